Background: an optimization exercise with open tools, aiming at small area. Do not read the settings as production practice.
The RTL was checked by simulation tests, not by an equivalence proof against the original design.
The runs stand in the order in which they began. Some may have run side by side, so a run need not build on the results above it, and the first need not be the original design.
Some runs may be left out. An edit can pass the tests and still lose a function that they never use.
No activity file was given, so power comes from the tool's default toggle rates.

==> design/flow/design.v <==
package ex_isa_pkg;
    typedef logic [31:0] word_t;        
    typedef logic [4:0]  reg_idx_t;     
    typedef logic [4:0]  shamt_t;       
    typedef logic [6:0]  opcode_t;      
    typedef logic [2:0]  funct3_t;      
    typedef logic [6:0]  funct7_t;      
    localparam opcode_t OPC_OP     = 7'b0110011;     
    localparam opcode_t OPC_OP_IMM = 7'b0010011;     
    localparam opcode_t OPC_LUI    = 7'b0110111;     
    localparam opcode_t OPC_AUIPC  = 7'b0010111;     
    localparam opcode_t OPC_BRANCH = 7'b1100011;     
    localparam opcode_t OPC_JAL    = 7'b1101111;     
    localparam opcode_t OPC_JALR   = 7'b1100111;     
    localparam funct3_t F3_ADD  = 3'b000;     
    localparam funct3_t F3_SLL  = 3'b001;     
    localparam funct3_t F3_SLT  = 3'b010;     
    localparam funct3_t F3_SLTU = 3'b011;     
    localparam funct3_t F3_XOR  = 3'b100;
    localparam funct3_t F3_SR   = 3'b101;     
    localparam funct3_t F3_OR   = 3'b110;
    localparam funct3_t F3_AND  = 3'b111;
    localparam funct3_t F3_BEQ  = 3'b000;
    localparam funct3_t F3_BNE  = 3'b001;
    localparam funct3_t F3_BLT  = 3'b100;
    localparam funct3_t F3_BGE  = 3'b101;
    localparam funct3_t F3_BLTU = 3'b110;
    localparam funct3_t F3_BGEU = 3'b111;
    localparam funct3_t F3_JALR = 3'b000;     
    localparam funct7_t FUNCT7_BASE = 7'b0000000;     
    localparam funct7_t FUNCT7_ALT  = 7'b0100000;     
    localparam word_t INSTR_BYTES = 32'd4;     
endpackage
package ex_ctrl_pkg;
    typedef enum logic [3:0] {
        ALU_ADD,
        ALU_SUB,
        ALU_SLL,
        ALU_SLT,      
        ALU_SLTU,     
        ALU_XOR,
        ALU_SRL,
        ALU_SRA,      
        ALU_OR,
        ALU_AND
    } alu_op_e;
    typedef enum logic [1:0] {
        OPA_RS1,      
        OPA_PC,       
        OPA_ZERO      
    } opa_sel_e;
    typedef enum logic {
        OPB_RS2,
        OPB_IMM
    } opb_sel_e;
    typedef enum logic [3:0] {
        BR_NONE,      
        BR_EQ,
        BR_NE,
        BR_LT,
        BR_GE,
        BR_LTU,
        BR_GEU,
        BR_JAL,       
        BR_JALR       
    } br_cond_e;
    typedef enum logic {
        RES_ALU,
        RES_LINK      
    } res_sel_e;
endpackage
module ex_add32 (input logic [31:0] a, input logic [31:0] b, input logic ci, output logic [31:0] s, output logic co);
    logic [31:0] p0;
    assign p0 = a ^ b;
    logic g_0_0;  assign g_0_0 = ci;
    logic g_1_1, p_1_1;  assign g_1_1 = a[0] & b[0];  assign p_1_1 = p0[0];
    logic g_2_2, p_2_2;  assign g_2_2 = a[1] & b[1];  assign p_2_2 = p0[1];
    logic g_3_3, p_3_3;  assign g_3_3 = a[2] & b[2];  assign p_3_3 = p0[2];
    logic g_4_4, p_4_4;  assign g_4_4 = a[3] & b[3];  assign p_4_4 = p0[3];
    logic g_5_5, p_5_5;  assign g_5_5 = a[4] & b[4];  assign p_5_5 = p0[4];
    logic g_6_6, p_6_6;  assign g_6_6 = a[5] & b[5];  assign p_6_6 = p0[5];
    logic g_7_7, p_7_7;  assign g_7_7 = a[6] & b[6];  assign p_7_7 = p0[6];
    logic g_8_8, p_8_8;  assign g_8_8 = a[7] & b[7];  assign p_8_8 = p0[7];
    logic g_9_9, p_9_9;  assign g_9_9 = a[8] & b[8];  assign p_9_9 = p0[8];
    logic g_10_10, p_10_10;  assign g_10_10 = a[9] & b[9];  assign p_10_10 = p0[9];
    logic g_11_11, p_11_11;  assign g_11_11 = a[10] & b[10];  assign p_11_11 = p0[10];
    logic g_12_12, p_12_12;  assign g_12_12 = a[11] & b[11];  assign p_12_12 = p0[11];
    logic g_13_13, p_13_13;  assign g_13_13 = a[12] & b[12];  assign p_13_13 = p0[12];
    logic g_14_14, p_14_14;  assign g_14_14 = a[13] & b[13];  assign p_14_14 = p0[13];
    logic g_15_15, p_15_15;  assign g_15_15 = a[14] & b[14];  assign p_15_15 = p0[14];
    logic g_16_16, p_16_16;  assign g_16_16 = a[15] & b[15];  assign p_16_16 = p0[15];
    logic g_17_17, p_17_17;  assign g_17_17 = a[16] & b[16];  assign p_17_17 = p0[16];
    logic g_18_18, p_18_18;  assign g_18_18 = a[17] & b[17];  assign p_18_18 = p0[17];
    logic g_19_19, p_19_19;  assign g_19_19 = a[18] & b[18];  assign p_19_19 = p0[18];
    logic g_20_20, p_20_20;  assign g_20_20 = a[19] & b[19];  assign p_20_20 = p0[19];
    logic g_21_21, p_21_21;  assign g_21_21 = a[20] & b[20];  assign p_21_21 = p0[20];
    logic g_22_22, p_22_22;  assign g_22_22 = a[21] & b[21];  assign p_22_22 = p0[21];
    logic g_23_23, p_23_23;  assign g_23_23 = a[22] & b[22];  assign p_23_23 = p0[22];
    logic g_24_24, p_24_24;  assign g_24_24 = a[23] & b[23];  assign p_24_24 = p0[23];
    logic g_25_25, p_25_25;  assign g_25_25 = a[24] & b[24];  assign p_25_25 = p0[24];
    logic g_26_26, p_26_26;  assign g_26_26 = a[25] & b[25];  assign p_26_26 = p0[25];
    logic g_27_27, p_27_27;  assign g_27_27 = a[26] & b[26];  assign p_27_27 = p0[26];
    logic g_28_28, p_28_28;  assign g_28_28 = a[27] & b[27];  assign p_28_28 = p0[27];
    logic g_29_29, p_29_29;  assign g_29_29 = a[28] & b[28];  assign p_29_29 = p0[28];
    logic g_30_30, p_30_30;  assign g_30_30 = a[29] & b[29];  assign p_30_30 = p0[29];
    logic g_31_31, p_31_31;  assign g_31_31 = a[30] & b[30];  assign p_31_31 = p0[30];
    logic g_32_32, p_32_32;  assign g_32_32 = a[31] & b[31];  assign p_32_32 = p0[31];
    logic g_1_0;  assign g_1_0 = g_1_1 | (p_1_1 & g_0_0);
    logic g_3_2;  assign g_3_2 = g_3_3 | (p_3_3 & g_2_2);
    logic p_3_2;  assign p_3_2 = p_3_3 & p_2_2;
    logic g_5_4;  assign g_5_4 = g_5_5 | (p_5_5 & g_4_4);
    logic p_5_4;  assign p_5_4 = p_5_5 & p_4_4;
    logic g_7_6;  assign g_7_6 = g_7_7 | (p_7_7 & g_6_6);
    logic p_7_6;  assign p_7_6 = p_7_7 & p_6_6;
    logic g_9_8;  assign g_9_8 = g_9_9 | (p_9_9 & g_8_8);
    logic p_9_8;  assign p_9_8 = p_9_9 & p_8_8;
    logic g_11_10;  assign g_11_10 = g_11_11 | (p_11_11 & g_10_10);
    logic p_11_10;  assign p_11_10 = p_11_11 & p_10_10;
    logic g_13_12;  assign g_13_12 = g_13_13 | (p_13_13 & g_12_12);
    logic p_13_12;  assign p_13_12 = p_13_13 & p_12_12;
    logic g_15_14;  assign g_15_14 = g_15_15 | (p_15_15 & g_14_14);
    logic p_15_14;  assign p_15_14 = p_15_15 & p_14_14;
    logic g_17_16;  assign g_17_16 = g_17_17 | (p_17_17 & g_16_16);
    logic p_17_16;  assign p_17_16 = p_17_17 & p_16_16;
    logic g_19_18;  assign g_19_18 = g_19_19 | (p_19_19 & g_18_18);
    logic p_19_18;  assign p_19_18 = p_19_19 & p_18_18;
    logic g_21_20;  assign g_21_20 = g_21_21 | (p_21_21 & g_20_20);
    logic p_21_20;  assign p_21_20 = p_21_21 & p_20_20;
    logic g_23_22;  assign g_23_22 = g_23_23 | (p_23_23 & g_22_22);
    logic p_23_22;  assign p_23_22 = p_23_23 & p_22_22;
    logic g_25_24;  assign g_25_24 = g_25_25 | (p_25_25 & g_24_24);
    logic p_25_24;  assign p_25_24 = p_25_25 & p_24_24;
    logic g_27_26;  assign g_27_26 = g_27_27 | (p_27_27 & g_26_26);
    logic p_27_26;  assign p_27_26 = p_27_27 & p_26_26;
    logic g_29_28;  assign g_29_28 = g_29_29 | (p_29_29 & g_28_28);
    logic p_29_28;  assign p_29_28 = p_29_29 & p_28_28;
    logic g_31_30;  assign g_31_30 = g_31_31 | (p_31_31 & g_30_30);
    logic p_31_30;  assign p_31_30 = p_31_31 & p_30_30;
    logic g_2_0;  assign g_2_0 = g_2_2 | (p_2_2 & g_1_0);
    logic g_3_0;  assign g_3_0 = g_3_2 | (p_3_2 & g_1_0);
    logic g_6_4;  assign g_6_4 = g_6_6 | (p_6_6 & g_5_4);
    logic p_6_4;  assign p_6_4 = p_6_6 & p_5_4;
    logic g_7_4;  assign g_7_4 = g_7_6 | (p_7_6 & g_5_4);
    logic p_7_4;  assign p_7_4 = p_7_6 & p_5_4;
    logic g_10_8;  assign g_10_8 = g_10_10 | (p_10_10 & g_9_8);
    logic p_10_8;  assign p_10_8 = p_10_10 & p_9_8;
    logic g_11_8;  assign g_11_8 = g_11_10 | (p_11_10 & g_9_8);
    logic p_11_8;  assign p_11_8 = p_11_10 & p_9_8;
    logic g_14_12;  assign g_14_12 = g_14_14 | (p_14_14 & g_13_12);
    logic p_14_12;  assign p_14_12 = p_14_14 & p_13_12;
    logic g_15_12;  assign g_15_12 = g_15_14 | (p_15_14 & g_13_12);
    logic p_15_12;  assign p_15_12 = p_15_14 & p_13_12;
    logic g_18_16;  assign g_18_16 = g_18_18 | (p_18_18 & g_17_16);
    logic p_18_16;  assign p_18_16 = p_18_18 & p_17_16;
    logic g_19_16;  assign g_19_16 = g_19_18 | (p_19_18 & g_17_16);
    logic p_19_16;  assign p_19_16 = p_19_18 & p_17_16;
    logic g_22_20;  assign g_22_20 = g_22_22 | (p_22_22 & g_21_20);
    logic p_22_20;  assign p_22_20 = p_22_22 & p_21_20;
    logic g_23_20;  assign g_23_20 = g_23_22 | (p_23_22 & g_21_20);
    logic p_23_20;  assign p_23_20 = p_23_22 & p_21_20;
    logic g_26_24;  assign g_26_24 = g_26_26 | (p_26_26 & g_25_24);
    logic p_26_24;  assign p_26_24 = p_26_26 & p_25_24;
    logic g_27_24;  assign g_27_24 = g_27_26 | (p_27_26 & g_25_24);
    logic p_27_24;  assign p_27_24 = p_27_26 & p_25_24;
    logic g_30_28;  assign g_30_28 = g_30_30 | (p_30_30 & g_29_28);
    logic p_30_28;  assign p_30_28 = p_30_30 & p_29_28;
    logic g_31_28;  assign g_31_28 = g_31_30 | (p_31_30 & g_29_28);
    logic p_31_28;  assign p_31_28 = p_31_30 & p_29_28;
    logic g_4_0;  assign g_4_0 = g_4_4 | (p_4_4 & g_3_0);
    logic g_5_0;  assign g_5_0 = g_5_4 | (p_5_4 & g_3_0);
    logic g_6_0;  assign g_6_0 = g_6_4 | (p_6_4 & g_3_0);
    logic g_7_0;  assign g_7_0 = g_7_4 | (p_7_4 & g_3_0);
    logic g_12_8;  assign g_12_8 = g_12_12 | (p_12_12 & g_11_8);
    logic p_12_8;  assign p_12_8 = p_12_12 & p_11_8;
    logic g_13_8;  assign g_13_8 = g_13_12 | (p_13_12 & g_11_8);
    logic p_13_8;  assign p_13_8 = p_13_12 & p_11_8;
    logic g_14_8;  assign g_14_8 = g_14_12 | (p_14_12 & g_11_8);
    logic p_14_8;  assign p_14_8 = p_14_12 & p_11_8;
    logic g_15_8;  assign g_15_8 = g_15_12 | (p_15_12 & g_11_8);
    logic p_15_8;  assign p_15_8 = p_15_12 & p_11_8;
    logic g_20_16;  assign g_20_16 = g_20_20 | (p_20_20 & g_19_16);
    logic p_20_16;  assign p_20_16 = p_20_20 & p_19_16;
    logic g_21_16;  assign g_21_16 = g_21_20 | (p_21_20 & g_19_16);
    logic p_21_16;  assign p_21_16 = p_21_20 & p_19_16;
    logic g_22_16;  assign g_22_16 = g_22_20 | (p_22_20 & g_19_16);
    logic p_22_16;  assign p_22_16 = p_22_20 & p_19_16;
    logic g_23_16;  assign g_23_16 = g_23_20 | (p_23_20 & g_19_16);
    logic p_23_16;  assign p_23_16 = p_23_20 & p_19_16;
    logic g_28_24;  assign g_28_24 = g_28_28 | (p_28_28 & g_27_24);
    logic p_28_24;  assign p_28_24 = p_28_28 & p_27_24;
    logic g_29_24;  assign g_29_24 = g_29_28 | (p_29_28 & g_27_24);
    logic p_29_24;  assign p_29_24 = p_29_28 & p_27_24;
    logic g_30_24;  assign g_30_24 = g_30_28 | (p_30_28 & g_27_24);
    logic p_30_24;  assign p_30_24 = p_30_28 & p_27_24;
    logic g_31_24;  assign g_31_24 = g_31_28 | (p_31_28 & g_27_24);
    logic p_31_24;  assign p_31_24 = p_31_28 & p_27_24;
    logic g_8_0;  assign g_8_0 = g_8_8 | (p_8_8 & g_7_0);
    logic g_9_0;  assign g_9_0 = g_9_8 | (p_9_8 & g_7_0);
    logic g_10_0;  assign g_10_0 = g_10_8 | (p_10_8 & g_7_0);
    logic g_11_0;  assign g_11_0 = g_11_8 | (p_11_8 & g_7_0);
    logic g_12_0;  assign g_12_0 = g_12_8 | (p_12_8 & g_7_0);
    logic g_13_0;  assign g_13_0 = g_13_8 | (p_13_8 & g_7_0);
    logic g_14_0;  assign g_14_0 = g_14_8 | (p_14_8 & g_7_0);
    logic g_15_0;  assign g_15_0 = g_15_8 | (p_15_8 & g_7_0);
    logic g_24_16;  assign g_24_16 = g_24_24 | (p_24_24 & g_23_16);
    logic p_24_16;  assign p_24_16 = p_24_24 & p_23_16;
    logic g_25_16;  assign g_25_16 = g_25_24 | (p_25_24 & g_23_16);
    logic p_25_16;  assign p_25_16 = p_25_24 & p_23_16;
    logic g_26_16;  assign g_26_16 = g_26_24 | (p_26_24 & g_23_16);
    logic p_26_16;  assign p_26_16 = p_26_24 & p_23_16;
    logic g_27_16;  assign g_27_16 = g_27_24 | (p_27_24 & g_23_16);
    logic p_27_16;  assign p_27_16 = p_27_24 & p_23_16;
    logic g_28_16;  assign g_28_16 = g_28_24 | (p_28_24 & g_23_16);
    logic p_28_16;  assign p_28_16 = p_28_24 & p_23_16;
    logic g_29_16;  assign g_29_16 = g_29_24 | (p_29_24 & g_23_16);
    logic p_29_16;  assign p_29_16 = p_29_24 & p_23_16;
    logic g_30_16;  assign g_30_16 = g_30_24 | (p_30_24 & g_23_16);
    logic p_30_16;  assign p_30_16 = p_30_24 & p_23_16;
    logic g_31_16;  assign g_31_16 = g_31_24 | (p_31_24 & g_23_16);
    logic p_31_16;  assign p_31_16 = p_31_24 & p_23_16;
    logic g_16_0;  assign g_16_0 = g_16_16 | (p_16_16 & g_15_0);
    logic g_17_0;  assign g_17_0 = g_17_16 | (p_17_16 & g_15_0);
    logic g_18_0;  assign g_18_0 = g_18_16 | (p_18_16 & g_15_0);
    logic g_19_0;  assign g_19_0 = g_19_16 | (p_19_16 & g_15_0);
    logic g_20_0;  assign g_20_0 = g_20_16 | (p_20_16 & g_15_0);
    logic g_21_0;  assign g_21_0 = g_21_16 | (p_21_16 & g_15_0);
    logic g_22_0;  assign g_22_0 = g_22_16 | (p_22_16 & g_15_0);
    logic g_23_0;  assign g_23_0 = g_23_16 | (p_23_16 & g_15_0);
    logic g_24_0;  assign g_24_0 = g_24_16 | (p_24_16 & g_15_0);
    logic g_25_0;  assign g_25_0 = g_25_16 | (p_25_16 & g_15_0);
    logic g_26_0;  assign g_26_0 = g_26_16 | (p_26_16 & g_15_0);
    logic g_27_0;  assign g_27_0 = g_27_16 | (p_27_16 & g_15_0);
    logic g_28_0;  assign g_28_0 = g_28_16 | (p_28_16 & g_15_0);
    logic g_29_0;  assign g_29_0 = g_29_16 | (p_29_16 & g_15_0);
    logic g_30_0;  assign g_30_0 = g_30_16 | (p_30_16 & g_15_0);
    logic g_31_0;  assign g_31_0 = g_31_16 | (p_31_16 & g_15_0);
    logic g_32_0;  assign g_32_0 = g_32_32 | (p_32_32 & g_31_0);
    assign s[0] = p0[0] ^ g_0_0;
    assign s[1] = p0[1] ^ g_1_0;
    assign s[2] = p0[2] ^ g_2_0;
    assign s[3] = p0[3] ^ g_3_0;
    assign s[4] = p0[4] ^ g_4_0;
    assign s[5] = p0[5] ^ g_5_0;
    assign s[6] = p0[6] ^ g_6_0;
    assign s[7] = p0[7] ^ g_7_0;
    assign s[8] = p0[8] ^ g_8_0;
    assign s[9] = p0[9] ^ g_9_0;
    assign s[10] = p0[10] ^ g_10_0;
    assign s[11] = p0[11] ^ g_11_0;
    assign s[12] = p0[12] ^ g_12_0;
    assign s[13] = p0[13] ^ g_13_0;
    assign s[14] = p0[14] ^ g_14_0;
    assign s[15] = p0[15] ^ g_15_0;
    assign s[16] = p0[16] ^ g_16_0;
    assign s[17] = p0[17] ^ g_17_0;
    assign s[18] = p0[18] ^ g_18_0;
    assign s[19] = p0[19] ^ g_19_0;
    assign s[20] = p0[20] ^ g_20_0;
    assign s[21] = p0[21] ^ g_21_0;
    assign s[22] = p0[22] ^ g_22_0;
    assign s[23] = p0[23] ^ g_23_0;
    assign s[24] = p0[24] ^ g_24_0;
    assign s[25] = p0[25] ^ g_25_0;
    assign s[26] = p0[26] ^ g_26_0;
    assign s[27] = p0[27] ^ g_27_0;
    assign s[28] = p0[28] ^ g_28_0;
    assign s[29] = p0[29] ^ g_29_0;
    assign s[30] = p0[30] ^ g_30_0;
    assign s[31] = p0[31] ^ g_31_0;
    assign co = g_32_0;
endmodule
module ex_add11 (input logic [10:0] a, input logic [10:0] b, input logic ci, output logic [10:0] s, output logic co);
    logic [10:0] p0;
    assign p0 = a ^ b;
    logic g_0_0;  assign g_0_0 = ci;
    logic g_1_1, p_1_1;  assign g_1_1 = a[0] & b[0];  assign p_1_1 = p0[0];
    logic g_2_2, p_2_2;  assign g_2_2 = a[1] & b[1];  assign p_2_2 = p0[1];
    logic g_3_3, p_3_3;  assign g_3_3 = a[2] & b[2];  assign p_3_3 = p0[2];
    logic g_4_4, p_4_4;  assign g_4_4 = a[3] & b[3];  assign p_4_4 = p0[3];
    logic g_5_5, p_5_5;  assign g_5_5 = a[4] & b[4];  assign p_5_5 = p0[4];
    logic g_6_6, p_6_6;  assign g_6_6 = a[5] & b[5];  assign p_6_6 = p0[5];
    logic g_7_7, p_7_7;  assign g_7_7 = a[6] & b[6];  assign p_7_7 = p0[6];
    logic g_8_8, p_8_8;  assign g_8_8 = a[7] & b[7];  assign p_8_8 = p0[7];
    logic g_9_9, p_9_9;  assign g_9_9 = a[8] & b[8];  assign p_9_9 = p0[8];
    logic g_10_10, p_10_10;  assign g_10_10 = a[9] & b[9];  assign p_10_10 = p0[9];
    logic g_11_11, p_11_11;  assign g_11_11 = a[10] & b[10];  assign p_11_11 = p0[10];
    logic g_1_0;  assign g_1_0 = g_1_1 | (p_1_1 & g_0_0);
    logic g_3_2;  assign g_3_2 = g_3_3 | (p_3_3 & g_2_2);
    logic p_3_2;  assign p_3_2 = p_3_3 & p_2_2;
    logic g_5_4;  assign g_5_4 = g_5_5 | (p_5_5 & g_4_4);
    logic p_5_4;  assign p_5_4 = p_5_5 & p_4_4;
    logic g_7_6;  assign g_7_6 = g_7_7 | (p_7_7 & g_6_6);
    logic p_7_6;  assign p_7_6 = p_7_7 & p_6_6;
    logic g_9_8;  assign g_9_8 = g_9_9 | (p_9_9 & g_8_8);
    logic p_9_8;  assign p_9_8 = p_9_9 & p_8_8;
    logic g_11_10;  assign g_11_10 = g_11_11 | (p_11_11 & g_10_10);
    logic p_11_10;  assign p_11_10 = p_11_11 & p_10_10;
    logic g_2_0;  assign g_2_0 = g_2_2 | (p_2_2 & g_1_0);
    logic g_3_0;  assign g_3_0 = g_3_2 | (p_3_2 & g_1_0);
    logic g_6_4;  assign g_6_4 = g_6_6 | (p_6_6 & g_5_4);
    logic p_6_4;  assign p_6_4 = p_6_6 & p_5_4;
    logic g_7_4;  assign g_7_4 = g_7_6 | (p_7_6 & g_5_4);
    logic p_7_4;  assign p_7_4 = p_7_6 & p_5_4;
    logic g_10_8;  assign g_10_8 = g_10_10 | (p_10_10 & g_9_8);
    logic p_10_8;  assign p_10_8 = p_10_10 & p_9_8;
    logic g_11_8;  assign g_11_8 = g_11_10 | (p_11_10 & g_9_8);
    logic p_11_8;  assign p_11_8 = p_11_10 & p_9_8;
    logic g_4_0;  assign g_4_0 = g_4_4 | (p_4_4 & g_3_0);
    logic g_5_0;  assign g_5_0 = g_5_4 | (p_5_4 & g_3_0);
    logic g_6_0;  assign g_6_0 = g_6_4 | (p_6_4 & g_3_0);
    logic g_7_0;  assign g_7_0 = g_7_4 | (p_7_4 & g_3_0);
    logic g_8_0;  assign g_8_0 = g_8_8 | (p_8_8 & g_7_0);
    logic g_9_0;  assign g_9_0 = g_9_8 | (p_9_8 & g_7_0);
    logic g_10_0;  assign g_10_0 = g_10_8 | (p_10_8 & g_7_0);
    logic g_11_0;  assign g_11_0 = g_11_8 | (p_11_8 & g_7_0);
    assign s[0] = p0[0] ^ g_0_0;
    assign s[1] = p0[1] ^ g_1_0;
    assign s[2] = p0[2] ^ g_2_0;
    assign s[3] = p0[3] ^ g_3_0;
    assign s[4] = p0[4] ^ g_4_0;
    assign s[5] = p0[5] ^ g_5_0;
    assign s[6] = p0[6] ^ g_6_0;
    assign s[7] = p0[7] ^ g_7_0;
    assign s[8] = p0[8] ^ g_8_0;
    assign s[9] = p0[9] ^ g_9_0;
    assign s[10] = p0[10] ^ g_10_0;
    assign co = g_11_0;
endmodule
module ex_top (
    input  logic        clk,
    input  logic        reset,
    input  logic        in_valid,
    input  logic [31:0] pc,
    input  logic [31:0] instr,
    input  logic [31:0] rs1_data,
    input  logic [31:0] rs2_data,
    output logic        out_valid,
    output logic [31:0] result,
    output logic [4:0]  rd,
    output logic        rd_write,
    output logic        redirect,
    output logic        illegal,
    output logic [31:0] target
);
    logic [6:0] op;
    logic [2:0] f3;
    logic [6:0] f7;
    assign op = instr[6:0];
    assign f3 = instr[14:12];
    assign f7 = instr[31:25];
    logic is_op, is_opi, is_lui, is_auipc, is_br, is_jal, is_jalr;
    logic base, alt, legal, writes;
    assign is_op    = (op == 7'b0110011);
    assign is_opi   = (op == 7'b0010011);
    assign is_lui   = (op == 7'b0110111);
    assign is_auipc = (op == 7'b0010111);
    assign is_br    = (op == 7'b1100011);
    assign is_jal   = (op == 7'b1101111);
    assign is_jalr  = (op == 7'b1100111);
    assign base     = (f7 == 7'b0000000);
    assign alt      = (f7 == 7'b0100000);
    always_comb begin
        legal = 1'b0;
        if (is_op)
            legal = base || (alt && (f3 == 3'b000 || f3 == 3'b101));
        else if (is_opi)
            legal = (f3 == 3'b001) ? base : (f3 == 3'b101) ? (base || alt) : 1'b1;
        else if (is_lui || is_auipc || is_jal)
            legal = 1'b1;
        else if (is_br)
            legal = (f3[2:1] != 2'b01);
        else if (is_jalr)
            legal = (f3 == 3'b000);
    end
    assign writes = !is_br;
    logic jump, use_pc, use_rs1, use_rev, use_rs2, is_u, is_j, is_i, alu_mode, sub;
    assign jump     = instr[6] & instr[2];                   
    assign is_u     = instr[4] & instr[2];                   
    assign is_j     = instr[3];                              
    assign is_i     = !is_u && !is_j;                        
    assign alu_mode = instr[4] & !instr[2];                  
    assign use_pc   = instr[3] | (is_u & !instr[5]);         
    assign use_rev  = alu_mode & (f3 == 3'b001);             
    assign use_rs1  = (!instr[2] | (instr[6] & !instr[3])) & !use_rev;   
    assign use_rs2  = instr[5] & !instr[2];                  
    assign sub      = (!instr[4] & !instr[2]) | (alu_mode & ((f3[2:1] == 2'b01) |
                                               (instr[5] & f3 == 3'b000 & instr[30])));
    logic [31:0] imm_a, rs1_rev, opa, opb, opbx;
    assign imm_a[0]     = is_i & instr[20];
    assign imm_a[10:1]  = is_u ? 10'b0 : instr[30:21];
    assign imm_a[11]    = is_i ? instr[31] : (is_j & instr[20]);
    assign imm_a[19:12] = is_i ? {8{instr[31]}} : instr[19:12];
    assign imm_a[30:20] = is_u ? instr[30:20] : {11{instr[31]}};
    assign imm_a[31]    = instr[31];
    for (genvar i = 0; i < 32; i++) begin : g_rev
        assign rs1_rev[i] = rs1_data[31-i];
    end
    assign opa  = (rs1_data & {32{use_rs1}}) | (pc & {32{use_pc}}) | (rs1_rev & {32{use_rev}});
    assign opb  = use_rs2 ? rs2_data : imm_a;
    assign opbx = opb ^ {32{sub}};
    logic [31:0] suma, p, g;
    logic        carry;
    ex_add32 i_adda (.a(opa), .b(opbx), .ci(sub), .s(suma), .co(carry));
    assign p = opa ^ opbx;
    assign g = opa & opbx;
    logic ltu, lt, eq;
    assign ltu = !carry;
    assign lt  = ltu ^ opa[31] ^ opb[31];
    assign eq  = &p;
    logic        fill;
    logic [4:0]  shamt;
    logic [31:0] s0, s1, s2, s3, s4, shr;
    assign fill  = instr[30] & opa[31];
    assign shamt = opb[4:0];
    for (genvar i = 0; i < 32; i++) begin : g_sh
        assign s0[i]  = shamt[4] ? ((i < 16) ? opa[i+16] : fill) : opa[i];
        assign s1[i]  = shamt[3] ? ((i < 24) ? s0[i+8]   : fill) : s0[i];
        assign s2[i]  = shamt[2] ? ((i < 28) ? s1[i+4]   : fill) : s1[i];
        assign s3[i]  = shamt[1] ? ((i < 30) ? s2[i+2]   : fill) : s2[i];
        assign s4[i]  = shamt[0] ? ((i < 31) ? s3[i+1]   : fill) : s3[i];
        assign shr[i] = s4[i];
    end
    logic sel_add, sel_sll, sel_sr, sel_p, sel_g, sel_slt;
    assign sel_add = !alu_mode | (f3 == 3'b000);
    assign sel_sll = alu_mode & (f3 == 3'b001);
    assign sel_sr  = alu_mode & (f3 == 3'b101);
    assign sel_slt = alu_mode & (f3[2:1] == 2'b01);
    assign sel_p   = alu_mode & (f3 == 3'b100 || f3 == 3'b110);     
    assign sel_g   = alu_mode & (f3[2:1] == 2'b11);                 
    logic [31:0] alu_out;
    logic        slt_bit;
    assign slt_bit = f3[0] ? ltu : lt;
    for (genvar i = 0; i < 32; i++) begin : g_res
        assign alu_out[i] = (suma[i] & sel_add) | (p[i] & sel_p) | (g[i] & sel_g) |
                            (shr[i] & sel_sr) | (shr[31-i] & sel_sll) |
                            ((i == 0) & slt_bit & sel_slt);
    end
    logic        is_b, sgn, c12;
    logic [11:1] immb;
    logic [31:0] sumb;
    logic [31:12] xb, pxb;
    assign is_b       = !instr[2];
    assign immb[1]    = is_b & instr[8];
    assign immb[2]    = is_b ? instr[9] : 1'b1;
    assign immb[4:3]  = {2{is_b}} & instr[11:10];
    assign immb[10:5] = {6{is_b}} & instr[30:25];
    assign immb[11]   = is_b & instr[7];
    assign sgn        = is_b & instr[31];
    assign sumb[0]    = pc[0];
    ex_add11 i_addb (.a(pc[11:1]), .b(immb[11:1]), .ci(1'b0), .s(sumb[11:1]), .co(c12));
    assign xb = pc[31:12] ^ {20{sgn}};
    assign pxb[12] = 1'b1;
    for (genvar i = 13; i < 32; i++) begin : g_pxb
        assign pxb[i] = pxb[i-1] & xb[i-1];
    end
    assign sumb[31:12] = pc[31:12] ^ ({20{c12 ^ sgn}} & pxb);
    logic taken, cond;
    assign cond  = f3[2] ? (f3[1] ? ltu : lt) : eq;
    assign taken = cond ^ f3[0];
    logic        rd_write_d, redirect_d;
    logic [31:0] result_d, target_d;
    assign rd_write_d = legal && writes && (instr[11:7] != 5'd0);
    assign redirect_d = legal && (jump || (is_br && taken));
    assign result_d   = jump ? sumb : alu_out;
    assign target_d   = jump ? {suma[31:1], suma[0] & instr[3]} : sumb;
    always_ff @(posedge clk) begin
        if (reset) begin
            out_valid <= 1'b0;
            rd_write  <= 1'b0;
            redirect  <= 1'b0;
            illegal   <= 1'b0;
        end else begin
            out_valid <= in_valid;
            rd_write  <= in_valid && rd_write_d;
            redirect  <= in_valid && redirect_d;
            illegal   <= in_valid && !legal;
        end
    end
    always_ff @(posedge clk) begin
        result <= result_d;
        rd     <= instr[11:7];
        target <= target_d;
    end
endmodule
==> design/flow/run.sh <==
#!/bin/bash
# synth_recipe.tcl (not shown) runs the flow's synth.tcl, then flattens the netlist and writes it again
# the make line also repeats each setting of config.mk as NAME=value (left out here)
make -C /OpenROAD-flow-scripts/flow DESIGN_CONFIG=/design/flow/config.mk WORK_HOME=/design/flow/orfs CLKGATE_MAP_FILE= SYNTH_SCRIPT=/design/flow/synth_recipe.tcl finish
==> design/flow/config.mk <==
export PLATFORM = sky130hd
export DESIGN_NAME = ex_top
export DESIGN_NICKNAME = ex_top
export VERILOG_FILES = /design/flow/design.v
export SDC_FILE = /design/flow/constraint.sdc
export NUM_CORES = 4
export LEC_CHECK = 0
export CAP_MARGIN = 20
export CORE_MARGIN = 2
export CORE_UTILIZATION = 40
export SLEW_MARGIN = 20
==> design/flow/constraint.sdc <==
create_clock -name core_clock -period 7.0 [get_ports {clk}]
set_input_delay 1.4000 -clock core_clock [delete_from_list [all_inputs] [get_ports {clk}]]
set_output_delay 1.4000 -clock core_clock [all_outputs]
set_load 0.01 [all_outputs]
==> results of run 1 <==
-- cell families (layout without fill, tap and decap cells) --
| family | after synthesis | after routing |
|---|---|---|
| and+or+nand+nor | 400 | 400 |
| buffers and inverters | 144 | 301 |
| muxes | 45 | 45 |
| other | 0 | 2 |
| AOI/OAI and AO/OA | 550 | 550 |
| xor gates and xnor gates | 88 | 88 |
| adders and majority gates | 51 | 51 |
| DFF | 73 | 73 |
-- metrics by stage --
stage	total power, mW	setup slack [ns]	hold WS (ns)	util (%)	instance area [sq um]
3_5_place_dp	2.24	0.614	1.91	50.4	12300
5_1_grt	2.97	0.592	1.55	51.8	12600
4_1_cts	2.80	0.960	1.54	51.8	12600
6_report	2.84	0.901	1.53	51.9	12600
2_1_floorplan	1.52	1.22	1.43	-	9970
3_3_place_gp	2.24	0.640	1.91	50.4	12300
-- state kept, by name (all words and copies together), names as in the netlist --
register and flops:
out_valid 1, redirect 1, target 32, illegal 1
result 32, rd 5, rd_write 1
-- placed cells by master (no fill, tap or decap), types with 6 or more instances in the layout --
cell and n:
a211oi_1 7, a21o_1 14, a21oi_1 99, a221o_1 15, a221oi_1 35, a22oi_1 40, a31oi_1 18, a32oi_1 12
and3_1 15, buf_4 55, clkbuf_16 9, clkdlybuf4s50_1 202, dfxtp_1 73, fa_1 8, ha_1 43, inv_1 25
mux2_2 6, mux2i_1 35, nand2_1 120, nand2b_1 12, nand3_1 57, nand4_1 14, nor2_1 95, nor2b_1 23
nor3_1 20, o211ai_1 29, o211ai_2 8, o21a_1 6, o21ai_0 119, o21ai_1 15, o221ai_1 25, o22ai_1 24
o31ai_1 6, or3_1 9, xnor2_1 43, xor2_1 45
-- cells in the mapped netlist, types with 24 or more instances --
master    count  area share, %
nor2_1       96            3.6
buf_2        26            1.3
a22oi_1      40            3.0
a21oi_1      99            5.0
nand3_1      57            2.9
nor2b_1      24            1.5
o211ai_1     29            2.2
nand2_1     120            4.5
o221ai_1     25            2.2
dfxtp_1      73             15
clkbuf_1     61            2.3
o21ai_0     119            6.0
xnor2_1      43            3.8
a221oi_1     35            3.1
o22ai_1      24            1.5
ha_1         43            5.4
mux2i_1      35            3.5
xor2_1       45            4.0
inv_1        25           0.94
-- cell type report --
type                    count  area (sq um)
clock inverters             6           116
flip-flops and latches     73          1460
repair buffers            258          2440
multi-input cells        1134          7890
diodes                      2          5.00
well taps                 324           405
fillers                  2423         11700
inverters                  27           101
clock buffers              10           229
-- power by group through the flow --
stage	clock network (mW)	registers [mW]	logic, mW
finish	0.556	0.550	1.73
global route	0.577	0.558	1.83
CTS	0.561	0.552	1.69
detailed placement	0	0.561	1.68
global placement	0	0.559	1.68
floorplan	0	0.614	0.907
-- per-layer routing --
metal,share of wire (%),GRT usage (%),wire length [um],vias to the layer above
met5,0.051,0,27,-
met4,5.8,19.7,3060,4
met3,11,8.30,6020,167
met2,42,58.5,22000,856
li1,-,-,-,5484
met1,41,53.9,21500,5810
-- how the worst max path moves through the flow --
stage             start                  end  slack (ns)
2_1_floorplan  instr[2]  redirect$_SDFF_PP0_        1.22
3_3_place_gp   instr[4]  redirect$_SDFF_PP0_        0.64
3_5_place_dp   instr[4]  redirect$_SDFF_PP0_        0.61
4_1_cts        instr[4]  redirect$_SDFF_PP0_        0.96
5_1_grt        instr[4]  redirect$_SDFF_PP0_        0.59
6_report       instr[4]  redirect$_SDFF_PP0_        0.90
==> run_results.csv, run 1 <==
group,metric,value,unit
sta,setup_violations,0,
logic_synthesis,post_synth.cell_area_avg,7.38,sq um
pwr,peakVddDrop,120,uV
clocking,clock_sinks,73,
global_routing,grt_pass1_vias,11500,
logic_synthesis,synth_compound_area_share,39.5,%
setup_path,worstSetupEndpointType,"flop",
pwr,power.switching,1.25,mW
clocking,clk_pin_slew,0.07,ns
die,start_util,40.9,%
cells_and_area,layout.cells.non_filler,1834,
placement,gp_congestion,1.06,
logic_synthesis,netlist_area,9970,sq um
logic_synthesis,synthMuxAreaShare,4.83,%
logic_synthesis,ys_seq_area_share,14.7,%
logic_synthesis,synthSimpleGateAreaFrac,19.4,%
die,die_y,162,um
placement,dp.cells,1816,
sta,rsz0062_at_grt,"false",
setup_path,cp_slowest_cell,"fa_1",
logic_synthesis,synth_ff_type,"dfxtp_1",
global_routing,grt_usage,39.4,%
setup_path,crit_path_start_kind,"primary input",
routing,drtPass1Iterations,6,
logic_synthesis,synth_edf_count,0,
sta,slew_headroom,29.1,%
global_routing,grt_max_degree,54,
setup_path,worst-setup-path-type,"primary input to flop",
min_path,hp-class,"primary input to flop",
pwr,pwr-share-comb,61.0,%
sta,fmax,164,MHz
clocking,ctsHoldBuffers,0,
pwr,switching_share,44.2,%
cells_and_area,fin_nets,1685,
routing,wl_per_cell,28.7,um
clocking,root_buffer,"clkbuf_16",
die,die_area,26200,sq um
sta,drv_slew,0,
logic_synthesis,synth.distinct_cells,97,
sta,tns,0,ns
setup_path,cp_data_required_time,7.29,ns
run,maxCapViolCount,0,
routing,drt_wl_total,52600,um
die,die_w,162,um
logic_synthesis,synth_comb_area_leader,"compound AO/OA/AOI/OAI gates",
routing,ant_nets,0,
min_path,holdPathEnd,"rd[1]$_DFF_P_",
setup_path,crit_buf_inv,4,
logic_synthesis,synth-adder-area-share,7.01,%
pwr,p_leak,4.72,nW
setup_path,critPathMaxStageDelay,0.51,ns
sta,worstMarginPinSlew,1.06,ns
cells_and_area,areaGrowthSynthToFinish,26.9,%
min_path,whs_path_depth,1,
routing,num_vias,12300,
placement,port_buffers,203,
setup_path,crit_fanout,12,
status,status,"timing/DRC/antenna clean",
setup_path,cp.depth,22,
cells_and_area,drive_gt1_share,9.22,%
clocking,cts_setup_buffers,0,
pwr,pwr_density_cell,224,nW/um^2
clocking,cts_tree,"done",
die,rows,57,
sta,hold_viol_final,0,
pwr,p_clk_share,19.6,%
clocking,cts_resized,0,
logic_synthesis,yosys_warnings,1,
pwr,seq_power_share,19.4,%
logic_synthesis,ys_ff_latch,73,
sta,fin_crit_sh,87.1,%
pwr,p_int,1.58,mW
routing,drtIter0Drc,1697,
sta,min_period,6.10,ns
clocking,h-tree-depth,3,
die,ios,204,
min_path,min_from,"instr[8]",
global_routing,grt_antenna_before_repair,3,
setup_path,cp_common_cell,"buf_4",
clocking,cts_buffers,9,
global_routing,grt_pass1_wl,76600,um
setup_path,path_delay_family,"simple AND/OR/NAND/NOR gates",
global_routing,grt_overflow_total,0,
routing,drc,0,
setup_path,worstPathArrival,6.39,ns
placement,dp_hpwl,42000,um
routing,via_per_inst,6.72,
logic_synthesis,synthArstFlopShare,0,%
clocking,cts.path.max_buffers,2,
setup_path,worstPathCellList,"clkdlybuf4s50_1 > buf_4 > nand2_1 > buf_4 > and3_1 > a21oi_1 > o21ai_0 > xor2_1 > ha_1 > nand4_1 > or2_2 > nor3_1 > buf_4 > o21ai_1 > o211ai_2 > a221oi_1 > fa_1 > xor2_1 > a32oi_1 > xnor2_1 > a21oi_1 > nor2_1",
die,coreArea,24400,sq um
logic_synthesis,synth_cells,1351,
logic_synthesis,yosys.area_share.xor_xnor,7.73,%
==> inputs of run 2 (changes only) <==
--- a/design/flow/config.mk
+++ b/design/flow/config.mk
@@ -7,5 +7,8 @@
 export LEC_CHECK = 0
-export CAP_MARGIN = 20
+export ABC_AREA = 1
+export CAP_MARGIN = 0
 export CORE_MARGIN = 2
 export CORE_UTILIZATION = 40
-export SLEW_MARGIN = 20
+export CTS_BUF_LIST = sky130_fd_sc_hd__clkbuf_4 sky130_fd_sc_hd__clkbuf_8
+export GPL_TIMING_DRIVEN = 0
+export SLEW_MARGIN = 0
==> run 2 against run 1 <==
Still clean on timing, DRC and antenna; combinational power down 6%; critical path depth up 4; setup slack worse by 0.65 ns; via count up 8.7%; count of clock-buffer cells in the layout down 1; clock power down 34%; global-route usage up 4.7 points; sequential share of layout area up 0.60 points; critical endpoint is now result[0]$_DFF_P_.
==> run_results.csv, run 2 <==
group,metric,value,unit
status,status,"timing/DRC/antenna clean",
die,coreArea,23300,sq um
routing,wl_met3,7260,um
global_routing,grt_overflow_total,0,
routing,m1WireLength,20500,um
cells_and_area,top_regs,"result (32), target (32), rd (5)",
pwr,p_leak,5.52,nW
global_routing,grt_pass1_vias,12400,
die,die_area,24800,sq um
logic_synthesis,synth_top_area_share,23.0,%
sta,hold_ws,1.50,ns
pwr,pwr_density_cell,211,nW/um^2
cells_and_area,drive_gt1_share,5.11,%
logic_synthesis,synth_most_common_cell,"nand3_1",
pwr,peakVddDrop,111,uV
clocking,h-tree-depth,3,
cells_and_area,final_core_util,51.7,%
cells_and_area,layout_common_cells,"433 x nand3_1, 343 x nand2_1, 201 x clkdlybuf4s50_1",
sta,hold_viol_final,0,
clocking,root_buffer,"clkbuf_8",
cells_and_area,final_area,12000,sq um
routing,dr_wl_met2,23200,um
clocking,clock_sinks,73,
die,rows,56,
sta,tns,0,ns
sta,fmax,148,MHz
sta,slew_headroom,32.4,%
setup_path,cp_common_cell,"nand2_1",
pwr,p_total,2.54,mW
routing,num_vias,13400,
global_routing,grt_pass1_wl,78800,um
global_routing,grt_usage,44.1,%
die,die_w,157,um
setup_path,crit_path_start,"instr[4]",
sta,drv_slew,0,
setup_path,crit_fanout,10,
clocking,cts_tree,"done",
clocking,clk_pin_slew,0.11,ns
clocking,ctsHoldBuffers,0,
logic_synthesis,synthArstFlopShare,0,%
setup_path,critPathMaxStageDelay,0.61,ns
placement,place_area,11800,sq um
logic_synthesis,ys_ff_latch,73,
pwr,power.switching,1.30,mW
cells_and_area,regArea,1460,sq um
run,maxCapViolCount,0,
cells_and_area,areaGrowthSynthToFinish,27.7,%
min_path,holdPathEnd,"rd[1]$_DFF_P_",
placement,gp_congestion,1.05,
logic_synthesis,post_synth.cell_area_avg,5.87,sq um
cells_and_area,multi_input_area,7060,sq um
logic_synthesis,synth.distinct_cells,53,
logic_synthesis,yosysTopAreaCell,"nand3_1",
placement,dp_hpwl,46000,um
die,die_y,157,um
pwr,switching_share,51.0,%
sta,min_period,6.75,ns
sta,setup_violations,0,
routing,drc,0,
routing,drtPass1Iterations,7,
routing,route.top_layer_used,"met4",
sta,worstMarginPinSlew,1.01,ns
sta,fin_crit_sh,96.4,%
routing,drtIter0Drc,2122,
setup_path,cp_data_required_time,7.26,ns
cells_and_area,final_common_cell,"nand3_1",
clocking,cts.path.max_buffers,2,
routing,wl_per_cell,25.8,um
setup_path,worstSetupEndpointType,"flop",
logic_synthesis,synth_edf_count,0,
global_routing,grt_antenna_before_repair,0,
cells_and_area,fin_nets,1997,
routing,ant_nets,0,
logic_synthesis,synthTopCellsByArea,"nand3_1 23%, dfxtp_1 16%, nand2_1 14%",
pwr,seq_power_share,21.2,%
cells_and_area,num-fill-cells,2438,
logic_synthesis,ys_seq_area_share,15.5,%
logic_synthesis,netlist_area,9410,sq um
logic_synthesis,yosys_warnings,1,
pwr,pwr-share-comb,64.3,%
logic_synthesis,synth_cells,1603,
cells_and_area,diodes,0,
setup_path,worst-setup-path-type,"primary input to flop",
die,ios,204,
min_path,whs_path_depth,1,
die,start_util,40.5,%
clocking,cts_buffers,9,
pwr,p_int,1.24,mW
routing,via_per_inst,6.26,
setup_path,worstPathArrival,7.01,ns
logic_synthesis,ys_top_cells_by_count,"433 x nand3_1, 343 x nand2_1, 138 x nor2_1",
min_path,min_from,"instr[8]",
min_path,hp-class,"primary input to flop",
placement,port_buffers,201,
pwr,p_clk_share,14.5,%
setup_path,crit_path_start_kind,"primary input",
global_routing,grt_max_degree,16,
routing,drt_wl_total,55200,um
setup_path,cp_slowest_cell,"clkbuf_1",
logic_synthesis,synth_ff_type,"dfxtp_1",
==> run 2: cell types whose count changed after synthesis, sizes merged, moves of 22 or more <==
cell / previous run / this run
o21ai: 136 / 66
nand2: 122 / 357
nor2: 99 / 143
o211ai: 37 / 4
mux2i: 38 / 1
nand3: 59 / 436
nand4: 14 / 36
a22oi: 44 / 0
o221ai: 28 / 0
xnor2: 43 / 16
a21oi: 99 / 50
nor2b: 24 / 0
inv: 26 / 133
==> run 2: kinds of logic after synthesis <==
logic type               Yosys count  synth area share (%)
buffers and inverters            223                  9.58
XOR/XNOR                          66                  6.22
adder cells (fa/ha/maj)           51                  7.42
AO/OA/AOI/OAI                    189                  12.6
flip-flops                        73                  15.5
multiplexers                       1                 0.106
AND/OR/NAND/NOR                 1000                  48.6
==> run 2: what timing repair did <==
action                     in CTS  in global routing
resized for setup               1                  3
setup endpoints to repair       1                  3
setup buffers                   0                  0
==> run 2: final cells by class <==
type / instances / share of cell area (%)
multi-input cells: 1307 / 58.7
well taps: 319 / 3.32
clock inverters: 7 / 0.510
plain buffers: 88 / 3.25
inverters: 135 / 4.29
flip-flops and latches: 73 / 12.2
clock buffers: 9 / 1.03
repair buffers: 201 / 16.7
==> run 2: worst max-delay path by stage <==
stage,to,slack [ns]
final,result[0]$_DFF_P_,0.25
after global routing,result[0]$_DFF_P_,-0.009
after CTS,result[0]$_DFF_P_,0.09
after detailed placement,result[0]$_DFF_P_,-0.39
after global placement,result[0]$_DFF_P_,-0.31
after floorplan,redirect$_SDFF_PP0_,1.50
==> run 2: through the flow <==
| step | worst slack, ns | std cells |
|---|---|---|
| after floorplan | 1.50 | 1603 |
| after global placement | -0.312 | 2123 |
| after detailed placement | -0.395 | 2123 |
| after CTS | 0.0875 | 2139 |
| after global routing | -0.00897 | 2139 |
| final | 0.249 | 2139 |
==> run 2: critical path: cells and delay by family <==
kind,cells,cell delay [ns]
AO/OA/AOI/OAI,8,1.77
adder cells (fa/ha/maj),2,0.62
AND/OR/NAND/NOR,9,1.42
XOR/XNOR,2,0.31
buffers and inverters,5,1.48
==> run 2: per-layer routing <==
metal / global-route usage (%) / vias to the layer above
met4: 27.7 / 0
met1: 55.1 / 6146
li1: - / 5918
met3: 11.5 / 248
met2: 67.2 / 1077
met5: 0 / -
==> run 2: power groups by stage <==
| stage | clock, mW | sequential, mW | combinational, mW |
|---|---|---|---|
| after floorplan | 0 | 0.599 | 0.821 |
| after global placement | 0 | 0.546 | 1.55 |
| after detailed placement | 0 | 0.550 | 1.56 |
| after CTS | 0.365 | 0.541 | 1.56 |
| after global routing | 0.380 | 0.548 | 1.73 |
| final | 0.368 | 0.540 | 1.63 |
==> inputs of run 3 (changes only) <==
==> design/flow/flow/run.sh (new file) <==
#!/bin/bash
# The standard layout (standard.sh) with settings that save area:
# - synthesis maps with abc_area.script (three rounds of choice computation and
#   area-recovering mapping) instead of ORFS's area script; everything else in
#   the ORFS scripts is unchanged,
# - port buffers from the smallest buffer cell,
# - synthesis buffers removed at floorplan, non-critical gates downsized after
#   global routing,
# - clock tree from clkbuf_8 without dummy loads.
set -euo pipefail
rm -rf scripts_abc
cp -r "$FLOW_HOME/scripts" scripts_abc
cp flow/abc_area.script scripts_abc/abc_area.script
cat >> "$FLOW_CONFIG" <<'EOC'
export BUFFER_PORTS_ARGS = -buffer_cell sky130_fd_sc_hd__buf_1
export REMOVE_ABC_BUFFERS = 1
export RECOVER_POWER = 100
export CTS_ARGS = -sink_clustering_enable -repair_clock_nets -buf_list sky130_fd_sc_hd__clkbuf_8 -dont_use_dummy_load
EOC
SCRIPTS_DIR="$PWD/scripts_abc" bash standard.sh > standard.log 2>&1
==> design/flow/flow/abc_area.script (new file) <==
strash
&get -n
&dch
&nf -p
&st
&dch
&nf -p
&st
&dch
&nf -p
&put
buffer -c
topo
stime -c
upsize -c
dnsize -c
==> design/flow/standard.sh (new file) <==
#!/bin/bash
# synth_recipe.tcl (not shown) runs the flow's synth.tcl, then flattens the netlist and writes it again
# the make line also repeats each setting of config.mk as NAME=value (left out here)
make -C /OpenROAD-flow-scripts/flow DESIGN_CONFIG=/design/flow/config.mk WORK_HOME=/design/flow/orfs CLKGATE_MAP_FILE= SYNTH_SCRIPT=/design/flow/synth_recipe.tcl "${@:-finish}"
--- a/design/flow/config.mk
+++ b/design/flow/config.mk
@@ -11,4 +11,7 @@
 export CORE_UTILIZATION = 40
-export CTS_BUF_LIST = sky130_fd_sc_hd__clkbuf_4 sky130_fd_sc_hd__clkbuf_8
 export GPL_TIMING_DRIVEN = 0
 export SLEW_MARGIN = 0
+export BUFFER_PORTS_ARGS = -buffer_cell sky130_fd_sc_hd__buf_1
+export REMOVE_ABC_BUFFERS = 1
+export RECOVER_POWER = 100
+export CTS_ARGS = -sink_clustering_enable -repair_clock_nets -buf_list sky130_fd_sc_hd__clkbuf_8 -dont_use_dummy_load
removed: design/flow/run.sh
==> run 3 against run 2 <==
Wire length down 31%; clock power decreased by 23%; synthesized cell count down 28%; fmax rose by 0.59%; area after synthesis down 10%; via count shrank 25%; final area decreased by 17%; die area fell by 10%; combinational power shrank about 20%; global-route usage shrank 11 points; utilization shrank 4.1 points; critical path type unchanged; critical endpoint is now redirect$_SDFF_PP0_; highest routed layer unchanged.
==> run_results.csv, run 3 <==
group,metric,value,unit
min_path,whs_path_depth,1,
cells_and_area,fin_nets,1511,
logic_synthesis,yosysTopAreaCell,"dfxtp_1",
global_routing,grt_util_met3,5.35,%
sta,slew_headroom,13.7,%
logic_synthesis,synth_most_common_cell,"nand2_1",
clocking,clock_sinks,73,
global_routing,busiest_layer,"met2",
min_path,holdPathEnd,"rd[3]$_DFF_P_",
die,ios,204,
logic_synthesis,synth_edf_count,0,
logic_synthesis,synthTopCellsByArea,"dfxtp_1 17%, mux2i_1 11%, xnor2_1 7.3%",
logic_synthesis,ys_top_cells_by_count,"155 x nand2_1, 114 x a21oi_1, 107 x nor2_1",
global_routing,grt_pass1_wl,55000,um
sta,min_period,6.71,ns
global_routing,grt_pass1_vias,9073,
pwr,peakVddDrop,105,uV
logic_synthesis,yosys_warnings,1,
die,rows,53,
pwr,p_leak,4.01,nW
cells_and_area,final_common_cell,"buf_1",
pwr,pwr_density_cell,216,nW/um^2
routing,wl_per_cell,23.7,um
setup_path,cp_slowest_cell,"o21ai_1",
placement,port_buffers,203,
die,die_w,149,um
min_path,hp-class,"primary input to flop",
setup_path,crit_path_start_kind,"primary input",
sta,fin_ws,0.289,ns
clocking,cts.path.max_buffers,2,
logic_synthesis,synth_top_area_share,17.3,%
sta,rsz0062_at_grt,"false",
clocking,ctsHoldBuffers,0,
global_routing,grt_usage,32.9,%
logic_synthesis,ys_ff_latch,73,
logic_synthesis,synth.distinct_cells,69,
setup_path,cp_data_required_time,7.30,ns
logic_synthesis,netlist_area,8440,sq um
routing,num_vias,10000,
die,coreArea,20900,sq um
status,status,"timing/DRC/antenna clean",
global_routing,grt_util_met2,51.7,%
logic_synthesis,synth_cells,1160,
global_routing,grtUsageMet1,45.3,%
cells_and_area,top_regs,"result (32), target (32), rd (5)",
logic_synthesis,synth_ff_type,"dfxtp_1",
routing,drtPass1Iterations,6,
sta,worstMarginPinSlew,1.29,ns
routing,ant_nets,0,
sta,hold_viol_final,0,
global_routing,grt_max_degree,96,
logic_synthesis,ys_seq_area_share,17.3,%
clocking,cts_tree,"done",
global_routing,grt_overflow_total,0,
sta,fin_crit_sh,95.9,%
placement,gp_congestion,0.983,
die,die_y,149,um
clocking,h-tree-depth,3,
placement,pre_cts_slack,-2.34,ns
sta,setup_violations,0,
routing,drtIter0Drc,1003,
placement,dp.cells,1566,
setup_path,worstPathArrival,7.01,ns
routing,drc,0,
placement,dp_hpwl,28500,um
routing,drt_wl_total,37900,um
run,maxCapViolCount,0,
sta,tns,0,ns
setup_path,critPathMaxStageDelay,0.62,ns
cells_and_area,layout_common_cells,"196 x buf_1, 154 x nand2_1, 112 x a21oi_1",
cells_and_area,diodes,0,
routing,via_per_inst,6.25,
clocking,clk_pin_slew,0.10,ns
cells_and_area,areaGrowthSynthToFinish,17.8,%
setup_path,worstSetupEndpointType,"flop",
sta,fmax,149,MHz
setup_path,crit_fanout,10,
logic_synthesis,synthArstFlopShare,0,%
cells_and_area,layout.cells.non_filler,1602,
clocking,cts_buffers,9,
setup_path,cp_common_cell,"o21ai_0",
setup_path,worst-setup-path-type,"primary input to flop",
die,die_area,22300,sq um
logic_synthesis,post_synth.cell_area_avg,7.27,sq um
global_routing,grt_antenna_before_repair,0,
clocking,root_buffer,"clkbuf_8",
cells_and_area,drive_gt1_share,7.01,%
sta,drv_slew,0,
die,start_util,40.4,%
min_path,min_from,"instr[10]",
-- run 3: cell count changes after synthesis, moves of 28 or more --
cell     before  now
a21oi_1      50  114
a22oi_1       0   42
inv_1       123   16
mux2i_1       1   90
nand2_1     343  155
nand3_1     433   14
nand4_1      36    5
nor2_1      138  107
o21ai_0      54   86
xnor2_1      15   70
xor2_1       50   22
-- run 3: cell families (layout without fill, tap and decap cells) --
family,count (synthesis),in the layout,synth area share (%)
adders and majority gates,51,51,8.28
muxes,96,96,11.5
xor gates and xnor gates,93,93,9.74
DFF,73,73,17.3
buffers and inverters,104,268,4.67
and+or+nand+nor,358,360,19.0
AOI/OAI and AO/OA,385,386,29.5
-- run 3: cell type report --
| class | instances | area, sq um |
|---|---|---|
| clock buffer | 9 | 124 |
| sequential | 73 | 1460 |
| timing repair buffer | 241 | 1210 |
| multi-input combinational | 986 | 6730 |
| tap | 275 | 344 |
| inverter | 18 | 70.1 |
| fill | 2262 | 10900 |
-- run 3: layer usage --
layer,vias up,wire (um)
met5,-,0
met4,0,1400
met3,85,3960
met2,622,16700
met1,4711,15900
li1,4597,-
-- run 3: how the worst max path moves through the flow --
stage | start | to | slack [ns] | cells past startpoint
4_1_cts | instr[2] | redirect$_SDFF_PP0_ | 0.14 | 27
6_report | instr[5] | redirect$_SDFF_PP0_ | 0.29 | 27
5_1_grt | instr[2] | redirect$_SDFF_PP0_ | 0.11 | 29
3_3_place_gp | instr[2] | redirect$_SDFF_PP0_ | -4.86 | 25
2_1_floorplan | instr[5] | redirect$_SDFF_PP0_ | -0.57 | 24
3_5_place_dp | instr[2] | redirect$_SDFF_PP0_ | -2.34 | 27
-- run 3: per-stage QoR --
step	power (mW)	utilization [%]	cell area, sq um	hold slack, ns
floorplan	1.38	-	8110	1.43
global placement	1.78	44.1	9220	1.54
detailed placement	1.80	45.6	9530	1.54
CTS	2.11	47.0	9810	1.15
global route	2.27	47.6	9940	1.16
finish	2.15	47.6	9940	1.15
-- run 3: worst max-delay path, delay by kind of cell --
kind,cells,cell delay [ns]
AOI/OAI and AO/OA,12,2.38
buffers and inverters,5,1.15
and+or+nand+nor,5,0.92
adders and majority gates,2,0.79
xor gates and xnor gates,3,0.34
-- run 3: power breakdown --
group | internal [mW] | switching [mW] | total (mW)
Clock | 0.115 | 0.170 | 0.285
Sequential | 0.523 | 0.0267 | 0.550
Combinational | 0.479 | 0.833 | 1.31
-- run 3: timing repair --
item                                    4_1_cts  5_1_grt
endpoints found under the setup margin       32        3
setup buffers                                 9       15
resized for setup                            20       10
pin swaps                                     5        4
gates cloned                                  2        1
==> inputs of run 4 (changes only) <==
--- a/design/flow/design.v
+++ b/design/flow/design.v
@@ -108,131 +108,175 @@
     logic g_1_0;  assign g_1_0 = g_1_1 | (p_1_1 & g_0_0);
-    logic g_3_2;  assign g_3_2 = g_3_3 | (p_3_3 & g_2_2);
-    logic p_3_2;  assign p_3_2 = p_3_3 & p_2_2;
-    logic g_5_4;  assign g_5_4 = g_5_5 | (p_5_5 & g_4_4);
-    logic p_5_4;  assign p_5_4 = p_5_5 & p_4_4;
-    logic g_7_6;  assign g_7_6 = g_7_7 | (p_7_7 & g_6_6);
-    logic p_7_6;  assign p_7_6 = p_7_7 & p_6_6;
-    logic g_9_8;  assign g_9_8 = g_9_9 | (p_9_9 & g_8_8);
-    logic p_9_8;  assign p_9_8 = p_9_9 & p_8_8;
-    logic g_11_10;  assign g_11_10 = g_11_11 | (p_11_11 & g_10_10);
-    logic p_11_10;  assign p_11_10 = p_11_11 & p_10_10;
-    logic g_13_12;  assign g_13_12 = g_13_13 | (p_13_13 & g_12_12);
-    logic p_13_12;  assign p_13_12 = p_13_13 & p_12_12;
-    logic g_15_14;  assign g_15_14 = g_15_15 | (p_15_15 & g_14_14);
-    logic p_15_14;  assign p_15_14 = p_15_15 & p_14_14;
-    logic g_17_16;  assign g_17_16 = g_17_17 | (p_17_17 & g_16_16);
-    logic p_17_16;  assign p_17_16 = p_17_17 & p_16_16;
-    logic g_19_18;  assign g_19_18 = g_19_19 | (p_19_19 & g_18_18);
-    logic p_19_18;  assign p_19_18 = p_19_19 & p_18_18;
-    logic g_21_20;  assign g_21_20 = g_21_21 | (p_21_21 & g_20_20);
-    logic p_21_20;  assign p_21_20 = p_21_21 & p_20_20;
-    logic g_23_22;  assign g_23_22 = g_23_23 | (p_23_23 & g_22_22);
-    logic p_23_22;  assign p_23_22 = p_23_23 & p_22_22;
-    logic g_25_24;  assign g_25_24 = g_25_25 | (p_25_25 & g_24_24);
-    logic p_25_24;  assign p_25_24 = p_25_25 & p_24_24;
-    logic g_27_26;  assign g_27_26 = g_27_27 | (p_27_27 & g_26_26);
-    logic p_27_26;  assign p_27_26 = p_27_27 & p_26_26;
-    logic g_29_28;  assign g_29_28 = g_29_29 | (p_29_29 & g_28_28);
-    logic p_29_28;  assign p_29_28 = p_29_29 & p_28_28;
-    logic g_31_30;  assign g_31_30 = g_31_31 | (p_31_31 & g_30_30);
-    logic p_31_30;  assign p_31_30 = p_31_31 & p_30_30;
     logic g_2_0;  assign g_2_0 = g_2_2 | (p_2_2 & g_1_0);
-    logic g_3_0;  assign g_3_0 = g_3_2 | (p_3_2 & g_1_0);
-    logic g_6_4;  assign g_6_4 = g_6_6 | (p_6_6 & g_5_4);
-    logic p_6_4;  assign p_6_4 = p_6_6 & p_5_4;
-    logic g_7_4;  assign g_7_4 = g_7_6 | (p_7_6 & g_5_4);
-    logic p_7_4;  assign p_7_4 = p_7_6 & p_5_4;
-    logic g_10_8;  assign g_10_8 = g_10_10 | (p_10_10 & g_9_8);
-    logic p_10_8;  assign p_10_8 = p_10_10 & p_9_8;
-    logic g_11_8;  assign g_11_8 = g_11_10 | (p_11_10 & g_9_8);
-    logic p_11_8;  assign p_11_8 = p_11_10 & p_9_8;
-    logic g_14_12;  assign g_14_12 = g_14_14 | (p_14_14 & g_13_12);
-    logic p_14_12;  assign p_14_12 = p_14_14 & p_13_12;
-    logic g_15_12;  assign g_15_12 = g_15_14 | (p_15_14 & g_13_12);
-    logic p_15_12;  assign p_15_12 = p_15_14 & p_13_12;
-    logic g_18_16;  assign g_18_16 = g_18_18 | (p_18_18 & g_17_16);
-    logic p_18_16;  assign p_18_16 = p_18_18 & p_17_16;
-    logic g_19_16;  assign g_19_16 = g_19_18 | (p_19_18 & g_17_16);
-    logic p_19_16;  assign p_19_16 = p_19_18 & p_17_16;
-    logic g_22_20;  assign g_22_20 = g_22_22 | (p_22_22 & g_21_20);
-    logic p_22_20;  assign p_22_20 = p_22_22 & p_21_20;
-    logic g_23_20;  assign g_23_20 = g_23_22 | (p_23_22 & g_21_20);
-    logic p_23_20;  assign p_23_20 = p_23_22 & p_21_20;
-    logic g_26_24;  assign g_26_24 = g_26_26 | (p_26_26 & g_25_24);
-    logic p_26_24;  assign p_26_24 = p_26_26 & p_25_24;
-    logic g_27_24;  assign g_27_24 = g_27_26 | (p_27_26 & g_25_24);
-    logic p_27_24;  assign p_27_24 = p_27_26 & p_25_24;
-    logic g_30_28;  assign g_30_28 = g_30_30 | (p_30_30 & g_29_28);
-    logic p_30_28;  assign p_30_28 = p_30_30 & p_29_28;
-    logic g_31_28;  assign g_31_28 = g_31_30 | (p_31_30 & g_29_28);
-    logic p_31_28;  assign p_31_28 = p_31_30 & p_29_28;
-    logic g_4_0;  assign g_4_0 = g_4_4 | (p_4_4 & g_3_0);
-    logic g_5_0;  assign g_5_0 = g_5_4 | (p_5_4 & g_3_0);
-    logic g_6_0;  assign g_6_0 = g_6_4 | (p_6_4 & g_3_0);
-    logic g_7_0;  assign g_7_0 = g_7_4 | (p_7_4 & g_3_0);
-    logic g_12_8;  assign g_12_8 = g_12_12 | (p_12_12 & g_11_8);
-    logic p_12_8;  assign p_12_8 = p_12_12 & p_11_8;
-    logic g_13_8;  assign g_13_8 = g_13_12 | (p_13_12 & g_11_8);
-    logic p_13_8;  assign p_13_8 = p_13_12 & p_11_8;
-    logic g_14_8;  assign g_14_8 = g_14_12 | (p_14_12 & g_11_8);
-    logic p_14_8;  assign p_14_8 = p_14_12 & p_11_8;
-    logic g_15_8;  assign g_15_8 = g_15_12 | (p_15_12 & g_11_8);
-    logic p_15_8;  assign p_15_8 = p_15_12 & p_11_8;
-    logic g_20_16;  assign g_20_16 = g_20_20 | (p_20_20 & g_19_16);
-    logic p_20_16;  assign p_20_16 = p_20_20 & p_19_16;
-    logic g_21_16;  assign g_21_16 = g_21_20 | (p_21_20 & g_19_16);
-    logic p_21_16;  assign p_21_16 = p_21_20 & p_19_16;
-    logic g_22_16;  assign g_22_16 = g_22_20 | (p_22_20 & g_19_16);
-    logic p_22_16;  assign p_22_16 = p_22_20 & p_19_16;
-    logic g_23_16;  assign g_23_16 = g_23_20 | (p_23_20 & g_19_16);
-    logic p_23_16;  assign p_23_16 = p_23_20 & p_19_16;
-    logic g_28_24;  assign g_28_24 = g_28_28 | (p_28_28 & g_27_24);
-    logic p_28_24;  assign p_28_24 = p_28_28 & p_27_24;
-    logic g_29_24;  assign g_29_24 = g_29_28 | (p_29_28 & g_27_24);
-    logic p_29_24;  assign p_29_24 = p_29_28 & p_27_24;
-    logic g_30_24;  assign g_30_24 = g_30_28 | (p_30_28 & g_27_24);
-    logic p_30_24;  assign p_30_24 = p_30_28 & p_27_24;
-    logic g_31_24;  assign g_31_24 = g_31_28 | (p_31_28 & g_27_24);
-    logic p_31_24;  assign p_31_24 = p_31_28 & p_27_24;
-    logic g_8_0;  assign g_8_0 = g_8_8 | (p_8_8 & g_7_0);
-    logic g_9_0;  assign g_9_0 = g_9_8 | (p_9_8 & g_7_0);
-    logic g_10_0;  assign g_10_0 = g_10_8 | (p_10_8 & g_7_0);
-    logic g_11_0;  assign g_11_0 = g_11_8 | (p_11_8 & g_7_0);
-    logic g_12_0;  assign g_12_0 = g_12_8 | (p_12_8 & g_7_0);
-    logic g_13_0;  assign g_13_0 = g_13_8 | (p_13_8 & g_7_0);
-    logic g_14_0;  assign g_14_0 = g_14_8 | (p_14_8 & g_7_0);
-    logic g_15_0;  assign g_15_0 = g_15_8 | (p_15_8 & g_7_0);
-    logic g_24_16;  assign g_24_16 = g_24_24 | (p_24_24 & g_23_16);
-    logic p_24_16;  assign p_24_16 = p_24_24 & p_23_16;
-    logic g_25_16;  assign g_25_16 = g_25_24 | (p_25_24 & g_23_16);
-    logic p_25_16;  assign p_25_16 = p_25_24 & p_23_16;
-    logic g_26_16;  assign g_26_16 = g_26_24 | (p_26_24 & g_23_16);
-    logic p_26_16;  assign p_26_16 = p_26_24 & p_23_16;
-    logic g_27_16;  assign g_27_16 = g_27_24 | (p_27_24 & g_23_16);
-    logic p_27_16;  assign p_27_16 = p_27_24 & p_23_16;
-    logic g_28_16;  assign g_28_16 = g_28_24 | (p_28_24 & g_23_16);
-    logic p_28_16;  assign p_28_16 = p_28_24 & p_23_16;
-    logic g_29_16;  assign g_29_16 = g_29_24 | (p_29_24 & g_23_16);
-    logic p_29_16;  assign p_29_16 = p_29_24 & p_23_16;
-    logic g_30_16;  assign g_30_16 = g_30_24 | (p_30_24 & g_23_16);
-    logic p_30_16;  assign p_30_16 = p_30_24 & p_23_16;
-    logic g_31_16;  assign g_31_16 = g_31_24 | (p_31_24 & g_23_16);
-    logic p_31_16;  assign p_31_16 = p_31_24 & p_23_16;
-    logic g_16_0;  assign g_16_0 = g_16_16 | (p_16_16 & g_15_0);
-    logic g_17_0;  assign g_17_0 = g_17_16 | (p_17_16 & g_15_0);
-    logic g_18_0;  assign g_18_0 = g_18_16 | (p_18_16 & g_15_0);
-    logic g_19_0;  assign g_19_0 = g_19_16 | (p_19_16 & g_15_0);
-    logic g_20_0;  assign g_20_0 = g_20_16 | (p_20_16 & g_15_0);
-    logic g_21_0;  assign g_21_0 = g_21_16 | (p_21_16 & g_15_0);
-    logic g_22_0;  assign g_22_0 = g_22_16 | (p_22_16 & g_15_0);
-    logic g_23_0;  assign g_23_0 = g_23_16 | (p_23_16 & g_15_0);
-    logic g_24_0;  assign g_24_0 = g_24_16 | (p_24_16 & g_15_0);
-    logic g_25_0;  assign g_25_0 = g_25_16 | (p_25_16 & g_15_0);
-    logic g_26_0;  assign g_26_0 = g_26_16 | (p_26_16 & g_15_0);
-    logic g_27_0;  assign g_27_0 = g_27_16 | (p_27_16 & g_15_0);
-    logic g_28_0;  assign g_28_0 = g_28_16 | (p_28_16 & g_15_0);
-    logic g_29_0;  assign g_29_0 = g_29_16 | (p_29_16 & g_15_0);
-    logic g_30_0;  assign g_30_0 = g_30_16 | (p_30_16 & g_15_0);
-    logic g_31_0;  assign g_31_0 = g_31_16 | (p_31_16 & g_15_0);
-    logic g_32_0;  assign g_32_0 = g_32_32 | (p_32_32 & g_31_0);
+    logic g_4_3;  assign g_4_3 = g_4_4 | (p_4_4 & g_3_3);
+    logic p_4_3;  assign p_4_3 = p_4_4 & p_3_3;
+    logic g_6_5;  assign g_6_5 = g_6_6 | (p_6_6 & g_5_5);
+    logic p_6_5;  assign p_6_5 = p_6_6 & p_5_5;
+    logic g_8_7;  assign g_8_7 = g_8_8 | (p_8_8 & g_7_7);
+    logic p_8_7;  assign p_8_7 = p_8_8 & p_7_7;
+    logic g_10_9;  assign g_10_9 = g_10_10 | (p_10_10 & g_9_9);
+    logic p_10_9;  assign p_10_9 = p_10_10 & p_9_9;
+    logic g_12_11;  assign g_12_11 = g_12_12 | (p_12_12 & g_11_11);
+    logic p_12_11;  assign p_12_11 = p_12_12 & p_11_11;
+    logic g_14_13;  assign g_14_13 = g_14_14 | (p_14_14 & g_13_13);
+    logic p_14_13;  assign p_14_13 = p_14_14 & p_13_13;
+    logic g_16_15;  assign g_16_15 = g_16_16 | (p_16_16 & g_15_15);
+    logic p_16_15;  assign p_16_15 = p_16_16 & p_15_15;
+    logic g_18_17;  assign g_18_17 = g_18_18 | (p_18_18 & g_17_17);
+    logic p_18_17;  assign p_18_17 = p_18_18 & p_17_17;
+    logic g_20_19;  assign g_20_19 = g_20_20 | (p_20_20 & g_19_19);
+    logic p_20_19;  assign p_20_19 = p_20_20 & p_19_19;
+    logic g_22_21;  assign g_22_21 = g_22_22 | (p_22_22 & g_21_21);
+    logic p_22_21;  assign p_22_21 = p_22_22 & p_21_21;
+    logic g_24_23;  assign g_24_23 = g_24_24 | (p_24_24 & g_23_23);
+    logic p_24_23;  assign p_24_23 = p_24_24 & p_23_23;
+    logic g_26_25;  assign g_26_25 = g_26_26 | (p_26_26 & g_25_25);
+    logic p_26_25;  assign p_26_25 = p_26_26 & p_25_25;
+    logic g_28_27;  assign g_28_27 = g_28_28 | (p_28_28 & g_27_27);
+    logic p_28_27;  assign p_28_27 = p_28_28 & p_27_27;
+    logic g_30_29;  assign g_30_29 = g_30_30 | (p_30_30 & g_29_29);
+    logic p_30_29;  assign p_30_29 = p_30_30 & p_29_29;
+    logic g_32_31;  assign g_32_31 = g_32_32 | (p_32_32 & g_31_31);
+    logic p_32_31;  assign p_32_31 = p_32_32 & p_31_31;
+    logic g_5_3;  assign g_5_3 = g_5_5 | (p_5_5 & g_4_3);
+    logic p_5_3;  assign p_5_3 = p_5_5 & p_4_3;
+    logic g_6_3;  assign g_6_3 = g_6_5 | (p_6_5 & g_4_3);
+    logic p_6_3;  assign p_6_3 = p_6_5 & p_4_3;
+    logic g_9_7;  assign g_9_7 = g_9_9 | (p_9_9 & g_8_7);
+    logic p_9_7;  assign p_9_7 = p_9_9 & p_8_7;
+    logic g_10_7;  assign g_10_7 = g_10_9 | (p_10_9 & g_8_7);
+    logic p_10_7;  assign p_10_7 = p_10_9 & p_8_7;
+    logic g_13_11;  assign g_13_11 = g_13_13 | (p_13_13 & g_12_11);
+    logic p_13_11;  assign p_13_11 = p_13_13 & p_12_11;
+    logic g_14_11;  assign g_14_11 = g_14_13 | (p_14_13 & g_12_11);
+    logic p_14_11;  assign p_14_11 = p_14_13 & p_12_11;
+    logic g_17_15;  assign g_17_15 = g_17_17 | (p_17_17 & g_16_15);
+    logic p_17_15;  assign p_17_15 = p_17_17 & p_16_15;
+    logic g_18_15;  assign g_18_15 = g_18_17 | (p_18_17 & g_16_15);
+    logic p_18_15;  assign p_18_15 = p_18_17 & p_16_15;
+    logic g_21_19;  assign g_21_19 = g_21_21 | (p_21_21 & g_20_19);
+    logic p_21_19;  assign p_21_19 = p_21_21 & p_20_19;
+    logic g_22_19;  assign g_22_19 = g_22_21 | (p_22_21 & g_20_19);
+    logic p_22_19;  assign p_22_19 = p_22_21 & p_20_19;
+    logic g_25_23;  assign g_25_23 = g_25_25 | (p_25_25 & g_24_23);
+    logic p_25_23;  assign p_25_23 = p_25_25 & p_24_23;
+    logic g_26_23;  assign g_26_23 = g_26_25 | (p_26_25 & g_24_23);
+    logic p_26_23;  assign p_26_23 = p_26_25 & p_24_23;
+    logic g_29_27;  assign g_29_27 = g_29_29 | (p_29_29 & g_28_27);
+    logic p_29_27;  assign p_29_27 = p_29_29 & p_28_27;
+    logic g_30_27;  assign g_30_27 = g_30_29 | (p_30_29 & g_28_27);
+    logic p_30_27;  assign p_30_27 = p_30_29 & p_28_27;
+    logic g_7_3;  assign g_7_3 = g_7_7 | (p_7_7 & g_6_3);
+    logic p_7_3;  assign p_7_3 = p_7_7 & p_6_3;
+    logic g_8_3;  assign g_8_3 = g_8_7 | (p_8_7 & g_6_3);
+    logic p_8_3;  assign p_8_3 = p_8_7 & p_6_3;
+    logic g_9_3;  assign g_9_3 = g_9_7 | (p_9_7 & g_6_3);
+    logic p_9_3;  assign p_9_3 = p_9_7 & p_6_3;
+    logic g_10_3;  assign g_10_3 = g_10_7 | (p_10_7 & g_6_3);
+    logic p_10_3;  assign p_10_3 = p_10_7 & p_6_3;
+    logic g_15_11;  assign g_15_11 = g_15_15 | (p_15_15 & g_14_11);
+    logic p_15_11;  assign p_15_11 = p_15_15 & p_14_11;
+    logic g_16_11;  assign g_16_11 = g_16_15 | (p_16_15 & g_14_11);
+    logic p_16_11;  assign p_16_11 = p_16_15 & p_14_11;
+    logic g_17_11;  assign g_17_11 = g_17_15 | (p_17_15 & g_14_11);
+    logic p_17_11;  assign p_17_11 = p_17_15 & p_14_11;
+    logic g_18_11;  assign g_18_11 = g_18_15 | (p_18_15 & g_14_11);
+    logic p_18_11;  assign p_18_11 = p_18_15 & p_14_11;
+    logic g_23_19;  assign g_23_19 = g_23_23 | (p_23_23 & g_22_19);
+    logic p_23_19;  assign p_23_19 = p_23_23 & p_22_19;
+    logic g_24_19;  assign g_24_19 = g_24_23 | (p_24_23 & g_22_19);
+    logic p_24_19;  assign p_24_19 = p_24_23 & p_22_19;
+    logic g_25_19;  assign g_25_19 = g_25_23 | (p_25_23 & g_22_19);
+    logic p_25_19;  assign p_25_19 = p_25_23 & p_22_19;
+    logic g_26_19;  assign g_26_19 = g_26_23 | (p_26_23 & g_22_19);
+    logic p_26_19;  assign p_26_19 = p_26_23 & p_22_19;
+    logic g_31_27;  assign g_31_27 = g_31_31 | (p_31_31 & g_30_27);
+    logic p_31_27;  assign p_31_27 = p_31_31 & p_30_27;
+    logic g_32_27;  assign g_32_27 = g_32_31 | (p_32_31 & g_30_27);
+    logic p_32_27;  assign p_32_27 = p_32_31 & p_30_27;
+    logic g_11_3;  assign g_11_3 = g_11_11 | (p_11_11 & g_10_3);
+    logic p_11_3;  assign p_11_3 = p_11_11 & p_10_3;
+    logic g_12_3;  assign g_12_3 = g_12_11 | (p_12_11 & g_10_3);
+    logic p_12_3;  assign p_12_3 = p_12_11 & p_10_3;
+    logic g_13_3;  assign g_13_3 = g_13_11 | (p_13_11 & g_10_3);
+    logic p_13_3;  assign p_13_3 = p_13_11 & p_10_3;
+    logic g_14_3;  assign g_14_3 = g_14_11 | (p_14_11 & g_10_3);
+    logic p_14_3;  assign p_14_3 = p_14_11 & p_10_3;
+    logic g_15_3;  assign g_15_3 = g_15_11 | (p_15_11 & g_10_3);
+    logic p_15_3;  assign p_15_3 = p_15_11 & p_10_3;
+    logic g_16_3;  assign g_16_3 = g_16_11 | (p_16_11 & g_10_3);
+    logic p_16_3;  assign p_16_3 = p_16_11 & p_10_3;
+    logic g_17_3;  assign g_17_3 = g_17_11 | (p_17_11 & g_10_3);
+    logic p_17_3;  assign p_17_3 = p_17_11 & p_10_3;
+    logic g_18_3;  assign g_18_3 = g_18_11 | (p_18_11 & g_10_3);
+    logic p_18_3;  assign p_18_3 = p_18_11 & p_10_3;
+    logic g_27_19;  assign g_27_19 = g_27_27 | (p_27_27 & g_26_19);
+    logic p_27_19;  assign p_27_19 = p_27_27 & p_26_19;
+    logic g_28_19;  assign g_28_19 = g_28_27 | (p_28_27 & g_26_19);
+    logic p_28_19;  assign p_28_19 = p_28_27 & p_26_19;
+    logic g_29_19;  assign g_29_19 = g_29_27 | (p_29_27 & g_26_19);
+    logic p_29_19;  assign p_29_19 = p_29_27 & p_26_19;
+    logic g_30_19;  assign g_30_19 = g_30_27 | (p_30_27 & g_26_19);
+    logic p_30_19;  assign p_30_19 = p_30_27 & p_26_19;
+    logic g_31_19;  assign g_31_19 = g_31_27 | (p_31_27 & g_26_19);
+    logic p_31_19;  assign p_31_19 = p_31_27 & p_26_19;
+    logic g_32_19;  assign g_32_19 = g_32_27 | (p_32_27 & g_26_19);
+    logic p_32_19;  assign p_32_19 = p_32_27 & p_26_19;
+    logic g_19_3;  assign g_19_3 = g_19_19 | (p_19_19 & g_18_3);
+    logic p_19_3;  assign p_19_3 = p_19_19 & p_18_3;
+    logic g_20_3;  assign g_20_3 = g_20_19 | (p_20_19 & g_18_3);
+    logic p_20_3;  assign p_20_3 = p_20_19 & p_18_3;
+    logic g_21_3;  assign g_21_3 = g_21_19 | (p_21_19 & g_18_3);
+    logic p_21_3;  assign p_21_3 = p_21_19 & p_18_3;
+    logic g_22_3;  assign g_22_3 = g_22_19 | (p_22_19 & g_18_3);
+    logic p_22_3;  assign p_22_3 = p_22_19 & p_18_3;
+    logic g_23_3;  assign g_23_3 = g_23_19 | (p_23_19 & g_18_3);
+    logic p_23_3;  assign p_23_3 = p_23_19 & p_18_3;
+    logic g_24_3;  assign g_24_3 = g_24_19 | (p_24_19 & g_18_3);
+    logic p_24_3;  assign p_24_3 = p_24_19 & p_18_3;
+    logic g_25_3;  assign g_25_3 = g_25_19 | (p_25_19 & g_18_3);
+    logic p_25_3;  assign p_25_3 = p_25_19 & p_18_3;
+    logic g_26_3;  assign g_26_3 = g_26_19 | (p_26_19 & g_18_3);
+    logic p_26_3;  assign p_26_3 = p_26_19 & p_18_3;
+    logic g_27_3;  assign g_27_3 = g_27_19 | (p_27_19 & g_18_3);
+    logic p_27_3;  assign p_27_3 = p_27_19 & p_18_3;
+    logic g_28_3;  assign g_28_3 = g_28_19 | (p_28_19 & g_18_3);
+    logic p_28_3;  assign p_28_3 = p_28_19 & p_18_3;
+    logic g_29_3;  assign g_29_3 = g_29_19 | (p_29_19 & g_18_3);
+    logic p_29_3;  assign p_29_3 = p_29_19 & p_18_3;
+    logic g_30_3;  assign g_30_3 = g_30_19 | (p_30_19 & g_18_3);
+    logic p_30_3;  assign p_30_3 = p_30_19 & p_18_3;
+    logic g_31_3;  assign g_31_3 = g_31_19 | (p_31_19 & g_18_3);
+    logic p_31_3;  assign p_31_3 = p_31_19 & p_18_3;
+    logic g_32_3;  assign g_32_3 = g_32_19 | (p_32_19 & g_18_3);
+    logic p_32_3;  assign p_32_3 = p_32_19 & p_18_3;
+    logic g_3_0;  assign g_3_0 = g_3_3 | (p_3_3 & g_2_0);
+    logic g_4_0;  assign g_4_0 = g_4_3 | (p_4_3 & g_2_0);
+    logic g_5_0;  assign g_5_0 = g_5_3 | (p_5_3 & g_2_0);
+    logic g_6_0;  assign g_6_0 = g_6_3 | (p_6_3 & g_2_0);
+    logic g_7_0;  assign g_7_0 = g_7_3 | (p_7_3 & g_2_0);
+    logic g_8_0;  assign g_8_0 = g_8_3 | (p_8_3 & g_2_0);
+    logic g_9_0;  assign g_9_0 = g_9_3 | (p_9_3 & g_2_0);
+    logic g_10_0;  assign g_10_0 = g_10_3 | (p_10_3 & g_2_0);
+    logic g_11_0;  assign g_11_0 = g_11_3 | (p_11_3 & g_2_0);
+    logic g_12_0;  assign g_12_0 = g_12_3 | (p_12_3 & g_2_0);
+    logic g_13_0;  assign g_13_0 = g_13_3 | (p_13_3 & g_2_0);
+    logic g_14_0;  assign g_14_0 = g_14_3 | (p_14_3 & g_2_0);
+    logic g_15_0;  assign g_15_0 = g_15_3 | (p_15_3 & g_2_0);
+    logic g_16_0;  assign g_16_0 = g_16_3 | (p_16_3 & g_2_0);
+    logic g_17_0;  assign g_17_0 = g_17_3 | (p_17_3 & g_2_0);
+    logic g_18_0;  assign g_18_0 = g_18_3 | (p_18_3 & g_2_0);
+    logic g_19_0;  assign g_19_0 = g_19_3 | (p_19_3 & g_2_0);
+    logic g_20_0;  assign g_20_0 = g_20_3 | (p_20_3 & g_2_0);
+    logic g_21_0;  assign g_21_0 = g_21_3 | (p_21_3 & g_2_0);
+    logic g_22_0;  assign g_22_0 = g_22_3 | (p_22_3 & g_2_0);
+    logic g_23_0;  assign g_23_0 = g_23_3 | (p_23_3 & g_2_0);
+    logic g_24_0;  assign g_24_0 = g_24_3 | (p_24_3 & g_2_0);
+    logic g_25_0;  assign g_25_0 = g_25_3 | (p_25_3 & g_2_0);
+    logic g_26_0;  assign g_26_0 = g_26_3 | (p_26_3 & g_2_0);
+    logic g_27_0;  assign g_27_0 = g_27_3 | (p_27_3 & g_2_0);
+    logic g_28_0;  assign g_28_0 = g_28_3 | (p_28_3 & g_2_0);
+    logic g_29_0;  assign g_29_0 = g_29_3 | (p_29_3 & g_2_0);
+    logic g_30_0;  assign g_30_0 = g_30_3 | (p_30_3 & g_2_0);
+    logic g_31_0;  assign g_31_0 = g_31_3 | (p_31_3 & g_2_0);
+    logic g_32_0;  assign g_32_0 = g_32_3 | (p_32_3 & g_2_0);
     assign s[0] = p0[0] ^ g_0_0;
--- a/design/flow/flow/run.sh
+++ b/design/flow/flow/run.sh
@@ -17,3 +17,3 @@
 export RECOVER_POWER = 100
-export CTS_ARGS = -sink_clustering_enable -repair_clock_nets -buf_list sky130_fd_sc_hd__clkbuf_8 -dont_use_dummy_load
+export CTS_ARGS = -sink_clustering_enable -repair_clock_nets -buf_list sky130_fd_sc_hd__clkbuf_8 -dont_use_dummy_load -sink_clustering_size 25 -sink_clustering_max_diameter 80
 EOC
--- a/design/flow/config.mk
+++ b/design/flow/config.mk
@@ -10,3 +10,3 @@
 export CORE_MARGIN = 2
-export CORE_UTILIZATION = 40
+export CORE_UTILIZATION = 60
 export GPL_TIMING_DRIVEN = 0
@@ -16,2 +16,2 @@
 export RECOVER_POWER = 100
-export CTS_ARGS = -sink_clustering_enable -repair_clock_nets -buf_list sky130_fd_sc_hd__clkbuf_8 -dont_use_dummy_load
+export CTS_ARGS = -sink_clustering_enable -repair_clock_nets -buf_list sky130_fd_sc_hd__clkbuf_8 -dont_use_dummy_load -sink_clustering_size 25 -sink_clustering_max_diameter 80
==> run 4 against run 3 <==
Clock power down 6%; total power is 4.5% lower; non-clock buffer count down 24; sequential share of layout area is 0.81 points higher; count of clock-buffer cells in the layout stayed put; final area is 5.2% lower; wire length fell by 16%; critical path depth fell by 8; critical path type unchanged.
==> run_results.csv, run 4 <==
group,metric,value,unit
clocking,root_buffer,"clkbuf_8",
cells_and_area,final_common_cell,"buf_1",
logic_synthesis,yosysTopAreaCell,"dfxtp_1",
clocking,cts_buffers,9,
logic_synthesis,ys_top_cells_by_count,"153 x nand2_1, 109 x a21oi_1, 105 x o21ai_0",
sta,setup_violations,0,
setup_path,cp_data_required_time,7.22,ns
sta,tns,0,ns
setup_path,crit_fanout,30,
clocking,cts_tree,"done",
logic_synthesis,netlist_area,8320,sq um
routing,drt_wl_total,31900,um
logic_synthesis,yosys_warnings,1,
pwr,p_leak,3.84,nW
routing,drc,0,
run,maxCapViolCount,0,
sta,fin_crit_sh,96.5,%
cells_and_area,final_core_util,68.7,%
routing,drtIter0Drc,1413,
die,start_util,60.7,%
cells_and_area,drive_gt1_share,4.90,%
routing,ant_nets,0,
routing,wl_per_cell,21.8,um
logic_synthesis,ys_seq_area_share,17.6,%
sta,drv_slew,0,
sta,worstMarginPinSlew,1.16,ns
clocking,clock_sinks,73,
global_routing,grt_overflow_total,0,
cells_and_area,top_regs,"result (32), target (32), rd (5)",
setup_path,worst-setup-path-type,"primary input to flop",
cells_and_area,layout.cells.non_filler,1465,
global_routing,grt_usage,41.8,%
sta,fmax,148,MHz
cells_and_area,areaGrowthSynthToFinish,13.2,%
clocking,cts.path.max_buffers,2,
cells_and_area,diodes,0,
cells_and_area,fin_nets,1466,
placement,gp_congestion,1.01,
logic_synthesis,ys_ff_latch,73,
logic_synthesis,synth_most_common_cell,"nand2_1",
routing,num_vias,9899,
die,coreArea,13700,sq um
sta,min_period,6.75,ns
setup_path,worstPathArrival,6.98,ns
logic_synthesis,synth_top_area_share,17.6,%
logic_synthesis,synthTopCellsByArea,"dfxtp_1 18%, mux2i_1 9.6%, nand2_1 6.9%",
logic_synthesis,synth_ff_type,"dfxtp_1",
global_routing,grt_antenna_before_repair,0,
placement,dp_hpwl,24600,um
die,rows,43,
cells_and_area,layout_common_cells,"201 x buf_1, 152 x nand2_1, 107 x a21oi_1",
setup_path,critPathMaxStageDelay,0.67,ns
routing,drtPass1Iterations,6,
die,die_y,122,um
logic_synthesis,synth.distinct_cells,67,
pwr,peakVddDrop,140,uV
sta,hold_viol_final,0,
logic_synthesis,synth_edf_count,0,
setup_path,cp_common_cell,"o21ai_0",
die,die_area,14800,sq um
setup_path,crit_path_start_kind,"primary input",
sta,rsz0062_at_grt,"false",
placement,port_buffers,203,
global_routing,grt_pass1_vias,8604,
setup_path,cp_slowest_cell,"and2_2",
global_routing,grt_max_degree,79,
global_routing,grt_pass1_wl,47200,um
logic_synthesis,synth_cells,1144,
clocking,clk_pin_slew,0.08,ns
placement,dp.cells,1455,
status,status,"timing/DRC/antenna clean",
sta,slew_headroom,22.4,%
die,die_w,122,um
min_path,hp-class,"primary input to flop",
logic_synthesis,post_synth.cell_area_avg,7.27,sq um
die,ios,204,
setup_path,worstPathCellList,"clkbuf_1 > nor2b_2 > and2_2 > a222oi_1 > inv_1 > o21ai_0 > fa_1 > nand3b_1 > a21bo_2 > a21oi_1 > o21ai_0 > a21boi_0 > o21bai_2 > a21boi_0 > o21ai_0 > a311oi_1 > nor3_1 > o21ai_0 > a21oi_1",
setup_path,worstSetupEndpointType,"flop",
clocking,h-tree-depth,3,
routing,via_per_inst,6.76,
logic_synthesis,synthArstFlopShare,0,%
pwr,pwr_density_cell,217,nW/um^2
## run 4: cell count changes in the layout (fill, tap and decap cells not counted), sizes merged, moves of 5 or more
cell    before  now
nor3        10   17
xor2        22   32
inv         16   23
nor2       107   91
buf        236  215
mux2i       90   80
a221oi      36   28
a21oi      114  109
a32oi       10    2
o21ai       91  106
a22oi       42   36
a222oi       1   14
xnor2       71   62
## run 4: area by class of cell
| type | instances | area (sq um) |
|---|---|---|
| Clock buffer | 9 | 124 |
| Fill cell | 1220 | 4300 |
| Inverter | 23 | 86.3 |
| Multi-Input combinational cell | 963 | 6530 |
| Sequential cell | 73 | 1460 |
| Tap cell | 180 | 225 |
| Timing Repair Buffer | 217 | 1000 |
## run 4: power by group
part | total, mW | switching (mW) | leakage [nW] | internal [mW]
combinational | 1.23 | 0.769 | 3.16 | 0.457
sequential | 0.553 | 0.0276 | 0.615 | 0.526
clock | 0.269 | 0.154 | 0.0647 | 0.115
## run 4: final timing paths
check / from / endpoint / cells after the start
setup / recovery: instr[12] / redirect$_SDFF_PP0_ / 19
hold / removal: instr[10] / rd[3]$_DFF_P_ / 1
## run 4: cells by family (layout without fill, tap and decap cells)
family	count (synthesis)	in the layout	share of synthesized area (%)
AOI/OAI and AO/OA	393	393	31.1
adders and majority gates	48	48	7.67
and+or+nand+nor	344	344	18.4
DFF	73	73	17.6
xor gates and xnor gates	94	94	9.89
buffers and inverters	108	249	5.22
muxes	84	84	10.2
## run 4: stage by stage
step                      worst slack, ns  area (sq um)  hold WS [ns]  power [mW]
final                               0.246          9420          1.18        2.05
after detailed placement            -1.22          9250          1.55        1.75
after global routing               0.0391          9420          1.17        2.17
after CTS                          0.0126          9400          1.17        2.02
after floorplan                    -0.591          7970          1.43        1.37
after global placement              -3.44          8960          1.54        1.72
## run 4: per-layer routing
layer | vias to the layer above | part of all wire [%] | global-route usage [%]
met4 | 0 | 5.0 | 20.2
met5 | - | 0 | 0
met2 | 713 | 44 | 64.5
met1 | 4594 | 40 | 55.2
li1 | 4472 | - | -
met3 | 120 | 12 | 9.22
## run 4: critical path, delay by kind of cell
kind | cells | cell delay [ns]
AND/OR/NAND/NOR | 4 | 1.43
adder cells (fa/ha/maj) | 1 | 0.52
AO/OA/AOI/OAI | 12 | 3.12
buffers and inverters | 2 | 0.50
## run 4: repair_timing
action / CTS / global route
pin swaps: 0 / 1
endpoints found under the setup margin: 27 / 5
setup buffers: 0 / 1
gates resized for setup: 7 / 8
hold buffers: 0 / 0
==> inputs of run 5 (changes only) <==
--- a/design/flow/design.v
+++ b/design/flow/design.v
@@ -109,4 +109,4 @@
     logic g_2_0;  assign g_2_0 = g_2_2 | (p_2_2 & g_1_0);
-    logic g_4_3;  assign g_4_3 = g_4_4 | (p_4_4 & g_3_3);
-    logic p_4_3;  assign p_4_3 = p_4_4 & p_3_3;
+    logic g_3_0;  assign g_3_0 = g_3_3 | (p_3_3 & g_2_0);
+    logic g_4_0;  assign g_4_0 = g_4_4 | (p_4_4 & g_3_0);
     logic g_6_5;  assign g_6_5 = g_6_6 | (p_6_6 & g_5_5);
@@ -139,144 +139,130 @@
     logic p_32_31;  assign p_32_31 = p_32_32 & p_31_31;
-    logic g_5_3;  assign g_5_3 = g_5_5 | (p_5_5 & g_4_3);
-    logic p_5_3;  assign p_5_3 = p_5_5 & p_4_3;
-    logic g_6_3;  assign g_6_3 = g_6_5 | (p_6_5 & g_4_3);
-    logic p_6_3;  assign p_6_3 = p_6_5 & p_4_3;
-    logic g_9_7;  assign g_9_7 = g_9_9 | (p_9_9 & g_8_7);
-    logic p_9_7;  assign p_9_7 = p_9_9 & p_8_7;
-    logic g_10_7;  assign g_10_7 = g_10_9 | (p_10_9 & g_8_7);
-    logic p_10_7;  assign p_10_7 = p_10_9 & p_8_7;
-    logic g_13_11;  assign g_13_11 = g_13_13 | (p_13_13 & g_12_11);
-    logic p_13_11;  assign p_13_11 = p_13_13 & p_12_11;
-    logic g_14_11;  assign g_14_11 = g_14_13 | (p_14_13 & g_12_11);
-    logic p_14_11;  assign p_14_11 = p_14_13 & p_12_11;
-    logic g_17_15;  assign g_17_15 = g_17_17 | (p_17_17 & g_16_15);
-    logic p_17_15;  assign p_17_15 = p_17_17 & p_16_15;
-    logic g_18_15;  assign g_18_15 = g_18_17 | (p_18_17 & g_16_15);
-    logic p_18_15;  assign p_18_15 = p_18_17 & p_16_15;
-    logic g_21_19;  assign g_21_19 = g_21_21 | (p_21_21 & g_20_19);
-    logic p_21_19;  assign p_21_19 = p_21_21 & p_20_19;
-    logic g_22_19;  assign g_22_19 = g_22_21 | (p_22_21 & g_20_19);
-    logic p_22_19;  assign p_22_19 = p_22_21 & p_20_19;
-    logic g_25_23;  assign g_25_23 = g_25_25 | (p_25_25 & g_24_23);
-    logic p_25_23;  assign p_25_23 = p_25_25 & p_24_23;
-    logic g_26_23;  assign g_26_23 = g_26_25 | (p_26_25 & g_24_23);
-    logic p_26_23;  assign p_26_23 = p_26_25 & p_24_23;
-    logic g_29_27;  assign g_29_27 = g_29_29 | (p_29_29 & g_28_27);
-    logic p_29_27;  assign p_29_27 = p_29_29 & p_28_27;
-    logic g_30_27;  assign g_30_27 = g_30_29 | (p_30_29 & g_28_27);
-    logic p_30_27;  assign p_30_27 = p_30_29 & p_28_27;
-    logic g_7_3;  assign g_7_3 = g_7_7 | (p_7_7 & g_6_3);
-    logic p_7_3;  assign p_7_3 = p_7_7 & p_6_3;
-    logic g_8_3;  assign g_8_3 = g_8_7 | (p_8_7 & g_6_3);
-    logic p_8_3;  assign p_8_3 = p_8_7 & p_6_3;
-    logic g_9_3;  assign g_9_3 = g_9_7 | (p_9_7 & g_6_3);
-    logic p_9_3;  assign p_9_3 = p_9_7 & p_6_3;
-    logic g_10_3;  assign g_10_3 = g_10_7 | (p_10_7 & g_6_3);
-    logic p_10_3;  assign p_10_3 = p_10_7 & p_6_3;
-    logic g_15_11;  assign g_15_11 = g_15_15 | (p_15_15 & g_14_11);
-    logic p_15_11;  assign p_15_11 = p_15_15 & p_14_11;
-    logic g_16_11;  assign g_16_11 = g_16_15 | (p_16_15 & g_14_11);
-    logic p_16_11;  assign p_16_11 = p_16_15 & p_14_11;
-    logic g_17_11;  assign g_17_11 = g_17_15 | (p_17_15 & g_14_11);
-    logic p_17_11;  assign p_17_11 = p_17_15 & p_14_11;
-    logic g_18_11;  assign g_18_11 = g_18_15 | (p_18_15 & g_14_11);
-    logic p_18_11;  assign p_18_11 = p_18_15 & p_14_11;
-    logic g_23_19;  assign g_23_19 = g_23_23 | (p_23_23 & g_22_19);
-    logic p_23_19;  assign p_23_19 = p_23_23 & p_22_19;
-    logic g_24_19;  assign g_24_19 = g_24_23 | (p_24_23 & g_22_19);
-    logic p_24_19;  assign p_24_19 = p_24_23 & p_22_19;
-    logic g_25_19;  assign g_25_19 = g_25_23 | (p_25_23 & g_22_19);
-    logic p_25_19;  assign p_25_19 = p_25_23 & p_22_19;
-    logic g_26_19;  assign g_26_19 = g_26_23 | (p_26_23 & g_22_19);
-    logic p_26_19;  assign p_26_19 = p_26_23 & p_22_19;
-    logic g_31_27;  assign g_31_27 = g_31_31 | (p_31_31 & g_30_27);
-    logic p_31_27;  assign p_31_27 = p_31_31 & p_30_27;
-    logic g_32_27;  assign g_32_27 = g_32_31 | (p_32_31 & g_30_27);
-    logic p_32_27;  assign p_32_27 = p_32_31 & p_30_27;
-    logic g_11_3;  assign g_11_3 = g_11_11 | (p_11_11 & g_10_3);
-    logic p_11_3;  assign p_11_3 = p_11_11 & p_10_3;
-    logic g_12_3;  assign g_12_3 = g_12_11 | (p_12_11 & g_10_3);
-    logic p_12_3;  assign p_12_3 = p_12_11 & p_10_3;
-    logic g_13_3;  assign g_13_3 = g_13_11 | (p_13_11 & g_10_3);
-    logic p_13_3;  assign p_13_3 = p_13_11 & p_10_3;
-    logic g_14_3;  assign g_14_3 = g_14_11 | (p_14_11 & g_10_3);
-    logic p_14_3;  assign p_14_3 = p_14_11 & p_10_3;
-    logic g_15_3;  assign g_15_3 = g_15_11 | (p_15_11 & g_10_3);
-    logic p_15_3;  assign p_15_3 = p_15_11 & p_10_3;
-    logic g_16_3;  assign g_16_3 = g_16_11 | (p_16_11 & g_10_3);
-    logic p_16_3;  assign p_16_3 = p_16_11 & p_10_3;
-    logic g_17_3;  assign g_17_3 = g_17_11 | (p_17_11 & g_10_3);
-    logic p_17_3;  assign p_17_3 = p_17_11 & p_10_3;
-    logic g_18_3;  assign g_18_3 = g_18_11 | (p_18_11 & g_10_3);
-    logic p_18_3;  assign p_18_3 = p_18_11 & p_10_3;
-    logic g_27_19;  assign g_27_19 = g_27_27 | (p_27_27 & g_26_19);
-    logic p_27_19;  assign p_27_19 = p_27_27 & p_26_19;
-    logic g_28_19;  assign g_28_19 = g_28_27 | (p_28_27 & g_26_19);
-    logic p_28_19;  assign p_28_19 = p_28_27 & p_26_19;
-    logic g_29_19;  assign g_29_19 = g_29_27 | (p_29_27 & g_26_19);
-    logic p_29_19;  assign p_29_19 = p_29_27 & p_26_19;
-    logic g_30_19;  assign g_30_19 = g_30_27 | (p_30_27 & g_26_19);
-    logic p_30_19;  assign p_30_19 = p_30_27 & p_26_19;
-    logic g_31_19;  assign g_31_19 = g_31_27 | (p_31_27 & g_26_19);
-    logic p_31_19;  assign p_31_19 = p_31_27 & p_26_19;
-    logic g_32_19;  assign g_32_19 = g_32_27 | (p_32_27 & g_26_19);
-    logic p_32_19;  assign p_32_19 = p_32_27 & p_26_19;
-    logic g_19_3;  assign g_19_3 = g_19_19 | (p_19_19 & g_18_3);
-    logic p_19_3;  assign p_19_3 = p_19_19 & p_18_3;
-    logic g_20_3;  assign g_20_3 = g_20_19 | (p_20_19 & g_18_3);
-    logic p_20_3;  assign p_20_3 = p_20_19 & p_18_3;
-    logic g_21_3;  assign g_21_3 = g_21_19 | (p_21_19 & g_18_3);
-    logic p_21_3;  assign p_21_3 = p_21_19 & p_18_3;
-    logic g_22_3;  assign g_22_3 = g_22_19 | (p_22_19 & g_18_3);
-    logic p_22_3;  assign p_22_3 = p_22_19 & p_18_3;
-    logic g_23_3;  assign g_23_3 = g_23_19 | (p_23_19 & g_18_3);
-    logic p_23_3;  assign p_23_3 = p_23_19 & p_18_3;
-    logic g_24_3;  assign g_24_3 = g_24_19 | (p_24_19 & g_18_3);
-    logic p_24_3;  assign p_24_3 = p_24_19 & p_18_3;
-    logic g_25_3;  assign g_25_3 = g_25_19 | (p_25_19 & g_18_3);
-    logic p_25_3;  assign p_25_3 = p_25_19 & p_18_3;
-    logic g_26_3;  assign g_26_3 = g_26_19 | (p_26_19 & g_18_3);
-    logic p_26_3;  assign p_26_3 = p_26_19 & p_18_3;
-    logic g_27_3;  assign g_27_3 = g_27_19 | (p_27_19 & g_18_3);
-    logic p_27_3;  assign p_27_3 = p_27_19 & p_18_3;
-    logic g_28_3;  assign g_28_3 = g_28_19 | (p_28_19 & g_18_3);
-    logic p_28_3;  assign p_28_3 = p_28_19 & p_18_3;
-    logic g_29_3;  assign g_29_3 = g_29_19 | (p_29_19 & g_18_3);
-    logic p_29_3;  assign p_29_3 = p_29_19 & p_18_3;
-    logic g_30_3;  assign g_30_3 = g_30_19 | (p_30_19 & g_18_3);
-    logic p_30_3;  assign p_30_3 = p_30_19 & p_18_3;
-    logic g_31_3;  assign g_31_3 = g_31_19 | (p_31_19 & g_18_3);
-    logic p_31_3;  assign p_31_3 = p_31_19 & p_18_3;
-    logic g_32_3;  assign g_32_3 = g_32_19 | (p_32_19 & g_18_3);
-    logic p_32_3;  assign p_32_3 = p_32_19 & p_18_3;
-    logic g_3_0;  assign g_3_0 = g_3_3 | (p_3_3 & g_2_0);
-    logic g_4_0;  assign g_4_0 = g_4_3 | (p_4_3 & g_2_0);
-    logic g_5_0;  assign g_5_0 = g_5_3 | (p_5_3 & g_2_0);
-    logic g_6_0;  assign g_6_0 = g_6_3 | (p_6_3 & g_2_0);
-    logic g_7_0;  assign g_7_0 = g_7_3 | (p_7_3 & g_2_0);
-    logic g_8_0;  assign g_8_0 = g_8_3 | (p_8_3 & g_2_0);
-    logic g_9_0;  assign g_9_0 = g_9_3 | (p_9_3 & g_2_0);
-    logic g_10_0;  assign g_10_0 = g_10_3 | (p_10_3 & g_2_0);
-    logic g_11_0;  assign g_11_0 = g_11_3 | (p_11_3 & g_2_0);
-    logic g_12_0;  assign g_12_0 = g_12_3 | (p_12_3 & g_2_0);
-    logic g_13_0;  assign g_13_0 = g_13_3 | (p_13_3 & g_2_0);
-    logic g_14_0;  assign g_14_0 = g_14_3 | (p_14_3 & g_2_0);
-    logic g_15_0;  assign g_15_0 = g_15_3 | (p_15_3 & g_2_0);
-    logic g_16_0;  assign g_16_0 = g_16_3 | (p_16_3 & g_2_0);
-    logic g_17_0;  assign g_17_0 = g_17_3 | (p_17_3 & g_2_0);
-    logic g_18_0;  assign g_18_0 = g_18_3 | (p_18_3 & g_2_0);
-    logic g_19_0;  assign g_19_0 = g_19_3 | (p_19_3 & g_2_0);
-    logic g_20_0;  assign g_20_0 = g_20_3 | (p_20_3 & g_2_0);
-    logic g_21_0;  assign g_21_0 = g_21_3 | (p_21_3 & g_2_0);
-    logic g_22_0;  assign g_22_0 = g_22_3 | (p_22_3 & g_2_0);
-    logic g_23_0;  assign g_23_0 = g_23_3 | (p_23_3 & g_2_0);
-    logic g_24_0;  assign g_24_0 = g_24_3 | (p_24_3 & g_2_0);
-    logic g_25_0;  assign g_25_0 = g_25_3 | (p_25_3 & g_2_0);
-    logic g_26_0;  assign g_26_0 = g_26_3 | (p_26_3 & g_2_0);
-    logic g_27_0;  assign g_27_0 = g_27_3 | (p_27_3 & g_2_0);
-    logic g_28_0;  assign g_28_0 = g_28_3 | (p_28_3 & g_2_0);
-    logic g_29_0;  assign g_29_0 = g_29_3 | (p_29_3 & g_2_0);
-    logic g_30_0;  assign g_30_0 = g_30_3 | (p_30_3 & g_2_0);
-    logic g_31_0;  assign g_31_0 = g_31_3 | (p_31_3 & g_2_0);
-    logic g_32_0;  assign g_32_0 = g_32_3 | (p_32_3 & g_2_0);
+    logic g_7_5;  assign g_7_5 = g_7_7 | (p_7_7 & g_6_5);
+    logic p_7_5;  assign p_7_5 = p_7_7 & p_6_5;
+    logic g_8_5;  assign g_8_5 = g_8_7 | (p_8_7 & g_6_5);
+    logic p_8_5;  assign p_8_5 = p_8_7 & p_6_5;
+    logic g_11_9;  assign g_11_9 = g_11_11 | (p_11_11 & g_10_9);
+    logic p_11_9;  assign p_11_9 = p_11_11 & p_10_9;
+    logic g_12_9;  assign g_12_9 = g_12_11 | (p_12_11 & g_10_9);
+    logic p_12_9;  assign p_12_9 = p_12_11 & p_10_9;
+    logic g_15_13;  assign g_15_13 = g_15_15 | (p_15_15 & g_14_13);
+    logic p_15_13;  assign p_15_13 = p_15_15 & p_14_13;
+    logic g_16_13;  assign g_16_13 = g_16_15 | (p_16_15 & g_14_13);
+    logic p_16_13;  assign p_16_13 = p_16_15 & p_14_13;
+    logic g_19_17;  assign g_19_17 = g_19_19 | (p_19_19 & g_18_17);
+    logic p_19_17;  assign p_19_17 = p_19_19 & p_18_17;
+    logic g_20_17;  assign g_20_17 = g_20_19 | (p_20_19 & g_18_17);
+    logic p_20_17;  assign p_20_17 = p_20_19 & p_18_17;
+    logic g_23_21;  assign g_23_21 = g_23_23 | (p_23_23 & g_22_21);
+    logic p_23_21;  assign p_23_21 = p_23_23 & p_22_21;
+    logic g_24_21;  assign g_24_21 = g_24_23 | (p_24_23 & g_22_21);
+    logic p_24_21;  assign p_24_21 = p_24_23 & p_22_21;
+    logic g_27_25;  assign g_27_25 = g_27_27 | (p_27_27 & g_26_25);
+    logic p_27_25;  assign p_27_25 = p_27_27 & p_26_25;
+    logic g_28_25;  assign g_28_25 = g_28_27 | (p_28_27 & g_26_25);
+    logic p_28_25;  assign p_28_25 = p_28_27 & p_26_25;
+    logic g_31_29;  assign g_31_29 = g_31_31 | (p_31_31 & g_30_29);
+    logic p_31_29;  assign p_31_29 = p_31_31 & p_30_29;
+    logic g_32_29;  assign g_32_29 = g_32_31 | (p_32_31 & g_30_29);
+    logic p_32_29;  assign p_32_29 = p_32_31 & p_30_29;
+    logic g_9_5;  assign g_9_5 = g_9_9 | (p_9_9 & g_8_5);
+    logic p_9_5;  assign p_9_5 = p_9_9 & p_8_5;
+    logic g_10_5;  assign g_10_5 = g_10_9 | (p_10_9 & g_8_5);
+    logic p_10_5;  assign p_10_5 = p_10_9 & p_8_5;
+    logic g_11_5;  assign g_11_5 = g_11_9 | (p_11_9 & g_8_5);
+    logic p_11_5;  assign p_11_5 = p_11_9 & p_8_5;
+    logic g_12_5;  assign g_12_5 = g_12_9 | (p_12_9 & g_8_5);
+    logic p_12_5;  assign p_12_5 = p_12_9 & p_8_5;
+    logic g_17_13;  assign g_17_13 = g_17_17 | (p_17_17 & g_16_13);
+    logic p_17_13;  assign p_17_13 = p_17_17 & p_16_13;
+    logic g_18_13;  assign g_18_13 = g_18_17 | (p_18_17 & g_16_13);
+    logic p_18_13;  assign p_18_13 = p_18_17 & p_16_13;
+    logic g_19_13;  assign g_19_13 = g_19_17 | (p_19_17 & g_16_13);
+    logic p_19_13;  assign p_19_13 = p_19_17 & p_16_13;
+    logic g_20_13;  assign g_20_13 = g_20_17 | (p_20_17 & g_16_13);
+    logic p_20_13;  assign p_20_13 = p_20_17 & p_16_13;
+    logic g_25_21;  assign g_25_21 = g_25_25 | (p_25_25 & g_24_21);
+    logic p_25_21;  assign p_25_21 = p_25_25 & p_24_21;
+    logic g_26_21;  assign g_26_21 = g_26_25 | (p_26_25 & g_24_21);
+    logic p_26_21;  assign p_26_21 = p_26_25 & p_24_21;
+    logic g_27_21;  assign g_27_21 = g_27_25 | (p_27_25 & g_24_21);
+    logic p_27_21;  assign p_27_21 = p_27_25 & p_24_21;
+    logic g_28_21;  assign g_28_21 = g_28_25 | (p_28_25 & g_24_21);
+    logic p_28_21;  assign p_28_21 = p_28_25 & p_24_21;
+    logic g_13_5;  assign g_13_5 = g_13_13 | (p_13_13 & g_12_5);
+    logic p_13_5;  assign p_13_5 = p_13_13 & p_12_5;
+    logic g_14_5;  assign g_14_5 = g_14_13 | (p_14_13 & g_12_5);
+    logic p_14_5;  assign p_14_5 = p_14_13 & p_12_5;
+    logic g_15_5;  assign g_15_5 = g_15_13 | (p_15_13 & g_12_5);
+    logic p_15_5;  assign p_15_5 = p_15_13 & p_12_5;
+    logic g_16_5;  assign g_16_5 = g_16_13 | (p_16_13 & g_12_5);
+    logic p_16_5;  assign p_16_5 = p_16_13 & p_12_5;
+    logic g_17_5;  assign g_17_5 = g_17_13 | (p_17_13 & g_12_5);
+    logic p_17_5;  assign p_17_5 = p_17_13 & p_12_5;
+    logic g_18_5;  assign g_18_5 = g_18_13 | (p_18_13 & g_12_5);
+    logic p_18_5;  assign p_18_5 = p_18_13 & p_12_5;
+    logic g_19_5;  assign g_19_5 = g_19_13 | (p_19_13 & g_12_5);
+    logic p_19_5;  assign p_19_5 = p_19_13 & p_12_5;
+    logic g_20_5;  assign g_20_5 = g_20_13 | (p_20_13 & g_12_5);
+    logic p_20_5;  assign p_20_5 = p_20_13 & p_12_5;
+    logic g_29_21;  assign g_29_21 = g_29_29 | (p_29_29 & g_28_21);
+    logic p_29_21;  assign p_29_21 = p_29_29 & p_28_21;
+    logic g_30_21;  assign g_30_21 = g_30_29 | (p_30_29 & g_28_21);
+    logic p_30_21;  assign p_30_21 = p_30_29 & p_28_21;
+    logic g_31_21;  assign g_31_21 = g_31_29 | (p_31_29 & g_28_21);
+    logic p_31_21;  assign p_31_21 = p_31_29 & p_28_21;
+    logic g_32_21;  assign g_32_21 = g_32_29 | (p_32_29 & g_28_21);
+    logic p_32_21;  assign p_32_21 = p_32_29 & p_28_21;
+    logic g_21_5;  assign g_21_5 = g_21_21 | (p_21_21 & g_20_5);
+    logic p_21_5;  assign p_21_5 = p_21_21 & p_20_5;
+    logic g_22_5;  assign g_22_5 = g_22_21 | (p_22_21 & g_20_5);
+    logic p_22_5;  assign p_22_5 = p_22_21 & p_20_5;
+    logic g_23_5;  assign g_23_5 = g_23_21 | (p_23_21 & g_20_5);
+    logic p_23_5;  assign p_23_5 = p_23_21 & p_20_5;
+    logic g_24_5;  assign g_24_5 = g_24_21 | (p_24_21 & g_20_5);
+    logic p_24_5;  assign p_24_5 = p_24_21 & p_20_5;
+    logic g_25_5;  assign g_25_5 = g_25_21 | (p_25_21 & g_20_5);
+    logic p_25_5;  assign p_25_5 = p_25_21 & p_20_5;
+    logic g_26_5;  assign g_26_5 = g_26_21 | (p_26_21 & g_20_5);
+    logic p_26_5;  assign p_26_5 = p_26_21 & p_20_5;
+    logic g_27_5;  assign g_27_5 = g_27_21 | (p_27_21 & g_20_5);
+    logic p_27_5;  assign p_27_5 = p_27_21 & p_20_5;
+    logic g_28_5;  assign g_28_5 = g_28_21 | (p_28_21 & g_20_5);
+    logic p_28_5;  assign p_28_5 = p_28_21 & p_20_5;
+    logic g_29_5;  assign g_29_5 = g_29_21 | (p_29_21 & g_20_5);
+    logic p_29_5;  assign p_29_5 = p_29_21 & p_20_5;
+    logic g_30_5;  assign g_30_5 = g_30_21 | (p_30_21 & g_20_5);
+    logic p_30_5;  assign p_30_5 = p_30_21 & p_20_5;
+    logic g_31_5;  assign g_31_5 = g_31_21 | (p_31_21 & g_20_5);
+    logic p_31_5;  assign p_31_5 = p_31_21 & p_20_5;
+    logic g_32_5;  assign g_32_5 = g_32_21 | (p_32_21 & g_20_5);
+    logic p_32_5;  assign p_32_5 = p_32_21 & p_20_5;
+    logic g_5_0;  assign g_5_0 = g_5_5 | (p_5_5 & g_4_0);
+    logic g_6_0;  assign g_6_0 = g_6_5 | (p_6_5 & g_4_0);
+    logic g_7_0;  assign g_7_0 = g_7_5 | (p_7_5 & g_4_0);
+    logic g_8_0;  assign g_8_0 = g_8_5 | (p_8_5 & g_4_0);
+    logic g_9_0;  assign g_9_0 = g_9_5 | (p_9_5 & g_4_0);
+    logic g_10_0;  assign g_10_0 = g_10_5 | (p_10_5 & g_4_0);
+    logic g_11_0;  assign g_11_0 = g_11_5 | (p_11_5 & g_4_0);
+    logic g_12_0;  assign g_12_0 = g_12_5 | (p_12_5 & g_4_0);
+    logic g_13_0;  assign g_13_0 = g_13_5 | (p_13_5 & g_4_0);
+    logic g_14_0;  assign g_14_0 = g_14_5 | (p_14_5 & g_4_0);
+    logic g_15_0;  assign g_15_0 = g_15_5 | (p_15_5 & g_4_0);
+    logic g_16_0;  assign g_16_0 = g_16_5 | (p_16_5 & g_4_0);
+    logic g_17_0;  assign g_17_0 = g_17_5 | (p_17_5 & g_4_0);
+    logic g_18_0;  assign g_18_0 = g_18_5 | (p_18_5 & g_4_0);
+    logic g_19_0;  assign g_19_0 = g_19_5 | (p_19_5 & g_4_0);
+    logic g_20_0;  assign g_20_0 = g_20_5 | (p_20_5 & g_4_0);
+    logic g_21_0;  assign g_21_0 = g_21_5 | (p_21_5 & g_4_0);
+    logic g_22_0;  assign g_22_0 = g_22_5 | (p_22_5 & g_4_0);
+    logic g_23_0;  assign g_23_0 = g_23_5 | (p_23_5 & g_4_0);
+    logic g_24_0;  assign g_24_0 = g_24_5 | (p_24_5 & g_4_0);
+    logic g_25_0;  assign g_25_0 = g_25_5 | (p_25_5 & g_4_0);
+    logic g_26_0;  assign g_26_0 = g_26_5 | (p_26_5 & g_4_0);
+    logic g_27_0;  assign g_27_0 = g_27_5 | (p_27_5 & g_4_0);
+    logic g_28_0;  assign g_28_0 = g_28_5 | (p_28_5 & g_4_0);
+    logic g_29_0;  assign g_29_0 = g_29_5 | (p_29_5 & g_4_0);
+    logic g_30_0;  assign g_30_0 = g_30_5 | (p_30_5 & g_4_0);
+    logic g_31_0;  assign g_31_0 = g_31_5 | (p_31_5 & g_4_0);
+    logic g_32_0;  assign g_32_0 = g_32_5 | (p_32_5 & g_4_0);
     assign s[0] = p0[0] ^ g_0_0;
--- a/design/flow/flow/run.sh
+++ b/design/flow/flow/run.sh
@@ -2,5 +2,5 @@
 # The standard layout (standard.sh) with settings that save area:
-# - synthesis maps with abc_area.script (three rounds of choice computation and
-#   area-recovering mapping) instead of ORFS's area script; everything else in
-#   the ORFS scripts is unchanged,
+# - synthesis maps with abc_area.script (choices, delay-oriented mapping, then
+#   area-only standard-cell mapping with mux matching) instead of ORFS's area
+#   script; everything else in the ORFS scripts is unchanged,
 # - port buffers from the smallest buffer cell,
==> design/flow/flow/abc_area.script (replaced) <==
strash
&get -n
&dch
&nf -p
&put
strash
dch
amap -m
buffer -c
topo
stime -c
upsize -c
dnsize -c
--- a/design/flow/config.mk
+++ b/design/flow/config.mk
@@ -10,3 +10,3 @@
 export CORE_MARGIN = 2
-export CORE_UTILIZATION = 60
+export CORE_UTILIZATION = 45
 export GPL_TIMING_DRIVEN = 0
==> run 5 against run 4 <==
Non-clock buffer count increased by 7; global-route usage decreased by 3.9 points; hold slack got worse by 0.027 ns; still clean on timing, DRC and antenna; clock power increased by 4%; die area increased by 22%; wire length increased by 12%; area after synthesis decreased by 8.0%; utilization decreased by 14 points; largest power group unchanged; via count increased by 2.9%; combinational power decreased by 9%.
==> run_results.csv, run 5 <==
group,metric,value,unit
status,status,"timing/DRC/antenna clean",
logic_synthesis,ys_ff_latch,73,
clocking,root_buffer,"clkbuf_8",
sta,slew_headroom,22.7,%
cells_and_area,drive_gt1_share,6.11,%
pwr,pwr_density_cell,212,nW/um^2
logic_synthesis,synth_most_common_cell,"nor2_1",
global_routing,grt_antenna_before_repair,0,
sta,drv_slew,0,
sta,min_period,6.71,ns
placement,dp_hpwl,27100,um
routing,drc,0,
routing,ant_nets,0,
run,maxCapViolCount,0,
sta,setup_violations,0,
setup_path,crit_path_start_kind,"primary input",
global_routing,grt_pass1_vias,9176,
logic_synthesis,post_synth.cell_area_avg,6.55,sq um
global_routing,grt_pass1_wl,52100,um
logic_synthesis,yosys_warnings,1,
routing,wl_per_cell,23.1,um
clocking,h-tree-depth,3,
logic_synthesis,synth_top_area_share,19.1,%
setup_path,worstPathArrival,6.98,ns
routing,drtIter0Drc,1184,
min_path,min_from,"instr[8]",
die,ios,204,
cells_and_area,top_regs,"result (32), target (32), rd (5)",
sta,fin_crit_sh,95.9,%
pwr,p_leak,3.49,nW
placement,dp.cells,1523,
die,die_w,134,um
routing,via_per_inst,6.59,
cells_and_area,areaGrowthSynthToFinish,17.9,%
logic_synthesis,synthTopCellsByArea,"dfxtp_1 19%, o22ai_1 14%, nor2_1 8.7%",
setup_path,cp_data_required_time,7.27,ns
logic_synthesis,ys_top_cells_by_count,"177 x nor2_1, 167 x o22ai_1, 131 x inv_1",
placement,port_buffers,203,
setup_path,worst-setup-path-type,"primary input to flop",
cells_and_area,diodes,0,
clocking,cts.path.max_buffers,2,
min_path,hp-class,"primary input to flop",
clocking,ctsHoldBuffers,0,
cells_and_area,layout.cells.non_filler,1546,
logic_synthesis,ys_seq_area_share,19.1,%
global_routing,grt_usage,37.8,%
min_path,whs_path_depth,1,
logic_synthesis,synth.distinct_cells,57,
die,die_area,18100,sq um
routing,num_vias,10200,
global_routing,grt_overflow_total,0,
die,die_y,134,um
pwr,p_total,1.92,mW
logic_synthesis,netlist_area,7660,sq um
pwr,peakVddDrop,109,uV
clocking,clock_sinks,73,
die,rows,47,
die,start_util,46.2,%
clocking,clk_pin_slew,0.09,ns
sta,worstMarginPinSlew,1.16,ns
clocking,cts_tree,"done",
die,coreArea,16600,sq um
logic_synthesis,synth_edf_count,0,
sta,hold_viol_final,0,
placement,gp_congestion,0.981,
cells_and_area,final_core_util,54.5,%
sta,tns,0,ns
cells_and_area,fin_nets,1509,
routing,drtPass1Iterations,8,
setup_path,crit_fanout,34,
cells_and_area,final_common_cell,"buf_1",
global_routing,grt_max_degree,59,
sta,fmax,149,MHz
logic_synthesis,synthArstFlopShare,0,%
logic_synthesis,yosysTopAreaCell,"dfxtp_1",
clocking,cts_buffers,9,
logic_synthesis,synth_ff_type,"dfxtp_1",
min_path,holdPathEnd,"rd[1]$_DFF_P_",
routing,drt_wl_total,35700,um
logic_synthesis,synth_cells,1169,
cells_and_area,layout_common_cells,"201 x buf_1, 172 x nor2_1, 164 x o22ai_1",
setup_path,worstSetupEndpointType,"flop",
==> run 5: changes by cell type after synthesis, moves of 9 or more <==
| cell | previous run | this run |
|---|---|---|
| xnor2_1 | 62 | 0 |
| buf_2 | 11 | 1 |
| a21o_1 | 14 | 3 |
| nand2_1 | 153 | 58 |
| a221oi_1 | 28 | 9 |
| a222oi_1 | 14 | 37 |
| xor2_1 | 32 | 1 |
| o221ai_1 | 1 | 26 |
| a221o_1 | 10 | 1 |
| inv_1 | 23 | 131 |
| a22oi_1 | 36 | 4 |
| mux2i_1 | 80 | 0 |
| nor2_1 | 91 | 177 |
| o22ai_1 | 5 | 167 |
==> run 5: power breakdown <==
group | total, mW | leakage [nW] | internal, mW | switching [mW]
Combinational | 1.12 | 2.81 | 0.388 | 0.730
Sequential | 0.521 | 0.615 | 0.500 | 0.0208
Clock | 0.279 | 0.0647 | 0.115 | 0.164
Total | 1.92 | 3.49 | 1.00 | 0.915
==> run 5: layer usage <==
| layer | GRT usage, % | vias to the layer above | share of wire [%] |
|---|---|---|---|
| met5 | 0 | - | 0 |
| met2 | 60.2 | 713 | 44 |
| met3 | 7.17 | 140 | 11 |
| li1 | - | 4736 | - |
| met1 | 47.8 | 4599 | 39 |
| met4 | 22.2 | 0 | 6.6 |
==> run 5: worst max-delay path by stage <==
stage / slack, ns / cells past startpoint / start / to
after floorplan: -1.46 / 24 / instr[2] / result[27]$_DFF_P_
after CTS: -0.02 / 26 / instr[2] / result[27]$_DFF_P_
final: 0.29 / 27 / instr[2] / result[15]$_DFF_P_
after global routing: -0.0001 / 26 / instr[2] / result[27]$_DFF_P_
after detailed placement: -3.43 / 22 / instr[2] / result[0]$_DFF_P_
after global placement: -5.37 / 21 / instr[2] / result[0]$_DFF_P_
==> run 5: what timing repair did <==
action / CTS / global route
cloned: 2 / 2
pin swaps: 3 / 3
setup endpoints to repair: 63 / 24
setup buffers: 5 / 4
gates resized for setup: 23 / 19
==> run 5: metrics by stage <==
stage	cell area (sq um)	hold WS (ns)	setup WS, ns
after floorplan	7350	1.43	-1.46
after global placement	8390	1.56	-5.37
after detailed placement	8620	1.56	-3.43
after CTS	8910	1.15	-0.0231
after global routing	9030	1.15	-0.000107
final	9030	1.15	0.286
==> run 5: cells by family (layout without fill, tap and decap cells) <==
logic type / Yosys count / in the layout / synth area share [%]
AOI/OAI and AO/OA: 519 / 519 / 43.8
DFF: 73 / 73 / 19.1
buffers and inverters: 217 / 372 / 10.8
xor gates and xnor gates: 1 / 1 / 0.114
adders and majority gates: 50 / 50 / 8.85
and+or+nand+nor: 309 / 311 / 17.4
==> run 5: cell type report <==
class	count	area (sq um)
clock buffer	9	124
fill	1791	7550
inverter	137	546
multi-input combinational	881	5600
sequential	73	1460
tap	220	275
timing repair buffer	224	1010
timing repair inverter	2	10.0
==> run 5: worst max-delay path: stages <==
cell        delay (ns)
clkbuf_4          0.26
inv_4             0.14
nand2_8           0.24
clkinvlp_4        0.28
o221ai_4          0.54
clkinvlp_4        0.49
o22ai_1           0.33
inv_1             0.10
fa_1              0.41
inv_1             0.09
fa_1              0.27
inv_1             0.14
o21ai_1           0.22
inv_1             0.10
o21a_1            0.21
nor2_1            0.14
nor2_1            0.07
nor2_1            0.12
nor2_1            0.09
o21ai_0           0.19
nand2_1           0.07
o21ai_0           0.11
nor2_1            0.06
a221oi_1          0.36
o221ai_1          0.26
nor2_1            0.18
a21oi_1           0.06
==> inputs of run 6 (changes only) <==
--- a/design/flow/design.v
+++ b/design/flow/design.v
@@ -111,6 +111,6 @@
     logic g_4_0;  assign g_4_0 = g_4_4 | (p_4_4 & g_3_0);
-    logic g_6_5;  assign g_6_5 = g_6_6 | (p_6_6 & g_5_5);
-    logic p_6_5;  assign p_6_5 = p_6_6 & p_5_5;
-    logic g_8_7;  assign g_8_7 = g_8_8 | (p_8_8 & g_7_7);
-    logic p_8_7;  assign p_8_7 = p_8_8 & p_7_7;
+    logic g_5_0;  assign g_5_0 = g_5_5 | (p_5_5 & g_4_0);
+    logic g_6_0;  assign g_6_0 = g_6_6 | (p_6_6 & g_5_0);
+    logic g_7_0;  assign g_7_0 = g_7_7 | (p_7_7 & g_6_0);
+    logic g_8_0;  assign g_8_0 = g_8_8 | (p_8_8 & g_7_0);
     logic g_10_9;  assign g_10_9 = g_10_10 | (p_10_10 & g_9_9);
@@ -139,6 +139,2 @@
     logic p_32_31;  assign p_32_31 = p_32_32 & p_31_31;
-    logic g_7_5;  assign g_7_5 = g_7_7 | (p_7_7 & g_6_5);
-    logic p_7_5;  assign p_7_5 = p_7_7 & p_6_5;
-    logic g_8_5;  assign g_8_5 = g_8_7 | (p_8_7 & g_6_5);
-    logic p_8_5;  assign p_8_5 = p_8_7 & p_6_5;
     logic g_11_9;  assign g_11_9 = g_11_11 | (p_11_11 & g_10_9);
@@ -167,102 +163,82 @@
     logic p_32_29;  assign p_32_29 = p_32_31 & p_30_29;
-    logic g_9_5;  assign g_9_5 = g_9_9 | (p_9_9 & g_8_5);
-    logic p_9_5;  assign p_9_5 = p_9_9 & p_8_5;
-    logic g_10_5;  assign g_10_5 = g_10_9 | (p_10_9 & g_8_5);
-    logic p_10_5;  assign p_10_5 = p_10_9 & p_8_5;
-    logic g_11_5;  assign g_11_5 = g_11_9 | (p_11_9 & g_8_5);
-    logic p_11_5;  assign p_11_5 = p_11_9 & p_8_5;
-    logic g_12_5;  assign g_12_5 = g_12_9 | (p_12_9 & g_8_5);
-    logic p_12_5;  assign p_12_5 = p_12_9 & p_8_5;
-    logic g_17_13;  assign g_17_13 = g_17_17 | (p_17_17 & g_16_13);
-    logic p_17_13;  assign p_17_13 = p_17_17 & p_16_13;
-    logic g_18_13;  assign g_18_13 = g_18_17 | (p_18_17 & g_16_13);
-    logic p_18_13;  assign p_18_13 = p_18_17 & p_16_13;
-    logic g_19_13;  assign g_19_13 = g_19_17 | (p_19_17 & g_16_13);
-    logic p_19_13;  assign p_19_13 = p_19_17 & p_16_13;
-    logic g_20_13;  assign g_20_13 = g_20_17 | (p_20_17 & g_16_13);
-    logic p_20_13;  assign p_20_13 = p_20_17 & p_16_13;
-    logic g_25_21;  assign g_25_21 = g_25_25 | (p_25_25 & g_24_21);
-    logic p_25_21;  assign p_25_21 = p_25_25 & p_24_21;
-    logic g_26_21;  assign g_26_21 = g_26_25 | (p_26_25 & g_24_21);
-    logic p_26_21;  assign p_26_21 = p_26_25 & p_24_21;
-    logic g_27_21;  assign g_27_21 = g_27_25 | (p_27_25 & g_24_21);
-    logic p_27_21;  assign p_27_21 = p_27_25 & p_24_21;
-    logic g_28_21;  assign g_28_21 = g_28_25 | (p_28_25 & g_24_21);
-    logic p_28_21;  assign p_28_21 = p_28_25 & p_24_21;
-    logic g_13_5;  assign g_13_5 = g_13_13 | (p_13_13 & g_12_5);
-    logic p_13_5;  assign p_13_5 = p_13_13 & p_12_5;
-    logic g_14_5;  assign g_14_5 = g_14_13 | (p_14_13 & g_12_5);
-    logic p_14_5;  assign p_14_5 = p_14_13 & p_12_5;
-    logic g_15_5;  assign g_15_5 = g_15_13 | (p_15_13 & g_12_5);
-    logic p_15_5;  assign p_15_5 = p_15_13 & p_12_5;
-    logic g_16_5;  assign g_16_5 = g_16_13 | (p_16_13 & g_12_5);
-    logic p_16_5;  assign p_16_5 = p_16_13 & p_12_5;
-    logic g_17_5;  assign g_17_5 = g_17_13 | (p_17_13 & g_12_5);
-    logic p_17_5;  assign p_17_5 = p_17_13 & p_12_5;
-    logic g_18_5;  assign g_18_5 = g_18_13 | (p_18_13 & g_12_5);
-    logic p_18_5;  assign p_18_5 = p_18_13 & p_12_5;
-    logic g_19_5;  assign g_19_5 = g_19_13 | (p_19_13 & g_12_5);
-    logic p_19_5;  assign p_19_5 = p_19_13 & p_12_5;
-    logic g_20_5;  assign g_20_5 = g_20_13 | (p_20_13 & g_12_5);
-    logic p_20_5;  assign p_20_5 = p_20_13 & p_12_5;
-    logic g_29_21;  assign g_29_21 = g_29_29 | (p_29_29 & g_28_21);
-    logic p_29_21;  assign p_29_21 = p_29_29 & p_28_21;
-    logic g_30_21;  assign g_30_21 = g_30_29 | (p_30_29 & g_28_21);
-    logic p_30_21;  assign p_30_21 = p_30_29 & p_28_21;
-    logic g_31_21;  assign g_31_21 = g_31_29 | (p_31_29 & g_28_21);
-    logic p_31_21;  assign p_31_21 = p_31_29 & p_28_21;
-    logic g_32_21;  assign g_32_21 = g_32_29 | (p_32_29 & g_28_21);
-    logic p_32_21;  assign p_32_21 = p_32_29 & p_28_21;
-    logic g_21_5;  assign g_21_5 = g_21_21 | (p_21_21 & g_20_5);
-    logic p_21_5;  assign p_21_5 = p_21_21 & p_20_5;
-    logic g_22_5;  assign g_22_5 = g_22_21 | (p_22_21 & g_20_5);
-    logic p_22_5;  assign p_22_5 = p_22_21 & p_20_5;
-    logic g_23_5;  assign g_23_5 = g_23_21 | (p_23_21 & g_20_5);
-    logic p_23_5;  assign p_23_5 = p_23_21 & p_20_5;
-    logic g_24_5;  assign g_24_5 = g_24_21 | (p_24_21 & g_20_5);
-    logic p_24_5;  assign p_24_5 = p_24_21 & p_20_5;
-    logic g_25_5;  assign g_25_5 = g_25_21 | (p_25_21 & g_20_5);
-    logic p_25_5;  assign p_25_5 = p_25_21 & p_20_5;
-    logic g_26_5;  assign g_26_5 = g_26_21 | (p_26_21 & g_20_5);
-    logic p_26_5;  assign p_26_5 = p_26_21 & p_20_5;
-    logic g_27_5;  assign g_27_5 = g_27_21 | (p_27_21 & g_20_5);
-    logic p_27_5;  assign p_27_5 = p_27_21 & p_20_5;
-    logic g_28_5;  assign g_28_5 = g_28_21 | (p_28_21 & g_20_5);
-    logic p_28_5;  assign p_28_5 = p_28_21 & p_20_5;
-    logic g_29_5;  assign g_29_5 = g_29_21 | (p_29_21 & g_20_5);
-    logic p_29_5;  assign p_29_5 = p_29_21 & p_20_5;
-    logic g_30_5;  assign g_30_5 = g_30_21 | (p_30_21 & g_20_5);
-    logic p_30_5;  assign p_30_5 = p_30_21 & p_20_5;
-    logic g_31_5;  assign g_31_5 = g_31_21 | (p_31_21 & g_20_5);
-    logic p_31_5;  assign p_31_5 = p_31_21 & p_20_5;
-    logic g_32_5;  assign g_32_5 = g_32_21 | (p_32_21 & g_20_5);
-    logic p_32_5;  assign p_32_5 = p_32_21 & p_20_5;
-    logic g_5_0;  assign g_5_0 = g_5_5 | (p_5_5 & g_4_0);
-    logic g_6_0;  assign g_6_0 = g_6_5 | (p_6_5 & g_4_0);
-    logic g_7_0;  assign g_7_0 = g_7_5 | (p_7_5 & g_4_0);
-    logic g_8_0;  assign g_8_0 = g_8_5 | (p_8_5 & g_4_0);
-    logic g_9_0;  assign g_9_0 = g_9_5 | (p_9_5 & g_4_0);
-    logic g_10_0;  assign g_10_0 = g_10_5 | (p_10_5 & g_4_0);
-    logic g_11_0;  assign g_11_0 = g_11_5 | (p_11_5 & g_4_0);
-    logic g_12_0;  assign g_12_0 = g_12_5 | (p_12_5 & g_4_0);
-    logic g_13_0;  assign g_13_0 = g_13_5 | (p_13_5 & g_4_0);
-    logic g_14_0;  assign g_14_0 = g_14_5 | (p_14_5 & g_4_0);
-    logic g_15_0;  assign g_15_0 = g_15_5 | (p_15_5 & g_4_0);
-    logic g_16_0;  assign g_16_0 = g_16_5 | (p_16_5 & g_4_0);
-    logic g_17_0;  assign g_17_0 = g_17_5 | (p_17_5 & g_4_0);
-    logic g_18_0;  assign g_18_0 = g_18_5 | (p_18_5 & g_4_0);
-    logic g_19_0;  assign g_19_0 = g_19_5 | (p_19_5 & g_4_0);
-    logic g_20_0;  assign g_20_0 = g_20_5 | (p_20_5 & g_4_0);
-    logic g_21_0;  assign g_21_0 = g_21_5 | (p_21_5 & g_4_0);
-    logic g_22_0;  assign g_22_0 = g_22_5 | (p_22_5 & g_4_0);
-    logic g_23_0;  assign g_23_0 = g_23_5 | (p_23_5 & g_4_0);
-    logic g_24_0;  assign g_24_0 = g_24_5 | (p_24_5 & g_4_0);
-    logic g_25_0;  assign g_25_0 = g_25_5 | (p_25_5 & g_4_0);
-    logic g_26_0;  assign g_26_0 = g_26_5 | (p_26_5 & g_4_0);
-    logic g_27_0;  assign g_27_0 = g_27_5 | (p_27_5 & g_4_0);
-    logic g_28_0;  assign g_28_0 = g_28_5 | (p_28_5 & g_4_0);
-    logic g_29_0;  assign g_29_0 = g_29_5 | (p_29_5 & g_4_0);
-    logic g_30_0;  assign g_30_0 = g_30_5 | (p_30_5 & g_4_0);
-    logic g_31_0;  assign g_31_0 = g_31_5 | (p_31_5 & g_4_0);
-    logic g_32_0;  assign g_32_0 = g_32_5 | (p_32_5 & g_4_0);
+    logic g_13_9;  assign g_13_9 = g_13_13 | (p_13_13 & g_12_9);
+    logic p_13_9;  assign p_13_9 = p_13_13 & p_12_9;
+    logic g_14_9;  assign g_14_9 = g_14_13 | (p_14_13 & g_12_9);
+    logic p_14_9;  assign p_14_9 = p_14_13 & p_12_9;
+    logic g_15_9;  assign g_15_9 = g_15_13 | (p_15_13 & g_12_9);
+    logic p_15_9;  assign p_15_9 = p_15_13 & p_12_9;
+    logic g_16_9;  assign g_16_9 = g_16_13 | (p_16_13 & g_12_9);
+    logic p_16_9;  assign p_16_9 = p_16_13 & p_12_9;
+    logic g_21_17;  assign g_21_17 = g_21_21 | (p_21_21 & g_20_17);
+    logic p_21_17;  assign p_21_17 = p_21_21 & p_20_17;
+    logic g_22_17;  assign g_22_17 = g_22_21 | (p_22_21 & g_20_17);
+    logic p_22_17;  assign p_22_17 = p_22_21 & p_20_17;
+    logic g_23_17;  assign g_23_17 = g_23_21 | (p_23_21 & g_20_17);
+    logic p_23_17;  assign p_23_17 = p_23_21 & p_20_17;
+    logic g_24_17;  assign g_24_17 = g_24_21 | (p_24_21 & g_20_17);
+    logic p_24_17;  assign p_24_17 = p_24_21 & p_20_17;
+    logic g_29_25;  assign g_29_25 = g_29_29 | (p_29_29 & g_28_25);
+    logic p_29_25;  assign p_29_25 = p_29_29 & p_28_25;
+    logic g_30_25;  assign g_30_25 = g_30_29 | (p_30_29 & g_28_25);
+    logic p_30_25;  assign p_30_25 = p_30_29 & p_28_25;
+    logic g_31_25;  assign g_31_25 = g_31_29 | (p_31_29 & g_28_25);
+    logic p_31_25;  assign p_31_25 = p_31_29 & p_28_25;
+    logic g_32_25;  assign g_32_25 = g_32_29 | (p_32_29 & g_28_25);
+    logic p_32_25;  assign p_32_25 = p_32_29 & p_28_25;
+    logic g_17_9;  assign g_17_9 = g_17_17 | (p_17_17 & g_16_9);
+    logic p_17_9;  assign p_17_9 = p_17_17 & p_16_9;
+    logic g_18_9;  assign g_18_9 = g_18_17 | (p_18_17 & g_16_9);
+    logic p_18_9;  assign p_18_9 = p_18_17 & p_16_9;
+    logic g_19_9;  assign g_19_9 = g_19_17 | (p_19_17 & g_16_9);
+    logic p_19_9;  assign p_19_9 = p_19_17 & p_16_9;
+    logic g_20_9;  assign g_20_9 = g_20_17 | (p_20_17 & g_16_9);
+    logic p_20_9;  assign p_20_9 = p_20_17 & p_16_9;
+    logic g_21_9;  assign g_21_9 = g_21_17 | (p_21_17 & g_16_9);
+    logic p_21_9;  assign p_21_9 = p_21_17 & p_16_9;
+    logic g_22_9;  assign g_22_9 = g_22_17 | (p_22_17 & g_16_9);
+    logic p_22_9;  assign p_22_9 = p_22_17 & p_16_9;
+    logic g_23_9;  assign g_23_9 = g_23_17 | (p_23_17 & g_16_9);
+    logic p_23_9;  assign p_23_9 = p_23_17 & p_16_9;
+    logic g_24_9;  assign g_24_9 = g_24_17 | (p_24_17 & g_16_9);
+    logic p_24_9;  assign p_24_9 = p_24_17 & p_16_9;
+    logic g_25_9;  assign g_25_9 = g_25_25 | (p_25_25 & g_24_9);
+    logic p_25_9;  assign p_25_9 = p_25_25 & p_24_9;
+    logic g_26_9;  assign g_26_9 = g_26_25 | (p_26_25 & g_24_9);
+    logic p_26_9;  assign p_26_9 = p_26_25 & p_24_9;
+    logic g_27_9;  assign g_27_9 = g_27_25 | (p_27_25 & g_24_9);
+    logic p_27_9;  assign p_27_9 = p_27_25 & p_24_9;
+    logic g_28_9;  assign g_28_9 = g_28_25 | (p_28_25 & g_24_9);
+    logic p_28_9;  assign p_28_9 = p_28_25 & p_24_9;
+    logic g_29_9;  assign g_29_9 = g_29_25 | (p_29_25 & g_24_9);
+    logic p_29_9;  assign p_29_9 = p_29_25 & p_24_9;
+    logic g_30_9;  assign g_30_9 = g_30_25 | (p_30_25 & g_24_9);
+    logic p_30_9;  assign p_30_9 = p_30_25 & p_24_9;
+    logic g_31_9;  assign g_31_9 = g_31_25 | (p_31_25 & g_24_9);
+    logic p_31_9;  assign p_31_9 = p_31_25 & p_24_9;
+    logic g_32_9;  assign g_32_9 = g_32_25 | (p_32_25 & g_24_9);
+    logic p_32_9;  assign p_32_9 = p_32_25 & p_24_9;
+    logic g_9_0;  assign g_9_0 = g_9_9 | (p_9_9 & g_8_0);
+    logic g_10_0;  assign g_10_0 = g_10_9 | (p_10_9 & g_8_0);
+    logic g_11_0;  assign g_11_0 = g_11_9 | (p_11_9 & g_8_0);
+    logic g_12_0;  assign g_12_0 = g_12_9 | (p_12_9 & g_8_0);
+    logic g_13_0;  assign g_13_0 = g_13_9 | (p_13_9 & g_8_0);
+    logic g_14_0;  assign g_14_0 = g_14_9 | (p_14_9 & g_8_0);
+    logic g_15_0;  assign g_15_0 = g_15_9 | (p_15_9 & g_8_0);
+    logic g_16_0;  assign g_16_0 = g_16_9 | (p_16_9 & g_8_0);
+    logic g_17_0;  assign g_17_0 = g_17_9 | (p_17_9 & g_8_0);
+    logic g_18_0;  assign g_18_0 = g_18_9 | (p_18_9 & g_8_0);
+    logic g_19_0;  assign g_19_0 = g_19_9 | (p_19_9 & g_8_0);
+    logic g_20_0;  assign g_20_0 = g_20_9 | (p_20_9 & g_8_0);
+    logic g_21_0;  assign g_21_0 = g_21_9 | (p_21_9 & g_8_0);
+    logic g_22_0;  assign g_22_0 = g_22_9 | (p_22_9 & g_8_0);
+    logic g_23_0;  assign g_23_0 = g_23_9 | (p_23_9 & g_8_0);
+    logic g_24_0;  assign g_24_0 = g_24_9 | (p_24_9 & g_8_0);
+    logic g_25_0;  assign g_25_0 = g_25_9 | (p_25_9 & g_8_0);
+    logic g_26_0;  assign g_26_0 = g_26_9 | (p_26_9 & g_8_0);
+    logic g_27_0;  assign g_27_0 = g_27_9 | (p_27_9 & g_8_0);
+    logic g_28_0;  assign g_28_0 = g_28_9 | (p_28_9 & g_8_0);
+    logic g_29_0;  assign g_29_0 = g_29_9 | (p_29_9 & g_8_0);
+    logic g_30_0;  assign g_30_0 = g_30_9 | (p_30_9 & g_8_0);
+    logic g_31_0;  assign g_31_0 = g_31_9 | (p_31_9 & g_8_0);
+    logic g_32_0;  assign g_32_0 = g_32_9 | (p_32_9 & g_8_0);
     assign s[0] = p0[0] ^ g_0_0;
--- a/design/flow/flow/run.sh
+++ b/design/flow/flow/run.sh
@@ -5,2 +5,4 @@
 #   script; everything else in the ORFS scripts is unchanged,
+# - no full/half adder cells extracted before ABC (ADDER_MAP_FILE empty), so
+#   ABC maps the adders' gates with the rest of the logic,
 # - port buffers from the smallest buffer cell,
@@ -16,2 +18,3 @@
 export REMOVE_ABC_BUFFERS = 1
+export ADDER_MAP_FILE =
 export RECOVER_POWER = 100
--- a/design/flow/config.mk
+++ b/design/flow/config.mk
@@ -8,3 +8,3 @@
 export ABC_AREA = 1
-export CAP_MARGIN = 0
+export CAP_MARGIN = 20
 export CORE_MARGIN = 2
@@ -12,5 +12,6 @@
 export GPL_TIMING_DRIVEN = 0
-export SLEW_MARGIN = 0
+export SLEW_MARGIN = 20
 export BUFFER_PORTS_ARGS = -buffer_cell sky130_fd_sc_hd__buf_1
 export REMOVE_ABC_BUFFERS = 1
+export ADDER_MAP_FILE =
 export RECOVER_POWER = 100
==> run 6 against run 5 <==
Still clean; total power decreased by 5.1%; sequential share of layout area increased by 0.081 points; die area decreased by 0.20%; critical endpoint is now redirect$_SDFF_PP0_.
==> run_results.csv, run 6 <==
group,metric,value,unit
pwr,p_leak,3.27,nW
setup_path,worstSetupEndpointType,"flop",
routing,wl_per_cell,21.9,um
sta,setup_violations,0,
clocking,cts_tree,"done",
sta,hold_viol_final,0,
sta,fmax,148,MHz
setup_path,crit_buf_inv,5,
pwr,p_clk_share,15.4,%
die,die_area,18000,sq um
logic_synthesis,synth_ff_type,"dfxtp_1",
global_routing,grt_overflow_total,0,
cells_and_area,layout_common_cells,"200 x buf_1, 191 x nor2_1, 133 x o22ai_1",
logic_synthesis,ys_ff_latch,73,
die,die_y,134,um
routing,num_vias,10300,
sta,slew_headroom,20.3,%
sta,drv_slew,0,
logic_synthesis,synth_most_common_cell,"nor2_1",
global_routing,grt_antenna_before_repair,0,
run,maxCapViolCount,0,
setup_path,worstPathCellList,"buf_2 > inv_2 > nor2_4 > clkinvlp_2 > buf_4 > and3_1 > a221oi_1 > nor2_1 > a21oi_1 > o21ai_0 > or3_1 > or2_1 > or3_1 > o221ai_2 > inv_2 > o21ai_2 > nand2_1 > o21ai_1 > nor2_1 > o32ai_1 > o21ai_1 > a21oi_1 > nor2_1 > nor2_1",
min_path,min_from,"instr[10]",
logic_synthesis,synth_edf_count,0,
min_path,holdPathEnd,"rd[3]$_DFF_P_",
die,ios,204,
logic_synthesis,post_synth.cell_area_avg,6.30,sq um
sta,min_period,6.75,ns
logic_synthesis,synth_cells,1213,
pwr,switching_share,47.5,%
placement,dp_hpwl,26500,um
logic_synthesis,synthArstFlopShare,0,%
logic_synthesis,netlist_area,7640,sq um
pwr,peakVddDrop,104,uV
setup_path,cp_common_cell,"nor2_1",
clocking,root_buffer,"clkbuf_8",
global_routing,grt_max_degree,58,
global_routing,grt_usage,36.6,%
die,die_w,134,um
die,rows,47,
cells_and_area,fin_nets,1506,
die,coreArea,16600,sq um
routing,drtIter0Drc,1097,
sta,hold_ws,1.16,ns
logic_synthesis,ys_seq_area_share,19.1,%
logic_synthesis,ys_top_cells_by_count,"194 x nor2_1, 133 x o22ai_1, 117 x o21ai_0",
cells_and_area,layout.cells.non_filler,1593,
sta,tns,0,ns
logic_synthesis,synth_top_area_share,19.1,%
setup_path,crit_path_start_kind,"primary input",
setup_path,cp_data_required_time,7.32,ns
setup_path,worstPathArrival,7.07,ns
placement,gp_congestion,0.986,
setup_path,path_delay_family,"compound AO/OA/AOI/OAI gates",
pwr,p_total,1.82,mW
sta,fin_crit_sh,96.4,%
logic_synthesis,synth.distinct_cells,60,
routing,drt_wl_total,34900,um
pwr,pwr-share-comb,56.6,%
clocking,clock_sinks,73,
logic_synthesis,yosys_warnings,1,
setup_path,cp_slowest_cell,"or3_1",
min_path,whs_path_depth,1,
clocking,h-tree-depth,3,
routing,via_per_inst,6.47,
routing,drtPass1Iterations,7,
clocking,clk_pin_slew,0.08,ns
die,start_util,46.1,%
clocking,cts_buffers,9,
routing,ant_nets,0,
status,status,"timing/DRC/antenna clean",
cells_and_area,diodes,0,
setup_path,worst-setup-path-type,"primary input to flop",
pwr,p_int,0.954,mW
setup_path,critPathMaxStageDelay,0.46,ns
logic_synthesis,synthTopCellsByArea,"dfxtp_1 19%, o22ai_1 11%, nor2_1 9.5%",
sta,worstMarginPinSlew,1.19,ns
pwr,power.switching,0.865,mW
clocking,cts.path.max_buffers,2,
placement,port_buffers,203,
pwr,pwr_density_cell,202,nW/um^2
cells_and_area,final_common_cell,"buf_1",
global_routing,grt_pass1_wl,50400,um
cells_and_area,drive_gt1_share,7.14,%
cells_and_area,top_regs,"result (32), target (32), rd (5)",
global_routing,grt_pass1_vias,9131,
placement,dp.cells,1568,
routing,drc,0,
logic_synthesis,yosysTopAreaCell,"dfxtp_1",
cells_and_area,areaGrowthSynthToFinish,17.6,%
min_path,hp-class,"primary input to flop",
setup_path,crit_fanout,14,
pwr,seq_power_share,28.0,%
[run 6: power by group through the flow]
stage	clock network (mW)	logic (mW)	registers, mW
floorplan	0	0.607	0.558
global placement	0	0.959	0.517
finish	0.280	1.03	0.509
CTS	0.284	0.992	0.509
global route	0.298	1.11	0.515
detailed placement	0	0.983	0.518
[run 6: cell families after synthesis]
logic type                synth area share [%]
AOI/OAI and AO/OA                         50.6
buffers and inverters                     9.71
xor gates and xnor gates                 0.115
and+or+nand+nor                           20.4
DFF                                       19.1
[run 6: final cells by class]
cell class                 count  area [sq um]
fill                        1784          7600
multi-input combinational    949          5590
sequential                    73          1460
timing repair buffer         232          1100
inverter                     106           418
tap                          220           275
clock buffer                   9           124
timing repair inverter         4          20.0
[run 6: layer usage]
metal | wire length (um) | share of wire, % | up-vias | track usage (%)
li1 | - | - | 4902 | -
met1 | 13800 | 40 | 4655 | 45.3
met2 | 15800 | 45 | 629 | 60.0
met3 | 3150 | 9.0 | 126 | 5.97
met4 | 2150 | 6.2 | 0 | 21.1
met5 | 0 | 0 | - | 0
[run 6: how the worst max path moves through the flow]
stage / startpoint / to / slack [ns] / depth (start not counted)
6_report: instr[2] / redirect$_SDFF_PP0_ / 0.25 / 24
5_1_grt: instr[2] / result[28]$_DFF_P_ / -0.03 / 37
4_1_cts: instr[2] / redirect$_SDFF_PP0_ / 0.15 / 29
3_5_place_dp: instr[2] / result[20]$_DFF_P_ / -1.63 / 27
3_3_place_gp: instr[2] / result[20]$_DFF_P_ / -3.43 / 27
2_1_floorplan: instr[2] / result[15]$_DFF_P_ / -0.37 / 25
[run 6: repair_timing]
action                                  in CTS  in global routing
setup buffers                                1                 11
hold buffers                                 0                  0
resized for setup                            8                 11
cloned                                       1                  3
endpoints found under the setup margin      49                 29
pin swaps                                    1                  3
[run 6: stage by stage]
| stage | cell area [sq um] | worst slack (ns) | util [%] |
|---|---|---|---|
| 2_1_floorplan | 7300 | -0.366 | - |
| 3_3_place_gp | 8340 | -3.43 | 50.3 |
| 3_5_place_dp | 8680 | -1.63 | 52.3 |
| 4_1_cts | 8840 | 0.151 | 53.3 |
| 5_1_grt | 8990 | -0.0327 | 54.2 |
| 6_report | 8990 | 0.252 | 54.2 |
==> inputs of run 7 (changes only) <==
==> design/flow/flow/abc_area.script (replaced) <==
strash
&get -n
&dch
&nf -p
&put
strash
dch
amap -m
buffer -c
topo
stime -c
dnsize -c
==> run 7 against run 6 <==
Wire length rose by 0.70%; die area shrank 1.7%; highest routed layer unchanged; first-iteration DRC count up 8.5%; hold slack is essentially flat; clock power hardly changed; count of clock-buffer cells in the layout is the same; still clean; via count increased by 0.89%; synthesized cell count is the same; setup slack worse by 0.028 ns.
==> run_results.csv, run 7 <==
group,metric,value,unit
status,status,"timing/DRC/antenna clean",
clocking,root_buffer,"clkbuf_8",
logic_synthesis,ys_top_cells_by_count,"196 x nor2_1, 135 x o21ai_0, 133 x o22ai_1",
logic_synthesis,post_synth.cell_area_avg,6.19,sq um
clocking,ctsHoldBuffers,0,
pwr,switching_share,47.3,%
routing,drt_wl_total,35200,um
setup_path,worstPathArrival,7.05,ns
logic_synthesis,yosys.area_share.xor_xnor,0.117,%
die,die_area,17700,sq um
min_path,min_from,"instr[9]",
logic_synthesis,ys_ff_latch,73,
run,maxCapViolCount,0,
die,start_util,45.6,%
logic_synthesis,netlist_area,7510,sq um
sta,hold_viol_final,0,
cells_and_area,num-fill-cells,1781,
routing,drc,0,
cells_and_area,layout_common_cells,"200 x buf_1, 189 x nor2_1, 131 x o22ai_1",
cells_and_area,fin_nets,1530,
setup_path,worstSetupEndpointType,"flop",
routing,drtPass1Iterations,7,
clocking,clk_pin_slew,0.09,ns
placement,pre_cts_slack,-2.66,ns
global_routing,grt_max_degree,48,
cells_and_area,multi_input_area,5600,sq um
clocking,cts_tree,"done",
min_path,holdPathEnd,"rd[2]$_DFF_P_",
pwr,pwr_density_cell,200,nW/um^2
pwr,pwr-share-comb,57.0,%
logic_synthesis,synth_most_common_cell,"nor2_1",
global_routing,grt_overflow_total,0,
sta,setup_violations,0,
min_path,whs_path_depth,1,
logic_synthesis,synth_ff_type,"dfxtp_1",
sta,slew_headroom,19.1,%
logic_synthesis,synth_cells,1213,
cells_and_area,areaGrowthSynthToFinish,22.0,%
clocking,cts_buffers,9,
cells_and_area,top_regs,"result (32), target (32), rd (5)",
setup_path,crit_path_start_kind,"primary input",
pwr,p_total,1.83,mW
routing,drtIter0Drc,1190,
logic_synthesis,synth.distinct_cells,43,
cells_and_area,regArea,1460,sq um
sta,min_period,6.78,ns
placement,dp.cells,1573,
sta,tns,0,ns
placement,port_buffers,203,
pwr,peakVddDrop,101,uV
die,ios,204,
global_routing,grt_pass1_vias,9624,
logic_synthesis,synthSimpleGateAreaFrac,20.4,%
sta,drv_slew,0,
cells_and_area,drive_gt1_share,8.45,%
die,rows,47,
cells_and_area,final_common_cell,"buf_1",
cells_and_area,diodes,0,
setup_path,cp_data_required_time,7.27,ns
die,die_w,133,um
logic_synthesis,synthTopCellsByArea,"dfxtp_1 19%, o22ai_1 11%, nor2_1 9.8%",
setup_path,crit_fanout,32,
logic_synthesis,synth_edf_count,0,
logic_synthesis,yosysTopAreaCell,"dfxtp_1",
logic_synthesis,yosys_warnings,1,
global_routing,grt_usage,38.3,%
routing,via_per_inst,6.43,
cells_and_area,final_core_util,55.7,%
cells_and_area,layout.cells.non_filler,1617,
placement,gp_congestion,0.983,
sta,fin_crit_sh,96.8,%
placement,dp_hpwl,26500,um
sta,rsz0062_at_grt,"false",
pwr,power.switching,0.865,mW
min_path,hp-class,"primary input to flop",
logic_synthesis,ys_seq_area_share,19.5,%
logic_synthesis,synth_compound_area_share,50.5,%
logic_synthesis,synth_top_area_share,19.5,%
global_routing,grt_antenna_before_repair,0,
routing,num_vias,10400,
logic_synthesis,synth_comb_area_leader,"compound AO/OA/AOI/OAI gates",
pwr,p_clk_share,15.2,%
pwr,seq_power_share,27.8,%
clocking,cts.path.max_buffers,2,
sta,fin_ws,0.224,ns
die,coreArea,16500,sq um
logic_synthesis,synth-adder-area-share,0,%
routing,ant_nets,0,
sta,fmax,148,MHz
pwr,p_int,0.965,mW
global_routing,grt_pass1_wl,52500,um
setup_path,worst-setup-path-type,"primary input to flop",
clocking,clock_sinks,73,
sta,worstMarginPinSlew,1.21,ns
routing,wl_per_cell,21.8,um
die,die_y,133,um
logic_synthesis,synthArstFlopShare,0,%
logic_synthesis,synthMuxAreaShare,0,%
pwr,p_leak,3.36,nW
clocking,h-tree-depth,3,
-- run 7: cell count changes after synthesis, moves of 4 or more --
cell	change
clkbuf_1	+14
o21ai_2	-7
inv_1	+4
o21ai_1	-10
inv_2	-5
o21ai_0	+18
buf_2	-11
-- run 7: final cells by class --
type | count | area share, %
multi-input combinational | 951 | 61.0
sequential | 73 | 15.9
timing repair buffer | 253 | 13.7
inverter | 106 | 4.67
tap | 220 | 3.00
clock buffer | 9 | 1.35
timing repair inverter | 5 | 0.273
-- run 7: cell families after synthesis --
family / count (synthesis)
AO/OA/AOI/OAI: 579
XOR/XNOR: 1
buffers and inverters: 191
flip-flops: 73
AND/OR/NAND/NOR: 369
-- run 7: worst max-delay path: stages --
cell and delay [ns]:
clkbuf_4 0.23, clkinvlp_4 0.18, buf_4 0.18, buf_4 0.19
a21oi_1 0.23, nor2_4 0.20, a222oi_1 0.69, clkbuf_1 0.33
o21ai_0 0.31, clkbuf_1 0.32, a21boi_0 0.20, nor2_1 0.21
a21oi_1 0.09, o22a_1 0.25, o22a_1 0.21, o21ai_0 0.46
o22ai_1 0.14, a2111oi_0 0.83, o21ai_0 0.20, o21a_1 0.16
-- run 7: power groups by stage --
stage	registers [mW]	clock network, mW	logic, mW
detailed placement	0.517	0	0.970
CTS	0.508	0.278	0.994
floorplan	0.558	0	0.591
finish	0.508	0.278	1.04
global route	0.513	0.294	1.13
global placement	0.517	0	0.943
-- run 7: metrics by stage --
step / area, sq um / hold slack [ns]
after floorplan: 7190 / 1.43
after global placement: 8230 / 1.56
after detailed placement: 8620 / 1.56
after CTS: 8930 / 1.15
after global routing: 9170 / 1.16
final: 9170 / 1.16
-- run 7: how the worst max path moves through the flow --
stage | start | endpoint | slack [ns] | cells after the start
after CTS | instr[2] | result[15]$_DFF_P_ | -0.02 | 29
after global routing | instr[2] | result[28]$_DFF_P_ | 0.007 | 37
after floorplan | instr[13] | result[31]$_DFF_P_ | -2.06 | 21
final | instr[2] | result[23]$_DFF_P_ | 0.22 | 20
after detailed placement | instr[2] | result[31]$_DFF_P_ | -2.66 | 28
after global placement | instr[13] | result[31]$_DFF_P_ | -6.91 | 22
-- run 7: layer usage --
layer / global-route usage (%) / vias to the layer above / part of all wire, %
met5: 0 / - / 0
met2: 60.6 / 683 / 44
met3: 6.47 / 136 / 9.6
met1: 47.9 / 4620 / 39
met4: 25.7 / 0 / 7.2
li1: - / 4965 / -
-- run 7: timing repair --
action	in CTS	in global routing
gates resized for setup	19	30
setup buffers	9	19
hold endpoints to repair	0	0
gates cloned	5	2
pin swaps	2	5
endpoints found under the setup margin	58	38
==> inputs of run 8 (changes only) <==
--- a/design/flow/design.v
+++ b/design/flow/design.v
@@ -115,4 +115,4 @@
     logic g_8_0;  assign g_8_0 = g_8_8 | (p_8_8 & g_7_0);
-    logic g_10_9;  assign g_10_9 = g_10_10 | (p_10_10 & g_9_9);
-    logic p_10_9;  assign p_10_9 = p_10_10 & p_9_9;
+    logic g_9_0;  assign g_9_0 = g_9_9 | (p_9_9 & g_8_0);
+    logic g_10_0;  assign g_10_0 = g_10_10 | (p_10_10 & g_9_0);
     logic g_12_11;  assign g_12_11 = g_12_12 | (p_12_12 & g_11_11);
@@ -139,106 +139,92 @@
     logic p_32_31;  assign p_32_31 = p_32_32 & p_31_31;
-    logic g_11_9;  assign g_11_9 = g_11_11 | (p_11_11 & g_10_9);
-    logic p_11_9;  assign p_11_9 = p_11_11 & p_10_9;
-    logic g_12_9;  assign g_12_9 = g_12_11 | (p_12_11 & g_10_9);
-    logic p_12_9;  assign p_12_9 = p_12_11 & p_10_9;
-    logic g_15_13;  assign g_15_13 = g_15_15 | (p_15_15 & g_14_13);
-    logic p_15_13;  assign p_15_13 = p_15_15 & p_14_13;
-    logic g_16_13;  assign g_16_13 = g_16_15 | (p_16_15 & g_14_13);
-    logic p_16_13;  assign p_16_13 = p_16_15 & p_14_13;
-    logic g_19_17;  assign g_19_17 = g_19_19 | (p_19_19 & g_18_17);
-    logic p_19_17;  assign p_19_17 = p_19_19 & p_18_17;
-    logic g_20_17;  assign g_20_17 = g_20_19 | (p_20_19 & g_18_17);
-    logic p_20_17;  assign p_20_17 = p_20_19 & p_18_17;
-    logic g_23_21;  assign g_23_21 = g_23_23 | (p_23_23 & g_22_21);
-    logic p_23_21;  assign p_23_21 = p_23_23 & p_22_21;
-    logic g_24_21;  assign g_24_21 = g_24_23 | (p_24_23 & g_22_21);
-    logic p_24_21;  assign p_24_21 = p_24_23 & p_22_21;
-    logic g_27_25;  assign g_27_25 = g_27_27 | (p_27_27 & g_26_25);
-    logic p_27_25;  assign p_27_25 = p_27_27 & p_26_25;
-    logic g_28_25;  assign g_28_25 = g_28_27 | (p_28_27 & g_26_25);
-    logic p_28_25;  assign p_28_25 = p_28_27 & p_26_25;
-    logic g_31_29;  assign g_31_29 = g_31_31 | (p_31_31 & g_30_29);
-    logic p_31_29;  assign p_31_29 = p_31_31 & p_30_29;
-    logic g_32_29;  assign g_32_29 = g_32_31 | (p_32_31 & g_30_29);
-    logic p_32_29;  assign p_32_29 = p_32_31 & p_30_29;
-    logic g_13_9;  assign g_13_9 = g_13_13 | (p_13_13 & g_12_9);
-    logic p_13_9;  assign p_13_9 = p_13_13 & p_12_9;
-    logic g_14_9;  assign g_14_9 = g_14_13 | (p_14_13 & g_12_9);
-    logic p_14_9;  assign p_14_9 = p_14_13 & p_12_9;
-    logic g_15_9;  assign g_15_9 = g_15_13 | (p_15_13 & g_12_9);
-    logic p_15_9;  assign p_15_9 = p_15_13 & p_12_9;
-    logic g_16_9;  assign g_16_9 = g_16_13 | (p_16_13 & g_12_9);
-    logic p_16_9;  assign p_16_9 = p_16_13 & p_12_9;
-    logic g_21_17;  assign g_21_17 = g_21_21 | (p_21_21 & g_20_17);
-    logic p_21_17;  assign p_21_17 = p_21_21 & p_20_17;
-    logic g_22_17;  assign g_22_17 = g_22_21 | (p_22_21 & g_20_17);
-    logic p_22_17;  assign p_22_17 = p_22_21 & p_20_17;
-    logic g_23_17;  assign g_23_17 = g_23_21 | (p_23_21 & g_20_17);
-    logic p_23_17;  assign p_23_17 = p_23_21 & p_20_17;
-    logic g_24_17;  assign g_24_17 = g_24_21 | (p_24_21 & g_20_17);
-    logic p_24_17;  assign p_24_17 = p_24_21 & p_20_17;
-    logic g_29_25;  assign g_29_25 = g_29_29 | (p_29_29 & g_28_25);
-    logic p_29_25;  assign p_29_25 = p_29_29 & p_28_25;
-    logic g_30_25;  assign g_30_25 = g_30_29 | (p_30_29 & g_28_25);
-    logic p_30_25;  assign p_30_25 = p_30_29 & p_28_25;
-    logic g_31_25;  assign g_31_25 = g_31_29 | (p_31_29 & g_28_25);
-    logic p_31_25;  assign p_31_25 = p_31_29 & p_28_25;
-    logic g_32_25;  assign g_32_25 = g_32_29 | (p_32_29 & g_28_25);
-    logic p_32_25;  assign p_32_25 = p_32_29 & p_28_25;
-    logic g_17_9;  assign g_17_9 = g_17_17 | (p_17_17 & g_16_9);
-    logic p_17_9;  assign p_17_9 = p_17_17 & p_16_9;
-    logic g_18_9;  assign g_18_9 = g_18_17 | (p_18_17 & g_16_9);
-    logic p_18_9;  assign p_18_9 = p_18_17 & p_16_9;
-    logic g_19_9;  assign g_19_9 = g_19_17 | (p_19_17 & g_16_9);
-    logic p_19_9;  assign p_19_9 = p_19_17 & p_16_9;
-    logic g_20_9;  assign g_20_9 = g_20_17 | (p_20_17 & g_16_9);
-    logic p_20_9;  assign p_20_9 = p_20_17 & p_16_9;
-    logic g_21_9;  assign g_21_9 = g_21_17 | (p_21_17 & g_16_9);
-    logic p_21_9;  assign p_21_9 = p_21_17 & p_16_9;
-    logic g_22_9;  assign g_22_9 = g_22_17 | (p_22_17 & g_16_9);
-    logic p_22_9;  assign p_22_9 = p_22_17 & p_16_9;
-    logic g_23_9;  assign g_23_9 = g_23_17 | (p_23_17 & g_16_9);
-    logic p_23_9;  assign p_23_9 = p_23_17 & p_16_9;
-    logic g_24_9;  assign g_24_9 = g_24_17 | (p_24_17 & g_16_9);
-    logic p_24_9;  assign p_24_9 = p_24_17 & p_16_9;
-    logic g_25_9;  assign g_25_9 = g_25_25 | (p_25_25 & g_24_9);
-    logic p_25_9;  assign p_25_9 = p_25_25 & p_24_9;
-    logic g_26_9;  assign g_26_9 = g_26_25 | (p_26_25 & g_24_9);
-    logic p_26_9;  assign p_26_9 = p_26_25 & p_24_9;
-    logic g_27_9;  assign g_27_9 = g_27_25 | (p_27_25 & g_24_9);
-    logic p_27_9;  assign p_27_9 = p_27_25 & p_24_9;
-    logic g_28_9;  assign g_28_9 = g_28_25 | (p_28_25 & g_24_9);
-    logic p_28_9;  assign p_28_9 = p_28_25 & p_24_9;
-    logic g_29_9;  assign g_29_9 = g_29_25 | (p_29_25 & g_24_9);
-    logic p_29_9;  assign p_29_9 = p_29_25 & p_24_9;
-    logic g_30_9;  assign g_30_9 = g_30_25 | (p_30_25 & g_24_9);
-    logic p_30_9;  assign p_30_9 = p_30_25 & p_24_9;
-    logic g_31_9;  assign g_31_9 = g_31_25 | (p_31_25 & g_24_9);
-    logic p_31_9;  assign p_31_9 = p_31_25 & p_24_9;
-    logic g_32_9;  assign g_32_9 = g_32_25 | (p_32_25 & g_24_9);
-    logic p_32_9;  assign p_32_9 = p_32_25 & p_24_9;
-    logic g_9_0;  assign g_9_0 = g_9_9 | (p_9_9 & g_8_0);
-    logic g_10_0;  assign g_10_0 = g_10_9 | (p_10_9 & g_8_0);
-    logic g_11_0;  assign g_11_0 = g_11_9 | (p_11_9 & g_8_0);
-    logic g_12_0;  assign g_12_0 = g_12_9 | (p_12_9 & g_8_0);
-    logic g_13_0;  assign g_13_0 = g_13_9 | (p_13_9 & g_8_0);
-    logic g_14_0;  assign g_14_0 = g_14_9 | (p_14_9 & g_8_0);
-    logic g_15_0;  assign g_15_0 = g_15_9 | (p_15_9 & g_8_0);
-    logic g_16_0;  assign g_16_0 = g_16_9 | (p_16_9 & g_8_0);
-    logic g_17_0;  assign g_17_0 = g_17_9 | (p_17_9 & g_8_0);
-    logic g_18_0;  assign g_18_0 = g_18_9 | (p_18_9 & g_8_0);
-    logic g_19_0;  assign g_19_0 = g_19_9 | (p_19_9 & g_8_0);
-    logic g_20_0;  assign g_20_0 = g_20_9 | (p_20_9 & g_8_0);
-    logic g_21_0;  assign g_21_0 = g_21_9 | (p_21_9 & g_8_0);
-    logic g_22_0;  assign g_22_0 = g_22_9 | (p_22_9 & g_8_0);
-    logic g_23_0;  assign g_23_0 = g_23_9 | (p_23_9 & g_8_0);
-    logic g_24_0;  assign g_24_0 = g_24_9 | (p_24_9 & g_8_0);
-    logic g_25_0;  assign g_25_0 = g_25_9 | (p_25_9 & g_8_0);
-    logic g_26_0;  assign g_26_0 = g_26_9 | (p_26_9 & g_8_0);
-    logic g_27_0;  assign g_27_0 = g_27_9 | (p_27_9 & g_8_0);
-    logic g_28_0;  assign g_28_0 = g_28_9 | (p_28_9 & g_8_0);
-    logic g_29_0;  assign g_29_0 = g_29_9 | (p_29_9 & g_8_0);
-    logic g_30_0;  assign g_30_0 = g_30_9 | (p_30_9 & g_8_0);
-    logic g_31_0;  assign g_31_0 = g_31_9 | (p_31_9 & g_8_0);
-    logic g_32_0;  assign g_32_0 = g_32_9 | (p_32_9 & g_8_0);
+    logic g_13_11;  assign g_13_11 = g_13_13 | (p_13_13 & g_12_11);
+    logic p_13_11;  assign p_13_11 = p_13_13 & p_12_11;
+    logic g_14_11;  assign g_14_11 = g_14_13 | (p_14_13 & g_12_11);
+    logic p_14_11;  assign p_14_11 = p_14_13 & p_12_11;
+    logic g_17_15;  assign g_17_15 = g_17_17 | (p_17_17 & g_16_15);
+    logic p_17_15;  assign p_17_15 = p_17_17 & p_16_15;
+    logic g_18_15;  assign g_18_15 = g_18_17 | (p_18_17 & g_16_15);
+    logic p_18_15;  assign p_18_15 = p_18_17 & p_16_15;
+    logic g_21_19;  assign g_21_19 = g_21_21 | (p_21_21 & g_20_19);
+    logic p_21_19;  assign p_21_19 = p_21_21 & p_20_19;
+    logic g_22_19;  assign g_22_19 = g_22_21 | (p_22_21 & g_20_19);
+    logic p_22_19;  assign p_22_19 = p_22_21 & p_20_19;
+    logic g_25_23;  assign g_25_23 = g_25_25 | (p_25_25 & g_24_23);
+    logic p_25_23;  assign p_25_23 = p_25_25 & p_24_23;
+    logic g_26_23;  assign g_26_23 = g_26_25 | (p_26_25 & g_24_23);
+    logic p_26_23;  assign p_26_23 = p_26_25 & p_24_23;
+    logic g_29_27;  assign g_29_27 = g_29_29 | (p_29_29 & g_28_27);
+    logic p_29_27;  assign p_29_27 = p_29_29 & p_28_27;
+    logic g_30_27;  assign g_30_27 = g_30_29 | (p_30_29 & g_28_27);
+    logic p_30_27;  assign p_30_27 = p_30_29 & p_28_27;
+    logic g_15_11;  assign g_15_11 = g_15_15 | (p_15_15 & g_14_11);
+    logic p_15_11;  assign p_15_11 = p_15_15 & p_14_11;
+    logic g_16_11;  assign g_16_11 = g_16_15 | (p_16_15 & g_14_11);
+    logic p_16_11;  assign p_16_11 = p_16_15 & p_14_11;
+    logic g_17_11;  assign g_17_11 = g_17_15 | (p_17_15 & g_14_11);
+    logic p_17_11;  assign p_17_11 = p_17_15 & p_14_11;
+    logic g_18_11;  assign g_18_11 = g_18_15 | (p_18_15 & g_14_11);
+    logic p_18_11;  assign p_18_11 = p_18_15 & p_14_11;
+    logic g_23_19;  assign g_23_19 = g_23_23 | (p_23_23 & g_22_19);
+    logic p_23_19;  assign p_23_19 = p_23_23 & p_22_19;
+    logic g_24_19;  assign g_24_19 = g_24_23 | (p_24_23 & g_22_19);
+    logic p_24_19;  assign p_24_19 = p_24_23 & p_22_19;
+    logic g_25_19;  assign g_25_19 = g_25_23 | (p_25_23 & g_22_19);
+    logic p_25_19;  assign p_25_19 = p_25_23 & p_22_19;
+    logic g_26_19;  assign g_26_19 = g_26_23 | (p_26_23 & g_22_19);
+    logic p_26_19;  assign p_26_19 = p_26_23 & p_22_19;
+    logic g_31_27;  assign g_31_27 = g_31_31 | (p_31_31 & g_30_27);
+    logic p_31_27;  assign p_31_27 = p_31_31 & p_30_27;
+    logic g_32_27;  assign g_32_27 = g_32_31 | (p_32_31 & g_30_27);
+    logic p_32_27;  assign p_32_27 = p_32_31 & p_30_27;
+    logic g_19_11;  assign g_19_11 = g_19_19 | (p_19_19 & g_18_11);
+    logic p_19_11;  assign p_19_11 = p_19_19 & p_18_11;
+    logic g_20_11;  assign g_20_11 = g_20_19 | (p_20_19 & g_18_11);
+    logic p_20_11;  assign p_20_11 = p_20_19 & p_18_11;
+    logic g_21_11;  assign g_21_11 = g_21_19 | (p_21_19 & g_18_11);
+    logic p_21_11;  assign p_21_11 = p_21_19 & p_18_11;
+    logic g_22_11;  assign g_22_11 = g_22_19 | (p_22_19 & g_18_11);
+    logic p_22_11;  assign p_22_11 = p_22_19 & p_18_11;
+    logic g_23_11;  assign g_23_11 = g_23_19 | (p_23_19 & g_18_11);
+    logic p_23_11;  assign p_23_11 = p_23_19 & p_18_11;
+    logic g_24_11;  assign g_24_11 = g_24_19 | (p_24_19 & g_18_11);
+    logic p_24_11;  assign p_24_11 = p_24_19 & p_18_11;
+    logic g_25_11;  assign g_25_11 = g_25_19 | (p_25_19 & g_18_11);
+    logic p_25_11;  assign p_25_11 = p_25_19 & p_18_11;
+    logic g_26_11;  assign g_26_11 = g_26_19 | (p_26_19 & g_18_11);
+    logic p_26_11;  assign p_26_11 = p_26_19 & p_18_11;
+    logic g_27_11;  assign g_27_11 = g_27_27 | (p_27_27 & g_26_11);
+    logic p_27_11;  assign p_27_11 = p_27_27 & p_26_11;
+    logic g_28_11;  assign g_28_11 = g_28_27 | (p_28_27 & g_26_11);
+    logic p_28_11;  assign p_28_11 = p_28_27 & p_26_11;
+    logic g_29_11;  assign g_29_11 = g_29_27 | (p_29_27 & g_26_11);
+    logic p_29_11;  assign p_29_11 = p_29_27 & p_26_11;
+    logic g_30_11;  assign g_30_11 = g_30_27 | (p_30_27 & g_26_11);
+    logic p_30_11;  assign p_30_11 = p_30_27 & p_26_11;
+    logic g_31_11;  assign g_31_11 = g_31_27 | (p_31_27 & g_26_11);
+    logic p_31_11;  assign p_31_11 = p_31_27 & p_26_11;
+    logic g_32_11;  assign g_32_11 = g_32_27 | (p_32_27 & g_26_11);
+    logic p_32_11;  assign p_32_11 = p_32_27 & p_26_11;
+    logic g_11_0;  assign g_11_0 = g_11_11 | (p_11_11 & g_10_0);
+    logic g_12_0;  assign g_12_0 = g_12_11 | (p_12_11 & g_10_0);
+    logic g_13_0;  assign g_13_0 = g_13_11 | (p_13_11 & g_10_0);
+    logic g_14_0;  assign g_14_0 = g_14_11 | (p_14_11 & g_10_0);
+    logic g_15_0;  assign g_15_0 = g_15_11 | (p_15_11 & g_10_0);
+    logic g_16_0;  assign g_16_0 = g_16_11 | (p_16_11 & g_10_0);
+    logic g_17_0;  assign g_17_0 = g_17_11 | (p_17_11 & g_10_0);
+    logic g_18_0;  assign g_18_0 = g_18_11 | (p_18_11 & g_10_0);
+    logic g_19_0;  assign g_19_0 = g_19_11 | (p_19_11 & g_10_0);
+    logic g_20_0;  assign g_20_0 = g_20_11 | (p_20_11 & g_10_0);
+    logic g_21_0;  assign g_21_0 = g_21_11 | (p_21_11 & g_10_0);
+    logic g_22_0;  assign g_22_0 = g_22_11 | (p_22_11 & g_10_0);
+    logic g_23_0;  assign g_23_0 = g_23_11 | (p_23_11 & g_10_0);
+    logic g_24_0;  assign g_24_0 = g_24_11 | (p_24_11 & g_10_0);
+    logic g_25_0;  assign g_25_0 = g_25_11 | (p_25_11 & g_10_0);
+    logic g_26_0;  assign g_26_0 = g_26_11 | (p_26_11 & g_10_0);
+    logic g_27_0;  assign g_27_0 = g_27_11 | (p_27_11 & g_10_0);
+    logic g_28_0;  assign g_28_0 = g_28_11 | (p_28_11 & g_10_0);
+    logic g_29_0;  assign g_29_0 = g_29_11 | (p_29_11 & g_10_0);
+    logic g_30_0;  assign g_30_0 = g_30_11 | (p_30_11 & g_10_0);
+    logic g_31_0;  assign g_31_0 = g_31_11 | (p_31_11 & g_10_0);
+    logic g_32_0;  assign g_32_0 = g_32_11 | (p_32_11 & g_10_0);
     assign s[0] = p0[0] ^ g_0_0;
==> design/flow/flow/abc_area.script (replaced) <==
strash
&get -n
&dch
&nf -p
&put
strash
dch
amap -m
buffer -c
topo
stime -c
upsize -c
dnsize -c
==> run 8 against run 7 <==
Utilization increased by 0.79 points; final area increased by 2.1%; synthesized cell count is 1.6% lower; sequential cell count did not move; setup slack worse by 0.034 ns; fmax fell by 0.50%; sequential share of layout area down 0.33 points; clock power hardly changed; critical path depth grew 3; hold slack better by 0.0016 ns; still clean on timing, DRC and antenna; non-clock buffer count is 11 higher.
==> run_results.csv, run 8 <==
group,metric,value,unit
sta,hold_viol_final,0,
sta,hold_ws,1.16,ns
cells_and_area,layout_common_cells,"198 x buf_1, 186 x nor2_1, 137 x o22ai_1",
clocking,cts_buffers,9,
pwr,p_leak,3.47,nW
run,maxCapViolCount,0,
sta,fmax,147,MHz
logic_synthesis,ys_ff_latch,73,
setup_path,cp_slowest_cell,"o21ai_2",
status,status,"timing/DRC/antenna clean",
routing,wl_per_cell,23.0,um
setup_path,crit_buf_inv,6,
sta,drv_slew,0,
setup_path,worstPathArrival,7.06,ns
die,start_util,46.0,%
die,die_w,134,um
setup_path,path_delay_family,"simple AND/OR/NAND/NOR gates",
clocking,clock_sinks,73,
cells_and_area,multi_input_area,5700,sq um
cells_and_area,final_common_cell,"buf_1",
placement,dp_hpwl,26300,um
logic_synthesis,ys_seq_area_share,19.2,%
logic_synthesis,synth_edf_count,0,
logic_synthesis,netlist_area,7620,sq um
global_routing,grt_overflow_total,0,
clocking,cts_tree,"done",
placement,place_area,8700,sq um
logic_synthesis,synth.distinct_cells,63,
setup_path,cp.depth,23,
logic_synthesis,synth_most_common_cell,"nor2_1",
setup_path,crit_fanout,17,
logic_synthesis,yosysTopAreaCell,"dfxtp_1",
sta,min_period,6.81,ns
placement,port_buffers,203,
setup_path,crit_path_end,"result[29]$_DFF_P_",
routing,ant_nets,0,
global_routing,grt_antenna_before_repair,0,
logic_synthesis,synthTopCellsByArea,"dfxtp_1 19%, o22ai_1 11%, nor2_1 9.4%",
setup_path,worstSetupEndpointType,"flop",
die,die_y,134,um
clocking,root_buffer,"clkbuf_8",
setup_path,critPathMaxStageDelay,0.80,ns
logic_synthesis,synth_cells,1194,
logic_synthesis,ys_top_cells_by_count,"190 x nor2_1, 137 x o22ai_1, 111 x nand2_1",
cells_and_area,top_regs,"result (32), target (32), rd (5)",
setup_path,worst-setup-path-type,"primary input to flop",
sta,worstMarginPinSlew,1.07,ns
routing,via_per_inst,6.64,
global_routing,grt_pass1_vias,9352,
cells_and_area,diodes,0,
cells_and_area,num-fill-cells,1739,
setup_path,worstPathCellList,"buf_4 > inv_2 > nor2_4 > clkinvlp_4 > buf_4 > buf_4 > o21ai_2 > a222oi_1 > inv_1 > o21ai_0 > or3_1 > or3_1 > or3_1 > nor2_1 > nor4_2 > o31a_1 > or2_1 > o31ai_2 > nor2_1 > a21oi_1 > nor2_1 > nor4_2 > a21oi_1",
die,coreArea,16600,sq um
pwr,pwr_density_cell,199,nW/um^2
sta,setup_violations,0,
die,die_area,18000,sq um
pwr,p_total,1.86,mW
cells_and_area,drive_gt1_share,10.7,%
global_routing,grt_max_degree,38,
logic_synthesis,synth_top_area_share,19.2,%
cells_and_area,final_area,9360,sq um
clocking,cts.path.max_buffers,2,
logic_synthesis,synthArstFlopShare,0,%
routing,drtIter0Drc,1659,
sta,slew_headroom,28.4,%
pwr,peakVddDrop,112,uV
logic_synthesis,yosys_warnings,1,
logic_synthesis,post_synth.cell_area_avg,6.38,sq um
clocking,ctsHoldBuffers,0,
clocking,clk_pin_slew,0.08,ns
cells_and_area,areaGrowthSynthToFinish,22.8,%
die,ios,204,
clocking,h-tree-depth,3,
routing,num_vias,10700,
setup_path,crit_path_start_kind,"primary input",
routing,drt_wl_total,37100,um
logic_synthesis,synth_ff_type,"dfxtp_1",
routing,drc,0,
die,rows,47,
cells_and_area,regArea,1460,sq um
min_path,hp-class,"primary input to flop",
setup_path,crit_path_start,"instr[2]",
global_routing,grt_usage,39.5,%
setup_path,cp_data_required_time,7.25,ns
cells_and_area,fin_nets,1526,
sta,fin_crit_sh,97.3,%
routing,drtPass1Iterations,8,
global_routing,grt_pass1_wl,54100,um
placement,gp_congestion,0.993,
run 8: how the worst min path moves through the flow:
| stage | depth (start not counted) | to | start |
|---|---|---|---|
| CTS | 1 | rd[1]$_DFF_P_ | instr[8] |
| detailed placement | 1 | rd[1]$_DFF_P_ | instr[8] |
| global placement | 1 | rd[1]$_DFF_P_ | instr[8] |
| floorplan | 0 | rd[0]$_DFF_P_ | instr[7] |
| global route | 1 | rd[1]$_DFF_P_ | instr[8] |
| finish | 1 | rd[4]$_DFF_P_ | instr[11] |
run 8: cell families (layout without fill, tap and decap cells):
logic type | after synthesis | after routing | share of synthesized area, %
flops | 73 | 73 | 19.2
simple gates | 377 | 379 | 21.3
compound gates | 561 | 564 | 50.1
xor+xnor | 2 | 2 | 0.230
buf+inv | 181 | 375 | 9.23
run 8: stage by stage:
step	utilization [%]	TNS, ns	setup WS, ns	instances
2_1_floorplan	-	-9.58	-0.640	1110
3_3_place_gp	50.2	-191.54	-3.56	1533
3_5_place_dp	52.4	-64.16	-1.85	1547
4_1_cts	54.8	0	0.0150	1585
5_1_grt	56.5	-0.136	-0.0398	1613
6_report	56.5	0	0.190	1613
run 8: timing repair:
action | CTS | global route
pin swaps | 9 | 14
setup buffers | 20 | 27
hold endpoints to repair | 0 | 0
cloned | 9 | 1
setup endpoints to repair | 47 | 36
resized for setup | 12 | 19
run 8: layer usage:
metal,GRT usage [%],part of all wire [%]
met1,52.6,39
met2,58.9,42
met3,9.07,13
met4,22.3,6.6
met5,0,0
run 8: area by class of cell:
| class | instances | area share [%] |
|---|---|---|
| Multi-Input combinational cell | 945 | 60.8 |
| Sequential cell | 73 | 15.6 |
| Timing Repair Buffer | 264 | 14.8 |
| Inverter | 97 | 4.17 |
| Tap cell | 220 | 2.94 |
| Clock buffer | 9 | 1.32 |
| Timing Repair inverter | 5 | 0.267 |
run 8: where the power goes:
group	leakage [nW]	total [mW]	internal, mW	switching, mW
clock network	0.0647	0.280	0.115	0.165
logic	2.79	1.07	0.371	0.701
registers	0.615	0.508	0.490	0.0179
total	3.47	1.86	0.976	0.884
==> inputs of run 9 (changes only) <==
==> design/flow/design.v: back to that of run 6 <==
--- a/design/flow/flow/run.sh
+++ b/design/flow/flow/run.sh
@@ -2,3 +2,3 @@
 # The standard layout (standard.sh) with settings that save area:
-# - synthesis maps with abc_area.script (choices, delay-oriented mapping, then
+# - synthesis maps with abc_area.script (resynthesis, delay-oriented mapping, then
 #   area-only standard-cell mapping with mux matching) instead of ORFS's area
==> design/flow/flow/abc_area.script (replaced) <==
strash
&get -n
&synch2
&nf -p
&put
strash
dch
amap -m
buffer -c
topo
stime -c
upsize -c
dnsize -c
==> run 9 against run 8 <==
Still clean; setup slack better by 0.15 ns; wire length is 6.0% lower; sequential power hardly changed; utilization is 2.7 points lower; global-route usage is 2.2 points lower; final area is 5.4% lower; first-iteration DRC count is 17% lower; combinational power is 5% lower; die area is 1.5% lower; final cell count is 0.99% lower; total power is 2.9% lower; non-clock buffer count is 32 lower.
==> run_results.csv, run 9 <==
group,metric,value,unit
logic_synthesis,synthArstFlopShare,0,%
clocking,cts_buffers,9,
die,start_util,45.6,%
pwr,p_leak,3.31,nW
global_routing,grt_antenna_before_repair,0,
routing,via_per_inst,6.46,
pwr,pwr_density_cell,204,nW/um^2
clocking,root_buffer,"clkbuf_8",
cells_and_area,top_regs,"result (32), target (32), rd (5)",
cells_and_area,final_common_cell,"nor2_1",
sta,fin_crit_sh,95.2,%
routing,drt_wl_total,34900,um
setup_path,cp_data_required_time,7.22,ns
routing,drtIter0Drc,1375,
placement,port_buffers,203,
setup_path,crit_fanout,32,
logic_synthesis,synthTopCellsByArea,"dfxtp_1 19%, nor2_1 11%, o22ai_1 11%",
logic_synthesis,synth.distinct_cells,56,
min_path,hp-class,"primary input to flop",
sta,tns,0,ns
routing,drc,0,
status,status,"timing/DRC/antenna clean",
clocking,clk_pin_slew,0.08,ns
global_routing,grt_usage,37.3,%
run,maxCapViolCount,0,
global_routing,grt_pass1_wl,51000,um
setup_path,worstPathArrival,6.88,ns
sta,rsz0062_at_grt,"false",
cells_and_area,areaGrowthSynthToFinish,17.9,%
routing,wl_per_cell,21.8,um
logic_synthesis,ys_top_cells_by_count,"226 x nor2_1, 135 x o22ai_1, 122 x a21oi_1",
routing,ant_nets,0,
logic_synthesis,synth_ff_type,"dfxtp_1",
cells_and_area,num-fill-cells,1772,
placement,dp_hpwl,26500,um
logic_synthesis,yosysTopAreaCell,"dfxtp_1",
placement,gp_congestion,1.06,
clocking,clock_sinks,73,
logic_synthesis,yosys_warnings,1,
sta,min_period,6.66,ns
logic_synthesis,synth_top_area_share,19.5,%
logic_synthesis,synth_most_common_cell,"nor2_1",
cells_and_area,drive_gt1_share,6.90,%
setup_path,worst-setup-path-type,"primary input to flop",
global_routing,grt_overflow_total,0,
pwr,peakVddDrop,98.8,uV
die,coreArea,16500,sq um
sta,hold_viol_final,0,
sta,slew_headroom,24.9,%
die,die_area,17700,sq um
logic_synthesis,ys_seq_area_share,19.5,%
logic_synthesis,post_synth.cell_area_avg,6.24,sq um
setup_path,crit_path_start_kind,"primary input",
sta,drv_slew,0,
cells_and_area,layout_common_cells,"223 x nor2_1, 198 x buf_1, 135 x o22ai_1",
global_routing,grt_max_degree,67,
clocking,ctsHoldBuffers,0,
sta,worstMarginPinSlew,1.12,ns
routing,num_vias,10300,
clocking,cts_tree,"done",
cells_and_area,fin_nets,1510,
die,die_y,133,um
logic_synthesis,synth_cells,1204,
logic_synthesis,synth_edf_count,0,
clocking,cts.path.max_buffers,2,
logic_synthesis,netlist_area,7510,sq um
setup_path,worstSetupEndpointType,"flop",
die,ios,204,
logic_synthesis,ys_ff_latch,73,
cells_and_area,diodes,0,
sta,setup_violations,0,
die,die_w,133,um
die,rows,47,
routing,drtPass1Iterations,8,
global_routing,grt_pass1_vias,9059,
sta,fmax,150,MHz
clocking,h-tree-depth,3,
sta,hold_ws,1.17,ns
-- run 9: cell types whose count changed after synthesis, moves of 9 or more --
cell and delta:
o21ai_1 +14, nand2_1 -21, nor2_1 +36, a22oi_1 -12, o221ai_1 -12, o22a_1 -16, o21ai_0 -12, inv_2 +10
a21oi_1 +32, inv_1 +9
-- run 9: routing by layer --
layer	share of wire [%]	track usage (%)	wire [um]	up-vias
met3	8.9	4.83	3120	99
met1	40	49.1	14100	4656
met5	0	0	0	-
met4	5.8	18.6	2030	0
li1	-	-	-	4909
met2	45	60.3	15700	647
-- run 9: critical path, stage by stage --
cell,delay [ns]
clkbuf_4,0.33
inv_4,0.15
nand2_4,0.15
nor3_4,0.07
buf_8,0.18
nor2_4,0.66
a222oi_1,0.38
o22ai_1,0.34
o21ai_1,0.15
o21ai_1,0.23
o21ai_1,0.15
nand2_1,0.08
o21ai_1,0.11
inv_2,0.09
o32ai_2,0.11
o21ai_2,0.25
inv_2,0.11
o31ai_2,0.38
inv_1,0.07
o21ai_1,0.22
inv_2,0.09
o21ai_1,0.17
nor2_1,0.06
a21oi_1,0.23
o22a_1,0.17
o21ai_1,0.06
nor3_1,0.32
o22ai_1,0.12
-- run 9: layout make-up --
class | count | area, sq um | area share (%)
Clock buffer | 9 | 124 | 1.40
Sequential cell | 73 | 1460 | 16.5
Timing Repair Buffer | 232 | 1070 | 12.1
Tap cell | 220 | 275 | 3.11
Multi-Input combinational cell | 944 | 5460 | 61.7
Inverter | 119 | 462 | 5.21
-- run 9: stage by stage --
step	instance area [sq um]	power, mW	setup slack, ns	instances	util [%]
2_1_floorplan	7210	1.17	-0.427	1133	-
3_3_place_gp	8250	1.47	-3.18	1556	50.1
3_5_place_dp	8520	1.49	-1.24	1570	51.7
4_1_cts	8690	1.77	0.0205	1580	52.8
5_1_grt	8850	1.91	0.00596	1597	53.8
6_report	8850	1.81	0.337	1597	53.8
-- run 9: kinds of logic (layout without fill, tap and decap cells) --
family,count (synthesis),count (layout),synth area share (%)
compound gates,561,563,49.6
simple gates,379,380,20.9
buf+inv,190,360,9.92
flops,73,73,19.5
xor+xnor,1,1,0.117
-- run 9: worst paths after layout --
| check | cells after the start | from | end | slack (ns) |
|---|---|---|---|---|
| hold / removal | 1 | instr[8] | rd[1]$_DFF_P_ | 1.17 |
| setup / recovery | 28 | instr[2] | result[23]$_DFF_P_ | 0.34 |
-- run 9: what timing repair did --
item                                    in CTS  in global routing
cloned                                       1                  2
setup buffers                                0                 13
endpoints found under the setup margin      52                 32
pin swaps                                    3                  7
gates resized for setup                      6                 11
-- run 9: power by group --
group          leakage, nW  switching (mW)  internal [mW]
registers            0.615          0.0180          0.490
clock network       0.0647           0.159          0.115
logic                 2.63           0.682          0.341
==> inputs of run 10 (changes only) <==
==> design/flow/flow/abc_area.script (replaced) <==
strash
&get -n
&synch2
&nf -p
&put
strash
dch
amap -m -F 2
buffer -c
topo
stime -c
upsize -c
dnsize -c
==> run 10 against run 9 <==
Still clean on timing, DRC and antenna; area after synthesis fell by 0.20%; combinational power hardly changed; synthesized cell count is 0.25% lower; sequential share of layout area up 0.30 points; final area is 1.8% lower; first-iteration DRC count down 14%; clock power up 1%; wire length barely moved; via count is 0.66% lower; critical endpoint is now result[0]$_DFF_P_; highest routed layer unchanged.
==> run_results.csv, run 10 <==
group,metric,value,unit
cells_and_area,final_common_cell,"nor2_1",
status,status,"timing/DRC/antenna clean",
pwr,seq_power_share,28.2,%
min_path,hp-class,"primary input to flop",
global_routing,grt_pass1_vias,9221,
sta,drv_slew,0,
logic_synthesis,synth_compound_area_share,50.2,%
routing,num_vias,10200,
cells_and_area,top_regs,"result (32), target (32), rd (5)",
setup_path,worst-setup-path-type,"primary input to flop",
logic_synthesis,ys_top_cells_by_count,"212 x nor2_1, 132 x o22ai_1, 123 x a21oi_1",
logic_synthesis,synth_cells,1201,
pwr,p_leak,3.23,nW
clocking,root_buffer,"clkbuf_8",
pwr,peakVddDrop,126,uV
logic_synthesis,ys_ff_latch,73,
setup_path,crit_path_start_kind,"primary input",
logic_synthesis,synth.distinct_cells,61,
sta,fin_crit_sh,95.0,%
cells_and_area,fin_nets,1487,
global_routing,grt_pass1_wl,52300,um
sta,hold_ws,1.13,ns
placement,place_area,8430,sq um
pwr,power.switching,0.863,mW
die,rows,47,
routing,via_per_inst,6.51,
die,die_w,133,um
pwr,pwr-share-comb,56.3,%
cells_and_area,drive_gt1_share,6.20,%
logic_synthesis,yosys.area_share.xor_xnor,0.117,%
sta,slew_headroom,22.6,%
cells_and_area,layout_common_cells,"208 x nor2_1, 201 x buf_1, 131 x o22ai_1",
sta,setup_violations,0,
logic_synthesis,synth_edf_count,0,
sta,worstMarginPinSlew,1.16,ns
clocking,clk_pin_slew,0.09,ns
global_routing,grt_antenna_before_repair,0,
routing,drt_wl_total,34800,um
cells_and_area,final_area,8700,sq um
routing,ant_nets,0,
run,maxCapViolCount,0,
pwr,switching_share,47.9,%
logic_synthesis,synthTopCellsByArea,"dfxtp_1 20%, o22ai_1 11%, nor2_1 11%",
clocking,cts_buffers,9,
logic_synthesis,synth_top_area_share,19.5,%
clocking,cts_tree,"done",
setup_path,worstPathArrival,6.96,ns
pwr,p_int,0.938,mW
logic_synthesis,netlist_area,7490,sq um
sta,min_period,6.65,ns
cells_and_area,areaGrowthSynthToFinish,16.1,%
sta,hold_viol_final,0,
routing,drtPass1Iterations,8,
die,start_util,45.7,%
logic_synthesis,synthMuxAreaShare,0.134,%
global_routing,grt_overflow_total,0,
placement,port_buffers,203,
logic_synthesis,synth_comb_area_leader,"compound AO/OA/AOI/OAI gates",
logic_synthesis,yosys_warnings,1,
cells_and_area,diodes,0,
logic_synthesis,synthArstFlopShare,0,%
setup_path,cp_data_required_time,7.31,ns
routing,wl_per_cell,22.1,um
routing,drtIter0Drc,1189,
logic_synthesis,synth_ff_type,"dfxtp_1",
logic_synthesis,yosysTopAreaCell,"dfxtp_1",
die,die_area,17700,sq um
die,die_y,133,um
setup_path,worstSetupEndpointType,"flop",
pwr,pwr_density_cell,207,nW/um^2
min_path,holdPathEnd,"rd[1]$_DFF_P_",
clocking,cts.path.max_buffers,2,
sta,fmax,150,MHz
global_routing,grt_usage,38.5,%
placement,gp_congestion,0.992,
placement,dp_hpwl,26100,um
die,coreArea,16400,sq um
setup_path,crit_fanout,30,
clocking,clock_sinks,73,
logic_synthesis,synth-adder-area-share,0,%
min_path,whs_path_depth,1,
pwr,p_clk_share,15.4,%
logic_synthesis,ys_seq_area_share,19.5,%
routing,drc,0,
sta,rsz0062_at_grt,"false",
global_routing,grt_max_degree,66,
clocking,h-tree-depth,3,
min_path,min_from,"instr[8]",
logic_synthesis,synth_most_common_cell,"nor2_1",
logic_synthesis,post_synth.cell_area_avg,6.24,sq um
logic_synthesis,synthSimpleGateAreaFrac,20.2,%
die,ios,204,
## run 10: cell count changes in the layout (fill, tap and decap cells not counted), sizes merged, moves of 5 or more
cell and change:
a2111oi +5, buf -9, nand2 +7, nor2 -17
## run 10: layout make-up
| cell class | instances | area [sq um] |
|---|---|---|
| clock buffer | 9 | 124 |
| tap | 220 | 275 |
| fill | 1794 | 7710 |
| inverter | 117 | 453 |
| timing repair buffer | 218 | 932 |
| sequential | 73 | 1460 |
| multi-input combinational | 936 | 5450 |
| timing repair inverter | 1 | 5.00 |
## run 10: what timing repair did
item	CTS	global route
setup buffers	4	2
pin swaps	5	3
endpoints found under the setup margin	55	20
hold buffers	0	0
gates resized for setup	8	11
cloned	2	1
## run 10: critical path: stages
cell	delay, ns
buf_2	0.39
inv_4	0.15
nor2_4	0.37
inv_2	0.23
a32oi_4	0.29
buf_6	0.21
inv_2	0.23
o22ai_1	0.28
nand2_1	0.14
o21ai_0	0.28
o21ai_2	0.18
o21ai_2	0.22
nand2_1	0.09
o21ai_2	0.09
inv_2	0.08
o32ai_4	0.25
o21ai_2	0.17
a2111oi_4	0.38
buf_4	0.22
nand2b_1	0.11
o2111ai_1	0.23
a2111oi_0	0.42
o21ai_0	0.21
o2111ai_1	0.12
nor2_1	0.07
a21oi_1	0.13
## run 10: layer usage
metal	part of all wire, %	vias to the layer above	track usage (%)
met2	43	651	60.7
met4	7.7	0	26.5
li1	-	4854	-
met1	39	4606	48.0
met3	9.7	132	6.17
met5	0	-	0
## run 10: logic make-up after synthesis
group	after synthesis
buffers and inverters	194
and+or+nand+nor	366
muxes	1
DFF	73
AOI/OAI and AO/OA	566
xor gates and xnor gates	1
## run 10: power groups by stage
stage          combinational (mW)  clock [mW]  sequential, mW
3_3_place_gp                0.955           0           0.517
5_1_grt                      1.10       0.299           0.515
3_5_place_dp                0.966           0           0.518
2_1_floorplan               0.603           0           0.558
6_report                     1.01       0.278           0.509
4_1_cts                     0.981       0.279           0.509
## run 10: how the worst max path moves through the flow
stage / cells after the start / endpoint / from
floorplan: 23 / result[31]$_DFF_P_ / instr[2]
global placement: 26 / result[26]$_DFF_P_ / instr[2]
detailed placement: 26 / redirect$_SDFF_PP0_ / instr[2]
CTS: 21 / result[31]$_DFF_P_ / instr[2]
global route: 26 / result[31]$_DFF_P_ / instr[2]
finish: 26 / result[0]$_DFF_P_ / instr[2]
## run 10: through the flow
| stage | setup TNS [ns] | cells | utilization [%] | worst slack [ns] | power (mW) |
|---|---|---|---|---|---|
| 4_1_cts | 0 | 1571 | 52.7 | 0.0111 | 1.77 |
| 5_1_grt | 0 | 1574 | 53.0 | 0.0307 | 1.92 |
| 2_1_floorplan | -15.02 | 1124 | - | -0.818 | 1.16 |
| 3_5_place_dp | -54.20 | 1556 | 51.4 | -1.68 | 1.48 |
| 6_report | 0 | 1574 | 53.0 | 0.347 | 1.80 |
| 3_3_place_gp | -198.30 | 1547 | 50.1 | -4.04 | 1.47 |
==> inputs of run 11 (changes only) <==
==> design/flow/flow/abc_area.script (replaced) <==
strash
&get -n
&synch2
&nf -p
&put
strash
dch
amap -m -F 4
buffer -c
topo
stime -c
upsize -c
dnsize -c
==> run 11 against run 10 <==
Count of clock-buffer cells in the layout unchanged; critical endpoint is now result[31]$_DFF_P_; critical path depth decreased by 2; global-route usage decreased by 1.1 points; critical path type unchanged; die area decreased by 0.91%; combinational power about the same; still clean; first-iteration DRC count increased by 22%; setup slack got worse by 0.087 ns.
==> run_results.csv, run 11 <==
group,metric,value,unit
global_routing,grt_antenna_before_repair,0,
cells_and_area,regArea,1460,sq um
clocking,cts_tree,"done",
routing,ant_nets,0,
cells_and_area,final_core_util,54.7,%
setup_path,worstSetupEndpointType,"flop",
logic_synthesis,post_synth.cell_area_avg,6.33,sq um
logic_synthesis,ys_seq_area_share,19.7,%
min_path,whs_path_depth,1,
clocking,h-tree-depth,3,
global_routing,grt_pass1_wl,51000,um
die,coreArea,16000,sq um
setup_path,crit_fanout,32,
pwr,peakVddDrop,109,uV
routing,drc,0,
routing,drt_wl_total,34500,um
routing,drtPass1Iterations,10,
global_routing,grt_pass1_vias,8998,
sta,fmax,148,MHz
sta,tns,0,ns
logic_synthesis,yosysTopAreaCell,"dfxtp_1",
logic_synthesis,synth.distinct_cells,56,
logic_synthesis,synth_most_common_cell,"nor2_1",
cells_and_area,layout_common_cells,"200 x buf_1, 174 x nor2_1, 136 x o21ai_0",
cells_and_area,fin_nets,1472,
placement,port_buffers,203,
logic_synthesis,synth_cells,1172,
sta,hold_ws,1.14,ns
clocking,root_buffer,"clkbuf_8",
cells_and_area,top_regs,"result (32), target (32), rd (5)",
min_path,hp-class,"primary input to flop",
run,maxCapViolCount,0,
die,start_util,46.4,%
clocking,cts_buffers,9,
sta,fin_crit_sh,96.3,%
sta,hold_viol_final,0,
cells_and_area,final_area,8750,sq um
logic_synthesis,synth_top_area_share,19.7,%
clocking,cts.path.max_buffers,2,
die,ios,204,
cells_and_area,drive_gt1_share,6.95,%
pwr,pwr_density_cell,207,nW/um^2
logic_synthesis,yosys_warnings,1,
routing,drtIter0Drc,1453,
logic_synthesis,synthTopCellsByArea,"dfxtp_1 20%, o22ai_1 10%, nor2_1 9.1%",
routing,via_per_inst,6.60,
die,rows,46,
cells_and_area,areaGrowthSynthToFinish,17.9,%
routing,num_vias,10300,
logic_synthesis,synth_compound_area_share,51.9,%
cells_and_area,num-fill-cells,1750,
sta,worstMarginPinSlew,1.20,ns
logic_synthesis,ys_top_cells_by_count,"179 x nor2_1, 134 x o21ai_0, 123 x a21oi_1",
sta,slew_headroom,20.3,%
logic_synthesis,yosys.area_share.xor_xnor,0.118,%
sta,setup_violations,0,
global_routing,grt_overflow_total,0,
logic_synthesis,synthSimpleGateAreaFrac,18.5,%
clocking,ctsHoldBuffers,0,
setup_path,worstPathArrival,6.96,ns
min_path,holdPathEnd,"rd[1]$_DFF_P_",
cells_and_area,final_common_cell,"buf_1",
logic_synthesis,ys_ff_latch,73,
sta,drv_slew,0,
clocking,clock_sinks,73,
logic_synthesis,synth_edf_count,0,
routing,wl_per_cell,22.2,um
pwr,p_leak,3.25,nW
setup_path,crit_path_start_kind,"primary input",
clocking,clk_pin_slew,0.09,ns
placement,gp_congestion,1.01,
global_routing,grt_max_degree,69,
placement,dp_hpwl,25800,um
logic_synthesis,synth_comb_area_leader,"compound AO/OA/AOI/OAI gates",
status,status,"timing/DRC/antenna clean",
min_path,min_from,"instr[8]",
cells_and_area,multi_input_area,5400,sq um
logic_synthesis,synth_ff_type,"dfxtp_1",
setup_path,cp_data_required_time,7.22,ns
setup_path,worst-setup-path-type,"primary input to flop",
logic_synthesis,synthMuxAreaShare,0.135,%
die,die_y,132,um
die,die_w,132,um
die,die_area,17500,sq um
logic_synthesis,netlist_area,7420,sq um
logic_synthesis,synth-adder-area-share,0,%
sta,rsz0062_at_grt,"false",
cells_and_area,diodes,0,
logic_synthesis,synthArstFlopShare,0,%
sta,min_period,6.74,ns
placement,place_area,8380,sq um
global_routing,grt_usage,37.4,%
run 11: final cells by class:
type                    instances  area share (%)
repair inverters                3           0.172
well taps                     216            3.09
inverters                     111            5.03
clock buffers                   9            1.42
repair buffers                230            12.0
multi-input cells             913            61.6
flip-flops and latches         73            16.7
run 11: timing repair:
item,4_1_cts,5_1_grt
pin swaps,3,5
resized for setup,20,10
setup endpoints to repair,56,31
setup buffers,2,11
gates cloned,3,1
run 11: metrics by stage:
stage	power (mW)	instances	setup WS [ns]
after CTS	1.78	1542	0.0125
after detailed placement	1.49	1528	-1.82
after global placement	1.48	1515	-4.54
after floorplan	1.16	1096	-1.05
after global routing	1.93	1555	0.00933
final	1.82	1555	0.260
run 11: worst max-delay path by stage:
stage	depth (start not counted)	to	slack [ns]	from
5_1_grt	24	result[31]$_DFF_P_	0.009	instr[4]
6_report	24	result[31]$_DFF_P_	0.26	instr[4]
4_1_cts	26	result[31]$_DFF_P_	0.01	instr[2]
2_1_floorplan	25	result[27]$_DFF_P_	-1.05	instr[2]
3_5_place_dp	28	result[22]$_DFF_P_	-1.82	instr[2]
3_3_place_gp	27	result[31]$_DFF_P_	-4.54	instr[2]
run 11: per-layer routing:
| layer | track usage [%] | up-vias | share of wire, % |
|---|---|---|---|
| li1 | - | 4833 | - |
| met1 | 48.2 | 4631 | 40 |
| met2 | 59.5 | 683 | 44 |
| met3 | 5.06 | 120 | 9.8 |
| met4 | 22.2 | 0 | 6.1 |
| met5 | 0 | - | 0 |
run 11: where the power goes:
part,leakage [nW],internal (mW),total (mW),switching [mW]
clock network,0.0647,0.115,0.273,0.158
registers,0.615,0.491,0.510,0.0193
logic,2.57,0.345,1.03,0.687
total,3.25,0.951,1.82,0.864
run 11: worst max-delay path: stages:
cell and delay [ns]:
clkbuf_1 0.25, inv_2 0.14, nor2_4 0.14, inv_2 0.07, nor3_4 0.31, nor2_4 0.23
a222oi_1 1.02, nor2_1 0.17, a21oi_1 0.29, inv_1 0.09, or3_1 0.35, or3_1 0.37
or3_1 0.39, nor2_1 0.20, nor3_4 0.11, o21a_1 0.27, o21ai_2 0.18, o22ai_1 0.11
nor2_1 0.11, a21oi_1 0.07, nand2_1 0.10, o21ai_0 0.10, nor4_1 0.37, o22ai_1 0.11
run 11: cells by family after synthesis:
logic type / after synthesis
buffers and inverters: 187
flip-flops: 73
multiplexers: 1
AO/OA/AOI/OAI: 585
AND/OR/NAND/NOR: 325
XOR/XNOR: 1
==> inputs of run 12 (changes only) <==
==> design/flow/flow/abc_area.script (replaced) <==
strash
&get -n
&synch2
&nf -p
&put
strash
dch
amap -m -F 2
buffer -c
topo
stime -c
upsize -c
dnsize -c
--- a/design/flow/config.mk
+++ b/design/flow/config.mk
@@ -10,3 +10,3 @@
 export CORE_MARGIN = 2
-export CORE_UTILIZATION = 45
+export CORE_UTILIZATION = 50
 export GPL_TIMING_DRIVEN = 0
==> run 12 against run 11 <==
Final area fell by 0.26%; utilization rose by 5.1 points; critical path type unchanged; die area fell by 8.9%; clock power rose by 1%; wire length fell by 2.9%; combinational power barely moved; hold slack improved by 0.0019 ns; critical path depth fell by 1; global-route usage rose by 2.0 points.
==> run_results.csv, run 12 <==
group,metric,value,unit
status,status,"timing/DRC/antenna clean",
routing,drt_wl_total,33500,um
clocking,clk_pin_slew,0.09,ns
die,die_y,126,um
logic_synthesis,ys_ff_latch,73,
die,die_w,126,um
sta,setup_violations,0,
pwr,p_total,1.80,mW
logic_synthesis,ys_top_cells_by_count,"212 x nor2_1, 132 x o22ai_1, 123 x a21oi_1",
clocking,root_buffer,"clkbuf_8",
setup_path,crit_path_start_kind,"primary input",
global_routing,grt_pass1_vias,8927,
die,rows,44,
placement,gp_congestion,1.05,
clocking,h-tree-depth,3,
routing,wl_met3,3550,um
clocking,clock_sinks,73,
placement,dp_hpwl,25300,um
routing,ant_nets,0,
setup_path,worstPathArrival,6.96,ns
setup_path,worstSetupEndpointType,"flop",
logic_synthesis,synth_most_common_cell,"nor2_1",
logic_synthesis,yosys_warnings,1,
min_path,whs_path_depth,1,
pwr,pwr_density_cell,206,nW/um^2
routing,drtIter0Drc,1421,
routing,dr_wl_met2,14800,um
cells_and_area,final_core_util,59.8,%
global_routing,grt_usage,39.3,%
logic_synthesis,ys_seq_area_share,19.5,%
logic_synthesis,synth_cells,1201,
routing,route.top_layer_used,"met4",
logic_synthesis,netlist_area,7490,sq um
sta,min_period,6.74,ns
logic_synthesis,yosysTopAreaCell,"dfxtp_1",
cells_and_area,num-fill-cells,1491,
setup_path,crit_fanout,32,
logic_synthesis,synthArstFlopShare,0,%
cells_and_area,areaGrowthSynthToFinish,16.5,%
die,start_util,51.4,%
min_path,holdPathEnd,"rd[4]$_DFF_P_",
run,maxCapViolCount,0,
sta,worstMarginPinSlew,1.09,ns
routing,m1WireLength,12800,um
die,coreArea,14600,sq um
die,die_area,16000,sq um
global_routing,grt_max_degree,66,
cells_and_area,drive_gt1_share,6.82,%
logic_synthesis,synthTopCellsByArea,"dfxtp_1 20%, o22ai_1 11%, nor2_1 11%",
sta,slew_headroom,26.7,%
setup_path,worst-setup-path-type,"primary input to flop",
logic_synthesis,synth_top_area_share,19.5,%
cells_and_area,diodes,0,
routing,via_per_inst,6.65,
clocking,cts_buffers,9,
die,ios,204,
routing,wl_per_cell,21.6,um
min_path,hp-class,"primary input to flop",
sta,drv_slew,0,
routing,num_vias,10300,
cells_and_area,top_regs,"result (32), target (32), rd (5)",
routing,drc,0,
logic_synthesis,post_synth.cell_area_avg,6.24,sq um
logic_synthesis,synth.distinct_cells,61,
pwr,p_leak,3.28,nW
sta,fmax,148,MHz
global_routing,grt_overflow_total,0,
clocking,cts_tree,"done",
sta,fin_crit_sh,96.3,%
min_path,min_from,"instr[11]",
logic_synthesis,synth_ff_type,"dfxtp_1",
setup_path,cp_data_required_time,7.22,ns
placement,port_buffers,203,
cells_and_area,fin_nets,1496,
global_routing,grt_pass1_wl,49100,um
clocking,cts.path.max_buffers,2,
global_routing,grt_antenna_before_repair,0,
logic_synthesis,synth_edf_count,0,
sta,hold_viol_final,0,
routing,drtPass1Iterations,8,
cells_and_area,layout_common_cells,"207 x nor2_1, 201 x buf_1, 131 x o22ai_1",
clocking,ctsHoldBuffers,0,
pwr,peakVddDrop,106,uV
cells_and_area,final_common_cell,"nor2_1",
run 12: area by class of cell:
class / count / area, sq um / share of cell area (%)
multi-input combinational: 936 / 5440 / 62.3
sequential: 73 / 1460 / 16.7
timing repair buffer: 227 / 1020 / 11.7
inverter: 117 / 447 / 5.12
tap: 184 / 230 / 2.64
clock buffer: 9 / 124 / 1.42
timing repair inverter: 1 / 5.00 / 0.0573
run 12: per-stage QoR:
step / cells / hold slack [ns] / instance area, sq um / worst slack, ns / setup TNS, ns
2_1_floorplan: 1124 / 1.43 / 7190 / -0.818 / -15.02
3_3_place_gp: 1511 / 1.55 / 8180 / -3.85 / -184.30
3_5_place_dp: 1522 / 1.55 / 8420 / -1.58 / -47.45
4_1_cts: 1531 / 1.14 / 8580 / 0.00161 / 0
5_1_grt: 1547 / 1.15 / 8730 / -0.0222 / -0.0300
6_report: 1547 / 1.15 / 8730 / 0.258 / 0
run 12: how the worst max path moves through the flow:
stage                         start             endpoint  slack [ns]  depth (start not counted)
after global routing       instr[2]    result[0]$_DFF_P_       -0.02                         26
final                     instr[12]   result[31]$_DFF_P_        0.26                         23
after floorplan            instr[2]   result[31]$_DFF_P_       -0.82                         23
after global placement     instr[2]   result[26]$_DFF_P_       -3.85                         26
after CTS                  instr[2]   result[22]$_DFF_P_       0.002                         28
after detailed placement   instr[2]  redirect$_SDFF_PP0_       -1.58                         27
run 12: kinds of logic after synthesis:
logic type / count (synthesis) / share of synthesized area [%]
muxes: 1 / 0.134
AOI/OAI and AO/OA: 566 / 50.2
and+or+nand+nor: 366 / 20.2
buffers and inverters: 194 / 9.92
DFF: 73 / 19.5
xor gates and xnor gates: 1 / 0.117
run 12: where the power goes:
group	switching, mW	internal (mW)	total [mW]
sequential	0.0193	0.490	0.509
combinational	0.674	0.339	1.01
clock	0.162	0.115	0.277
total	0.855	0.944	1.80
run 12: layer usage:
| metal | GRT usage [%] | vias to the layer above |
|---|---|---|
| met3 | 6.54 | 139 |
| met4 | 22.7 | 0 |
| met1 | 50.3 | 4551 |
| met2 | 62.6 | 722 |
| li1 | - | 4872 |
| met5 | 0 | - |
run 12: repair_timing:
action | CTS | global route
pin swaps | 1 | 8
setup endpoints to repair | 53 | 25
resized for setup | 9 | 5
setup buffers | 0 | 12
cloned | 0 | 3
run 12: worst max-delay path, stage by stage:
cell and delay, ns:
buf_1 0.26, inv_2 0.15, nor2_2 0.16, inv_2 0.08
nor3_4 0.31, buf_8 0.22, nor2_4 0.17, a222oi_1 0.93
nor2_1 0.22, a21oi_1 0.40, nand4_1 0.27, or2_2 0.37
nor2_1 0.42, a2111oi_4 0.14, buf_4 0.20, o21ai_2 0.17
a31oi_2 0.13, a21oi_1 0.22, nor2_1 0.06, a21oi_1 0.17
o22ai_1 0.10, nor4_1 0.30, o22ai_1 0.10
==> inputs of run 13 (changes only) <==
--- a/design/flow/design.v
+++ b/design/flow/design.v
@@ -293,4 +293,4 @@
     logic g_1_0;  assign g_1_0 = g_1_1 | (p_1_1 & g_0_0);
-    logic g_3_2;  assign g_3_2 = g_3_3 | (p_3_3 & g_2_2);
-    logic p_3_2;  assign p_3_2 = p_3_3 & p_2_2;
+    logic g_2_0;  assign g_2_0 = g_2_2 | (p_2_2 & g_1_0);
+    logic g_3_0;  assign g_3_0 = g_3_3 | (p_3_3 & g_2_0);
     logic g_5_4;  assign g_5_4 = g_5_5 | (p_5_5 & g_4_4);
@@ -303,4 +303,2 @@
     logic p_11_10;  assign p_11_10 = p_11_11 & p_10_10;
-    logic g_2_0;  assign g_2_0 = g_2_2 | (p_2_2 & g_1_0);
-    logic g_3_0;  assign g_3_0 = g_3_2 | (p_3_2 & g_1_0);
     logic g_6_4;  assign g_6_4 = g_6_6 | (p_6_6 & g_5_4);
@@ -313,2 +311,10 @@
     logic p_11_8;  assign p_11_8 = p_11_10 & p_9_8;
+    logic g_8_4;  assign g_8_4 = g_8_8 | (p_8_8 & g_7_4);
+    logic p_8_4;  assign p_8_4 = p_8_8 & p_7_4;
+    logic g_9_4;  assign g_9_4 = g_9_8 | (p_9_8 & g_7_4);
+    logic p_9_4;  assign p_9_4 = p_9_8 & p_7_4;
+    logic g_10_4;  assign g_10_4 = g_10_8 | (p_10_8 & g_7_4);
+    logic p_10_4;  assign p_10_4 = p_10_8 & p_7_4;
+    logic g_11_4;  assign g_11_4 = g_11_8 | (p_11_8 & g_7_4);
+    logic p_11_4;  assign p_11_4 = p_11_8 & p_7_4;
     logic g_4_0;  assign g_4_0 = g_4_4 | (p_4_4 & g_3_0);
@@ -317,6 +323,6 @@
     logic g_7_0;  assign g_7_0 = g_7_4 | (p_7_4 & g_3_0);
-    logic g_8_0;  assign g_8_0 = g_8_8 | (p_8_8 & g_7_0);
-    logic g_9_0;  assign g_9_0 = g_9_8 | (p_9_8 & g_7_0);
-    logic g_10_0;  assign g_10_0 = g_10_8 | (p_10_8 & g_7_0);
-    logic g_11_0;  assign g_11_0 = g_11_8 | (p_11_8 & g_7_0);
+    logic g_8_0;  assign g_8_0 = g_8_4 | (p_8_4 & g_3_0);
+    logic g_9_0;  assign g_9_0 = g_9_4 | (p_9_4 & g_3_0);
+    logic g_10_0;  assign g_10_0 = g_10_4 | (p_10_4 & g_3_0);
+    logic g_11_0;  assign g_11_0 = g_11_4 | (p_11_4 & g_3_0);
     assign s[0] = p0[0] ^ g_0_0;
--- a/design/flow/config.mk
+++ b/design/flow/config.mk
@@ -10,3 +10,3 @@
 export CORE_MARGIN = 2
-export CORE_UTILIZATION = 50
+export CORE_UTILIZATION = 45
 export GPL_TIMING_DRIVEN = 0
==> run 13 against run 12 <==
Still clean; clock power is essentially flat; wire length up 8.2%; final cell count is 3.9% higher; sequential power hardly changed; hold slack better by 0.0084 ns; critical endpoint is now result[30]$_DFF_P_.
==> run_results.csv, run 13 <==
group,metric,value,unit
clocking,cts.path.max_buffers,2,
sta,min_period,6.77,ns
logic_synthesis,synth_top_area_share,19.1,%
placement,gp_congestion,1.05,
routing,drc,0,
routing,ant_nets,0,
cells_and_area,final_common_cell,"nor2_1",
placement,dp_hpwl,27100,um
placement,place_area,8600,sq um
logic_synthesis,netlist_area,7630,sq um
logic_synthesis,yosys_warnings,1,
logic_synthesis,ys_top_cells_by_count,"208 x nor2_1, 134 x a21oi_1, 133 x o22ai_1",
logic_synthesis,ys_seq_area_share,19.1,%
setup_path,cp_slowest_cell,"a222oi_1",
pwr,seq_power_share,28.1,%
die,coreArea,16600,sq um
placement,port_buffers,203,
sta,fmax,148,MHz
placement,pre_cts_slack,-1.28,ns
sta,drv_slew,0,
die,die_area,18000,sq um
clocking,clock_sinks,73,
pwr,peakVddDrop,113,uV
logic_synthesis,ys_ff_latch,73,
status,status,"timing/DRC/antenna clean",
logic_synthesis,synthArstFlopShare,0,%
cells_and_area,diodes,0,
global_routing,grt_antenna_before_repair,0,
setup_path,crit_path_start_kind,"primary input",
pwr,pwr_density_cell,204,nW/um^2
setup_path,cp_data_required_time,7.27,ns
clocking,cts_tree,"done",
die,start_util,46.0,%
setup_path,worstSetupEndpointType,"flop",
run,maxCapViolCount,0,
logic_synthesis,synth.distinct_cells,61,
logic_synthesis,synth_edf_count,0,
clocking,root_buffer,"clkbuf_8",
logic_synthesis,synth_most_common_cell,"nor2_1",
cells_and_area,areaGrowthSynthToFinish,16.6,%
setup_path,cp_common_cell,"o21ai_2",
global_routing,grt_overflow_total,0,
setup_path,worst-setup-path-type,"primary input to flop",
min_path,hp-class,"primary input to flop",
die,ios,204,
routing,via_per_inst,6.55,
cells_and_area,layout_common_cells,"206 x nor2_1, 200 x buf_1, 133 x o21ai_0",
clocking,cts_buffers,9,
pwr,pwr-share-comb,56.8,%
routing,wl_per_cell,22.5,um
logic_synthesis,synthTopCellsByArea,"dfxtp_1 19%, o22ai_1 11%, nor2_1 10%",
global_routing,grt_pass1_vias,9081,
pwr,power.switching,0.873,mW
setup_path,crit_fanout,16,
cells_and_area,fin_nets,1520,
routing,drtIter0Drc,1412,
setup_path,critPathMaxStageDelay,0.92,ns
clocking,h-tree-depth,3,
die,die_y,134,um
sta,setup_violations,0,
cells_and_area,final_area,8900,sq um
cells_and_area,final_core_util,53.7,%
logic_synthesis,yosysTopAreaCell,"dfxtp_1",
setup_path,worstPathArrival,7.04,ns
cells_and_area,top_regs,"result (32), target (32), rd (5)",
sta,fin_ws,0.232,ns
pwr,p_leak,3.33,nW
die,rows,47,
global_routing,grt_pass1_wl,51900,um
cells_and_area,drive_gt1_share,6.49,%
routing,num_vias,10500,
sta,hold_ws,1.15,ns
clocking,clk_pin_slew,0.09,ns
sta,fin_crit_sh,96.7,%
die,die_w,134,um
sta,worstMarginPinSlew,1.11,ns
global_routing,grt_max_degree,66,
routing,drt_wl_total,36200,um
pwr,p_int,0.940,mW
sta,slew_headroom,26.1,%
sta,hold_viol_final,0,
routing,drtPass1Iterations,9,
logic_synthesis,post_synth.cell_area_avg,6.20,sq um
clocking,ctsHoldBuffers,0,
global_routing,grt_usage,37.8,%
pwr,p_clk_share,15.2,%
logic_synthesis,synth_ff_type,"dfxtp_1",
sta,tns,0,ns
pwr,switching_share,48.2,%
logic_synthesis,synth_cells,1232,
[run 13: cell type report]
cell class	instances	area, sq um
Timing Repair Buffer	218	985
Sequential cell	73	1460
Tap cell	220	275
Fill cell	1782	7690
Clock buffer	9	124
Multi-Input combinational cell	962	5560
Inverter	123	483
Timing Repair inverter	2	10.0
[run 13: power groups by stage]
stage	Clock, mW	Sequential (mW)	Combinational [mW]
after global placement	0	0.516	0.961
after detailed placement	0	0.518	0.974
after global routing	0.295	0.515	1.10
final	0.275	0.509	1.03
after CTS	0.278	0.509	0.983
after floorplan	0	0.558	0.604
[run 13: kinds of logic (layout without fill, tap and decap cells)]
| logic type | count (synthesis) | in the layout | synth area share, % |
|---|---|---|---|
| DFF | 73 | 73 | 19.1 |
| xor gates and xnor gates | 1 | 1 | 0.115 |
| and+or+nand+nor | 371 | 373 | 20.8 |
| buffers and inverters | 199 | 352 | 10.0 |
| AOI/OAI and AO/OA | 588 | 588 | 49.9 |
[run 13: stage by stage]
stage / power, mW / instances
4_1_cts: 1.77 / 1599
3_5_place_dp: 1.49 / 1587
3_3_place_gp: 1.48 / 1579
6_report: 1.81 / 1607
2_1_floorplan: 1.16 / 1156
5_1_grt: 1.91 / 1607
[run 13: repair_timing]
item	CTS	global route
gates cloned	1	3
resized for setup	8	19
setup buffers	2	4
pin swaps	2	2
endpoints found under the setup margin	31	16
[run 13: critical path: cells and delay by family]
kind | cells | cell delay [ns]
buffers and inverters | 4 | 0.99
AOI/OAI and AO/OA | 16 | 3.47
and+or+nand+nor | 7 | 1.14
[run 13: layer usage]
metal	part of all wire [%]	GRT usage [%]	vias to the layer above
met2	44	59.1	720
met1	39	47.7	4702
met4	7.5	26.6	0
met5	0	0	-
met3	9.5	5.59	147
li1	-	-	4950
[run 13: path summary, 6_finish.rpt]
kind,start,endpoint,depth (start not counted)
max,instr[2],result[30]$_DFF_P_,27
min,instr[10],rd[3]$_DFF_P_,1
==> inputs of run 14 (changes only) <==
--- a/design/flow/design.v
+++ b/design/flow/design.v
@@ -293,4 +293,4 @@
     logic g_1_0;  assign g_1_0 = g_1_1 | (p_1_1 & g_0_0);
-    logic g_2_0;  assign g_2_0 = g_2_2 | (p_2_2 & g_1_0);
-    logic g_3_0;  assign g_3_0 = g_3_3 | (p_3_3 & g_2_0);
+    logic g_3_2;  assign g_3_2 = g_3_3 | (p_3_3 & g_2_2);
+    logic p_3_2;  assign p_3_2 = p_3_3 & p_2_2;
     logic g_5_4;  assign g_5_4 = g_5_5 | (p_5_5 & g_4_4);
@@ -303,26 +303,16 @@
     logic p_11_10;  assign p_11_10 = p_11_11 & p_10_10;
-    logic g_6_4;  assign g_6_4 = g_6_6 | (p_6_6 & g_5_4);
-    logic p_6_4;  assign p_6_4 = p_6_6 & p_5_4;
+    logic g_3_0;  assign g_3_0 = g_3_2 | (p_3_2 & g_1_0);
     logic g_7_4;  assign g_7_4 = g_7_6 | (p_7_6 & g_5_4);
     logic p_7_4;  assign p_7_4 = p_7_6 & p_5_4;
-    logic g_10_8;  assign g_10_8 = g_10_10 | (p_10_10 & g_9_8);
-    logic p_10_8;  assign p_10_8 = p_10_10 & p_9_8;
     logic g_11_8;  assign g_11_8 = g_11_10 | (p_11_10 & g_9_8);
     logic p_11_8;  assign p_11_8 = p_11_10 & p_9_8;
-    logic g_8_4;  assign g_8_4 = g_8_8 | (p_8_8 & g_7_4);
-    logic p_8_4;  assign p_8_4 = p_8_8 & p_7_4;
-    logic g_9_4;  assign g_9_4 = g_9_8 | (p_9_8 & g_7_4);
-    logic p_9_4;  assign p_9_4 = p_9_8 & p_7_4;
-    logic g_10_4;  assign g_10_4 = g_10_8 | (p_10_8 & g_7_4);
-    logic p_10_4;  assign p_10_4 = p_10_8 & p_7_4;
-    logic g_11_4;  assign g_11_4 = g_11_8 | (p_11_8 & g_7_4);
-    logic p_11_4;  assign p_11_4 = p_11_8 & p_7_4;
-    logic g_4_0;  assign g_4_0 = g_4_4 | (p_4_4 & g_3_0);
-    logic g_5_0;  assign g_5_0 = g_5_4 | (p_5_4 & g_3_0);
-    logic g_6_0;  assign g_6_0 = g_6_4 | (p_6_4 & g_3_0);
     logic g_7_0;  assign g_7_0 = g_7_4 | (p_7_4 & g_3_0);
-    logic g_8_0;  assign g_8_0 = g_8_4 | (p_8_4 & g_3_0);
-    logic g_9_0;  assign g_9_0 = g_9_4 | (p_9_4 & g_3_0);
-    logic g_10_0;  assign g_10_0 = g_10_4 | (p_10_4 & g_3_0);
-    logic g_11_0;  assign g_11_0 = g_11_4 | (p_11_4 & g_3_0);
+    logic g_11_0;  assign g_11_0 = g_11_8 | (p_11_8 & g_7_0);
+    logic g_5_0;  assign g_5_0 = g_5_4 | (p_5_4 & g_3_0);
+    logic g_9_0;  assign g_9_0 = g_9_8 | (p_9_8 & g_7_0);
+    logic g_2_0;  assign g_2_0 = g_2_2 | (p_2_2 & g_1_0);
+    logic g_4_0;  assign g_4_0 = g_4_4 | (p_4_4 & g_3_0);
+    logic g_6_0;  assign g_6_0 = g_6_6 | (p_6_6 & g_5_0);
+    logic g_8_0;  assign g_8_0 = g_8_8 | (p_8_8 & g_7_0);
+    logic g_10_0;  assign g_10_0 = g_10_10 | (p_10_10 & g_9_0);
     assign s[0] = p0[0] ^ g_0_0;
==> run 14 against run 13 <==
Area after synthesis fell by 0.15%; via count fell by 1.7%; fmax rose by 0.21%; still clean on timing, DRC and antenna.
==> run_results.csv, run 14 <==
group,metric,value,unit
die,die_area,18000,sq um
clocking,clk_pin_slew,0.08,ns
global_routing,grt_antenna_before_repair,1,
die,start_util,46.0,%
logic_synthesis,ys_seq_area_share,19.2,%
placement,place_area,8730,sq um
logic_synthesis,synth_most_common_cell,"nor2_1",
sta,fin_crit_sh,96.5,%
placement,gp_congestion,0.998,
min_path,hp-class,"primary input to flop",
cells_and_area,diodes,0,
logic_synthesis,synth_edf_count,0,
sta,setup_violations,0,
placement,dp_hpwl,26300,um
cells_and_area,final_area,9030,sq um
logic_synthesis,synth_cells,1216,
global_routing,grt_pass1_vias,9105,
logic_synthesis,synthArstFlopShare,0,%
pwr,switching_share,47.8,%
routing,drtIter0Drc,1487,
logic_synthesis,yosysTopAreaCell,"dfxtp_1",
logic_synthesis,yosys_warnings,1,
cells_and_area,layout_common_cells,"217 x nor2_1, 199 x buf_1, 137 x o22ai_1",
status,status,"timing/DRC/antenna clean",
pwr,p_int,0.948,mW
pwr,peakVddDrop,104,uV
sta,fin_ws,0.247,ns
placement,port_buffers,203,
run,maxCapViolCount,0,
cells_and_area,final_core_util,54.5,%
routing,drt_wl_total,34800,um
cells_and_area,drive_gt1_share,8.30,%
die,die_w,134,um
pwr,power.switching,0.869,mW
global_routing,grt_overflow_total,0,
sta,slew_headroom,27.8,%
pwr,p_leak,3.34,nW
setup_path,cp_data_required_time,7.27,ns
pwr,pwr_density_cell,201,nW/um^2
die,die_y,134,um
global_routing,grt_usage,37.2,%
placement,pre_cts_slack,-1.51,ns
logic_synthesis,synth.distinct_cells,64,
sta,min_period,6.75,ns
logic_synthesis,synth_ff_type,"dfxtp_1",
min_path,min_from,"instr[8]",
global_routing,grt_pass1_wl,51300,um
pwr,pwr-share-comb,56.7,%
logic_synthesis,synth_top_area_share,19.2,%
routing,wl_per_cell,21.7,um
logic_synthesis,post_synth.cell_area_avg,6.27,sq um
sta,tns,0,ns
cells_and_area,final_common_cell,"nor2_1",
routing,via_per_inst,6.45,
setup_path,crit_fanout,18,
setup_path,worst-setup-path-type,"primary input to flop",
routing,drtPass1Iterations,7,
pwr,p_total,1.82,mW
sta,rsz0062_at_grt,"false",
routing,ant_nets,0,
routing,num_vias,10300,
pwr,p_clk_share,15.4,%
clocking,cts_buffers,9,
logic_synthesis,synthTopCellsByArea,"dfxtp_1 19%, o22ai_1 11%, nor2_1 11%",
die,ios,204,
cells_and_area,fin_nets,1518,
logic_synthesis,ys_ff_latch,73,
setup_path,worstPathArrival,7.02,ns
sta,drv_slew,0,
setup_path,worstSetupEndpointType,"flop",
cells_and_area,areaGrowthSynthToFinish,18.5,%
clocking,cts.path.max_buffers,2,
clocking,clock_sinks,73,
min_path,holdPathEnd,"rd[1]$_DFF_P_",
pwr,seq_power_share,27.9,%
logic_synthesis,netlist_area,7620,sq um
clocking,root_buffer,"clkbuf_8",
clocking,cts_tree,"done",
sta,worstMarginPinSlew,1.08,ns
clocking,h-tree-depth,3,
die,coreArea,16600,sq um
cells_and_area,top_regs,"result (32), target (32), rd (5)",
setup_path,crit_path_start_kind,"primary input",
routing,drc,0,
die,rows,47,
min_path,whs_path_depth,1,
sta,hold_viol_final,0,
logic_synthesis,ys_top_cells_by_count,"222 x nor2_1, 138 x o22ai_1, 119 x a21oi_1",
global_routing,grt_max_degree,40,
sta,fmax,148,MHz
run 14: cell count changes in the layout (fill, tap and decap cells not counted), moves of 4 or more:
| cell | delta |
|---|---|
| nand2_1 | -4 |
| o22ai_1 | +7 |
| o21ai_0 | -24 |
| inv_2 | +10 |
| buf_6 | +4 |
| a21oi_1 | -12 |
| o22ai_2 | -4 |
| o22a_1 | -5 |
| a21oi_4 | -4 |
| nor2_1 | +11 |
| nor4_1 | -7 |
| buf_4 | +8 |
| o21a_1 | -6 |
| a221oi_1 | +16 |
run 14: stage by stage:
step           std cells  hold WS (ns)
2_1_floorplan       1138          1.43
3_3_place_gp        1561          1.56
3_5_place_dp        1580          1.56
4_1_cts             1596          1.15
5_1_grt             1605          1.15
6_report            1605          1.16
run 14: worst max path at each step:
stage / slack [ns] / cells past startpoint / start / endpoint
after floorplan: -0.43 / 26 / instr[5] / result[31]$_DFF_P_
after global placement: -3.77 / 27 / instr[2] / result[23]$_DFF_P_
after detailed placement: -1.51 / 27 / instr[2] / result[31]$_DFF_P_
after CTS: 0.05 / 26 / instr[2] / result[31]$_DFF_P_
after global routing: 0.04 / 29 / instr[2] / result[23]$_DFF_P_
final: 0.25 / 25 / instr[2] / result[31]$_DFF_P_
run 14: layout make-up:
cell class | count | area (sq um)
flip-flops and latches | 73 | 1460
repair buffers | 235 | 1160
inverters | 127 | 492
repair inverters | 1 | 5.00
well taps | 220 | 275
multi-input cells | 940 | 5520
clock buffers | 9 | 124
fillers | 1774 | 7550
run 14: cells by family (layout without fill, tap and decap cells):
family,count (synthesis),count (layout),share of synthesized area [%]
buffers and inverters,205,372,10.4
AO/OA/AOI/OAI,565,566,49.7
XOR/XNOR,2,2,0.230
AND/OR/NAND/NOR,371,372,20.6
flip-flops,73,73,19.2
run 14: power groups by stage:
| stage | Combinational [mW] | Clock, mW | Sequential, mW |
|---|---|---|---|
| finish | 1.03 | 0.279 | 0.507 |
| detailed placement | 0.971 | 0 | 0.518 |
| global placement | 0.948 | 0 | 0.517 |
| global route | 1.11 | 0.296 | 0.513 |
| CTS | 0.986 | 0.286 | 0.508 |
| floorplan | 0.602 | 0 | 0.558 |
run 14: layer usage:
| metal | share of wire (%) | up-vias | GRT usage (%) |
|---|---|---|---|
| li1 | - | 4922 | - |
| met1 | 42 | 4677 | 50.1 |
| met2 | 42 | 671 | 54.3 |
| met3 | 13 | 71 | 13.4 |
| met4 | 2.8 | 4 | 13.7 |
| met5 | 0.32 | - | 2.50 |
run 14: what timing repair did:
item | in CTS | in global routing
gates resized for setup | 8 | 13
setup buffers | 4 | 9
pin swaps | 7 | 6
cloned | 3 | 0
hold buffers | 0 | 0
setup endpoints to repair | 50 | 13
endpoints found under the hold margin | 0 | 0
run 14: critical path, cell delays in order:
cell      delay [ns]
clkbuf_4        0.26
inv_4           0.22
nand2_1         0.19
nor3_4          0.37
nor2_4          0.19
buf_16          0.20
a222oi_1        0.71
inv_1           0.13
nand2_1         0.14
inv_1           0.06
nor2_1          0.13
inv_1           0.10
or4_4           0.55
or3_4           0.46
o221ai_2        0.29
inv_2           0.17
o21ai_2         0.20
a31oi_2         0.16
o21ai_2         0.16
nand2_1         0.06
o21ai_1         0.12
o22ai_1         0.10
a31oi_1         0.19
o221ai_1        0.17
o22a_1          0.26

## port drivers added, routing unchanged
No port has a modelled driver above. Below, the same layouts with a new extraction and two added sets of constraints. Step 1: set_driving_cell puts a clkbuf_16 on clk and a buf_2 on each other input, an assumption about the parent block. Step 2 also shifts input and output timing later by t, the mid clock arrival at the registers, as if the neighbouring blocks saw the same clock. a / b / c = ideal ports / drivers / drivers and shift; a / b = the first two.
run	t (ns)	slack for setup (ns)	worst setup path after step 2	worst register clock-pin slew, ns	cell pins on the clock port's net
run 1	0.396	0.901 / 0.930 / 0.534	input to register	0.07 / 0.07	1
run 2	0.436	0.249 / 0.274 / -0.162	input to register	0.12 / 0.12	1
run 3	0.423	0.289 / 0.302 / -0.122	input to register	0.10 / 0.10	1
run 4	0.408	0.246 / 0.262 / -0.147	input to register	0.09 / 0.09	1
run 5	0.418	0.286 / 0.305 / -0.114	input to register	0.09 / 0.09	1
run 6	0.418	0.252 / 0.272 / -0.147	input to register	0.09 / 0.09	1
run 7	0.411	0.224 / 0.244 / -0.167	input to register	0.09 / 0.09	1
run 8	0.422	0.190 / 0.208 / -0.214	input to register	0.09 / 0.09	1
run 9	0.421	0.337 / 0.349 / -0.073	input to register	0.09 / 0.09	1
run 10	0.427	0.347 / 0.359 / -0.068	input to register	0.09 / 0.09	1
run 11	0.417	0.260 / 0.258 / -0.159	input to register	0.09 / 0.09	1
run 12	0.416	0.258 / 0.263 / -0.153	input to register	0.09 / 0.09	1
run 13	0.427	0.232 / 0.250 / -0.177	input to register	0.09 / 0.09	1
run 14	0.414	0.247 / 0.263 / -0.151	input to register	0.08 / 0.08	1
With both steps, setup timing fails in 13 of these runs, where it was met with ideal ports. For run 11, which loses most, drivers alone change the setup slack by -0.002 ns; drivers and shift together by -0.419 ns.
